What follows belongs to an exercise in optimizing a design on an open flow for small area, a short achievable clock period and few clock cycles per item; a production flow would make more cautious choices.
Where RTL was checked, it was by simulation tests only, not by an equivalence proof against the original.
Order is by start time. A run may have started before the one above it ended, and the first run may already hold edits.
The series may have gaps, and a smaller design here may also do less where the tests do not look.
No functional check of the RTL was part of runs 3 to 6, 9, 15, 17 and 21.
No activity file was given, so power comes from the tool's default toggle rates.

==> design/flow/design.v <==
`default_nettype none
package skf_pkg;
    localparam int SAMPLE_W = 16;
    localparam int EST_W    = 16;
    localparam int GAIN_W   = 31;
    localparam int CFG_IDX_W = 1;
    localparam int CFG_DAT_W = 32;
    localparam logic [CFG_IDX_W-1:0] REG_MEAS_NOISE = 1'd0;
    localparam logic [CFG_IDX_W-1:0] REG_PROC_NOISE = 1'd1;
    localparam logic [31:0] MEAS_NOISE_RST = 32'd214748365;
    localparam logic [31:0] PROC_NOISE_RST = 32'd536871;
    localparam logic [31:0] COV_RST        = 32'd1073741824;
    localparam logic [GAIN_W-1:0] ONE_Q30  = 31'h4000_0000;
    localparam logic [65:0]       HALF_Q30 = 66'h0_2000_0000;
    localparam int DIV_STEPS = 31;
    localparam logic [4:0] DIV_LAST = 5'(DIV_STEPS - 1);
    localparam int PC_W = 4;
    typedef logic [PC_W-1:0] t_pc;
    localparam t_pc PC_LAST = 4'd12;
    typedef enum logic [3:0] {
        OP_NOP = 4'd0,
        OP_PRED = 4'd1,
        OP_DEN = 4'd2,
        OP_DIV = 4'd3,
        OP_MLO = 4'd4,
        OP_MHI = 4'd5,
        OP_MACC = 4'd6,
        OP_UPDX = 4'd7,
        OP_UPDP = 4'd8,
        OP_DONE = 4'd9
    } t_op;
    typedef enum logic {
        SEL_EST = 1'b0,
        SEL_COV = 1'b1
    } t_sel;
    typedef enum logic [1:0] {
        JMP_NONE = 2'd0,
        JMP_DENZ = 2'd1,
        JMP_LOOP = 2'd2
    } t_jmp;
    typedef struct packed {
        t_op  op;
        t_sel sel;
        t_jmp jmp;
        t_pc  target;
    } t_ctrl;
    function automatic t_ctrl ucode(input t_pc pc);
        t_ctrl w;
        w = {OP_NOP, SEL_EST, JMP_NONE, 4'd0};
        unique case (pc)
            4'd0:    w = {OP_PRED, SEL_EST, JMP_NONE, 4'd0};
            4'd1:    w = {OP_DEN, SEL_EST, JMP_NONE, 4'd0};
            4'd2:    w = {OP_NOP, SEL_EST, JMP_DENZ, 4'd4};
            4'd3:    w = {OP_DIV, SEL_EST, JMP_LOOP, 4'd3};
            4'd4:    w = {OP_MLO, SEL_EST, JMP_NONE, 4'd0};
            4'd5:    w = {OP_MHI, SEL_EST, JMP_NONE, 4'd0};
            4'd6:    w = {OP_MACC, SEL_EST, JMP_NONE, 4'd0};
            4'd7:    w = {OP_UPDX, SEL_EST, JMP_NONE, 4'd0};
            4'd8:    w = {OP_MLO, SEL_COV, JMP_NONE, 4'd0};
            4'd9:    w = {OP_MHI, SEL_COV, JMP_NONE, 4'd0};
            4'd10:   w = {OP_MACC, SEL_COV, JMP_NONE, 4'd0};
            4'd11:   w = {OP_UPDP, SEL_COV, JMP_NONE, 4'd0};
            4'd12:   w = {OP_DONE, SEL_EST, JMP_NONE, 4'd0};
            default: w = {OP_NOP, SEL_EST, JMP_NONE, 4'd0};
        endcase
        ucode = w;
    endfunction
endpackage
`default_nettype wire
`default_nettype none
import skf_pkg::*;
module scalar_kalman_filter
(
    input  wire                       i_clk,
    input  wire                       i_rst_n,
    input  wire                       i_cfg_valid,
    output logic                      o_cfg_ready,
    input  wire       [CFG_IDX_W-1:0] i_cfg_index,
    input  wire       [CFG_DAT_W-1:0] i_cfg_data,
    input  wire                       i_in_valid,
    output logic                      o_in_ready,
    input  wire signed [SAMPLE_W-1:0] i_in_sample,
    output logic                      o_out_valid,
    input  wire                       i_out_ready,
    output logic signed [EST_W-1:0]   o_out_estimate,
    output logic       [GAIN_W-1:0]   o_out_gain
);
    logic        r_busy;
    skf_pkg::t_pc         r_pc;
    skf_pkg::t_pc         n_pc;
    logic [4:0]  r_cnt;
    logic        r_out_valid;
    logic [31:0] r_meas_noise;
    logic [31:0] r_proc_noise;
    logic signed [31:0] r_x;
    logic [31:0] r_p;
    logic signed [SAMPLE_W-1:0] r_z;
    logic [31:0] r_pp;
    logic [32:0] r_den;
    logic [32:0] r_diff;
    logic [32:0] r_rem;
    logic [GAIN_W-1:0] r_q;
    logic signed [50:0] r_prod;
    logic signed [65:0] r_acc;
    logic signed [EST_W-1:0] r_out_est;
    logic [GAIN_W-1:0] r_out_gain;
    skf_pkg::t_ctrl ctrl;
    logic  in_fire;
    logic  out_free;
    logic  jump;
    assign ctrl     = skf_pkg::ucode(r_pc);
    assign in_fire  = i_in_valid && o_in_ready;
    assign out_free = !r_out_valid || i_out_ready;
    assign o_in_ready  = !r_busy;
    assign o_cfg_ready = 1'b1;
    assign o_out_valid    = r_out_valid;
    assign o_out_estimate = r_out_est;
    assign o_out_gain     = r_out_gain;
    always_comb begin
        unique case (ctrl.jmp)
            JMP_DENZ: jump = (r_den == '0);
            JMP_LOOP: jump = (r_cnt != '0);
            default:  jump = 1'b0;
        endcase
        if (jump) begin
            n_pc = ctrl.target;
        end else begin
            n_pc = r_pc + 4'd1;
        end
    end
    logic [32:0] pred_sum;
    assign pred_sum = {1'b0, r_p} + {1'b0, r_proc_noise};
    logic        div_first;
    logic [33:0] div_tmp;
    logic        div_bit;
    assign div_first = (r_cnt == DIV_LAST);
    assign div_tmp   = div_first ? {1'b0, r_rem} : {r_rem, 1'b0};
    assign div_bit   = (div_tmp >= {1'b0, r_den});
    logic signed [33:0] mul_a;
    logic [GAIN_W-1:0]  mul_b_full;
    logic signed [16:0] mul_b;
    logic signed [50:0] mul_p;
    assign mul_a      = (ctrl.sel == SEL_COV) ? $signed({2'b00, r_pp})
                                              : $signed({r_diff[32], r_diff});
    assign mul_b_full = (ctrl.sel == SEL_COV) ? (ONE_Q30 - r_q) : r_q;
    assign mul_b      = (ctrl.op == OP_MHI) ? $signed({2'b00, mul_b_full[30:16]})
                                            : $signed({1'b0, mul_b_full[15:0]});
    assign mul_p      = mul_a * mul_b;
    logic signed [36:0] x_sum;
    logic signed [31:0] x_new;
    assign x_sum = 37'(r_x) + 37'($signed(r_acc[65:30]));
    always_comb begin
        if (x_sum > 37'sd2147483647) begin
            x_new = 32'sh7FFF_FFFF;
        end else if (x_sum < -37'sd2147483648) begin
            x_new = 32'sh8000_0000;
        end else begin
            x_new = x_sum[31:0];
        end
    end
    logic signed [32:0] est_sum;
    logic signed [16:0] est_sh;
    logic signed [EST_W-1:0] est_out;
    assign est_sum = 33'(r_x) + 33'sd32768;
    assign est_sh  = est_sum[32:16];
    always_comb begin
        if (est_sh > 17'sd32767) begin
            est_out = 16'sh7FFF;
        end else if (est_sh < -17'sd32768) begin
            est_out = 16'sh8000;
        end else begin
            est_out = est_sh[15:0];
        end
    end
    always_ff @(posedge i_clk) begin
        if (!i_rst_n) begin
            r_busy       <= 1'b0;
            r_pc         <= '0;
            r_cnt        <= '0;
            r_out_valid  <= 1'b0;
            r_meas_noise <= MEAS_NOISE_RST;
            r_proc_noise <= PROC_NOISE_RST;
            r_x          <= '0;
            r_p          <= COV_RST;
        end else begin
            if (i_cfg_valid && o_cfg_ready) begin
                unique case (i_cfg_index)
                    REG_MEAS_NOISE: r_meas_noise <= i_cfg_data;
                    REG_PROC_NOISE: r_proc_noise <= i_cfg_data;
                    default: ;
                endcase
            end
            if (r_busy && (ctrl.op == OP_DONE) && out_free) begin
                r_out_valid <= 1'b1;
            end else if (i_out_ready) begin
                r_out_valid <= 1'b0;
            end
            if (!r_busy) begin
                if (in_fire) begin
                    r_busy <= 1'b1;
                    r_pc   <= '0;
                end
            end else if (ctrl.op == OP_DONE) begin
                if (out_free) begin
                    r_busy      <= 1'b0;
                    r_pc        <= '0;
                end
            end else begin
                r_pc <= n_pc;
                if (ctrl.op == OP_DEN) begin
                    r_cnt <= DIV_LAST;
                end else if (ctrl.op == OP_DIV) begin
                    r_cnt <= r_cnt - 5'd1;
                end
                if (ctrl.op == OP_UPDX) begin
                    r_x <= x_new;
                end
                if (ctrl.op == OP_UPDP) begin
                    r_p <= r_acc[61:30];
                end
            end
        end
    end
    always_ff @(posedge i_clk) begin
        if (in_fire) begin
            r_z <= i_in_sample;
        end
        if (r_busy) begin
            case (ctrl.op)
                OP_PRED: begin
                    r_pp <= pred_sum[32] ? 32'hFFFF_FFFF : pred_sum[31:0];
                end
                OP_DEN: begin
                    r_den  <= {1'b0, r_pp} + {1'b0, r_meas_noise};
                    r_rem  <= {1'b0, r_pp};
                    r_q    <= '0;
                    r_diff <= {r_z[15], r_z, 16'h0000} - {r_x[31], r_x};
                end
                OP_DIV: begin
                    r_rem <= div_bit ? 33'(div_tmp - {1'b0, r_den}) : div_tmp[32:0];
                    r_q   <= {r_q[GAIN_W-2:0], div_bit};
                end
                OP_MLO: begin
                    r_prod <= mul_p;
                end
                OP_MHI: begin
                    r_acc  <= 66'(r_prod);
                    r_prod <= mul_p;
                end
                OP_MACC: begin
                    r_acc <= r_acc + (66'(r_prod) <<< 16) + $signed(HALF_Q30);
                end
                OP_DONE: begin
                    if (out_free) begin
                        r_out_est  <= est_out;
                        r_out_gain <= r_q;
                    end
                end
                default: ;
            endcase
        end
    end
endmodule
`default_nettype wire
==> design/flow/run.sh <==
#!/bin/bash
# synth_recipe.tcl (not shown) runs the flow's synth.tcl, then flattens the netlist and writes it again
# the make line also repeats each setting of config.mk as NAME=value (left out here)
make -C /OpenROAD-flow-scripts/flow DESIGN_CONFIG=/design/flow/config.mk WORK_HOME=/design/flow/orfs CLKGATE_MAP_FILE= SYNTH_SCRIPT=/design/flow/synth_recipe.tcl finish
==> design/flow/config.mk <==
export PLATFORM = sky130hd
export DESIGN_NAME = scalar_kalman_filter
export DESIGN_NICKNAME = scalar_kalman_filter
export VERILOG_FILES = /design/flow/design.v
export SDC_FILE = /design/flow/constraint.sdc
export NUM_CORES = 4
export LEC_CHECK = 0
export CAP_MARGIN = 20
export CORE_MARGIN = 2
export CORE_UTILIZATION = 40
export SLEW_MARGIN = 20
==> design/flow/constraint.sdc <==
create_clock -name core_clock -period 12.0 [get_ports {i_clk}]
set_input_delay 2.4000 -clock core_clock [delete_from_list [all_inputs] [get_ports {i_clk}]]
set_output_delay 2.4000 -clock core_clock [all_outputs]
set_load 0.01 [all_outputs]
==> metrics.md, run 1 <==
| Metric | Value |
|---|---|
| Clk Latency, worst-skew pair | `~0.67 ns` |
| Critical path type | `register to register` |
| Syn Inst Count | `5,293` |
| Status | `no timing/DRC/antenna violations` |
| Max capacitance violation total | `0` |
| Die height | `350.1 µm` |
| Vias in the first global route | `between 30,000 and 40,000` |
| Number of synthesized flops with an enable pin | `~330` |
| Drt drc | `0` |
| Static leakage | `23.64 nW` |
| Endpoint class of the critical path | `register` |
| WL per Instance | `20.00 µm` |
| Max-slew headroom | `between 20% and 30%` |
| Core area | `roughly 120,000 µm²` |
| Placer Congestion | `slightly above 0.9` |
| WHS Path Cells | `2` |
| Worst-path clk slew | `roughly 0.06 ns` |
| CP Data Required Time | `approximately 12 ns` |
| Setup Viol. Count Final | `0` |
| Avg Vias per Cell | `between 5 and 6` |
| Commonest non-fill, non-tap cell in the layout | `nand2_1` |
| Max incr delay on CP | `around 0.8 ns` |
| Yosys Warn Count | `1` |
| Clock buffer count from CTS | `55` |
| Final HPWL DP | `109,500 µm` |
| Period utilisation layout | `around nine tenths` |
| CP max FO | `29` |
| Nets | `approximately 6,200` |
| Skew final | `around 0.037 ns` |
| CTS resizes | `0` |
| First-pass GRT wire length | `roughly 220,000 µm` |
| Post-layout minimum cycle time | `~11 ns` |
| Placed cell count | `6,839` |
| # IOs | `104` |
| Post-synthesis sequential area ratio | `26.53%` |
| # port buffers | `102` |
| CTS tree | `done` |
| Post-route ant nets | `0` |
| DRT iter0 DRCs | `~3,000` |
| Worst vdd ir | `approximately 0.00011 V` |
| R2r worst-path depth | `31` |
| Netlist cell types | `90` |
| Fmax | `slightly above 90 MHz` |
| Clk sink count | `around 470` |
| R2R Setup Slk | `approximately 1.1 ns` |
| Mean Syn Cell Area | `a little over 9 µm²` |
| Initial DRT Pass Iterations | `6` |
| Mapped Nets | `between 6,000 and 7,000` |
| Max clock buf depth | `3` |
| Commonest cells after routing, fill and taps aside | `882 x nand2_1, 750 x inv_1, 512 x fa_1, 378 x ha_1, 348 x nor2_1` |
| Root buf cell | `clkbuf_16` |
| Ys async rst share | `0%` |
| Hold_buf cts | `0` |
| Layout cell share with drive strength beyond 1 | `4.867%` |
| Area Overhead vs Synth | `9.382%` |
| Crit path arrival time | `~11 ns` |
| # rows | `~130` |
| Initial core utilization | `between 40 and 50%` |
| Diodes inserted | `0` |
| Die area | `approximately 120,000 µm²` |
| Chip width | `roughly 350 µm` |
| Most Frequent Cell on Critical Path | `fa_1` |
| Total GRT Usage | `between 20 and 25%` |
| Post-Route WL | `138,800 µm` |
| Via Count | `between 30,000 and 40,000` |
| Critical Path Source Type | `register` |
| Antenna violations before repair | `1` |
| Min-delay src | `r_p[2]` |
| Most used DFF post-synth | `edfxtp_1` |
| Hold WC Path Type | `register to register` |
| RR Startpoint | `r_q[8]` |
| Setup TNS | `0 ns` |
| PwrDens | `103.7 nW/µm²` |
| RSZ-0062 raised after global routing | `false` |
| Grt total ovfl | `0` |
| Mapped Area | `about 48,000 µm²` |
| Setup repair bufs after CTS | `0` |
| Share of the synthesized area in the top cell type | `about a fifth` |
| Largest net degree at the start of global routing | `86` |
| H-tree depth | `2` |
| Post-Route Utilization | `between 40% and 50%` |
| Synth Register Bits | `around 470` |
| Final slew viol count | `0` |
| Final Hold Vio Count | `0` |
| CP max-delay cell | `nor4b_1` |
| Worst Hold Endpoint | `r_p[2]` |
| Yosys top cell by area | `fa_1` |
| Synth area leaders | `fa_1 21%, edfxtp_1 20%, ha_1 9.9%, nand2_1 6.9%, dfxtp_1 6.1%` |
| Finished Layout Cells | `between 6,000 and 7,000` |
| Worst-margin pin slew | `approximately 1.2 ns` |
| RR Endpoint | `r_prod[50]` |
[cells in the mapped netlist, types with 17 or more instances]
master	instances
o21a_1	29
dfxtp_1	146
and3_1	33
a21o_1	144
fa_1	512
nand4_1	25
mux2_2	33
nor2b_1	35
ha_1	378
o21ai_0	218
inv_1	751
o31ai_1	23
o221a_2	29
clkbuf_1	160
a21oi_1	301
a31oi_1	29
nand3_1	86
mux2i_1	45
xnor2_1	161
xor2_1	83
nand2_1	883
a211oi_1	29
o21bai_1	23
and2_1	86
edfxtp_1	326
or3_1	19
buf_2	27
nor4_1	17
nand2b_1	50
nor2_1	352
nor3_1	48
[power by group]
group	leakage (nW)	internal, mW	switching [mW]
logic	18.6	0.778	1.07
registers	4.16	1.86	0.0503
clock network	0.875	0.964	0.712
total	23.6	3.60	1.83
[worst max-delay path: cells and delay by family (launching register included)]
family / cells / cell delay [ns]
compound gates: 7 / 2.05
simple gates: 12 / 3.81
xor+xnor: 1 / 0.13
flops: 1 / 0.51
buf+inv: 4 / 0.57
fa+ha+maj: 7 / 3.49
[sequential cells by signal, indices dropped and copies added, names as in the netlist, 33 cells and up]
register	flops
r_diff	33
r_prod	51
r_den	33
r_acc	50
r_rem	33
[logic make-up after synthesis]
logic type      after synthesis  share of synthesized area (%)
xor+xnor                    244                          4.460
fa+ha+maj                   890                          31.26
compound gates              967                          12.94
mux                          79                          1.763
simple gates               1683                          15.40
flops                       472                          26.53
buf+inv                     957                          7.630
other cells                   1                       0.007826
[metrics by stage]
step	hold slack (ns)	worst slack [ns]	total power, mW	area [µm²]
final	0.4616	1.150	5.434	52410
after global routing	0.4789	0.7183	5.766	52410
after CTS	0.4608	1.293	5.474	52410
after detailed placement	0.4531	1.401	3.787	50630
after global placement	0.4491	1.503	3.769	50600
after floorplan	0.4206	2.843	3.319	47910
[how the worst max path moves through the flow]
| stage | from | end | slack, ns | cells after the start |
|---|---|---|---|---|
| floorplan | r_q[8] | r_prod[50] | 2.84 | 31 |
| global placement | r_q[8] | r_prod[50] | 1.50 | 31 |
| detailed placement | r_q[8] | r_prod[48] | 1.40 | 31 |
| CTS | r_q[8] | r_prod[48] | 1.29 | 31 |
| global route | r_q[8] | r_prod[50] | 0.72 | 31 |
| finish | r_q[8] | r_prod[50] | 1.15 | 31 |
[routing by layer]
layer	track usage [%]	vias to the layer above	routed length [µm]	share of wire, %
met5	0	-	0	0
met4	7.539	0	4939	3.6
met3	2.566	206	7606	5.5
met2	38.34	1089	65640	47
met1	31.10	18340	60660	44
li1	-	17520	-	-
[final cells by class]
class,instances,area [µm²]
Clock buffer,81,1598
Clock inverter,22,182.7
Sequential cell,472,12720
Tap cell,1600,2002
Inverter,752,2824
Multi-Input combinational cell,3864,31690
Timing Repair Buffer,151,1395
Fill cell,11530,65990
Testbench counts, summed over its fixed seeds: cycles 90,144, items 2,048.
==> inputs of run 2 (changes only) <==
==> design/flow/design.v (replaced) <==
`default_nettype none
package skf_pkg;
    localparam int SAMPLE_W = 16;
    localparam int EST_W    = 16;
    localparam int GAIN_W   = 31;
    localparam int CFG_IDX_W = 1;
    localparam int CFG_DAT_W = 32;
    localparam logic [CFG_IDX_W-1:0] REG_MEAS_NOISE = 1'd0;
    localparam logic [CFG_IDX_W-1:0] REG_PROC_NOISE = 1'd1;
    localparam logic [31:0] MEAS_NOISE_RST = 32'd214748365;
    localparam logic [31:0] PROC_NOISE_RST = 32'd536871;
    localparam logic [31:0] COV_RST        = 32'd1073741824;
    localparam logic [4:0] DIV_LAST = 5'd29;
endpackage
`default_nettype wire
`default_nettype none
import skf_pkg::*;
module scalar_kalman_filter
(
    input  wire                       i_clk,
    input  wire                       i_rst_n,
    input  wire                       i_cfg_valid,
    output logic                      o_cfg_ready,
    input  wire       [CFG_IDX_W-1:0] i_cfg_index,
    input  wire       [CFG_DAT_W-1:0] i_cfg_data,
    input  wire                       i_in_valid,
    output logic                      o_in_ready,
    input  wire signed [SAMPLE_W-1:0] i_in_sample,
    output logic                      o_out_valid,
    input  wire                       i_out_ready,
    output logic signed [EST_W-1:0]   o_out_estimate,
    output logic       [GAIN_W-1:0]   o_out_gain
);
    logic        r_idle;      
    logic        r_fin;       
    logic        r_s1;        
    logic        r_div;       
    logic        r_last;      
    logic        r_first;     
    logic [4:0]  r_cnt;
    logic        r_k30;       
    logic        r_fresh;     
    logic        r_in_ready;
    logic        r_out_valid;
    logic [31:0] r_meas_noise;
    logic [31:0] r_proc_noise;
    logic [32:0] r_rem;       
    logic [32:0] r_den;       
    logic [30:0] r_q;         
    logic [61:0] r_t;         
    logic [61:0] r_x;         
    logic [32:0] r_diff;      
    logic signed [EST_W-1:0] r_est;
    logic in_fire;
    assign in_fire = i_in_valid && r_in_ready;
    assign o_in_ready     = r_in_ready;
    assign o_cfg_ready    = 1'b1;
    assign o_out_valid    = r_out_valid;
    assign o_out_estimate = r_est;
    assign o_out_gain     = r_q;
    logic [61:0] u_sum;
    logic [31:0] p_cur;
    logic [31:0] x_cur;
    assign u_sum = r_t + {29'd0, r_rem};
    assign p_cur = r_fresh ? COV_RST : u_sum[61:30];
    assign x_cur = r_fresh ? 32'd0 : r_x[61:30];
    logic [32:0] pred_sum;
    logic [31:0] pp;
    assign pred_sum = {1'b0, p_cur} + {1'b0, r_proc_noise};
    assign pp       = pred_sum[32] ? 32'hFFFF_FFFF : pred_sum[31:0];
    logic        r_zero;
    logic        pp_zero;
    logic        den_zero;
    logic        k30;
    logic [32:0] den_sum;
    assign r_zero   = (r_meas_noise == 32'd0);
    assign pp_zero  = (r_rem[31:0] == 32'd0);
    assign den_zero = r_zero && pp_zero;
    assign k30      = r_zero && !pp_zero;
    assign den_sum  = {1'b0, r_rem[31:0]} + {1'b0, r_meas_noise};
    logic [34:0] div_tmp;
    logic        div_bit;
    assign div_tmp = {1'b0, r_rem, 1'b0} - {2'b00, r_den};
    assign div_bit = !div_tmp[34];
    logic        acc_on;
    logic        acc_rnd;
    logic [61:0] t_next;
    logic [61:0] x_next;
    assign acc_on  = (r_div && !r_first) || r_last;
    assign acc_rnd = r_div && (r_cnt == DIV_LAST - 5'd1);
    assign t_next  = {r_t[60:0], 1'b0} + (r_q[0] ? {30'd0, r_meas_noise} : 62'd0)
                   + {61'd0, acc_rnd};
    assign x_next  = {r_x[60:0], 1'b0} + (r_q[0] ? {{29{r_diff[32]}}, r_diff} : 62'd0)
                   + {61'd0, acc_rnd};
    logic [31:0] x_new;
    logic [15:0] est_new;
    assign x_new   = r_x[61:30];
    assign est_new = (x_new[31:16] == 16'h7FFF) ? 16'h7FFF : x_new[31:16] + {15'd0, x_new[15]};
    logic stall;
    assign stall = r_first && r_out_valid;
    always_ff @(posedge i_clk) begin
        if (!i_rst_n) begin
            r_idle       <= 1'b1;
            r_fin        <= 1'b0;
            r_s1         <= 1'b0;
            r_div        <= 1'b0;
            r_last       <= 1'b0;
            r_first      <= 1'b0;
            r_fresh      <= 1'b1;
            r_in_ready   <= 1'b1;
            r_out_valid  <= 1'b0;
            r_meas_noise <= MEAS_NOISE_RST;
            r_proc_noise <= PROC_NOISE_RST;
        end else begin
            if (i_cfg_valid) begin
                if (i_cfg_index == REG_MEAS_NOISE) begin
                    r_meas_noise <= i_cfg_data;
                end else begin
                    r_proc_noise <= i_cfg_data;
                end
            end
            if (r_fin) begin
                r_out_valid <= 1'b1;
            end else if (i_out_ready) begin
                r_out_valid <= 1'b0;
            end
            r_fin  <= r_last;
            r_last <= r_div && !stall && (r_cnt == 5'd0);
            if (r_idle || r_fin) begin
                r_idle     <= !in_fire;
                r_s1       <= in_fire;
                r_in_ready <= !in_fire;
            end else begin
                r_idle <= 1'b0;
                r_s1   <= 1'b0;
                r_in_ready <= r_last;
            end
            if (r_s1) begin
                r_div   <= 1'b1;
                r_first <= 1'b1;
                r_fresh <= 1'b0;
            end else if (r_div && !stall) begin
                r_first <= 1'b0;
                if (r_cnt == 5'd0) begin
                    r_div <= 1'b0;
                end
            end
        end
    end
    always_ff @(posedge i_clk) begin
        if ((r_idle || r_fin) && in_fire) begin
            r_rem  <= {1'b0, pp};
            r_diff <= {i_in_sample[15], i_in_sample, 16'h0000};
        end
        if (r_fin) begin
            r_est <= est_new;
        end
        if (r_s1) begin
            r_cnt  <= DIV_LAST;
            r_k30  <= k30;
            r_den  <= {den_sum[32:1], den_sum[0] | den_zero};
            r_rem  <= k30 ? 33'd0 : r_rem;
            r_diff <= r_diff - {x_cur[31], x_cur};
            r_t    <= 62'd0;
            r_x    <= k30 ? {{29{r_diff[32]}}, r_diff} : {{30{x_cur[31]}}, x_cur};
        end
        if (r_div && !stall) begin
            r_cnt <= r_cnt - 5'd1;
            r_rem <= div_bit ? div_tmp[32:0] : {r_rem[31:0], 1'b0};
            r_q   <= {(r_cnt == 5'd0) ? r_k30 : r_q[29], r_q[28:0], div_bit};
        end
        if (acc_on) begin
            r_t <= t_next;
            r_x <= x_next;
        end
    end
endmodule
`default_nettype wire
==> metrics.md, run 2 <==
| Metric | Value |
|---|---|
| Mapped Nets | `3,508 (was 6,237)` |
| DRT iter0 DRCs | `1,846 (was 2,945)` |
| Compound-Gate Fraction of Synth Area | `21.70% (was 12.94%)` |
| Netlist cell types | `84 (was 90)` |
| Avg Vias per Cell | `5.650 (was 5.352)` |
| Clock power frac | `30.6% (was 30.8%)` |
| Number of synthesized flops with an enable pin | `276 (was 326)` |
| R2r worst-path depth | `24 (was 31)` |
| Skew final | `0.03941 ns (was 0.03721 ns)` |
| Chip width | `267.5 µm (was 350.1 µm)` |
| Worst-path clk slew | `0.06 ns (about the same)` |
| Synth Register Bits | `349 (was 472)` |
| Yosys top cell by area | `edfxtp_1 (was fa_1)` |
| Most Frequent Cell on Critical Path | `a31oi_1 (was fa_1)` |
| Ys async rst share | `0% (unchanged)` |
| Mean Syn Cell Area | `8.701 µm² (was 9.052 µm²)` |
| Critical path type | `register to register (unchanged)` |
| Clock buffer count from CTS | `43 (was 55)` |
| RSZ-0062 raised after global routing | `false (unchanged)` |
| CTS tree | `done (unchanged)` |
| Setup repair bufs after CTS | `0 (unchanged)` |
| Period utilisation layout | `56.26% (was 90.42%)` |
| Most used DFF post-synth | `edfxtp_1 (unchanged)` |
| Yosys Warn Count | `1 (unchanged)` |
| Final slew viol count | `0 (unchanged)` |
| Die area | `71,530 µm² (was 122,600 µm²)` |
| R2R Setup Slk | `5.25 ns (was 1.15 ns)` |
| Critical Path Source Type | `register (unchanged)` |
| Sw Ratio | `35.14% (was 33.72%)` |
| WL per Instance | `20.11 µm (was 20.00 µm)` |
| Commonest cells after routing, fill and taps aside | `317 x nand2_1, 297 x a21oi_1, 281 x nor2_1, 276 x edfxtp_1, 257 x ha_1 (was 882 x nand2_1, 750 x inv_1, 512 x fa_1, 378 x ha_1, 348 x nor2_1)` |
| Combinational power share | `32.0% (was 34.0%)` |
| Max capacitance violation total | `0 (unchanged)` |
| Synth area leaders | `edfxtp_1 30%, ha_1 12%, a21oi_1 5.4%, dfxtp_1 5.3%, nand2_1 4.3% (was fa_1 21%, edfxtp_1 20%, ha_1 9.9%, nand2_1 6.9%, dfxtp_1 6.1%)` |
| Post-Route WL | `84,100 µm (was 138,800 µm)` |
| Worst vdd ir | `0.00009324 V (was 0.0001106 V)` |
| Setup TNS | `0 ns (unchanged)` |
| CP max-delay cell | `a21oi_2 (was nor4b_1)` |
| Static leakage | `12.56 nW (was 23.64 nW)` |
| Net Sw Power | `1.463 mW (was 1.832 mW)` |
| Power consumption | `4.165 mW (was 5.434 mW)` |
| Setup Viol. Count Final | `0 (unchanged)` |
| Area Overhead vs Synth | `11.56% (was 9.382%)` |
| CP cell instances | `ha_1, a31oi_1, nor2b_1, o2111ai_1, a31oi_1, nor4_1, or3_1, a21oi_1, or2_2, nand3_1, xor2_1, nor2_1, ha_1, a21o_1, a21o_1, a21o_1, nor4_1, nand3_1, a31oi_1, o21ai_1, a21oi_2, a21oi_1, a31oi_1, o31ai_1` |
| Root buf cell | `clkbuf_16 (unchanged)` |
| Largest family of logic cells by synthesized area | `compound AO/OA/AOI/OAI gates (was adder cells)` |
| Grt total ovfl | `0 (unchanged)` |
| CP max FO | `25 (was 29)` |
| Core area | `68,710 µm² (was 118,400 µm²)` |
| CP Data Required Time | `12.33 ns (was 12.39 ns)` |
| Max incr delay on CP | `0.75 ns (was 0.79 ns)` |
| Post-layout minimum cycle time | `6.751 ns (was 10.85 ns)` |
| Diodes inserted | `0 (unchanged)` |
| First-pass GRT wire length | `130,600 µm (was 217,300 µm)` |
| Layout cell share with drive strength beyond 1 | `4.399% (was 4.867%)` |
| Endpoint class of the critical path | `register (unchanged)` |
| RR Startpoint | `r_rem[1] (was r_q[8])` |
| PwrDens | `134.5 nW/µm² (was 103.7 nW/µm²)` |
| H-tree depth | `2 (unchanged)` |
| Status | `no timing/DRC/antenna violations (unchanged)` |
| Mapped Area | `27,760 µm² (was 47,910 µm²)` |
| Share of the synthesized area in the top cell type | `29.85% (was 21.39%)` |
| Initial core utilization | `40.41% (was 40.47%)` |
| Max clock buf depth | `3 (unchanged)` |
| Hold_buf cts | `0 (unchanged)` |
| CTS resizes | `0 (unchanged)` |
| Total GRT Usage | `23.20% (was 22.97%)` |
| # rows | `96 (was 126)` |
| Nets | `3,534 (was 6,240)` |
| Post-synthesis sequential area ratio | `35.11% (was 26.53%)` |
| Area share of and/or/nand/nor cells after synthesis | `19.12% (was 15.40%)` |
| Portion of netlist area occupied by mux cells | `1.005% (was 1.763%)` |
| # IOs | `104 (unchanged)` |
| Synth top cells by count | `319 x nand2_1, 299 x a21oi_1, 281 x nor2_1 (was 883 x nand2_1, 751 x inv_1, 512 x fa_1)` |
| Post-route ant nets | `0 (unchanged)` |
| Filler cells | `6,868 (was 11,530)` |
| Initial DRT Pass Iterations | `6 (unchanged)` |
| WHS Path Cells | `0 (was 2)` |
| Worst-margin pin slew | `1.216 ns (was 1.194 ns)` |
| Crit path arrival time | `7.08 ns (was 11.24 ns)` |
| Clk sink count | `349 (was 472)` |
| Fraction of synthesized cell area in xor and xnor cells | `7.539% (was 4.460%)` |
| Die height | `267.5 µm (was 350.1 µm)` |
| Most numerous cell in the Yosys netlist | `nand2_1 (unchanged)` |
| Vias in the first global route | `22,720 (was 36,900)` |
| Sequential power share | `37.4% (was 35.2%)` |
| Commonest non-fill, non-tap cell in the layout | `nand2_1 (unchanged)` |
| Post-synthesis adder-cell area fraction | `12.01% (was 31.26%)` |
| Cell Int Power | `2.701 mW (was 3.602 mW)` |
| Syn Inst Count | `3,191 (was 5,293)` |
| Min-delay src | `r_q[11] (was r_p[2])` |
| Largest net degree at the start of global routing | `85 (was 86)` |
| # port buffers | `102 (unchanged)` |
| CP Launch Point | `r_rem[1] (was r_q[8])` |
| Antenna violations before repair | `2 (was 1)` |
| RR Endpoint | `r_rem[19] (was r_prod[50])` |
| Worst Hold Endpoint | `r_q[12] (was r_p[2])` |
| Max-slew headroom | `18.60% (was 20.14%)` |
| Via Count | `23,630 (was 37,160)` |
| Fmax | `148.1 MHz (was 92.16 MHz)` |
| Hold WC Path Type | `register to register (unchanged)` |
| Regs by FF count | `r_t x62, r_x x62 (was r_prod x51, r_acc x50)` |
| Final Hold Vio Count | `0 (unchanged)` |
| Final HPWL DP | `62,710 µm (was 109,500 µm)` |
| Clk Latency, worst-skew pair | `0.60 ns (was 0.67 ns)` |
| Placer Congestion | `0.9364 (was 0.9335)` |
| Drt drc | `0 (unchanged)` |
run 2: kinds of logic after synthesis:
group                    Yosys count
AND/OR/NAND/NOR                 1106
AO/OA/AOI/OAI                    954
flip-flops                       349
adder cells (fa/ha/maj)          263
buffers and inverters            253
XOR/XNOR                         239
multiplexers                      26
other                              1
run 2: power by group through the flow:
stage	registers (mW)	clock network [mW]	logic, mW
global placement	1.58	0	1.31
detailed placement	1.58	0	1.31
finish	1.56	1.27	1.33
floorplan	1.54	0	1.00
CTS	1.56	1.31	1.32
global route	1.57	1.35	1.48
run 2: area by class of cell:
type                            count  area [µm²]  share of cell area [%]
Clock buffer                       52        1162                   3.753
Clock inverter                     27       182.7                  0.5898
Inverter                          110       412.9                   1.333
Multi-Input combinational cell   2589       17100                   55.20
Sequential cell                   349        9754                   31.49
Tap cell                          931        1165                   3.761
Timing Repair Buffer              124        1197                   3.866
run 2: routing by layer:
layer  up-vias  track usage, %  routed length [µm]
met5         -               0                  10
met4         2           8.199                3003
met3       142           2.979                3910
met2       562           38.23               38960
met1     11220           31.22               38220
li1      11710               -                   -
run 2: per-stage QoR:
step	std cells	setup WS, ns	hold slack, ns	util (%)	cell area [µm²]
after floorplan	3191	6.564	0.4406	-	27760
after global placement	4102	5.664	0.4293	43.09	29610
after detailed placement	4103	5.459	0.4328	43.12	29620
after CTS	4182	5.419	0.4397	45.07	30970
after global routing	4182	4.992	0.4601	45.08	30970
final	4182	5.249	0.4420	45.08	30970
run 2: how the worst max path moves through the flow:
stage	to	slack, ns	depth (start not counted)
floorplan	r_rem[25]	6.56	28
global placement	r_rem[19]	5.66	23
detailed placement	r_rem[19]	5.46	24
CTS	r_rem[19]	5.42	24
global route	r_rem[19]	4.99	23
finish	r_rem[19]	5.25	24
run 2: worst max-delay path: cells and delay by family (launching register included):
kind / cells / cell delay (ns)
adders and majority gates: 2 / 0.73
and+or+nand+nor: 8 / 2.09
AOI/OAI and AO/OA: 13 / 2.98
xor gates and xnor gates: 1 / 0.19
DFF: 1 / 0.50
Testbench counts for the RTL of run 2, summed over its fixed seeds: cycles 67,648, items 2,048.
==> inputs of run 3 (changes only) <==
--- a/design/flow/design.v
+++ b/design/flow/design.v
@@ -58,11 +58,9 @@
     assign o_out_valid    = r_out_valid;
     assign o_out_estimate = r_est;
     assign o_out_gain     = r_q;
-    logic [61:0] u_sum;
     logic [31:0] p_cur;
     logic [31:0] x_cur;
-    assign u_sum = r_t + {29'd0, r_rem};
-    assign p_cur = r_fresh ? COV_RST : u_sum[61:30];
+    assign p_cur = r_fresh ? COV_RST : r_t[61:30];
     assign x_cur = r_fresh ? 32'd0 : r_x[61:30];
     logic [32:0] pred_sum;
     logic [31:0] pp;
@@ -89,7 +87,7 @@
     assign acc_on  = (r_div && !r_first) || r_last;
     assign acc_rnd = r_div && (r_cnt == DIV_LAST - 5'd1);
     assign t_next  = {r_t[60:0], 1'b0} + (r_q[0] ? {30'd0, r_meas_noise} : 62'd0)
-                   + {61'd0, acc_rnd};
+                   + (r_last ? {29'd0, r_rem} : {61'd0, acc_rnd});
     assign x_next  = {r_x[60:0], 1'b0} + (r_q[0] ? {{29{r_diff[32]}}, r_diff} : 62'd0)
                    + {61'd0, acc_rnd};
     logic [31:0] x_new;
==> metrics.md, run 3 <==
| Metric | Value |
|---|---|
| Skew final | `0.03965 ns (was 0.03941 ns)` |
| Hold_buf cts | `0 (unchanged)` |
| Grt total ovfl | `0 (unchanged)` |
| Max-slew headroom | `29.93% (was 18.60%)` |
| Regs by FF count | `r_t x62, r_x x62 (unchanged)` |
| Root buf cell | `clkbuf_16 (unchanged)` |
| WL per Instance | `19.34 µm (was 20.11 µm)` |
| Net Sw Power | `1.403 mW (was 1.463 mW)` |
| Sequential power share | `38.0% (was 37.4%)` |
| # IOs | `104 (unchanged)` |
| Min-delay src | `r_q[16] (was r_q[11])` |
| Post-synthesis sequential area ratio | `35.25% (was 35.11%)` |
| Core area | `68,590 µm² (was 68,710 µm²)` |
| Chip width | `267.0 µm (was 267.5 µm)` |
| Post-Route Utilization | `45.11% (was 45.08%)` |
| Hold WC Path Type | `register to register (unchanged)` |
| Static leakage | `12.92 nW (was 12.56 nW)` |
| Ys async rst share | `0% (unchanged)` |
| Mean Syn Cell Area | `8.745 µm² (was 8.701 µm²)` |
| Worst Hold Endpoint | `r_q[17] (was r_q[12])` |
| CTS resizes | `0 (unchanged)` |
| Netlist cell types | `88 (was 84)` |
| Setup repair bufs after CTS | `0 (unchanged)` |
| Setup TNS | `0 ns (unchanged)` |
| R2r worst-path depth | `15 (was 24)` |
| Critical Path Source Type | `register (unchanged)` |
| Synth Register Bits | `349 (unchanged)` |
| CTS tree | `done (unchanged)` |
| Die height | `267.0 µm (was 267.5 µm)` |
| R2R Setup Slk | `6.38 ns (was 5.25 ns)` |
| Post-layout minimum cycle time | `5.615 ns (was 6.751 ns)` |
| Nets | `3,517 (was 3,534)` |
| Synth area leaders | `edfxtp_1 30%, ha_1 10%, nand2_1 5.6%, dfxtp_1 5.3%, a21oi_1 5.2% (was edfxtp_1 30%, ha_1 12%, a21oi_1 5.4%, dfxtp_1 5.3%, nand2_1 4.3%)` |
| CP max-delay cell | `edfxtp_1 (was a21oi_2)` |
| Placer Congestion | `0.9078 (was 0.9364)` |
| Initial DRT Pass Iterations | `6 (unchanged)` |
| DRT iter0 DRCs | `1,659 (was 1,846)` |
| Combinational power share | `30.3% (was 32.0%)` |
| Syn Inst Count | `3,163 (was 3,191)` |
| PwrDens | `133.4 nW/µm² (was 134.5 nW/µm²)` |
| Worst-path clk slew | `0.06 ns (about the same)` |
| Filler cells | `6,775 (was 6,868)` |
| Crit path arrival time | `5.92 ns (was 7.08 ns)` |
| Initial core utilization | `40.33% (was 40.41%)` |
| Max clock buf depth | `3 (unchanged)` |
| Yosys Warn Count | `1 (unchanged)` |
| Avg Vias per Cell | `5.578 (was 5.650)` |
| Cell Int Power | `2.724 mW (was 2.701 mW)` |
| Commonest cells after routing, fill and taps aside | `416 x nand2_1, 286 x a21oi_1, 276 x edfxtp_1, 232 x o21ai_0, 228 x ha_1 (was 317 x nand2_1, 297 x a21oi_1, 281 x nor2_1, 276 x edfxtp_1, 257 x ha_1)` |
| Final slew viol count | `0 (unchanged)` |
| Number of synthesized flops with an enable pin | `276 (unchanged)` |
| First-pass GRT wire length | `126,100 µm (was 130,600 µm)` |
| Vias in the first global route | `22,330 (was 22,720)` |
| Mapped Area | `27,660 µm² (was 27,760 µm²)` |
| Drt drc | `0 (unchanged)` |
| RR Endpoint | `r_t[49] (was r_rem[19])` |
| CP max FO | `44 (was 25)` |
| Yosys top cell by area | `edfxtp_1 (unchanged)` |
| Mapped Nets | `3,482 (was 3,508)` |
| CP Data Required Time | `12.31 ns (was 12.33 ns)` |
| Diodes inserted | `0 (unchanged)` |
| Clk sink count | `349 (unchanged)` |
| Post-Route WL | `80,490 µm (was 84,100 µm)` |
| Antenna violations before repair | `0 (was 2)` |
| Clk Latency, worst-skew pair | `0.59 ns (was 0.60 ns)` |
| Worst vdd ir | `0.0001090 V (was 0.00009324 V)` |
| Fmax | `178.1 MHz (was 148.1 MHz)` |
| H-tree depth | `2 (unchanged)` |
| # port buffers | `102 (unchanged)` |
| RSZ-0062 raised after global routing | `false (unchanged)` |
| Endpoint class of the critical path | `register (unchanged)` |
| Die area | `71,270 µm² (was 71,530 µm²)` |
| Worst-margin pin slew | `1.051 ns (was 1.216 ns)` |
| Post-route ant nets | `0 (unchanged)` |
| Max incr delay on CP | `0.81 ns (was 0.75 ns)` |
| Layout cell share with drive strength beyond 1 | `4.551% (was 4.399%)` |
| Commonest non-fill, non-tap cell in the layout | `nand2_1 (unchanged)` |
| Clock power frac | `31.8% (was 30.6%)` |
| Synth top cells by count | `416 x nand2_1, 288 x a21oi_1, 276 x edfxtp_1 (was 319 x nand2_1, 299 x a21oi_1, 281 x nor2_1)` |
| CP cell instances | `buf_4, nand2_1, fa_1, inv_1, ha_1, fa_1, a211o_1, a211oi_2, o221ai_2, a2111oi_1, o21ai_2, a31oi_2, o21a_2, o21ai_2, a41o_1 (was ha_1, a31oi_1, nor2b_1, o2111ai_1, a31oi_1, nor4_1, or3_1, a21oi_1, or2_2, nand3_1, xor2_1, nor2_1, ha_1, a21o_1, a21o_1, a21o_1, nor4_1, nand3_1, a31oi_1, o21ai_1, a21oi_2, a21oi_1, a31oi_1, o31ai_1)` |
| Final Hold Vio Count | `0 (unchanged)` |
| Period utilisation layout | `46.79% (was 56.26%)` |
| Final HPWL DP | `60,070 µm (was 62,710 µm)` |
| Largest net degree at the start of global routing | `80 (was 85)` |
| Most used DFF post-synth | `edfxtp_1 (unchanged)` |
| Status | `no timing/DRC/antenna violations (unchanged)` |
| RR Startpoint | `r_q[0] (was r_rem[1])` |
| Sw Ratio | `34.00% (was 35.14%)` |
| Share of the synthesized area in the top cell type | `29.96% (was 29.85%)` |
| Setup Viol. Count Final | `0 (unchanged)` |
| Most numerous cell in the Yosys netlist | `nand2_1 (unchanged)` |
| # rows | `96 (unchanged)` |
| Max capacitance violation total | `0 (unchanged)` |
| Critical path type | `register to register (unchanged)` |
| Clock buffer count from CTS | `43 (unchanged)` |
| WHS Path Cells | `0 (unchanged)` |
| Total GRT Usage | `22.40% (was 23.20%)` |
| Area Overhead vs Synth | `11.84% (was 11.56%)` |
| Via Count | `23,210 (was 23,630)` |
| CP Launch Point | `r_q[0] (was r_rem[1])` |
==> run 3: changes by cell type after synthesis, sizes merged, moves of 15 or more <==
cell    previous run  this run
inv              110       182
nand2b            73        35
a21o             155       138
nor2             282       179
nor2b             38        57
nand3             95        80
fa                 6        37
xor2             103        70
nand2            319       416
ha               257       228
nand4             61        38
==> run 3: cell type report <==
type / instances / area, µm² / area share, %
multi-input combinational: 2497 / 16780 / 54.23
sequential: 349 / 9753 / 31.53
timing repair buffer: 124 / 1186 / 3.834
tap: 931 / 1165 / 3.765
clock buffer: 54 / 1147 / 3.709
inverter: 183 / 686.9 / 2.220
clock inverter: 23 / 220.2 / 0.7118
==> run 3: logic make-up (layout without fill, tap and decap cells) <==
kind of cell    after synthesis  count (layout)  synth area share [%]
mux                          34              34                 1.285
buf+inv                     317             384                 4.369
xor+xnor                    204             204                 6.459
simple gates               1047            1047                 18.06
fa+ha+maj                   265             265                 12.99
other cells                   1               1               0.01356
flops                       349             349                 35.25
compound gates              946             946                 21.58
==> run 3: critical path, delay by kind of cell, from the launching register on <==
family,cells,cell delay (ns)
flip-flops,1,0.81
AND/OR/NAND/NOR,1,0.14
buffers and inverters,2,0.57
adder cells (fa/ha/maj),3,1.16
AO/OA/AOI/OAI,9,2.68
==> run 3: metrics by stage <==
stage	power (mW)	hold WS (ns)	area, µm²	instances	setup WS (ns)
6_report	4.127	0.4444	30940	4161	6.385
5_1_grt	4.352	0.4519	30940	4161	6.011
4_1_cts	4.146	0.4452	30930	4161	6.294
3_5_place_dp	2.822	0.4320	29560	4084	6.322
3_3_place_gp	2.821	0.4300	29560	4084	6.379
2_1_floorplan	2.486	0.4406	27660	3163	6.805
==> run 3: worst max path at each step <==
stage / endpoint / slack (ns)
after global placement: r_t[37] / 6.38
after CTS: r_t[49] / 6.29
after floorplan: r_t[0] / 6.80
after detailed placement: r_t[41] / 6.32
after global routing: r_t[53] / 6.01
final: r_t[49] / 6.38
==> run 3: power by group through the flow <==
| stage | Sequential (mW) | Clock (mW) | Combinational [mW] |
|---|---|---|---|
| after floorplan | 1.53 | 0 | 0.956 |
| after global placement | 1.59 | 0 | 1.23 |
| after detailed placement | 1.59 | 0 | 1.23 |
| after CTS | 1.56 | 1.34 | 1.24 |
| after global routing | 1.57 | 1.38 | 1.40 |
| final | 1.57 | 1.31 | 1.25 |
==> run 3: per-layer routing <==
layer  wire length [µm]  global-route usage [%]  up-vias
met5                  0                       0        -
met4               3475                   9.049        0
met3               3163                   2.325      153
met2              38260                   38.20      562
met1              35600                   29.02    11000
li1                   -                       -    11500
==> inputs of run 4 (changes only) <==
==> design/flow/design.v (replaced) <==
`default_nettype none
package skf_pkg;
    localparam int SAMPLE_W = 16;
    localparam int EST_W    = 16;
    localparam int GAIN_W   = 31;
    localparam int CFG_IDX_W = 1;
    localparam int CFG_DAT_W = 32;
    localparam logic [CFG_IDX_W-1:0] REG_MEAS_NOISE = 1'd0;
    localparam logic [CFG_IDX_W-1:0] REG_PROC_NOISE = 1'd1;
    localparam logic [31:0] MEAS_NOISE_RST = 32'd214748365;
    localparam logic [31:0] PROC_NOISE_RST = 32'd536871;
    localparam logic [31:0] COV_RST        = 32'd1073741824;
    localparam logic [3:0] DIV_LAST = 4'd14;
endpackage
`default_nettype wire
`default_nettype none
import skf_pkg::*;
module scalar_kalman_filter
(
    input  wire                       i_clk,
    input  wire                       i_rst_n,
    input  wire                       i_cfg_valid,
    output logic                      o_cfg_ready,
    input  wire       [CFG_IDX_W-1:0] i_cfg_index,
    input  wire       [CFG_DAT_W-1:0] i_cfg_data,
    input  wire                       i_in_valid,
    output logic                      o_in_ready,
    input  wire signed [SAMPLE_W-1:0] i_in_sample,
    output logic                      o_out_valid,
    input  wire                       i_out_ready,
    output logic signed [EST_W-1:0]   o_out_estimate,
    output logic       [GAIN_W-1:0]   o_out_gain
);
    logic        r_idle;      
    logic        r_fin;       
    logic        r_fix;       
    logic        r_div;       
    logic        r_first;     
    logic        r_second;    
    logic        r_last;      
    logic [3:0]  r_cnt;
    logic        r_k30;       
    logic        r_fresh;     
    logic        r_zfull;     
    logic        r_in_ready;
    logic        r_out_valid;
    logic [31:0] r_meas_noise;
    logic [31:0] r_proc_noise;
    logic signed [SAMPLE_W-1:0] r_z;
    logic [31:0] r_pp;        
    logic [32:0] r_den;       
    logic [32:0] r_rem;       
    logic [1:0]  r_d;         
    logic [30:0] r_q;         
    logic [61:0] r_u;         
    logic [61:0] r_x;         
    logic [32:0] r_diff;      
    logic signed [EST_W-1:0] r_est;
    logic accept;
    logic start;
    logic stall;
    assign accept = i_in_valid && r_in_ready;
    assign start  = (r_idle || r_fin) && r_zfull;
    assign stall  = r_second && r_out_valid;
    assign o_in_ready     = r_in_ready;
    assign o_cfg_ready    = 1'b1;
    assign o_out_valid    = r_out_valid;
    assign o_out_estimate = r_est;
    assign o_out_gain     = r_q;
    logic [31:0] p_cur;
    logic [31:0] x_cur;
    assign p_cur = r_fresh ? COV_RST : r_u[61:30];
    assign x_cur = r_fresh ? 32'd0 : r_x[61:30];
    logic [32:0] pred_sum;
    logic [31:0] pp;
    logic        pp_sat;
    assign pred_sum = {1'b0, p_cur} + {1'b0, r_proc_noise};
    assign pp_sat   = pred_sum[32];
    assign pp       = pp_sat ? 32'hFFFF_FFFF : pred_sum[31:0];
    logic [31:0] den_a;
    logic [31:0] den_b;
    logic [32:0] den_s;
    logic [32:0] den_c;
    logic [32:0] den_sum;
    logic        r_zero;
    logic        pq_zero;
    logic        k30;
    assign den_a   = r_fix ? r_pp : p_cur;
    assign den_b   = r_fix ? 32'd0 : r_proc_noise;
    assign den_s   = {1'b0, den_a ^ den_b ^ r_meas_noise};
    assign den_c   = {(den_a & den_b) | (den_a & r_meas_noise) | (den_b & r_meas_noise), 1'b0};
    assign den_sum = den_s + den_c;
    assign r_zero  = (r_meas_noise == 32'd0);
    assign pq_zero = (p_cur == 32'd0) && (r_proc_noise == 32'd0);
    assign k30     = r_zero && !pq_zero;
    logic [35:0] rem4;
    logic [35:0] den1;
    logic [35:0] t1;
    logic [35:0] s1;
    logic [35:0] s3_a;
    logic [35:0] s3_s;
    logic [35:0] s3_c;
    logic [35:0] s3;
    logic        k1;
    logic        ok1;
    logic        ok3;
    logic [1:0]  digit;
    logic [32:0] rem_next;
    assign rem4 = {1'b0, r_rem, 2'b00};
    assign den1 = {3'b000, r_den};
    assign t1   = {2'b00, r_rem, 1'b0} - den1;
    assign s1   = rem4 - den1;
    assign s3_a = {1'b0, r_rem, 2'b10};
    assign s3_s = s3_a ^ ~{den1[34:0], 1'b0} ^ ~den1;
    assign s3_c = {(s3_a[34:0] & ~{den1[33:0], 1'b0}) | (s3_a[34:0] & ~den1[34:0])
                   | (~{den1[33:0], 1'b0} & ~den1[34:0]), 1'b0};
    assign s3   = s3_s + s3_c;
    assign k1   = !t1[35];
    assign ok1  = !s1[35];
    assign ok3  = !s3[35];
    assign digit = {k1, k1 ? ok3 : ok1};
    always_comb begin
        unique case (digit)
            2'd3:    rem_next = s3[32:0];
            2'd2:    rem_next = {t1[31:0], 1'b0};
            2'd1:    rem_next = s1[32:0];
            default: rem_next = rem4[32:0];
        endcase
    end
    logic        rnd;
    logic [61:0] u_a;
    logic [61:0] u_b;
    logic [61:0] u_m;
    logic [61:0] u_s;
    logic [61:0] u_c;
    logic [61:0] u_next;
    logic [61:0] x_a;
    logic [61:0] x_b;
    logic [61:0] x_m;
    logic [61:0] x_s;
    logic [61:0] x_c;
    logic [61:0] x_next;
    logic [61:0] pp_w;
    logic [61:0] diff_w;
    assign rnd    = r_second;
    assign pp_w   = {30'd0, r_pp};
    assign diff_w = {{29{r_diff[32]}}, r_diff};
    assign u_a    = {r_u[59:0], rnd, 1'b1};
    assign u_b    = ~(r_d[1] ? {pp_w[60:0], 1'b0} : 62'd0);
    assign u_m    = ~(r_d[0] ? pp_w : 62'd0);
    assign u_s    = u_a ^ u_b ^ u_m;
    assign u_c    = {(u_a[60:0] & u_b[60:0]) | (u_a[60:0] & u_m[60:0]) | (u_b[60:0] & u_m[60:0]), 1'b1};
    assign u_next = u_s + u_c;
    assign x_a    = {r_x[59:0], rnd, 1'b0};
    assign x_b    = r_d[1] ? {diff_w[60:0], 1'b0} : 62'd0;
    assign x_m    = r_d[0] ? diff_w : 62'd0;
    assign x_s    = x_a ^ x_b ^ x_m;
    assign x_c    = {(x_a[60:0] & x_b[60:0]) | (x_a[60:0] & x_m[60:0]) | (x_b[60:0] & x_m[60:0]), 1'b0};
    assign x_next = x_s + x_c;
    logic [31:0] x_new;
    logic [15:0] est_new;
    assign x_new   = r_x[61:30];
    assign est_new = (x_new[31:16] == 16'h7FFF) ? 16'h7FFF : x_new[31:16] + {15'd0, x_new[15]};
    logic step;
    logic acc;
    assign step = r_div && !stall;
    assign acc  = (step && !r_first) || r_last;
    logic zfull_next;
    assign zfull_next = accept || (r_zfull && !start);
    always_ff @(posedge i_clk) begin
        if (!i_rst_n) begin
            r_idle       <= 1'b1;
            r_fin        <= 1'b0;
            r_fix        <= 1'b0;
            r_div        <= 1'b0;
            r_first      <= 1'b0;
            r_second     <= 1'b0;
            r_last       <= 1'b0;
            r_fresh      <= 1'b1;
            r_zfull      <= 1'b0;
            r_in_ready   <= 1'b1;
            r_out_valid  <= 1'b0;
            r_meas_noise <= MEAS_NOISE_RST;
            r_proc_noise <= PROC_NOISE_RST;
        end else begin
            if (i_cfg_valid) begin
                if (i_cfg_index == REG_MEAS_NOISE) begin
                    r_meas_noise <= i_cfg_data;
                end else begin
                    r_proc_noise <= i_cfg_data;
                end
            end
            r_zfull    <= zfull_next;
            r_in_ready <= !zfull_next;
            if (r_fin) begin
                r_out_valid <= 1'b1;
            end else if (i_out_ready) begin
                r_out_valid <= 1'b0;
            end
            if (start) begin
                r_fresh <= 1'b0;
            end
            r_idle   <= (r_idle || r_fin) && !start;
            r_fix    <= start && pp_sat;
            r_first  <= (start && !pp_sat) || r_fix;
            r_second <= (step && r_first) || stall;
            r_last   <= step && (r_cnt == 4'd0);
            r_fin    <= r_last;
            if ((start && !pp_sat) || r_fix) begin
                r_div <= 1'b1;
            end else if (step && (r_cnt == 4'd0)) begin
                r_div <= 1'b0;
            end
        end
    end
    always_ff @(posedge i_clk) begin
        if (accept) begin
            r_z <= i_in_sample;
        end
        if (r_fin) begin
            r_est <= est_new;
        end
        if (start || r_fix) begin
            r_den <= {den_sum[32:1], den_sum[0] | (r_zero && pq_zero && !r_fix)};
            r_cnt <= DIV_LAST;
        end
        if (start) begin
            r_pp   <= pp;
            r_k30  <= k30;
            r_rem  <= k30 ? 33'd0 : {1'b0, pp};
            r_u    <= k30 ? 62'd0 : {30'd0, pp};
            r_x    <= k30 ? {{30{r_z[15]}}, r_z, 16'h0000} : {{30{x_cur[31]}}, x_cur};
            r_diff <= {r_z[15], r_z, 16'h0000};
        end
        if (step) begin
            r_cnt <= r_cnt - 4'd1;
            r_rem <= rem_next;
            r_d   <= digit;
            if (r_first) begin
                r_diff <= r_diff - r_x[32:0];
            end
        end
        if (acc) begin
            r_u <= u_next;
            r_x <= x_next;
            r_q <= {r_last ? r_k30 : r_q[28], r_q[27:0], r_d};
        end
    end
endmodule
`default_nettype wire
==> metrics.md, run 4 <==
| Metric | Value |
|---|---|
| Yosys Warn Count | `1 (unchanged)` |
| WHS | `0.4432 ns (was 0.4444 ns)` |
| Most used DFF post-synth | `edfxtp_1 (unchanged)` |
| Setup Viol. Count Final | `0 (unchanged)` |
| Combinational power share | `49.6% (was 30.3%)` |
| Final HPWL DP | `82,540 µm (was 60,070 µm)` |
| Via Count | `30,120 (was 23,210)` |
| Mapped Nets | `4,534 (was 3,482)` |
| Core area | `88,510 µm² (was 68,590 µm²)` |
| Fmax | `183.1 MHz (was 178.1 MHz)` |
| # rows | `109 (was 96)` |
| Setup TNS | `0 ns (unchanged)` |
| Ys async rst share | `0% (unchanged)` |
| CP max FO | `35 (was 44)` |
| Max-slew headroom | `27.24% (was 29.93%)` |
| Endpoint class of the critical path | `register (unchanged)` |
| Filler cells | `8,652 (was 6,775)` |
| Antenna violations before repair | `1 (was 0)` |
| Sw Ratio | `41.80% (was 34.00%)` |
| H-tree depth | `2 (unchanged)` |
| Most numerous cell in the Yosys netlist | `nand2_1 (unchanged)` |
| PwrDens | `173.6 nW/µm² (was 133.4 nW/µm²)` |
| Worst Path Buf+Inv | `2 (unchanged)` |
| CP Data Required Time | `12.33 ns (was 12.31 ns)` |
| Synth area leaders | `edfxtp_1 25%, ha_1 10%, fa_1 9.0%, dfxtp_1 6.0%, a21oi_1 5.1% (was edfxtp_1 30%, ha_1 10%, nand2_1 5.6%, dfxtp_1 5.3%, a21oi_1 5.2%)` |
| Syn Inst Count | `4,029 (was 3,163)` |
| Avg Vias per Cell | `5.715 (was 5.578)` |
| RSZ-0062 raised after global routing | `false (unchanged)` |
| Post-layout minimum cycle time | `5.462 ns (was 5.615 ns)` |
| Status | `no timing/DRC/antenna violations (unchanged)` |
| Static leakage | `16.71 nW (was 12.92 nW)` |
| Critical Path Source Type | `register (unchanged)` |
| Mean Syn Cell Area | `8.880 µm² (was 8.745 µm²)` |
| Hold_buf cts | `0 (unchanged)` |
| WL per Instance | `20.53 µm (was 19.34 µm)` |
| Post-synthesis sequential area ratio | `30.55% (was 35.25%)` |
| Clk sink count | `400 (was 349)` |
| Root buf cell | `clkbuf_16 (unchanged)` |
| Critical path type | `register to register (unchanged)` |
| Grt total ovfl | `0 (unchanged)` |
| Design area | `39,690 µm² (was 30,940 µm²)` |
| Crit path arrival time | `5.79 ns (was 5.92 ns)` |
| Post-Place Setup Slack | `6.662 ns (was 6.322 ns)` |
| Commonest non-fill, non-tap cell in the layout | `nand2_1 (unchanged)` |
| CP max-delay cell | `a2111oi_0 (was edfxtp_1)` |
| CTS resizes | `0 (unchanged)` |
| Max clock buf depth | `3 (unchanged)` |
| Period utilisation layout | `45.51% (was 46.79%)` |
| Cell Int Power | `4.011 mW (was 2.724 mW)` |
| Synth Register Bits | `400 (was 349)` |
| Yosys top cell by area | `edfxtp_1 (unchanged)` |
| # IOs | `104 (unchanged)` |
| Hold WC Path Type | `register to register (unchanged)` |
| Vias in the first global route | `29,170 (was 22,330)` |
| Placer Congestion | `0.9471 (was 0.9078)` |
| # port buffers | `102 (unchanged)` |
| Post-Route WL | `108,200 µm (was 80,490 µm)` |
| Layout cell share with drive strength beyond 1 | `4.192% (was 4.551%)` |
| Mapped Area | `35,780 µm² (was 27,660 µm²)` |
| Skew final | `0.08547 ns (was 0.03965 ns)` |
| Netlist cell types | `89 (was 88)` |
| Commonest cells after routing, fill and taps aside | `463 x nand2_1, 368 x a21oi_1, 292 x edfxtp_1, 291 x ha_1, 269 x inv_1 (was 416 x nand2_1, 286 x a21oi_1, 276 x edfxtp_1, 232 x o21ai_0, 228 x ha_1)` |
| Worst-margin pin slew | `1.090 ns (was 1.051 ns)` |
| Net Sw Power | `2.881 mW (was 1.403 mW)` |
| Worst vdd ir | `0.0001110 V (was 0.0001090 V)` |
| Post-route ant nets | `0 (unchanged)` |
| Worst-path clk slew | `0.06 ns (about the same)` |
| Setup repair bufs after CTS | `0 (unchanged)` |
| Most Frequent Cell on Critical Path | `a21oi_1` |
| Initial DRT Pass Iterations | `5 (was 6)` |
| Final slew viol count | `0 (unchanged)` |
| Worst setup margin | `6.538 ns (was 6.385 ns)` |
| Nets | `4,565 (was 3,517)` |
| Number of synthesized flops with an enable pin | `292 (was 276)` |
| Synth top cells by count | `464 x nand2_1, 368 x a21oi_1, 292 x edfxtp_1 (was 416 x nand2_1, 288 x a21oi_1, 276 x edfxtp_1)` |
| Largest net degree at the start of global routing | `71 (was 80)` |
| Post-DP Area | `37,930 µm² (was 29,560 µm²)` |
| Max capacitance violation total | `0 (unchanged)` |
| Clock buffer count from CTS | `52 (was 43)` |
| First-pass GRT wire length | `169,200 µm (was 126,100 µm)` |
| Max incr delay on CP | `0.78 ns (was 0.81 ns)` |
| Sequential power share | `27.0% (was 38.0%)` |
| CP cell instances | `buf_4, nand2b_1, nor2_1, a21oi_1, fa_1, inv_1, ha_1, a21o_1, a21oi_1, nand2b_1, a2111oi_0, nor3_1, o32ai_1, a21oi_1, o21ai_0, o31a_1, nor4b_1, a211o_1 (was buf_4, nand2_1, fa_1, inv_1, ha_1, fa_1, a211o_1, a211oi_2, o221ai_2, a2111oi_1, o21ai_2, a31oi_2, o21a_2, o21ai_2, a41o_1)` |
| Total GRT Usage | `23.46% (was 22.40%)` |
| Regs by FF count | `r_u x62, r_x x62 (was r_t x62, r_x x62)` |
| Drt drc | `0 (unchanged)` |
| DRT iter0 DRCs | `2,443 (was 1,659)` |
| Area Overhead vs Synth | `10.95% (was 11.84%)` |
| Share of the synthesized area in the top cell type | `24.51% (was 29.96%)` |
| Clk Latency, worst-skew pair | `0.67 ns (was 0.59 ns)` |
| CP top delay family | `compound AO/OA/AOI/OAI gates (unchanged)` |
| Die area | `91,850 µm² (was 71,270 µm²)` |
| Clock power frac | `23.5% (was 31.8%)` |
| Die height | `303.1 µm (was 267.0 µm)` |
| Initial core utilization | `40.42% (was 40.33%)` |
| CTS tree | `done (unchanged)` |
| Chip width | `303.1 µm (was 267.0 µm)` |
| Final Hold Vio Count | `0 (unchanged)` |
## run 4: worst register-to-register path, stage by stage (launching register included)
cell       delay (ns)
dfxtp_2          0.57
buf_4            0.45
nand2b_1         0.27
nor2_1           0.06
a21oi_1          0.20
fa_1             0.44
inv_1            0.06
ha_1             0.16
a21o_1           0.11
a21oi_1          0.08
nand2b_1         0.18
a2111oi_0        0.78
nor3_1           0.11
o32ai_1          0.54
a21oi_1          0.17
o21ai_0          0.39
o31a_1           0.24
nor4b_1          0.07
a211o_1          0.28
## run 4: layout make-up
cell class,instances,area [µm²],area share [%]
flip-flops and latches,400,10930,27.54
multi-input cells,3199,23260,58.59
clock inverters,24,267.8,0.6745
well taps,1165,1458,3.672
inverters,275,1033,2.604
repair buffers,132,1246,3.139
clock buffers,73,1493,3.760
diodes,3,7.507,0.01891
## run 4: logic make-up after synthesis
group	share of synthesized area, %
AOI/OAI and AO/OA	20.90
buffers and inverters	4.581
adders and majority gates	19.13
xor gates and xnor gates	6.316
other	0.01048
muxes	1.329
DFF	30.55
and+or+nand+nor	17.19
## run 4: per-stage QoR
step	util [%]	std cells	power [mW]
after floorplan	-	4029	4.398
after global placement	42.85	5171	5.231
after detailed placement	42.85	5171	5.235
after CTS	44.84	5268	6.888
after global routing	44.84	5268	7.370
final	44.85	5271	6.892
## run 4: worst paths after layout
kind                               from         to  slack, ns  cells after the start
worst max-delay path            r_fresh  r_den[30]       6.54                     18
worst min-delay path            r_q[17]    r_q[19]       0.44                      0
worst max register to register  r_fresh  r_den[30]       6.54                     18
worst min register to register  r_q[17]    r_q[19]       0.44                      0
## run 4: layer usage
metal	track usage, %	vias to the layer above	routed length, µm
li1	-	14530	-
met1	34.93	14540	51820
met2	36.25	922	47270
met3	2.914	128	7046
met4	5.161	0	2071
met5	0	-	0
## run 4: power groups by stage
| stage | registers (mW) | clock network, mW | logic, mW |
|---|---|---|---|
| final | 1.86 | 1.62 | 3.42 |
| after global routing | 1.88 | 1.69 | 3.80 |
| after CTS | 1.86 | 1.65 | 3.38 |
| after detailed placement | 1.88 | 0 | 3.35 |
| after global placement | 1.88 | 0 | 3.35 |
| after floorplan | 1.81 | 0 | 2.58 |
==> inputs of run 5 (changes only) <==
==> design/flow/flow/run.sh (new file) <==
#!/bin/bash
# Standard layout, with timing repair aiming for a setup slack of 7 ns at the design's clock
# period (the clock and constraints are unchanged).
set -euo pipefail
bash standard.sh SETUP_SLACK_MARGIN=7 finish > standard.log 2>&1
==> design/flow/standard.sh (new file) <==
#!/bin/bash
# synth_recipe.tcl (not shown) runs the flow's synth.tcl, then flattens the netlist and writes it again
# the make line also repeats each setting of config.mk as NAME=value (left out here)
make -C /OpenROAD-flow-scripts/flow DESIGN_CONFIG=/design/flow/config.mk WORK_HOME=/design/flow/orfs CLKGATE_MAP_FILE= SYNTH_SCRIPT=/design/flow/synth_recipe.tcl "${@:-finish}"
removed: design/flow/run.sh
==> metrics.md, run 5 <==
| Metric | Value |
|---|---|
| Status | `no timing/DRC/antenna violations (unchanged)` |
| Mapped Area | `35,780 µm² (unchanged)` |
| Hold_buf cts | `0 (unchanged)` |
| Via Count | `30,160 (was 30,120)` |
| Number of synthesized flops with an enable pin | `292 (unchanged)` |
| Drt drc | `0 (unchanged)` |
| # IOs | `104 (unchanged)` |
| Total GRT Usage | `23.48% (was 23.46%)` |
| Commonest non-fill, non-tap cell in the layout | `nand2_1 (unchanged)` |
| Post-route ant nets | `0 (unchanged)` |
| CP cell instances | `inv_1, fa_1, inv_1, fa_1, nand2b_1, a21oi_1, o21ai_0, o21ai_2, a21bo_2, a21oi_1, o31a_2, buf_4, a21oi_1, a221oi_1, a311oi_1, a31o_2 (was buf_4, nand2b_1, nor2_1, a21oi_1, fa_1, inv_1, ha_1, a21o_1, a21oi_1, nand2b_1, a2111oi_0, nor3_1, o32ai_1, a21oi_1, o21ai_0, o31a_1, nor4b_1, a211o_1)` |
| # port buffers | `102 (unchanged)` |
| Sequential power share | `26.8% (was 27.0%)` |
| Initial DRT Pass Iterations | `5 (unchanged)` |
| Max-slew headroom | `26.40% (was 27.24%)` |
| Post-layout minimum cycle time | `4.745 ns (was 5.462 ns)` |
| Clock power frac | `23.4% (was 23.5%)` |
| Die area | `91,850 µm² (unchanged)` |
| Setup TNS | `0 ns (unchanged)` |
| Avg Vias per Cell | `5.721 (was 5.715)` |
| Share of the synthesized area in the top cell type | `24.51% (unchanged)` |
| Vias in the first global route | `29,190 (was 29,170)` |
| First-pass GRT wire length | `169,300 µm (was 169,200 µm)` |
| Synth Register Bits | `400 (unchanged)` |
| Mean Syn Cell Area | `8.880 µm² (unchanged)` |
| Commonest cells after routing, fill and taps aside | `463 x nand2_1, 368 x a21oi_1, 292 x edfxtp_1, 291 x ha_1, 268 x inv_1 (was 463 x nand2_1, 368 x a21oi_1, 292 x edfxtp_1, 291 x ha_1, 269 x inv_1)` |
| Post-Route WL | `108,600 µm (was 108,200 µm)` |
| Die height | `303.1 µm (unchanged)` |
| Max capacitance violation total | `0 (unchanged)` |
| Clk Latency, worst-skew pair | `0.66 ns (was 0.67 ns)` |
| Worst Path Buf+Inv | `3 (was 2)` |
| Final HPWL DP | `82,540 µm (unchanged)` |
| WL per Instance | `20.60 µm (was 20.53 µm)` |
| DRT iter0 DRCs | `2,358 (was 2,443)` |
| Sw Ratio | `41.88% (was 41.80%)` |
| Synth area leaders | `edfxtp_1 25%, ha_1 10%, fa_1 9.0%, dfxtp_1 6.0%, a21oi_1 5.1% (unchanged)` |
| Worst vdd ir | `0.0001149 V (was 0.0001110 V)` |
| CP Data Required Time | `12.46 ns (was 12.33 ns)` |
| Core area | `88,510 µm² (unchanged)` |
| Combinational power share | `49.8% (was 49.6%)` |
| Final Hold Vio Count | `0 (unchanged)` |
| Grt total ovfl | `0 (unchanged)` |
| Worst-margin pin slew | `1.102 ns (was 1.090 ns)` |
| Endpoint class of the critical path | `register (unchanged)` |
| Regs by FF count | `r_u x62, r_x x62 (unchanged)` |
| Net Sw Power | `2.896 mW (was 2.881 mW)` |
| H-tree depth | `2 (unchanged)` |
| Nets | `4,567 (was 4,565)` |
| Root buf cell | `clkbuf_16 (unchanged)` |
| CTS tree | `done (unchanged)` |
| Layout cell share with drive strength beyond 1 | `4.555% (was 4.192%)` |
| CP max-delay cell | `fa_1 (was a2111oi_0)` |
| Ys async rst share | `0% (unchanged)` |
| Power consumption | `6.915 mW (was 6.892 mW)` |
| Crit path arrival time | `5.20 ns (was 5.79 ns)` |
| Static leakage | `16.74 nW (was 16.71 nW)` |
| Synth top cells by count | `464 x nand2_1, 368 x a21oi_1, 292 x edfxtp_1 (unchanged)` |
| Final slew viol count | `0 (unchanged)` |
| CP max FO | `54 (was 35)` |
| Largest net degree at the start of global routing | `71 (unchanged)` |
| Max clock buf depth | `3 (unchanged)` |
| Cell Int Power | `4.019 mW (was 4.011 mW)` |
| Yosys top cell by area | `edfxtp_1 (unchanged)` |
| Critical Path Source Type | `register (unchanged)` |
| CP top delay family | `compound AO/OA/AOI/OAI gates (unchanged)` |
| Yosys Warn Count | `1 (unchanged)` |
| Clock buffer count from CTS | `52 (unchanged)` |
| Worst-path clk slew | `0.06 ns (about the same)` |
| Placer Congestion | `0.9471 (unchanged)` |
| Clk sink count | `400 (unchanged)` |
| Mapped Nets | `4,534 (unchanged)` |
| PwrDens | `173.6 nW/µm² (about the same)` |
| Post-synthesis sequential area ratio | `30.55% (unchanged)` |
| Max incr delay on CP | `0.55 ns (was 0.78 ns)` |
| Hold WC Path Type | `register to register (unchanged)` |
| Setup Viol. Count Final | `0 (unchanged)` |
| Finished Layout Cells | `5,271 (unchanged)` |
| Area Overhead vs Synth | `11.31% (was 10.95%)` |
| # rows | `109 (unchanged)` |
| Period utilisation layout | `39.54% (was 45.51%)` |
| Critical path type | `register to register (unchanged)` |
| Fmax | `210.8 MHz (was 183.1 MHz)` |
| Initial core utilization | `40.42% (unchanged)` |
| Antenna violations before repair | `1 (unchanged)` |
| Chip width | `303.1 µm (unchanged)` |
| Syn Inst Count | `4,029 (unchanged)` |
| Post-Place Setup Slack | `6.662 ns (unchanged)` |
| Most numerous cell in the Yosys netlist | `nand2_1 (unchanged)` |
| Most Frequent Cell on Critical Path | `a21oi_1 (unchanged)` |
| Placed cell count | `5,171 (unchanged)` |
| Skew final | `0.08329 ns (was 0.08547 ns)` |
| Most used DFF post-synth | `edfxtp_1 (unchanged)` |
| RSZ-0062 raised after global routing | `false (unchanged)` |
| Netlist cell types | `89 (unchanged)` |
| Worst setup margin | `7.255 ns (was 6.538 ns)` |
-- run 5: cell counts after synthesis --
Identical to the previous run, type by type.
-- run 5: through the flow --
stage	hold WS (ns)	area, µm²	utilization (%)
final	0.4432	39820	44.99
after global routing	0.4609	39820	44.99
after CTS	0.4456	39710	44.87
after detailed placement	0.4336	37930	42.85
after global placement	0.4278	37930	42.85
after floorplan	0.4405	35780	-
-- run 5: area by class of cell --
cell class | count | area (µm²)
antenna | 1 | 2.502
clock buffer | 73 | 1493
inverter | 275 | 1037
sequential | 400 | 10940
timing repair buffer | 134 | 1305
multi-input combinational | 3199 | 23320
tap | 1165 | 1458
fill | 8646 | 48690
clock inverter | 24 | 267.8
-- run 5: cell families (layout without fill, tap and decap cells) --
family                   Yosys count  count (layout)  share of synthesized area, %
flip-flops                       400             400                         30.55
buffers and inverters            430             506                         4.581
AO/OA/AOI/OAI                   1171            1171                         20.90
XOR/XNOR                         258             258                         6.316
adder cells (fa/ha/maj)          451             451                         19.13
AND/OR/NAND/NOR                 1271            1271                         17.19
other                              1               2                       0.01048
multiplexers                      47              47                         1.329
-- run 5: final timing paths --
path | from | end | slack (ns) | cells past startpoint
max | r_den[1] | r_rem[27] | 7.26 | 16
max reg2reg | r_den[1] | r_rem[27] | 7.26 | 16
min reg2reg | r_q[17] | r_q[19] | 0.44 | 0
min | r_q[17] | r_q[19] | 0.44 | 0
-- run 5: timing repair --
item / 4_1_cts / 5_1_grt
setup buffers: 0 / 2
pin swaps: 0 / 0
cloned: 0 / 0
gates resized for setup: 11 / 23
endpoints found under the setup margin: 20 / 47
-- run 5: routing by layer --
| layer | wire length (µm) | up-vias | track usage (%) |
|---|---|---|---|
| met1 | 52120 | 14580 | 34.96 |
| met4 | 2044 | 0 | 5.090 |
| met3 | 6855 | 125 | 2.879 |
| met5 | 0 | - | 0 |
| met2 | 47560 | 921 | 36.34 |
| li1 | - | 14530 | - |
-- run 5: power groups by stage --
stage	Clock, mW	Sequential [mW]	Combinational (mW)
global route	1.69	1.87	3.82
CTS	1.65	1.86	3.39
global placement	0	1.88	3.35
floorplan	0	1.81	2.58
detailed placement	0	1.88	3.35
finish	1.62	1.86	3.44
-- run 5: worst register-to-register path, cell delays in order, from the launching register on --
cell	delay [ns]
edfxtp_1	0.48
inv_1	0.17
fa_1	0.55
inv_1	0.06
fa_1	0.41
nand2b_1	0.18
a21oi_1	0.23
o21ai_0	0.27
o21ai_2	0.30
a21bo_2	0.26
a21oi_1	0.16
o31a_2	0.37
buf_4	0.30
a21oi_1	0.23
a221oi_1	0.09
a311oi_1	0.41
a31o_2	0.17
==> inputs of run 6 (changes only) <==
==> design/flow/flow/run.sh (replaced) <==
#!/bin/bash
# Standard layout, with timing repair aiming for a setup slack of 8 ns at the design's clock
# period (the clock and constraints are unchanged).
set -euo pipefail
bash standard.sh SETUP_SLACK_MARGIN=8 finish > standard.log 2>&1
==> metrics.md, run 6 <==
| Metric | Value |
|---|---|
| RSZ-0062 raised after global routing | `true (was false)` |
| Most numerous cell in the Yosys netlist | `nand2_1 (unchanged)` |
| Hold_buf cts | `0 (unchanged)` |
| Worst Hold Endpoint | `r_q[25] (was r_q[19])` |
| Min-delay src | `r_q[23] (was r_q[17])` |
| # IOs | `104 (unchanged)` |
| RR Startpoint | `r_rem[1] (was r_den[1])` |
| Initial core utilization | `40.42% (unchanged)` |
| Most Frequent Cell on Critical Path | `o21ai_1 (was a21oi_1)` |
| Status | `no timing/DRC/antenna violations (unchanged)` |
| WHS Path Cells | `0 (unchanged)` |
| Die height | `303.1 µm (unchanged)` |
| Avg Vias per Cell | `5.800 (was 5.721)` |
| Hold WC Path Type | `register to register (unchanged)` |
| R2r worst-path depth | `13 (was 16)` |
| CP Data Required Time | `12.36 ns (was 12.46 ns)` |
| Critical Path Source Type | `register (unchanged)` |
| CP max FO | `3 (was 54)` |
| Largest net degree at the start of global routing | `125 (was 71)` |
| Total GRT Usage | `24.56% (was 23.48%)` |
| # port buffers | `102 (unchanged)` |
| Skew final | `0.05539 ns (was 0.08329 ns)` |
| Commonest non-fill, non-tap cell in the layout | `nand2_1 (unchanged)` |
| Net Sw Power | `3.272 mW (was 2.896 mW)` |
| Mapped Nets | `4,534 (unchanged)` |
| Initial DRT Pass Iterations | `6 (was 5)` |
| Post-layout minimum cycle time | `4.296 ns (was 4.745 ns)` |
| Clock buffer count from CTS | `52 (unchanged)` |
| Chip width | `303.1 µm (unchanged)` |
| RR Endpoint | `r_rem[30] (was r_rem[27])` |
| CP max-delay cell | `fa_2 (was fa_1)` |
| Synth top cells by count | `464 x nand2_1, 368 x a21oi_1, 292 x edfxtp_1 (unchanged)` |
| Regs by FF count | `r_u x62, r_x x62 (unchanged)` |
| Synth area leaders | `edfxtp_1 25%, ha_1 10%, fa_1 9.0%, dfxtp_1 6.0%, a21oi_1 5.1% (unchanged)` |
| PwrDens | `176.6 nW/µm² (was 173.6 nW/µm²)` |
| Finished Layout Cells | `5,455 (was 5,271)` |
| Vias in the first global route | `29,920 (was 29,190)` |
| Number of synthesized flops with an enable pin | `292 (unchanged)` |
| Layout cell share with drive strength beyond 1 | `16.78% (was 4.555%)` |
| Post-synthesis sequential area ratio | `30.55% (unchanged)` |
| Drt drc | `0 (unchanged)` |
| Fmax | `232.8 MHz (was 210.8 MHz)` |
| Max capacitance violation total | `0 (unchanged)` |
| Yosys top cell by area | `edfxtp_1 (unchanged)` |
| Max-slew headroom | `24.96% (was 26.40%)` |
| Mean Syn Cell Area | `8.880 µm² (unchanged)` |
| Nets | `4,751 (was 4,567)` |
| Die area | `91,850 µm² (unchanged)` |
| Multi-input gate area | `25,720 µm² (was 23,320 µm²)` |
| Clk Latency, worst-skew pair | `0.65 ns (was 0.66 ns)` |
| First-pass GRT wire length | `176,900 µm (was 169,300 µm)` |
| Crit path arrival time | `4.65 ns (was 5.20 ns)` |
| DRT iter0 DRCs | `2,741 (was 2,358)` |
| Antenna violations before repair | `5 (was 1)` |
| Static leakage | `18.21 nW (was 16.74 nW)` |
| Final HPWL DP | `82,350 µm (was 82,540 µm)` |
| Placer Congestion | `0.9356 (was 0.9471)` |
| Root buf cell | `clkbuf_16 (unchanged)` |
| Area Overhead vs Synth | `23.54% (was 11.31%)` |
| Power consumption | `7.805 mW (was 6.915 mW)` |
| Sequential power share | `23.9% (was 26.8%)` |
| Combinational power share | `54.2% (was 49.8%)` |
| Worst Path Buf+Inv | `0 (was 3)` |
| Clk sink count | `400 (unchanged)` |
| Final slew viol count | `0 (unchanged)` |
| Period utilisation layout | `35.80% (was 39.54%)` |
| Yosys Warn Count | `1 (unchanged)` |
| Via Count | `31,640 (was 30,160)` |
| CTS tree | `done (unchanged)` |
| Syn Inst Count | `4,029 (unchanged)` |
| Worst-margin pin slew | `1.126 ns (was 1.102 ns)` |
| Diodes inserted | `0 (was 1)` |
| Synth Register Bits | `400 (unchanged)` |
| Placed cell count | `5,168 (was 5,171)` |
| Most used DFF post-synth | `edfxtp_1 (unchanged)` |
| R2R Setup Slk | `7.70 ns (was 7.26 ns)` |
| WL per Instance | `21.64 µm (was 20.60 µm)` |
| Clock power frac | `21.9% (was 23.4%)` |
| Post-Route WL | `118,000 µm (was 108,600 µm)` |
| Share of the synthesized area in the top cell type | `24.51% (unchanged)` |
| Setup Viol. Count Final | `0 (unchanged)` |
| Sw Ratio | `41.92% (was 41.88%)` |
| Final Hold Vio Count | `0 (unchanged)` |
| Setup TNS | `0 ns (unchanged)` |
| CP cell instances | `fa_2, ha_4, o21ai_1, o21a_1, or3b_4, a2111o_1, a31oi_4, a221oi_4, nor2b_2, nor4b_2, a2111oi_2, o21ai_1, a221o_1 (was inv_1, fa_1, inv_1, fa_1, nand2b_1, a21oi_1, o21ai_0, o21ai_2, a21bo_2, a21oi_1, o31a_2, buf_4, a21oi_1, a221oi_1, a311oi_1, a31o_2)` |
| Post-Route Utilization | `49.94% (was 44.99%)` |
| Cell Int Power | `4.533 mW (was 4.019 mW)` |
| CP top delay family | `compound AO/OA/AOI/OAI gates (unchanged)` |
| Max incr delay on CP | `0.53 ns (was 0.55 ns)` |
| Netlist cell types | `89 (unchanged)` |
| Ys async rst share | `0% (unchanged)` |
| Mapped Area | `35,780 µm² (unchanged)` |
| # rows | `109 (unchanged)` |
| Worst-path clk slew | `0.06 ns (about the same)` |
| Core area | `88,510 µm² (unchanged)` |
| Register area | `10,940 µm² (about the same)` |
| Critical path type | `register to register (unchanged)` |
| Max clock buf depth | `3 (unchanged)` |
| Worst vdd ir | `0.0001277 V (was 0.0001149 V)` |
| Post-route ant nets | `0 (unchanged)` |
| Filler cells | `8,100 (was 8,646)` |
| Grt total ovfl | `0 (unchanged)` |
| Commonest cells after routing, fill and taps aside | `443 x nand2_1, 310 x a21oi_1, 292 x edfxtp_1, 249 x inv_1, 219 x ha_1 (was 463 x nand2_1, 368 x a21oi_1, 292 x edfxtp_1, 291 x ha_1, 268 x inv_1)` |
| H-tree depth | `2 (unchanged)` |
| Endpoint class of the critical path | `register (unchanged)` |
-- run 6: cell counts after synthesis --
Identical to the previous run, type by type.
-- run 6: cell families (layout without fill, tap and decap cells) --
logic type	Yosys count	in the layout	synth area share, %
flops	400	400	30.55
fa+ha+maj	451	451	19.13
xor+xnor	258	258	6.316
buf+inv	430	685	4.581
simple gates	1271	1277	17.19
compound gates	1171	1171	20.90
mux	47	47	1.329
other cells	1	1	0.01048
-- run 6: timing repair --
| action | in CTS | in global routing |
|---|---|---|
| setup endpoints to repair | 217 | 169 |
| pin swaps | 78 | 165 |
| cloned | 12 | 10 |
| resized for setup | 258 | 304 |
| hold endpoints to repair | 0 | 0 |
| setup buffers | 74 | 93 |
-- run 6: cell type report --
type	instances	share of cell area [%]
clock buffer	70	3.210
tap	1165	3.298
timing repair buffer	310	7.167
timing repair inverter	2	0.03397
sequential	400	24.75
multi-input combinational	3205	58.19
inverter	275	2.361
clock inverter	28	0.9879
-- run 6: per-layer routing --
| layer | wire length (µm) | GRT usage [%] |
|---|---|---|
| met4 | 3053 | 5.782 |
| met5 | 35 | 0 |
| met3 | 8187 | 3.208 |
| met1 | 54390 | 36.30 |
| met2 | 52360 | 37.95 |
-- run 6: worst max path at each step --
stage                   from   endpoint  depth (start not counted)
CTS                 r_rem[3]  r_rem[30]                         12
global route        r_rem[1]  r_rem[30]                         13
finish              r_rem[1]  r_rem[30]                         13
floorplan             r_d[1]    r_x[54]                         15
detailed placement    r_d[1]    r_x[54]                         15
global placement      r_d[1]    r_x[54]                         15
-- run 6: stage by stage --
step / hold WS (ns) / setup WS [ns] / cell area, µm²
finish: 0.4481 / 7.704 / 44200
CTS: 0.4512 / 7.845 / 41980
global route: 0.4611 / 7.646 / 44200
global placement: 0.4290 / 6.938 / 38000
detailed placement: 0.4366 / 6.924 / 38000
floorplan: 0.4405 / 7.927 / 35930
-- run 6: power by group through the flow --
stage	registers, mW	clock network [mW]	logic (mW)
after global placement	1.89	0	3.39
after CTS	1.85	1.74	3.76
after floorplan	1.81	0	2.61
after detailed placement	1.89	0	3.38
after global routing	1.88	1.79	4.61
final	1.86	1.71	4.23
==> inputs of run 7 (changes only) <==
--- a/design/flow/design.v
+++ b/design/flow/design.v
@@ -40,13 +40,10 @@
     logic        r_last;      
     logic [3:0]  r_cnt;
     logic        r_k30;       
-    logic        r_fresh;     
-    logic        r_zfull;     
     logic        r_in_ready;
     logic        r_out_valid;
     logic [31:0] r_meas_noise;
     logic [31:0] r_proc_noise;
-    logic signed [SAMPLE_W-1:0] r_z;
     logic [31:0] r_pp;        
     logic [32:0] r_den;       
     logic [32:0] r_rem;       
@@ -60,7 +57,7 @@
     logic start;
     logic stall;
     assign accept = i_in_valid && r_in_ready;
-    assign start  = (r_idle || r_fin) && r_zfull;
+    assign start  = accept;
     assign stall  = r_second && r_out_valid;
     assign o_in_ready     = r_in_ready;
     assign o_cfg_ready    = 1'b1;
@@ -69,8 +66,8 @@
     assign o_out_gain     = r_q;
     logic [31:0] p_cur;
     logic [31:0] x_cur;
-    assign p_cur = r_fresh ? COV_RST : r_u[61:30];
-    assign x_cur = r_fresh ? 32'd0 : r_x[61:30];
+    assign p_cur = r_u[61:30];
+    assign x_cur = r_x[61:30];
     logic [32:0] pred_sum;
     logic [31:0] pp;
     logic        pp_sat;
@@ -85,8 +82,8 @@
     logic        r_zero;
     logic        pq_zero;
     logic        k30;
-    assign den_a   = r_fix ? r_pp : p_cur;
-    assign den_b   = r_fix ? 32'd0 : r_proc_noise;
+    assign den_a   = p_cur | {32{r_fix}};
+    assign den_b   = r_proc_noise & {32{!r_fix}};
     assign den_s   = {1'b0, den_a ^ den_b ^ r_meas_noise};
     assign den_c   = {(den_a & den_b) | (den_a & r_meas_noise) | (den_b & r_meas_noise), 1'b0};
     assign den_sum = den_s + den_c;
@@ -165,8 +162,6 @@
     logic acc;
     assign step = r_div && !stall;
     assign acc  = (step && !r_first) || r_last;
-    logic zfull_next;
-    assign zfull_next = accept || (r_zfull && !start);
     always_ff @(posedge i_clk) begin
         if (!i_rst_n) begin
             r_idle       <= 1'b1;
@@ -176,8 +171,6 @@
             r_first      <= 1'b0;
             r_second     <= 1'b0;
             r_last       <= 1'b0;
-            r_fresh      <= 1'b1;
-            r_zfull      <= 1'b0;
             r_in_ready   <= 1'b1;
             r_out_valid  <= 1'b0;
             r_meas_noise <= MEAS_NOISE_RST;
@@ -190,15 +183,11 @@
                     r_proc_noise <= i_cfg_data;
                 end
             end
-            r_zfull    <= zfull_next;
-            r_in_ready <= !zfull_next;
+            r_in_ready <= ((r_idle || r_fin) && !start) || r_last;
             if (r_fin) begin
                 r_out_valid <= 1'b1;
             end else if (i_out_ready) begin
                 r_out_valid <= 1'b0;
-            end
-            if (start) begin
-                r_fresh <= 1'b0;
             end
             r_idle   <= (r_idle || r_fin) && !start;
             r_fix    <= start && pp_sat;
@@ -214,9 +203,19 @@
         end
     end
     always_ff @(posedge i_clk) begin
-        if (accept) begin
-            r_z <= i_in_sample;
-        end
+        if (!i_rst_n) begin
+            r_u[61:30] <= COV_RST;
+            r_x[61:30] <= 32'd0;
+        end else if (start) begin
+            r_u[61:30] <= {30'd0, k30 ? 2'b00 : pp[31:30]};
+            r_x[61:30] <= k30 ? {{30{i_in_sample[15]}}, i_in_sample[15:14]}
+                              : {{30{x_cur[31]}}, x_cur[31:30]};
+        end else if (acc) begin
+            r_u[61:30] <= u_next[61:30];
+            r_x[61:30] <= x_next[61:30];
+        end
+    end
+    always_ff @(posedge i_clk) begin
         if (r_fin) begin
             r_est <= est_new;
         end
@@ -228,9 +227,9 @@
             r_pp   <= pp;
             r_k30  <= k30;
             r_rem  <= k30 ? 33'd0 : {1'b0, pp};
-            r_u    <= k30 ? 62'd0 : {30'd0, pp};
-            r_x    <= k30 ? {{30{r_z[15]}}, r_z, 16'h0000} : {{30{x_cur[31]}}, x_cur};
-            r_diff <= {r_z[15], r_z, 16'h0000};
+            r_u[29:0] <= k30 ? 30'd0 : pp[29:0];
+            r_x[29:0] <= k30 ? {i_in_sample[13:0], 16'h0000} : x_cur[29:0];
+            r_diff    <= {i_in_sample[15], i_in_sample, 16'h0000};
         end
         if (step) begin
             r_cnt <= r_cnt - 4'd1;
@@ -241,8 +240,8 @@
             end
         end
         if (acc) begin
-            r_u <= u_next;
-            r_x <= x_next;
+            r_u[29:0] <= u_next[29:0];
+            r_x[29:0] <= x_next[29:0];
             r_q <= {r_last ? r_k30 : r_q[28], r_q[27:0], r_d};
         end
     end
==> design/flow/flow/run.sh (replaced) <==
#!/bin/bash
# Standard layout (standard.sh, unchanged synthesis), with timing repair aiming for
# 7.5 ns of setup slack at the design's clock period. The clock and constraints are unchanged.
set -euo pipefail
bash standard.sh SETUP_SLACK_MARGIN=7.5 finish > standard.log 2>&1
==> metrics.md, run 7 <==
| Metric | Value |
|---|---|
| RR Startpoint | `r_den[0] (was r_rem[1])` |
| CP max FO | `18 (was 3)` |
| Max clock buf depth | `3 (unchanged)` |
| Stages on the worst setup path | `12 (was 13)` |
| Worst-path clk slew | `0.06 ns (about the same)` |
| Post-synthesis sequential area ratio | `27.57% (was 30.55%)` |
| R2r worst-path depth | `12 (was 13)` |
| Final Hold Vio Count | `0 (unchanged)` |
| DRT iter0 DRCs | `2,492 (was 2,741)` |
| Endpoint class of the critical path | `register (unchanged)` |
| Setup Viol. Count Final | `0 (unchanged)` |
| Core area | `88,100 µm² (was 88,510 µm²)` |
| Root buf cell | `clkbuf_16 (unchanged)` |
| Final HPWL DP | `82,410 µm (was 82,350 µm)` |
| Critical path type | `register to register (unchanged)` |
| Filler cells | `8,826 (was 8,100)` |
| Register area | `9774 µm² (was 10,940 µm²)` |
| Layout cell share with drive strength beyond 1 | `5.776% (was 16.78%)` |
| Die area | `90,990 µm² (was 91,850 µm²)` |
| Clk sink count | `382 (was 400)` |
| Avg Vias per Cell | `5.752 (was 5.800)` |
| Mapped Nets | `4,653 (was 4,534)` |
| # IOs | `104 (unchanged)` |
| Hold_buf cts | `0 (unchanged)` |
| RR Endpoint | `r_rem[2] (was r_rem[30])` |
| Grt total ovfl | `0 (unchanged)` |
| Total GRT Usage | `23.50% (was 24.56%)` |
| Most numerous cell in the Yosys netlist | `nand2_1 (unchanged)` |
| Clock buffer count from CTS | `48 (was 52)` |
| Worst-margin pin slew | `1.142 ns (was 1.126 ns)` |
| Fmax | `227.4 MHz (was 232.8 MHz)` |
| Clk Latency, worst-skew pair | `0.65 ns (about the same)` |
| Diodes inserted | `0 (unchanged)` |
| RSZ-0062 raised after global routing | `true (unchanged)` |
| WL per Instance | `20.38 µm (was 21.64 µm)` |
| Nets | `4,672 (was 4,751)` |
| Mapped Area | `35,440 µm² (was 35,780 µm²)` |
| Commonest non-fill, non-tap cell in the layout | `nand2_1 (unchanged)` |
| Drt drc | `0 (unchanged)` |
| CP top delay family | `compound AO/OA/AOI/OAI gates (unchanged)` |
| Antenna violations before repair | `3 (was 5)` |
| Hold WC Path Type | `register to register (unchanged)` |
| Most Frequent Cell on Critical Path | `o21ai_1 (unchanged)` |
| CP Launch Point | `r_den[0] (was r_rem[1])` |
| Chip width | `301.7 µm (was 303.1 µm)` |
| Initial DRT Pass Iterations | `7 (was 6)` |
| Yosys top cell by area | `edfxtp_1 (unchanged)` |
| Syn Inst Count | `4,148 (was 4,029)` |
| # rows | `109 (unchanged)` |
| CP Data Required Time | `12.33 ns (was 12.36 ns)` |
| Number of synthesized flops with an enable pin | `212 (was 292)` |
| Synth area leaders | `edfxtp_1 18%, ha_1 10%, dfxtp_1 9.6%, fa_1 9.0%, nand2_1 5.0% (was edfxtp_1 25%, ha_1 10%, fa_1 9.0%, dfxtp_1 6.0%, a21oi_1 5.1%)` |
| Critical Path Source Type | `register (unchanged)` |
| Initial core utilization | `40.22% (was 40.42%)` |
| First-pass GRT wire length | `169,400 µm (was 176,900 µm)` |
| CP max-delay cell | `nand2_1 (was fa_2)` |
| Via Count | `30,900 (was 31,640)` |
| Multi-input gate area | `24,090 µm² (was 25,720 µm²)` |
| Max capacitance violation total | `0 (unchanged)` |
| Share of the synthesized area in the top cell type | `17.96% (was 24.51%)` |
| CTS tree | `done (unchanged)` |
| Commonest cells after routing, fill and taps aside | `464 x nand2_1, 324 x a21oi_1, 289 x ha_1, 275 x inv_1, 271 x nor2_1 (was 443 x nand2_1, 310 x a21oi_1, 292 x edfxtp_1, 249 x inv_1, 219 x ha_1)` |
| # port buffers | `102 (unchanged)` |
| Metal2 WL | `45,290 µm (was 52,360 µm)` |
| Vias in the first global route | `29,160 (was 29,920)` |
| Final slew viol count | `0 (unchanged)` |
| Worst Path Buf+Inv | `1 (was 0)` |
| Area Overhead vs Synth | `11.71% (was 23.54%)` |
| Netlist cell types | `99 (was 89)` |
| Max-slew headroom | `23.89% (was 24.96%)` |
| Mean Syn Cell Area | `8.543 µm² (was 8.880 µm²)` |
| Regs by FF count | `r_u x62, r_x x62 (unchanged)` |
| Max Used Layer | `met5 (unchanged)` |
| CP cell instances | `fa_1, nand2b_1, a21oi_1, o21ai_1, o21ai_1, a31oi_1, o31a_1, o21a_1, buf_4, nand2_1, a211oi_1, a221o_1 (was fa_2, ha_4, o21ai_1, o21a_1, or3b_4, a2111o_1, a31oi_4, a221oi_4, nor2b_2, nor4b_2, a2111oi_2, o21ai_1, a221o_1)` |
| Skew final | `0.07704 ns (was 0.05539 ns)` |
| Synth Register Bits | `382 (was 400)` |
| H-tree depth | `2 (unchanged)` |
| Post-layout minimum cycle time | `4.398 ns (was 4.296 ns)` |
| Placer Congestion | `0.9252 (was 0.9356)` |
| Period utilisation layout | `36.65% (was 35.80%)` |
| Largest net degree at the start of global routing | `91 (was 125)` |
| Status | `no timing/DRC/antenna violations (unchanged)` |
| Synth top cells by count | `468 x nand2_1, 331 x a21oi_1, 291 x ha_1 (was 464 x nand2_1, 368 x a21oi_1, 292 x edfxtp_1)` |
| End of the critical path | `r_rem[2] (was r_rem[30])` |
| Ys async rst share | `0% (unchanged)` |
| Crit path arrival time | `4.72 ns (was 4.65 ns)` |
| WHS | `0.4450 ns (was 0.4481 ns)` |
| R2R Setup Slk | `7.60 ns (was 7.70 ns)` |
| Setup TNS | `0 ns (unchanged)` |
| Most used DFF post-synth | `edfxtp_1 (unchanged)` |
| WL met1 | `53,260 µm (was 54,390 µm)` |
| Post-Route WL | `109,500 µm (was 118,000 µm)` |
| Die height | `301.7 µm (was 303.1 µm)` |
| Max incr delay on CP | `0.59 ns (was 0.53 ns)` |
| Yosys Warn Count | `1 (unchanged)` |
| Post-route ant nets | `0 (unchanged)` |
| Met3 wire length | `7822 µm (was 8187 µm)` |
[run 7: final cells by class]
cell class / instances / share of cell area (%)
Clock buffer: 64 / 3.401
Clock inverter: 26 / 0.8091
Inverter: 291 / 2.772
Multi-Input combinational cell: 3295 / 60.86
Sequential cell: 382 / 24.69
Tap cell: 1165 / 3.682
Timing Repair Buffer: 149 / 3.780
[run 7: worst min-delay path by stage]
stage | startpoint | endpoint | slack, ns | cells after the start
2_1_floorplan | r_div | r_div | 0.44 | 2
3_3_place_gp | r_q[4] | r_q[6] | 0.43 | 0
3_5_place_dp | r_q[22] | r_q[24] | 0.44 | 0
4_1_cts | r_q[19] | r_q[21] | 0.45 | 0
5_1_grt | r_q[19] | r_q[21] | 0.46 | 0
6_report | r_q[19] | r_q[21] | 0.44 | 0
[run 7: layer usage]
layer	GRT usage, %	vias up
li1	-	14880
met1	36.03	14850
met2	33.92	1008
met3	3.163	157
met4	6.990	4
met5	0	-
[run 7: logic make-up (layout without fill, tap and decap cells)]
logic type	Yosys count	in the layout	synth area share (%)
and+or+nand+nor	1290	1290	17.26
AOI/OAI and AO/OA	1253	1253	23.11
buffers and inverters	471	530	5.134
adders and majority gates	451	451	19.31
DFF	382	382	27.57
xor gates and xnor gates	264	264	6.525
muxes	36	36	1.080
other	1	1	0.01058
[run 7: worst register-to-register path, cell delays in order, from the launching register on]
cell and delay [ns]:
edfxtp_1 0.56, fa_1 0.50, nand2b_1 0.19, a21oi_1 0.21, o21ai_1 0.17, o21ai_1 0.27
a31oi_1 0.31, o31a_1 0.41, o21a_1 0.21, buf_4 0.22, nand2_1 0.61, a211oi_1 0.13
a221o_1 0.30
[run 7: through the flow]
step           util, %  std cells  area, µm²  worst slack, ns
6_report         44.93       5372      39590            7.602
3_5_place_dp     42.47       5260      37410            6.876
4_1_cts          44.47       5351      39180            7.376
2_1_floorplan        -       4148      35440            7.555
3_3_place_gp     42.47       5260      37410            6.931
5_1_grt          44.93       5372      39590            7.376
[run 7: repair_timing]
| action | 4_1_cts | 5_1_grt |
|---|---|---|
| setup buffers | 1 | 18 |
| gates cloned | 0 | 2 |
| setup endpoints to repair | 68 | 62 |
| resized for setup | 20 | 50 |
| pin swaps | 3 | 6 |
Testbench counts for the RTL of run 7, summed over its fixed seeds: cycles 34,880, items 2,048.
Power of run 7 is not shown: the default activity estimate is doubtful for this run.
==> inputs of run 8 (changes only) <==
==> design/flow/flow/run.sh (replaced) <==
#!/bin/bash
# Standard layout (standard.sh, unchanged synthesis), with timing repair aiming for
# 8 ns of setup slack at the design's clock period. The clock and constraints are unchanged.
set -euo pipefail
bash standard.sh SETUP_SLACK_MARGIN=8 finish > standard.log 2>&1
--- a/design/flow/config.mk
+++ b/design/flow/config.mk
@@ -7,5 +7,5 @@
 export LEC_CHECK = 0
 export CAP_MARGIN = 20
 export CORE_MARGIN = 2
-export CORE_UTILIZATION = 40
+export CORE_UTILIZATION = 60
 export SLEW_MARGIN = 20
==> metrics.md, run 8 <==
| Metric | Value |
|---|---|
| Post-layout minimum cycle time | `4.117 ns (was 4.398 ns)` |
| Die height | `247.0 µm (was 301.7 µm)` |
| Core area | `58,690 µm² (was 88,100 µm²)` |
| RR Endpoint | `r_rem[0] (was r_rem[2])` |
| Min-delay src | `r_q[13] (was r_q[19])` |
| Largest net degree at the start of global routing | `91 (unchanged)` |
| Regs by FF count | `r_u x62, r_x x62 (unchanged)` |
| WL per Instance | `22.64 µm (was 20.38 µm)` |
| Avg Vias per Cell | `6.394 (was 5.752)` |
| Worst-path clk slew | `0.06 ns (about the same)` |
| Mean Syn Cell Area | `8.543 µm² (unchanged)` |
| Clk Latency, worst-skew pair | `0.61 ns (was 0.65 ns)` |
| Vias in the first global route | `29,770 (was 29,160)` |
| Chip width | `247.0 µm (was 301.7 µm)` |
| Die area | `61,020 µm² (was 90,990 µm²)` |
| Most used DFF post-synth | `edfxtp_1 (unchanged)` |
| Layout cell share with drive strength beyond 1 | `14.90% (was 5.776%)` |
| Max capacitance violation total | `0 (unchanged)` |
| Grt total ovfl | `0 (unchanged)` |
| Clk sink count | `382 (unchanged)` |
| Initial DRT Pass Iterations | `6 (was 7)` |
| CTS tree | `done (unchanged)` |
| Crit path arrival time | `4.45 ns (was 4.72 ns)` |
| Clock buffer count from CTS | `46 (was 48)` |
| Area Overhead vs Synth | `18.85% (was 11.71%)` |
| Netlist cell types | `99 (unchanged)` |
| # IOs | `104 (unchanged)` |
| WHS | `0.4456 ns (was 0.4450 ns)` |
| First-pass GRT wire length | `171,600 µm (was 169,400 µm)` |
| Commonest non-fill, non-tap cell in the layout | `nand2_1 (unchanged)` |
| Worst-margin pin slew | `1.304 ns (was 1.142 ns)` |
| DRT iter0 DRCs | `3,450 (was 2,492)` |
| Syn Inst Count | `4,148 (unchanged)` |
| Max-slew headroom | `12.30% (was 23.89%)` |
| Fmax | `242.9 MHz (was 227.4 MHz)` |
| Ys async rst share | `0% (unchanged)` |
| Endpoint class of the critical path | `register (unchanged)` |
| Finished Layout Cells | `5,116 (was 5,372)` |
| Share of the synthesized area in the top cell type | `17.96% (unchanged)` |
| Post-synthesis sequential area ratio | `27.57% (unchanged)` |
| Portion of netlist area occupied by mux cells | `1.080% (unchanged)` |
| Setup TNS | `0 ns (unchanged)` |
| Synth Register Bits | `382 (unchanged)` |
| WHS Path Cells | `0 (unchanged)` |
| CP Data Required Time | `12.33 ns (about the same)` |
| Synth top cells by count | `468 x nand2_1, 331 x a21oi_1, 291 x ha_1 (unchanged)` |
| Hold_buf cts | `0 (unchanged)` |
| Compound-Gate Fraction of Synth Area | `23.11% (unchanged)` |
| Hold WC Path Type | `register to register (unchanged)` |
| # port buffers | `102 (unchanged)` |
| Mapped Area | `35,440 µm² (unchanged)` |
| # rows | `89 (was 109)` |
| Final slew viol count | `0 (unchanged)` |
| Root buf cell | `clkbuf_16 (unchanged)` |
| Fraction of synthesized cell area in xor and xnor cells | `6.525% (unchanged)` |
| Post-synthesis adder-cell area fraction | `19.31% (unchanged)` |
| Yosys top cell by area | `edfxtp_1 (unchanged)` |
| Critical Path Source Type | `register (unchanged)` |
| R2R Setup Slk | `7.88 ns (was 7.60 ns)` |
| RR Startpoint | `r_den[5] (was r_den[0])` |
| H-tree depth | `2 (unchanged)` |
| R2r worst-path depth | `15 (was 12)` |
| Commonest cells after routing, fill and taps aside | `450 x nand2_1, 288 x a21oi_1, 260 x inv_1, 256 x nor2_1, 220 x ha_1 (was 464 x nand2_1, 324 x a21oi_1, 289 x ha_1, 275 x inv_1, 271 x nor2_1)` |
| RSZ-0062 raised after global routing | `true (unchanged)` |
| Drt drc | `0 (unchanged)` |
| Setup Viol. Count Final | `0 (unchanged)` |
| Max clock buf depth | `3 (unchanged)` |
| Mapped Nets | `4,653 (unchanged)` |
| Synth area leaders | `edfxtp_1 18%, ha_1 10%, dfxtp_1 9.6%, fa_1 9.0%, nand2_1 5.0% (unchanged)` |
| Via Count | `32,710 (was 30,900)` |
| Final Hold Vio Count | `0 (unchanged)` |
| Post-route ant nets | `0 (unchanged)` |
| Nets | `4,814 (was 4,672)` |
| Worst Hold Endpoint | `r_q[15] (was r_q[21])` |
| Diodes inserted | `0 (unchanged)` |
| Most numerous cell in the Yosys netlist | `nand2_1 (unchanged)` |
| Initial core utilization | `60.39% (was 40.22%)` |
| Largest family of logic cells by synthesized area | `compound AO/OA/AOI/OAI gates (unchanged)` |
| Critical path type | `register to register (unchanged)` |
| Status | `no timing/DRC/antenna violations (unchanged)` |
| Final HPWL DP | `81,500 µm (was 82,410 µm)` |
| Area share of and/or/nand/nor cells after synthesis | `17.26% (unchanged)` |
| Total GRT Usage | `36.31% (was 23.50%)` |
| Antenna violations before repair | `3 (unchanged)` |
| Period utilisation layout | `34.31% (was 36.65%)` |
| Placed cell count | `4,866 (was 5,260)` |
| CP max FO | `6 (was 18)` |
| Skew final | `0.03436 ns (was 0.07704 ns)` |
| Yosys Warn Count | `1 (unchanged)` |
| Post-Route WL | `115,800 µm (was 109,500 µm)` |
| Number of synthesized flops with an enable pin | `212 (unchanged)` |
| Placer Congestion | `0.9614 (was 0.9252)` |
[run 8: cell counts after synthesis]
Identical to the previous run, type by type.
[run 8: routing by layer]
layer | routed length (µm) | vias up | track usage, %
met1 | 50270 | 15610 | 53.38
li1 | - | 15180 | -
met2 | 48440 | 1673 | 52.53
met3 | 13280 | 247 | 8.563
met5 | 32 | - | 0
met4 | 3795 | 4 | 11.22
[run 8: logic make-up (layout without fill, tap and decap cells)]
family | after synthesis | in the layout
buf+inv | 471 | 663
xor+xnor | 264 | 264
mux | 36 | 36
other cells | 1 | 1
fa+ha+maj | 451 | 451
simple gates | 1290 | 1293
flops | 382 | 382
compound gates | 1253 | 1253
[run 8: through the flow]
step                cell area [µm²]  utilization [%]  setup WS, ns
floorplan                     35510                -         7.933
global placement              36950            62.97         6.613
detailed placement            36950            62.97         6.497
CTS                           39900            67.99         7.790
global route                  42120            71.77         7.771
finish                        42120            71.77         7.883
[run 8: critical path: stages, from the launching register on]
cell	delay, ns
edfxtp_1	0.41
inv_2	0.13
fa_1	0.46
ha_4	0.28
a21o_1	0.21
nor3_2	0.21
a211oi_2	0.10
buf_4	0.16
o211ai_1	0.44
a211oi_2	0.16
o31ai_2	0.30
nor2b_4	0.25
buf_8	0.17
nand2_1	0.07
a21boi_2	0.21
a32o_1	0.29
[run 8: timing repair]
item                                    4_1_cts  5_1_grt
pin swaps                                    47      145
setup buffers                                79       76
endpoints found under the setup margin      180      136
gates resized for setup                     166      309
hold endpoints to repair                      0        0
cloned                                        7        6
[run 8: area by class of cell]
type / count / area, µm²
inverters: 291 / 1110
repair buffers: 288 / 2820
repair inverters: 2 / 15.01
clock inverters: 21 / 206.4
fillers: 4605 / 16570
well taps: 773 / 967.2
clock buffers: 61 / 1267
multi-input cells: 3298 / 25950
flip-flops and latches: 382 / 9781
[run 8: worst max path at each step]
stage,startpoint,slack [ns],to,cells past startpoint
2_1_floorplan,r_d[1],7.93,r_x[59],14
5_1_grt,r_den[2],7.77,r_rem[27],16
4_1_cts,r_d[1],7.79,r_x[58],17
3_5_place_dp,r_d[0],6.50,r_x[49],15
6_report,r_den[5],7.88,r_rem[0],15
3_3_place_gp,r_d[0],6.61,r_x[45],15
Power of run 8 is not shown: the default activity estimate is doubtful for this run.
==> inputs of run 9 (changes only) <==
--- a/design/flow/design.v
+++ b/design/flow/design.v
@@ -124,6 +124,33 @@
             default: rem_next = rem4[32:0];
         endcase
     end
+    function automatic logic [61:0] add62(input logic [61:0] a, input logic [61:0] b);
+        logic [61:0] g;
+        logic [61:0] p;
+        logic [61:0] gg;
+        logic [61:0] pp;
+        g  = a & b;
+        p  = a ^ b;
+        gg = g;
+        pp = p;
+        for (int l = 0; l < 6; l++) begin
+            for (int i = 0; i < 62; i++) begin
+                if ((i % (2 << l)) == (2 << l) - 1) begin
+                    gg[i] = gg[i] | (pp[i] & gg[i - (1 << l)]);
+                    pp[i] = pp[i] & pp[i - (1 << l)];
+                end
+            end
+        end
+        for (int l = 4; l >= 0; l--) begin
+            for (int i = 0; i < 62; i++) begin
+                if (i >= (3 << l) - 1 && ((i - ((3 << l) - 1)) % (2 << l)) == 0) begin
+                    gg[i] = gg[i] | (pp[i] & gg[i - (1 << l)]);
+                    pp[i] = pp[i] & pp[i - (1 << l)];
+                end
+            end
+        end
+        add62 = p ^ {gg[60:0], 1'b0};
+    endfunction
     logic        rnd;
     logic [61:0] u_a;
     logic [61:0] u_b;
@@ -147,13 +174,13 @@
     assign u_m    = ~(r_d[0] ? pp_w : 62'd0);
     assign u_s    = u_a ^ u_b ^ u_m;
     assign u_c    = {(u_a[60:0] & u_b[60:0]) | (u_a[60:0] & u_m[60:0]) | (u_b[60:0] & u_m[60:0]), 1'b1};
-    assign u_next = u_s + u_c;
+    assign u_next = add62(u_s, u_c);
     assign x_a    = {r_x[59:0], rnd, 1'b0};
     assign x_b    = r_d[1] ? {diff_w[60:0], 1'b0} : 62'd0;
     assign x_m    = r_d[0] ? diff_w : 62'd0;
     assign x_s    = x_a ^ x_b ^ x_m;
     assign x_c    = {(x_a[60:0] & x_b[60:0]) | (x_a[60:0] & x_m[60:0]) | (x_b[60:0] & x_m[60:0]), 1'b0};
-    assign x_next = x_s + x_c;
+    assign x_next = add62(x_s, x_c);
     logic [31:0] x_new;
     logic [15:0] est_new;
     assign x_new   = r_x[61:30];
==> design/flow/flow/run.sh (replaced) <==
#!/bin/bash
# Standard layout (standard.sh, unchanged synthesis), with timing repair aiming for
# 7.5 ns of setup slack at the design's clock period, and plain buffers on the ports.
# The clock and constraints are unchanged.
set -euo pipefail
bash standard.sh SETUP_SLACK_MARGIN=7.5 'BUFFER_PORTS_ARGS=-buffer_cell sky130_fd_sc_hd__buf_2' finish > standard.log 2>&1
--- a/design/flow/config.mk
+++ b/design/flow/config.mk
@@ -7,5 +7,5 @@
 export LEC_CHECK = 0
 export CAP_MARGIN = 20
 export CORE_MARGIN = 2
-export CORE_UTILIZATION = 60
+export CORE_UTILIZATION = 40
 export SLEW_MARGIN = 20
==> metrics.md, run 9 <==
| Metric | Value |
|---|---|
| Regs by FF count | `r_u x62, r_x x62 (unchanged)` |
| Netlist cell types | `84 (was 99)` |
| First-pass GRT wire length | `164,300 µm (was 171,600 µm)` |
| Clk Latency, worst-skew pair | `0.64 ns (was 0.61 ns)` |
| RSZ-0062 raised after global routing | `true (unchanged)` |
| Final HPWL DP | `76,360 µm (was 81,500 µm)` |
| Hold WC Path Type | `register to register (unchanged)` |
| Die height | `297.4 µm (was 247.0 µm)` |
| # port buffers | `102 (unchanged)` |
| CTS tree | `done (unchanged)` |
| Initial DRT Pass Iterations | `5 (was 6)` |
| H-tree depth | `2 (unchanged)` |
| Critical path type | `register to register (unchanged)` |
| Max-slew headroom | `29.46% (was 12.30%)` |
| Period utilisation layout | `38.31% (was 34.31%)` |
| Hold_buf cts | `0 (unchanged)` |
| Post-Route WL | `106,700 µm (was 115,800 µm)` |
| # rows | `107 (was 89)` |
| Most Frequent Cell on Critical Path | `buf_6 (was a211oi_2)` |
| Area Overhead vs Synth | `14.04% (was 18.85%)` |
| Most numerous cell in the Yosys netlist | `nand2_1 (unchanged)` |
| Commonest non-fill, non-tap cell in the layout | `nand2_1 (unchanged)` |
| Ys async rst share | `0% (unchanged)` |
| Initial core utilization | `40.39% (was 60.39%)` |
| Root buf cell | `clkbuf_16 (unchanged)` |
| Static leakage | `between 15 and 20 nW` |
| Antenna violations before repair | `3 (unchanged)` |
| Diodes inserted | `0 (unchanged)` |
| Most used DFF post-synth | `edfxtp_1 (unchanged)` |
| Worst-path clk slew | `0.06 ns (about the same)` |
| Register area | `9773 µm² (was 9781 µm²)` |
| Nets | `4,656 (was 4,814)` |
| Total GRT Usage | `23.23% (was 36.31%)` |
| Max clock buf depth | `3 (unchanged)` |
| Setup TNS | `0 ns (unchanged)` |
| Worst vdd ir | `about 0.00013 V` |
| Max incr delay on CP | `0.53 ns (was 0.46 ns)` |
| CP Data Required Time | `12.31 ns (was 12.33 ns)` |
| Die area | `88,470 µm² (was 61,020 µm²)` |
| Largest net degree at the start of global routing | `106 (was 91)` |
| Filler cells | `8,282 (was 4,605)` |
| Yosys top cell by area | `edfxtp_1 (unchanged)` |
| Placer Congestion | `0.9060 (was 0.9614)` |
| Status | `no timing/DRC/antenna violations (unchanged)` |
| Post-layout minimum cycle time | `4.597 ns (was 4.117 ns)` |
| Mapped Area | `34,440 µm² (was 35,440 µm²)` |
| Final Hold Vio Count | `0 (unchanged)` |
| Fmax | `217.5 MHz (was 242.9 MHz)` |
| Endpoint class of the critical path | `register (unchanged)` |
| Synth area leaders | `edfxtp_1 18%, fa_1 12%, ha_1 11%, dfxtp_1 9.9%, nand2_1 5.5% (was edfxtp_1 18%, ha_1 10%, dfxtp_1 9.6%, fa_1 9.0%, nand2_1 5.0%)` |
| Syn Inst Count | `3,986 (was 4,148)` |
| Multi-input gate area | `23,290 µm² (was 25,950 µm²)` |
| CP max FO | `7 (was 6)` |
| Core area | `85,280 µm² (was 58,690 µm²)` |
| Commonest cells after routing, fill and taps aside | `498 x nand2_1, 402 x inv_1, 293 x ha_1, 267 x a21oi_1, 263 x nor2_1 (was 450 x nand2_1, 288 x a21oi_1, 260 x inv_1, 256 x nor2_1, 220 x ha_1)` |
| WL per Instance | `20.22 µm (was 22.64 µm)` |
| Skew final | `0.06578 ns (was 0.03436 ns)` |
| Drt drc | `0 (unchanged)` |
| Vias in the first global route | `28,500 (was 29,770)` |
| Number of synthesized flops with an enable pin | `212 (unchanged)` |
| Clock buffer count from CTS | `49 (was 46)` |
| Max capacitance violation total | `0 (unchanged)` |
| Clk sink count | `382 (unchanged)` |
| Avg Vias per Cell | `5.613 (was 6.394)` |
| CP max-delay cell | `fa_1 (unchanged)` |
| Share of the synthesized area in the top cell type | `18.48% (was 17.96%)` |
| Critical Path Source Type | `register (unchanged)` |
| Mean Syn Cell Area | `8.641 µm² (was 8.543 µm²)` |
| Via Count | `29,630 (was 32,710)` |
| Post-synthesis sequential area ratio | `28.36% (was 27.57%)` |
| Grt total ovfl | `0 (unchanged)` |
| Synth Register Bits | `382 (unchanged)` |
| DRT iter0 DRCs | `2,263 (was 3,450)` |
| WHS | `0.4465 ns (was 0.4456 ns)` |
| Mapped Nets | `4,548 (was 4,653)` |
| Worst-margin pin slew | `1.056 ns (was 1.304 ns)` |
| Final slew viol count | `0 (unchanged)` |
| Yosys Warn Count | `1 (unchanged)` |
| # IOs | `104 (unchanged)` |
| Crit path arrival time | `4.91 ns (was 4.45 ns)` |
| PwrDens | `281.8 nW/µm²` |
| Synth top cells by count | `509 x nand2_1, 408 x inv_1, 303 x ha_1 (was 468 x nand2_1, 331 x a21oi_1, 291 x ha_1)` |
| Post-route ant nets | `0 (unchanged)` |
| Chip width | `297.4 µm (was 247.0 µm)` |
| Layout cell share with drive strength beyond 1 | `11.32% (was 14.90%)` |
| Setup Viol. Count Final | `0 (unchanged)` |
run 9: changes by cell type after synthesis, moves of 33 or more:
cell,delta
inv_1,+120
a21oi_1,-47
fa_1,+45
xor2_1,-45
a21boi_0,-44
nand2_1,+41
a21o_1,-34
o21ai_0,-33
run 9: worst paths after layout:
kind | slack (ns) | to | depth (start not counted) | from
worst min-delay path | 0.45 | r_q[19] | 0 | r_q[17]
worst max register to register | 7.40 | r_u[11] | 26 | r_d[1]
worst max-delay path | 7.40 | r_u[11] | 26 | r_d[1]
worst min register to register | 0.45 | r_q[19] | 0 | r_q[17]
run 9: timing repair:
item / CTS / global route
pin swaps: 36 / 66
setup endpoints to repair: 138 / 109
gates resized for setup: 74 / 106
setup buffers: 43 / 22
gates cloned: 7 / 5
run 9: kinds of logic after synthesis:
| kind of cell | share of synthesized area, % |
|---|---|
| AOI/OAI and AO/OA | 19.68 |
| adders and majority gates | 22.92 |
| muxes | 0.4650 |
| xor gates and xnor gates | 5.569 |
| and+or+nand+nor | 16.71 |
| buffers and inverters | 6.274 |
| DFF | 28.36 |
| other | 0.01089 |
run 9: cell type report:
type | count | area share, %
multi-input cells | 3046 | 59.30
flip-flops and latches | 382 | 24.88
repair buffers | 201 | 4.084
inverters | 413 | 3.985
clock buffers | 77 | 3.670
well taps | 1144 | 3.644
clock inverters | 14 | 0.4141
repair inverters | 1 | 0.01911
run 9: layer usage:
metal | share of wire (%) | GRT usage (%) | vias to the layer above
met2 | 44 | 35.80 | 963
met5 | 0.022 | 0 | -
met4 | 2.3 | 5.544 | 4
li1 | - | - | 14150
met3 | 6.6 | 3.111 | 148
met1 | 47 | 34.32 | 14370
run 9: power by group:
group          switching, mW  internal (mW)
Clock                  0.628          0.852
Sequential             0.265           1.73
Combinational           4.36           3.23
run 9: through the flow:
step / cells / power (mW) / setup WS, ns / area [µm²] / utilization [%]
floorplan: 3986 / 7.013 / 7.453 / 34530 / -
global placement: 5110 / 8.647 / 6.658 / 36090 / 42.32
detailed placement: 5110 / 8.671 / 6.554 / 36090 / 42.32
CTS: 5251 / 10.60 / 7.378 / 38540 / 45.19
global route: 5278 / 12.02 / 7.176 / 39280 / 46.06
finish: 5278 / 11.07 / 7.403 / 39280 / 46.06
run 9: critical path, delay by kind of cell (launching register included):
| kind | cells | cell delay [ns] |
|---|---|---|
| flops | 1 | 0.42 |
| xor+xnor | 1 | 0.19 |
| fa+ha+maj | 3 | 1.01 |
| simple gates | 2 | 0.26 |
| buf+inv | 13 | 1.29 |
| compound gates | 7 | 1.14 |
==> inputs of run 10 (changes only) <==
--- a/design/flow/design.v
+++ b/design/flow/design.v
@@ -124,33 +124,6 @@
             default: rem_next = rem4[32:0];
         endcase
     end
-    function automatic logic [61:0] add62(input logic [61:0] a, input logic [61:0] b);
-        logic [61:0] g;
-        logic [61:0] p;
-        logic [61:0] gg;
-        logic [61:0] pp;
-        g  = a & b;
-        p  = a ^ b;
-        gg = g;
-        pp = p;
-        for (int l = 0; l < 6; l++) begin
-            for (int i = 0; i < 62; i++) begin
-                if ((i % (2 << l)) == (2 << l) - 1) begin
-                    gg[i] = gg[i] | (pp[i] & gg[i - (1 << l)]);
-                    pp[i] = pp[i] & pp[i - (1 << l)];
-                end
-            end
-        end
-        for (int l = 4; l >= 0; l--) begin
-            for (int i = 0; i < 62; i++) begin
-                if (i >= (3 << l) - 1 && ((i - ((3 << l) - 1)) % (2 << l)) == 0) begin
-                    gg[i] = gg[i] | (pp[i] & gg[i - (1 << l)]);
-                    pp[i] = pp[i] & pp[i - (1 << l)];
-                end
-            end
-        end
-        add62 = p ^ {gg[60:0], 1'b0};
-    endfunction
     logic        rnd;
     logic [61:0] u_a;
     logic [61:0] u_b;
@@ -174,13 +147,13 @@
     assign u_m    = ~(r_d[0] ? pp_w : 62'd0);
     assign u_s    = u_a ^ u_b ^ u_m;
     assign u_c    = {(u_a[60:0] & u_b[60:0]) | (u_a[60:0] & u_m[60:0]) | (u_b[60:0] & u_m[60:0]), 1'b1};
-    assign u_next = add62(u_s, u_c);
+    assign u_next = u_s + u_c;
     assign x_a    = {r_x[59:0], rnd, 1'b0};
     assign x_b    = r_d[1] ? {diff_w[60:0], 1'b0} : 62'd0;
     assign x_m    = r_d[0] ? diff_w : 62'd0;
     assign x_s    = x_a ^ x_b ^ x_m;
     assign x_c    = {(x_a[60:0] & x_b[60:0]) | (x_a[60:0] & x_m[60:0]) | (x_b[60:0] & x_m[60:0]), 1'b0};
-    assign x_next = add62(x_s, x_c);
+    assign x_next = x_s + x_c;
     logic [31:0] x_new;
     logic [15:0] est_new;
     assign x_new   = r_x[61:30];
==> metrics.md, run 10 <==
| Metric | Value |
|---|---|
| Synth top cells by count | `468 x nand2_1, 331 x a21oi_1, 291 x ha_1 (was 509 x nand2_1, 408 x inv_1, 303 x ha_1)` |
| CP max FO | `28 (was 7)` |
| Synth Register Bits | `382 (unchanged)` |
| Clock buffer count from CTS | `49 (unchanged)` |
| Drt drc | `0 (unchanged)` |
| Die area | `90,990 µm² (was 88,470 µm²)` |
| Post-route ant nets | `0 (unchanged)` |
| Synth area leaders | `edfxtp_1 18%, ha_1 10%, dfxtp_1 9.6%, fa_1 9.0%, nand2_1 5.0% (was edfxtp_1 18%, fa_1 12%, ha_1 11%, dfxtp_1 9.9%, nand2_1 5.5%)` |
| Setup TNS | `0 ns (unchanged)` |
| Commonest cells after routing, fill and taps aside | `464 x nand2_1, 323 x a21oi_1, 289 x ha_1, 283 x inv_1, 271 x nor2_1 (was 498 x nand2_1, 402 x inv_1, 293 x ha_1, 267 x a21oi_1, 263 x nor2_1)` |
| Chip width | `301.7 µm (was 297.4 µm)` |
| Worst Path Buf+Inv | `3 (was 13)` |
| Mapped Area | `35,440 µm² (was 34,440 µm²)` |
| Share of the synthesized area in the top cell type | `17.96% (was 18.48%)` |
| WHS Path Cells | `0 (unchanged)` |
| Area Overhead vs Synth | `10.86% (was 14.04%)` |
| Root buf cell | `clkbuf_16 (unchanged)` |
| Final HPWL DP | `83,600 µm (was 76,360 µm)` |
| Number of synthesized flops with an enable pin | `212 (unchanged)` |
| Post-Route WL | `112,700 µm (was 106,700 µm)` |
| Setup Viol. Count Final | `0 (unchanged)` |
| Most used DFF post-synth | `edfxtp_1 (unchanged)` |
| # rows | `109 (was 107)` |
| Status | `no timing/DRC/antenna violations (unchanged)` |
| Placer Congestion | `0.9551 (was 0.9060)` |
| Post-synthesis sequential area ratio | `27.57% (was 28.36%)` |
| Mapped Nets | `4,653 (was 4,548)` |
| Worst-margin pin slew | `1.087 ns (was 1.056 ns)` |
| Critical Path Source Type | `register (unchanged)` |
| Post-layout minimum cycle time | `4.436 ns (was 4.597 ns)` |
| Vias in the first global route | `29,140 (was 28,500)` |
| Clk sink count | `382 (unchanged)` |
| Mean Syn Cell Area | `8.543 µm² (was 8.641 µm²)` |
| Final Hold Vio Count | `0 (unchanged)` |
| Stages on the worst setup path | `16 (was 26)` |
| # port buffers | `102 (unchanged)` |
| Filler cells | `8,799 (was 8,282)` |
| Design area | `39,290 µm² (was 39,280 µm²)` |
| CP max-delay cell | `fa_1 (unchanged)` |
| CP Data Required Time | `12.52 ns (was 12.31 ns)` |
| Layout cell share with drive strength beyond 1 | `8.407% (was 11.32%)` |
| Total GRT Usage | `23.95% (was 23.23%)` |
| Yosys Warn Count | `1 (unchanged)` |
| Endpoint class of the critical path | `register (unchanged)` |
| Hold_buf cts | `0 (unchanged)` |
| Avg Vias per Cell | `5.816 (was 5.613)` |
| Die height | `301.7 µm (was 297.4 µm)` |
| Max clock buf depth | `3 (unchanged)` |
| Placed cell count | `5,259 (was 5,110)` |
| Grt total ovfl | `0 (unchanged)` |
| Period utilisation layout | `36.96% (was 38.31%)` |
| Max incr delay on CP | `0.52 ns (was 0.53 ns)` |
| Regs by FF count | `r_u x62, r_x x62 (unchanged)` |
| Yosys top cell by area | `edfxtp_1 (unchanged)` |
| Final slew viol count | `0 (unchanged)` |
| CP top delay family | `compound AO/OA/AOI/OAI gates (was buffers and inverters)` |
| Via Count | `31,270 (was 29,630)` |
| # IOs | `104 (unchanged)` |
| Syn Inst Count | `4,148 (was 3,986)` |
| Most numerous cell in the Yosys netlist | `nand2_1 (unchanged)` |
| Initial DRT Pass Iterations | `6 (was 5)` |
| Post-DP Area | `36,910 µm² (was 36,090 µm²)` |
| WL per Instance | `20.96 µm (was 20.22 µm)` |
| Clk Latency, worst-skew pair | `0.65 ns (was 0.64 ns)` |
| Skew final | `0.06428 ns (was 0.06578 ns)` |
| Core area | `88,100 µm² (was 85,280 µm²)` |
| First-pass GRT wire length | `171,800 µm (was 164,300 µm)` |
| Most Frequent Cell on Critical Path | `buf_12 (was buf_6)` |
| Nets | `4,677 (was 4,656)` |
| Fmax | `225.5 MHz (was 217.5 MHz)` |
| Max capacitance violation total | `0 (unchanged)` |
| Ys async rst share | `0% (unchanged)` |
| Commonest non-fill, non-tap cell in the layout | `nand2_1 (unchanged)` |
| Crit path arrival time | `4.96 ns (was 4.91 ns)` |
| RSZ-0062 raised after global routing | `true (unchanged)` |
| CTS tree | `done (unchanged)` |
| CP cell instances | `buf_12, nand2_1, inv_1, buf_12, fa_1, ha_2, and4_1, and2_1, a311o_1, a211oi_2, a2bb2oi_2, nand3_1, a31oi_4, o21ai_2, nor4b_1, o221a_2` |
| Finished Layout Cells | `5,377 (was 5,278)` |
| Hold WC Path Type | `register to register (unchanged)` |
| Largest net degree at the start of global routing | `91 (was 106)` |
| Max-slew headroom | `27.48% (was 29.46%)` |
| R2r worst-path depth | `16 (was 26)` |
| Netlist cell types | `99 (was 84)` |
| Antenna violations before repair | `3 (unchanged)` |
| Critical path type | `register to register (unchanged)` |
| H-tree depth | `2 (unchanged)` |
| DRT iter0 DRCs | `2,817 (was 2,263)` |
| Initial core utilization | `40.22% (was 40.39%)` |
| Worst-path clk slew | `0.06 ns (about the same)` |
-- run 10: cell types whose count changed in the layout (fill, tap and decap cells not counted), sizes merged, moves of 45 or more --
| cell | delta |
|---|---|
| nand2 | -46 |
| inv | -116 |
| buf | -49 |
| a21boi | +47 |
| xor2 | +45 |
| fa | -45 |
| o21ai | +46 |
-- run 10: area by class of cell --
cell class	count	area, µm²	share of cell area (%)
diodes	1	2.502	0.006370
clock buffers	66	1364	3.471
clock inverters	24	335.3	0.8535
inverters	291	1097	2.793
multi-input cells	3297	24200	61.61
flip-flops and latches	382	9774	24.88
well taps	1165	1458	3.710
repair buffers	151	1051	2.675
-- run 10: what timing repair did --
action	in CTS	in global routing
setup endpoints to repair	72	77
gates cloned	2	4
pin swaps	1	12
setup buffers	1	20
resized for setup	26	47
-- run 10: path summary, 6_finish.rpt --
path,from,to,slack [ns]
setup / recovery,r_d[0],r_x[59],7.56
hold / removal,r_q[7],r_q[9],0.45
setup reg to reg,r_d[0],r_x[59],7.56
hold reg to reg,r_q[7],r_q[9],0.45
-- run 10: cells by family (layout without fill, tap and decap cells) --
logic type	Yosys count	in the layout	share of synthesized area (%)
buf+inv	471	532	5.134
mux	36	36	1.080
fa+ha+maj	451	451	19.31
xor+xnor	264	264	6.525
other cells	1	2	0.01058
simple gates	1290	1292	17.26
compound gates	1253	1253	23.11
flops	382	382	27.57
-- run 10: per-layer routing --
layer | share of wire [%] | global-route usage [%] | wire (µm)
met5 | 0.024 | 0 | 27
met4 | 2.6 | 6.318 | 2974
met3 | 7.1 | 2.788 | 8027
met2 | 42 | 35.41 | 47440
met1 | 48 | 36.58 | 54220
-- run 10: through the flow --
stage | hold slack (ns) | worst slack (ns) | utilization, %
floorplan | 0.4406 | 7.555 | -
global placement | 0.4212 | 6.837 | 41.89
detailed placement | 0.4296 | 6.769 | 41.89
CTS | 0.4449 | 7.348 | 44.02
global route | 0.4570 | 7.418 | 44.59
finish | 0.4450 | 7.564 | 44.59
Testbench counts for the RTL of run 10, summed over its fixed seeds: cycles 34,880, items 2,048.
Power of run 10 is not shown: the default activity estimate is doubtful for this run.
==> inputs of run 11 (changes only) <==
==> design/flow/flow/run.sh (replaced) <==
#!/bin/bash
# Standard layout (standard.sh, unchanged synthesis), with timing repair aiming for
# 8 ns of setup slack at the design's clock period, and plain buffers on the ports.
# The clock and constraints are unchanged.
set -euo pipefail
bash standard.sh SETUP_SLACK_MARGIN=8 'BUFFER_PORTS_ARGS=-buffer_cell sky130_fd_sc_hd__buf_2' finish > standard.log 2>&1
==> metrics.md, run 11 <==
| Metric | Value |
|---|---|
| Status | `no timing/DRC/antenna violations (unchanged)` |
| WHS Path Cells | `0 (unchanged)` |
| Syn Inst Count | `4,148 (unchanged)` |
| Synth top cells by count | `468 x nand2_1, 331 x a21oi_1, 291 x ha_1 (unchanged)` |
| Worst-path clk slew | `0.06 ns (about the same)` |
| Multi-input gate area | `25,950 µm² (was 24,200 µm²)` |
| RSZ-0062 raised after global routing | `true (unchanged)` |
| Crit path arrival time | `4.58 ns (was 4.96 ns)` |
| Layout cell share with drive strength beyond 1 | `17.74% (was 8.407%)` |
| Mean Syn Cell Area | `8.543 µm² (unchanged)` |
| Most numerous cell in the Yosys netlist | `nand2_1 (unchanged)` |
| Endpoint class of the critical path | `register (unchanged)` |
| Final slew viol count | `0 (unchanged)` |
| Max capacitance violation total | `0 (unchanged)` |
| CP Data Required Time | `12.43 ns (was 12.52 ns)` |
| Max incr delay on CP | `0.46 ns (was 0.52 ns)` |
| First-pass GRT wire length | `177,100 µm (was 171,800 µm)` |
| Drt drc | `0 (unchanged)` |
| Clk Latency, worst-skew pair | `0.64 ns (was 0.65 ns)` |
| Max clock buf depth | `3 (unchanged)` |
| Setup TNS | `0 ns (unchanged)` |
| # rows | `109 (unchanged)` |
| Period utilisation layout | `34.62% (was 36.96%)` |
| Final Hold Vio Count | `0 (unchanged)` |
| WL per Instance | `21.43 µm (was 20.96 µm)` |
| Min-delay src | `r_q[23] (was r_q[7])` |
| Post-synthesis sequential area ratio | `27.57% (unchanged)` |
| CTS tree | `done (unchanged)` |
| Critical path type | `register to register (unchanged)` |
| Number of synthesized flops with an enable pin | `212 (unchanged)` |
| Root buf cell | `clkbuf_16 (unchanged)` |
| Synth Register Bits | `382 (unchanged)` |
| Total GRT Usage | `24.91% (was 23.95%)` |
| Core area | `88,100 µm² (unchanged)` |
| Regs by FF count | `r_u x62, r_x x62 (unchanged)` |
| R2R Setup Slk | `7.85 ns (was 7.56 ns)` |
| Mapped Area | `35,440 µm² (unchanged)` |
| Yosys top cell by area | `edfxtp_1 (unchanged)` |
| Ys async rst share | `0% (unchanged)` |
| Hold_buf cts | `0 (unchanged)` |
| Final HPWL DP | `83,290 µm (was 83,600 µm)` |
| Avg Vias per Cell | `5.821 (was 5.816)` |
| Post-route ant nets | `0 (unchanged)` |
| Commonest non-fill, non-tap cell in the layout | `nand2_1 (unchanged)` |
| Most Frequent Cell on Critical Path | `buf_12 (unchanged)` |
| Vias in the first global route | `29,730 (was 29,140)` |
| # IOs | `104 (unchanged)` |
| Critical Path Source Type | `register (unchanged)` |
| Grt total ovfl | `0 (unchanged)` |
| Register area | `9782 µm² (was 9774 µm²)` |
| Yosys Warn Count | `1 (unchanged)` |
| Nets | `4,839 (was 4,677)` |
| # port buffers | `102 (unchanged)` |
| Clk sink count | `382 (unchanged)` |
| Netlist cell types | `99 (unchanged)` |
| Hold WC Path Type | `register to register (unchanged)` |
| Via Count | `32,210 (was 31,270)` |
| Die area | `90,990 µm² (unchanged)` |
| Fmax | `240.7 MHz (was 225.5 MHz)` |
| Synth area leaders | `edfxtp_1 18%, ha_1 10%, dfxtp_1 9.6%, fa_1 9.0%, nand2_1 5.0% (unchanged)` |
| Post-layout minimum cycle time | `4.154 ns (was 4.436 ns)` |
| Initial DRT Pass Iterations | `5 (was 6)` |
| Worst Path Buf+Inv | `4 (was 3)` |
| RR Startpoint | `r_den[13] (was r_d[0])` |
| CP max FO | `6 (was 28)` |
| Most used DFF post-synth | `edfxtp_1 (unchanged)` |
| Chip width | `301.7 µm (unchanged)` |
| Worst-margin pin slew | `1.162 ns (was 1.087 ns)` |
| Skew final | `0.05535 ns (was 0.06428 ns)` |
| Initial core utilization | `40.22% (unchanged)` |
| Worst Hold Endpoint | `r_q[25] (was r_q[9])` |
| Die height | `301.7 µm (unchanged)` |
| CP cell instances | `inv_4, fa_1, ha_4, a21o_1, or3_4, o211ai_1, a211oi_2, o31ai_2, nor2b_4, buf_12, buf_12, clkbuf_16, mux2i_4, a22oi_1, o21ai_0 (was buf_12, nand2_1, inv_1, buf_12, fa_1, ha_2, and4_1, and2_1, a311o_1, a211oi_2, a2bb2oi_2, nand3_1, a31oi_4, o21ai_2, nor4b_1, o221a_2)` |
| CP top delay family | `compound AO/OA/AOI/OAI gates (unchanged)` |
| Filler cells | `8,549 (was 8,799)` |
| Max-slew headroom | `21.70% (was 27.48%)` |
| R2r worst-path depth | `15 (was 16)` |
| H-tree depth | `2 (unchanged)` |
| Post-Route WL | `118,600 µm (was 112,700 µm)` |
| Placer Congestion | `0.9526 (was 0.9551)` |
| Setup Viol. Count Final | `0 (unchanged)` |
| Share of the synthesized area in the top cell type | `17.96% (unchanged)` |
| Diodes inserted | `0 (was 1)` |
| Area Overhead vs Synth | `19.68% (was 10.86%)` |
| Mapped Nets | `4,653 (unchanged)` |
| RR Endpoint | `r_rem[13] (was r_x[59])` |
| Clock buffer count from CTS | `46 (was 49)` |
| CP max-delay cell | `fa_1 (unchanged)` |
| Commonest cells after routing, fill and taps aside | `451 x nand2_1, 290 x a21oi_1, 260 x inv_1, 259 x nor2_1, 221 x ha_1 (was 464 x nand2_1, 323 x a21oi_1, 289 x ha_1, 283 x inv_1, 271 x nor2_1)` |
| Antenna violations before repair | `2 (was 3)` |
| Largest net degree at the start of global routing | `91 (unchanged)` |
| DRT iter0 DRCs | `2,868 (was 2,817)` |
run 11: cell count changes in the layout (fill, tap and decap cells not counted), moves of 15 or more:
cell     delta
a21oi_1    -33
and2_1     -16
ha_2       +17
ha_4       +51
inv_1      -23
buf_6      +22
and2_4     +15
inv_2      +17
o21ai_0    -27
ha_1       -68
a21oi_2    +24
buf_4     +125
run 11: worst max-delay path by stage:
stage,startpoint,to,slack (ns),depth (start not counted)
3_3_place_gp,i_in_valid,r_x[60],6.79,8
3_5_place_dp,r_d[0],r_x[49],6.79,15
2_1_floorplan,r_d[1],r_x[59],7.93,14
6_report,r_den[13],r_rem[13],7.85,15
5_1_grt,r_d[0],r_x[48],7.78,18
4_1_cts,r_d[1],r_x[59],7.91,16
run 11: area by class of cell:
type | count | share of cell area [%]
clock buffers | 67 | 3.074
clock inverters | 16 | 0.3629
inverters | 291 | 2.640
multi-input cells | 3296 | 61.19
flip-flops and latches | 382 | 23.06
well taps | 1165 | 3.437
repair buffers | 315 | 6.198
repair inverters | 2 | 0.03540
run 11: cells by family after synthesis:
kind of cell             count (synthesis)  synth area share [%]
AO/OA/AOI/OAI                         1253                 23.11
multiplexers                            36                 1.080
other                                    1               0.01058
adder cells (fa/ha/maj)                451                 19.31
AND/OR/NAND/NOR                       1290                 17.26
buffers and inverters                  471                 5.134
XOR/XNOR                               264                 6.525
flip-flops                             382                 27.57
run 11: metal layers:
metal  part of all wire [%]  global-route usage (%)
met5                  0.024                       0
met2                     42                   36.84
met1                     47                   37.70
met4                    3.3                   7.555
met3                    7.9                   2.846
run 11: through the flow:
step / cells / hold WS [ns] / worst slack, ns / util (%) / instance area, µm²
CTS: 5416 / 0.4496 / 7.910 / 45.38 / 39980
floorplan: 4148 / 0.4406 / 7.933 / - / 35510
detailed placement: 5257 / 0.4341 / 6.793 / 41.92 / 36940
finish: 5534 / 0.4417 / 7.846 / 48.14 / 42410
global route: 5534 / 0.4534 / 7.778 / 48.14 / 42410
global placement: 5257 / 0.4257 / 6.791 / 41.92 / 36930
run 11: worst reg2reg max path, delay by kind of cell, from the launching register on:
family / cells / cell delay, ns
buf+inv: 4 / 0.53
mux: 1 / 0.28
flops: 1 / 0.43
simple gates: 2 / 0.66
compound gates: 6 / 1.30
fa+ha+maj: 2 / 0.74
run 11: repair_timing:
| item | 4_1_cts | 5_1_grt |
|---|---|---|
| hold endpoints to repair | 0 | 0 |
| gates cloned | 7 | 10 |
| setup buffers | 69 | 108 |
| pin swaps | 61 | 164 |
| setup endpoints to repair | 149 | 115 |
| resized for setup | 180 | 297 |
Power of run 11 is not shown: the default activity estimate is doubtful for this run.
==> inputs of run 12 (changes only) <==
--- a/design/flow/design.v
+++ b/design/flow/design.v
@@ -124,6 +124,33 @@
             default: rem_next = rem4[32:0];
         endcase
     end
+    function automatic logic [61:0] add62(input logic [61:0] a, input logic [61:0] b);
+        logic [61:0] g;
+        logic [61:0] p;
+        logic [61:0] gg;
+        logic [61:0] pp;
+        g  = a & b;
+        p  = a ^ b;
+        gg = g;
+        pp = p;
+        for (int l = 0; l < 6; l++) begin
+            for (int i = 0; i < 62; i++) begin
+                if ((i % (2 << l)) == (2 << l) - 1) begin
+                    gg[i] = gg[i] | (pp[i] & gg[i - (1 << l)]);
+                    pp[i] = pp[i] & pp[i - (1 << l)];
+                end
+            end
+        end
+        for (int l = 4; l >= 0; l--) begin
+            for (int i = 0; i < 62; i++) begin
+                if (i >= (3 << l) - 1 && ((i - ((3 << l) - 1)) % (2 << l)) == 0) begin
+                    gg[i] = gg[i] | (pp[i] & gg[i - (1 << l)]);
+                    pp[i] = pp[i] & pp[i - (1 << l)];
+                end
+            end
+        end
+        add62 = p ^ {gg[60:0], 1'b0};
+    endfunction
     logic        rnd;
     logic [61:0] u_a;
     logic [61:0] u_b;
@@ -154,6 +181,10 @@
     assign x_s    = x_a ^ x_b ^ x_m;
     assign x_c    = {(x_a[60:0] & x_b[60:0]) | (x_a[60:0] & x_m[60:0]) | (x_b[60:0] & x_m[60:0]), 1'b0};
     assign x_next = x_s + x_c;
+    logic [61:0] diff_sum;
+    logic [32:0] diff_next;
+    assign diff_sum  = add62({29'd0, r_diff[32:1], 1'b1}, {29'd0, ~r_x[32:0]});
+    assign diff_next = diff_sum[32:0];
     logic [31:0] x_new;
     logic [15:0] est_new;
     assign x_new   = r_x[61:30];
@@ -236,7 +267,7 @@
             r_rem <= rem_next;
             r_d   <= digit;
             if (r_first) begin
-                r_diff <= r_diff - r_x[32:0];
+                r_diff <= diff_next;
             end
         end
         if (acc) begin
==> design/flow/flow/run.sh (replaced) <==
#!/bin/bash
# Standard layout (standard.sh, unchanged synthesis), with timing repair aiming for
# 7.75 ns of setup slack at the design's clock period, and plain buffers on the ports.
# The clock and constraints are unchanged.
set -euo pipefail
bash standard.sh SETUP_SLACK_MARGIN=7.75 'BUFFER_PORTS_ARGS=-buffer_cell sky130_fd_sc_hd__buf_2' finish > standard.log 2>&1
==> metrics.md, run 12 <==
| Metric | Value |
|---|---|
| Syn Inst Count | `4,025 (was 4,148)` |
| Area Overhead vs Synth | `17.48% (was 19.68%)` |
| Fmax | `232.7 MHz (was 240.7 MHz)` |
| RR Endpoint | `r_x[57] (was r_rem[13])` |
| Final Hold Vio Count | `0 (unchanged)` |
| CP Launch Point | `r_d[0] (was r_den[13])` |
| Post-layout minimum cycle time | `4.298 ns (was 4.154 ns)` |
| Max-slew headroom | `31.01% (was 21.70%)` |
| Synth top cells by count | `464 x nand2_1, 370 x a21oi_1, 302 x inv_1 (was 468 x nand2_1, 331 x a21oi_1, 291 x ha_1)` |
| # rows | `107 (was 109)` |
| Clock buffer count from CTS | `47 (was 46)` |
| First-pass GRT wire length | `167,100 µm (was 177,100 µm)` |
| Core area | `85,410 µm² (was 88,100 µm²)` |
| Max clock buf depth | `3 (unchanged)` |
| Netlist cell types | `88 (was 99)` |
| Regs by FF count | `r_u x62, r_x x62 (unchanged)` |
| Final slew viol count | `0 (unchanged)` |
| Setup Viol. Count Final | `0 (unchanged)` |
| Period utilisation layout | `35.81% (was 34.62%)` |
| Hold_buf cts | `0 (unchanged)` |
| CP Data Required Time | `12.52 ns (was 12.43 ns)` |
| Critical Path Source Type | `register (unchanged)` |
| Initial DRT Pass Iterations | `6 (was 5)` |
| RSZ-0062 raised after global routing | `true (unchanged)` |
| Yosys top cell by area | `edfxtp_1 (unchanged)` |
| Layout cell share with drive strength beyond 1 | `13.77% (was 17.74%)` |
| # port buffers | `102 (unchanged)` |
| Number of synthesized flops with an enable pin | `212 (unchanged)` |
| Setup TNS | `0 ns (unchanged)` |
| Root buf cell | `clkbuf_16 (unchanged)` |
| Yosys Warn Count | `1 (unchanged)` |
| Post-synthesis sequential area ratio | `28.29% (was 27.57%)` |
| Max capacitance violation total | `0 (unchanged)` |
| DRT iter0 DRCs | `2,473 (was 2,868)` |
| Status | `no timing/DRC/antenna violations (unchanged)` |
| Mapped Nets | `4,543 (was 4,653)` |
| Filler cells | `8,304 (was 8,549)` |
| Chip width | `297.8 µm (was 301.7 µm)` |
| Post-Route WL | `109,900 µm (was 118,600 µm)` |
| Share of the synthesized area in the top cell type | `18.44% (was 17.96%)` |
| Worst-margin pin slew | `1.035 ns (was 1.162 ns)` |
| Grt total ovfl | `0 (unchanged)` |
| Final HPWL DP | `77,780 µm (was 83,290 µm)` |
| Post-route ant nets | `0 (unchanged)` |
| Mean Syn Cell Area | `8.578 µm² (was 8.543 µm²)` |
| Largest net degree at the start of global routing | `74 (was 91)` |
| Mapped Area | `34,530 µm² (was 35,440 µm²)` |
| RR Startpoint | `r_d[0] (was r_den[13])` |
| Via Count | `30,400 (was 32,210)` |
| R2R Setup Slk | `7.70 ns (was 7.85 ns)` |
| Finished Layout Cells | `5,334 (was 5,534)` |
| Die height | `297.8 µm (was 301.7 µm)` |
| Commonest cells after routing, fill and taps aside | `453 x nand2_1, 348 x a21oi_1, 288 x inv_1, 244 x ha_1, 235 x nor2_1 (was 451 x nand2_1, 290 x a21oi_1, 260 x inv_1, 259 x nor2_1, 221 x ha_1)` |
| Initial core utilization | `40.42% (was 40.22%)` |
| CP max FO | `9 (was 6)` |
| Placed cell count | `5,131 (was 5,257)` |
| Crit path arrival time | `4.81 ns (was 4.58 ns)` |
| Clk Latency, worst-skew pair | `0.63 ns (was 0.64 ns)` |
| Avg Vias per Cell | `5.699 (was 5.821)` |
| Synth area leaders | `edfxtp_1 18%, ha_1 10%, fa_1 10%, dfxtp_1 9.9%, a21oi_1 5.4% (was edfxtp_1 18%, ha_1 10%, dfxtp_1 9.6%, fa_1 9.0%, nand2_1 5.0%)` |
| Clk sink count | `382 (unchanged)` |
| Synth Register Bits | `382 (unchanged)` |
| Most used DFF post-synth | `edfxtp_1 (unchanged)` |
| Critical path type | `register to register (unchanged)` |
| Total GRT Usage | `23.71% (was 24.91%)` |
| Skew final | `0.04923 ns (was 0.05535 ns)` |
| Placer Congestion | `0.8985 (was 0.9526)` |
| Vias in the first global route | `28,640 (was 29,730)` |
| Commonest non-fill, non-tap cell in the layout | `nand2_1 (unchanged)` |
| Worst-path clk slew | `0.06 ns (about the same)` |
| Drt drc | `0 (unchanged)` |
| Nets | `4,668 (was 4,839)` |
| Ys async rst share | `0% (unchanged)` |
| R2r worst-path depth | `16 (was 15)` |
| Hold WC Path Type | `register to register (unchanged)` |
| Most numerous cell in the Yosys netlist | `nand2_1 (unchanged)` |
| Endpoint class of the critical path | `register (unchanged)` |
| Antenna violations before repair | `3 (was 2)` |
| WL per Instance | `20.60 µm (was 21.43 µm)` |
| Die area | `88,690 µm² (was 90,990 µm²)` |
| End of the critical path | `r_x[57] (was r_rem[13])` |
| # IOs | `104 (unchanged)` |
| CTS tree | `done (unchanged)` |
| H-tree depth | `2 (unchanged)` |
run 12: cell count changes after synthesis, moves of 12 or more:
cell      previous run  this run
a21boi_0            49         6
a21oi_1            331       370
nor2_1             273       249
o22ai_1             29        48
nand3_1            105        88
buf_2               25         9
fa_1               160       175
or3_1               27        12
xor2_1             123       108
inv_1              288       302
a31oi_1             57        45
mux2i_1             27        15
run 12: cell families (layout without fill, tap and decap cells):
| group | after synthesis | in the layout | synth area share [%] |
|---|---|---|---|
| AOI/OAI and AO/OA | 1203 | 1203 | 22.08 |
| xor gates and xnor gates | 260 | 260 | 6.595 |
| adders and majority gates | 464 | 464 | 20.62 |
| buffers and inverters | 469 | 632 | 5.146 |
| DFF | 382 | 382 | 28.29 |
| muxes | 18 | 18 | 0.5327 |
| other | 1 | 2 | 0.01086 |
| and+or+nand+nor | 1228 | 1229 | 16.73 |
run 12: area by class of cell:
| class | instances | area [µm²] | area share (%) |
|---|---|---|---|
| Antenna cell | 1 | 2.502 | 0.006169 |
| Timing Repair Buffer | 240 | 2016 | 4.969 |
| Clock inverter | 24 | 339.1 | 0.8359 |
| Multi-Input combinational cell | 3175 | 24500 | 60.40 |
| Sequential cell | 382 | 9776 | 24.10 |
| Timing Repair inverter | 1 | 7.507 | 0.01851 |
| Clock buffer | 64 | 1336 | 3.294 |
| Tap cell | 1144 | 1431 | 3.529 |
| Inverter | 303 | 1155 | 2.847 |
run 12: worst max-delay path, stage by stage, from the launching register on:
cell and delay (ns):
edfxtp_1 0.41, buf_6 0.17, buf_12 0.14, and2_1 0.14, fa_1 0.53, ha_4 0.22
o21a_1 0.18, o21a_1 0.16, o22a_2 0.25, a31oi_4 0.25, o21ai_4 0.09, o41a_1 0.49
a31o_4 0.25, a221oi_4 0.34, o21ai_4 0.15, a21o_1 0.19, a211o_1 0.24
run 12: how the worst min path moves through the flow:
stage                    from         to  slack (ns)  cells past startpoint
CTS                    r_q[6]     r_q[8]        0.44                      0
global placement       r_q[6]     r_q[8]        0.42                      0
detailed placement     r_q[7]     r_q[9]        0.43                      0
finish                 r_q[6]     r_q[8]        0.44                      0
global route           r_q[3]     r_q[5]        0.46                      0
floorplan           r_diff[0]  r_diff[0]        0.44                      2
run 12: what timing repair did:
| item | CTS | global route |
|---|---|---|
| pin swaps | 31 | 93 |
| resized for setup | 126 | 202 |
| cloned | 9 | 5 |
| endpoints found under the setup margin | 128 | 123 |
| setup buffers | 44 | 55 |
run 12: stage by stage:
stage,hold slack (ns),util [%],setup slack [ns],cell area (µm²)
global placement,0.4228,42.35,6.787,36170
CTS,0.4399,45.79,7.689,39110
detailed placement,0.4281,42.35,6.702,36180
global route,0.4573,47.49,7.576,40560
finish,0.4417,47.49,7.702,40570
floorplan,0.4429,-,7.658,34620
run 12: metal layers:
layer | GRT usage [%] | part of all wire (%) | up-vias | wire [µm]
met4 | 7.011 | 3.0 | 4 | 3317
li1 | - | - | 14590 | -
met2 | 35.19 | 42 | 1027 | 46580
met5 | 0 | 0.026 | - | 29
met1 | 34.67 | 47 | 14610 | 51390
met3 | 4.696 | 7.8 | 160 | 8540
Testbench counts for the RTL of run 12, summed over its fixed seeds: cycles 34,880, items 2,048.
Power of run 12 is not shown: the default activity estimate is doubtful for this run.
==> inputs of run 13 (changes only) <==
==> design/flow/flow/run.sh (replaced) <==
#!/bin/bash
# Standard layout (standard.sh, unchanged synthesis), with timing repair aiming for
# 7.0 ns of setup slack at the design's clock period, and plain buffers on the ports.
# The clock and constraints are unchanged.
set -euo pipefail
bash standard.sh SETUP_SLACK_MARGIN=7.0 'BUFFER_PORTS_ARGS=-buffer_cell sky130_fd_sc_hd__buf_2' finish > standard.log 2>&1
==> metrics.md, run 13 <==
| Metric | Value |
|---|---|
| Initial DRT Pass Iterations | `6 (unchanged)` |
| Clk Latency, worst-skew pair | `0.64 ns (was 0.63 ns)` |
| Period utilisation layout | `39.79% (was 35.81%)` |
| Post-Route Utilization | `44.37% (was 47.49%)` |
| Die area | `88,690 µm² (unchanged)` |
| Layout cell share with drive strength beyond 1 | `6.676% (was 13.77%)` |
| Worst-path clk slew | `0.07 ns (was 0.06 ns)` |
| Yosys Warn Count | `1 (unchanged)` |
| Most used DFF post-synth | `edfxtp_1 (unchanged)` |
| Worst Hold Endpoint | `r_q[24] (was r_q[8])` |
| Antenna violations before repair | `4 (was 3)` |
| CP max FO | `66 (was 9)` |
| WL per Instance | `19.63 µm (was 20.60 µm)` |
| Largest net degree at the start of global routing | `82 (was 74)` |
| Skew final | `0.06196 ns (was 0.04923 ns)` |
| Hold WC Path Type | `register to register (unchanged)` |
| First-pass GRT wire length | `160,000 µm (was 167,100 µm)` |
| Regs by FF count | `r_u x62, r_x x62 (unchanged)` |
| Setup TNS | `0 ns (unchanged)` |
| RSZ-0062 raised after global routing | `true (unchanged)` |
| H-tree depth | `2 (unchanged)` |
| Critical Path Source Type | `register (unchanged)` |
| Mapped Nets | `4,543 (unchanged)` |
| Grt total ovfl | `0 (unchanged)` |
| Chip width | `297.8 µm (unchanged)` |
| Drt drc | `0 (unchanged)` |
| Synth top cells by count | `464 x nand2_1, 370 x a21oi_1, 302 x inv_1 (unchanged)` |
| # IOs | `104 (unchanged)` |
| Final HPWL DP | `77,980 µm (was 77,780 µm)` |
| Status | `no timing/DRC/antenna violations (unchanged)` |
| Netlist cell types | `88 (unchanged)` |
| Most numerous cell in the Yosys netlist | `nand2_1 (unchanged)` |
| Mapped Area | `34,530 µm² (unchanged)` |
| Post-layout minimum cycle time | `4.775 ns (was 4.298 ns)` |
| CP Data Required Time | `12.58 ns (was 12.52 ns)` |
| WHS Path Cells | `0 (unchanged)` |
| Crit path arrival time | `5.35 ns (was 4.81 ns)` |
| Setup Viol. Count Final | `0 (unchanged)` |
| Initial core utilization | `40.42% (unchanged)` |
| # rows | `107 (unchanged)` |
| Commonest non-fill, non-tap cell in the layout | `nand2_1 (unchanged)` |
| Ys async rst share | `0% (unchanged)` |
| Post-route ant nets | `0 (unchanged)` |
| Synth area leaders | `edfxtp_1 18%, ha_1 10%, fa_1 10%, dfxtp_1 9.9%, a21oi_1 5.4% (unchanged)` |
| DRT iter0 DRCs | `2,452 (was 2,473)` |
| CTS tree | `done (unchanged)` |
| WHS | `0.4413 ns (was 0.4417 ns)` |
| Synth Register Bits | `382 (unchanged)` |
| Worst-margin pin slew | `1.100 ns (was 1.035 ns)` |
| Hold_buf cts | `0 (unchanged)` |
| Avg Vias per Cell | `5.660 (was 5.699)` |
| Post-Route WL | `102,500 µm (was 109,900 µm)` |
| # port buffers | `102 (unchanged)` |
| Mean Syn Cell Area | `8.578 µm² (unchanged)` |
| Critical path type | `register to register (unchanged)` |
| Final slew viol count | `0 (unchanged)` |
| Syn Inst Count | `4,025 (unchanged)` |
| Max clock buf depth | `3 (unchanged)` |
| Area Overhead vs Synth | `9.770% (was 17.48%)` |
| Root buf cell | `clkbuf_16 (unchanged)` |
| RR Endpoint | `r_x[57] (unchanged)` |
| Core area | `85,410 µm² (unchanged)` |
| Filler cells | `8,663 (was 8,304)` |
| Clock buffer count from CTS | `46 (was 47)` |
| Clk sink count | `382 (unchanged)` |
| Max capacitance violation total | `0 (unchanged)` |
| Via Count | `29,540 (was 30,400)` |
| Die height | `297.8 µm (unchanged)` |
| R2R Setup Slk | `7.22 ns (was 7.70 ns)` |
| Endpoint class of the critical path | `register (unchanged)` |
| Commonest cells after routing, fill and taps aside | `460 x nand2_1, 370 x a21oi_1, 299 x inv_1, 289 x ha_1, 246 x nor2_1 (was 453 x nand2_1, 348 x a21oi_1, 288 x inv_1, 244 x ha_1, 235 x nor2_1)` |
| Final Hold Vio Count | `0 (unchanged)` |
| Yosys top cell by area | `edfxtp_1 (unchanged)` |
| Nets | `4,556 (was 4,668)` |
| Share of the synthesized area in the top cell type | `18.44% (unchanged)` |
| Post-synthesis sequential area ratio | `28.29% (unchanged)` |
| Vias in the first global route | `27,710 (was 28,640)` |
| R2r worst-path depth | `17 (was 16)` |
| RR Startpoint | `r_d[1] (was r_d[0])` |
| Max-slew headroom | `26.60% (was 31.01%)` |
| Number of synthesized flops with an enable pin | `212 (unchanged)` |
| Total GRT Usage | `22.48% (was 23.71%)` |
| Min-delay src | `r_q[22] (was r_q[6])` |
| Placer Congestion | `0.9176 (was 0.8985)` |
| Fmax | `209.4 MHz (was 232.7 MHz)` |
run 13: repair_timing:
item | 4_1_cts | 5_1_grt
setup endpoints to repair | 27 | 47
gates resized for setup | 4 | 27
pin swaps | 0 | 1
setup buffers | 0 | 1
run 13: cells by family (layout without fill, tap and decap cells):
family	count (synthesis)	in the layout	synth area share, %
and+or+nand+nor	1228	1228	16.73
AOI/OAI and AO/OA	1203	1203	22.08
buffers and inverters	469	518	5.146
adders and majority gates	464	464	20.62
DFF	382	382	28.29
xor gates and xnor gates	260	260	6.595
muxes	18	18	0.5327
other	1	2	0.01086
run 13: worst max-delay path, cell delays in order, from the launching register on:
cell,delay (ns)
edfxtp_1,0.37
buf_12,0.29
nand2_1,0.18
inv_1,0.10
clkbuf_8,0.33
fa_1,0.48
ha_1,0.38
a21oi_1,0.21
nor2b_1,0.08
o31a_1,0.25
o41ai_1,0.33
a21oi_1,0.11
or2_2,0.28
a31o_2,0.24
a221oi_2,0.36
o21ai_2,0.16
a2111oi_1,0.42
a211o_1,0.15
run 13: worst max-delay path by stage:
stage	from	depth (start not counted)	slack, ns	end
after floorplan	r_diff[32]	15	7.27	r_x[57]
after global placement	i_in_valid	9	6.75	r_x[60]
after detailed placement	r_d[1]	15	6.73	r_u[55]
after CTS	r_d[1]	17	6.94	r_x[57]
after global routing	r_d[1]	17	6.88	r_x[57]
final	r_d[1]	17	7.22	r_x[57]
run 13: routing by layer:
layer	GRT usage [%]	routed length (µm)	up-vias	share of wire (%)
met4	4.882	1934	0	1.9
met5	0	0	-	0
li1	-	-	14330	-
met3	2.487	5989	114	5.8
met2	33.73	43610	795	43
met1	34.47	50930	14300	50
run 13: final cells by class:
class / instances / area, µm² / share of cell area, %
Clock buffer: 61 / 1354 / 3.572
Antenna cell: 1 / 2.502 / 0.006602
Multi-Input combinational cell: 3174 / 23100 / 60.95
Tap cell: 1144 / 1431 / 3.777
Inverter: 303 / 1142 / 3.014
Clock inverter: 23 / 292.8 / 0.7725
Sequential cell: 382 / 9771 / 25.78
Timing Repair Buffer: 131 / 808.3 / 2.133
run 13: per-stage QoR:
stage                     cells  cell area [µm²]  setup slack [ns]
after floorplan            4025            34530             7.275
final                      5219            37900             7.225
after global placement     5132            36100             6.745
after global routing       5218            37900             6.884
after CTS                  5216            37770             6.941
after detailed placement   5132            36100             6.732
Power of run 13 is not shown: the default activity estimate is doubtful for this run.
==> inputs of run 14 (changes only) <==
==> design/flow/flow/run.sh (replaced) <==
#!/bin/bash
# Standard layout (standard.sh, unchanged synthesis), with timing repair aiming for
# 7.5 ns of setup slack at the design's clock period, and plain buffers on the ports.
# The clock and constraints are unchanged.
set -euo pipefail
bash standard.sh SETUP_SLACK_MARGIN=7.5 'BUFFER_PORTS_ARGS=-buffer_cell sky130_fd_sc_hd__buf_2' finish > standard.log 2>&1
==> metrics.md, run 14 <==
| Metric | Value |
|---|---|
| Core area | `85,410 µm² (unchanged)` |
| CP max FO | `33 (was 66)` |
| Status | `no timing/DRC/antenna violations (unchanged)` |
| Endpoint class of the critical path | `register (unchanged)` |
| Most numerous cell in the Yosys netlist | `nand2_1 (unchanged)` |
| Met3 Usage GRT | `3.901% (was 2.487%)` |
| Number of synthesized flops with an enable pin | `212 (unchanged)` |
| Clock buffer count from CTS | `47 (was 46)` |
| Met2 Use GR | `34.29% (was 33.73%)` |
| CP cell instances | `buf_4, clkbuf_16, and2_1, fa_1, ha_1, a211oi_2, o21bai_1, o22a_2, a31oi_4, o21ai_2, o41a_1, a31o_2, a221oi_4, o21ai_4, a2111oi_4, a211o_1 (was buf_12, nand2_1, inv_1, clkbuf_8, fa_1, ha_1, a21oi_1, nor2b_1, o31a_1, o41ai_1, a21oi_1, or2_2, a31o_2, a221oi_2, o21ai_2, a2111oi_1, a211o_1)` |
| CTS tree | `done (unchanged)` |
| Max clock buf depth | `3 (unchanged)` |
| Diodes inserted | `0 (was 1)` |
| Syn Inst Count | `4,025 (unchanged)` |
| Initial core utilization | `40.42% (unchanged)` |
| Final HPWL DP | `78,180 µm (was 77,980 µm)` |
| Placer Congestion | `0.9076 (was 0.9176)` |
| Fmax | `227.7 MHz (was 209.4 MHz)` |
| Mapped Nets | `4,543 (unchanged)` |
| Layout cell share with drive strength beyond 1 | `8.695% (was 6.676%)` |
| Yosys top cell by area | `edfxtp_1 (unchanged)` |
| R2R Setup Slk | `7.61 ns (was 7.22 ns)` |
| Final Hold Vio Count | `0 (unchanged)` |
| Max capacitance violation total | `0 (unchanged)` |
| Skew final | `0.09639 ns (was 0.06196 ns)` |
| Ys async rst share | `0% (unchanged)` |
| Mean Syn Cell Area | `8.578 µm² (unchanged)` |
| Post-synthesis sequential area ratio | `28.29% (unchanged)` |
| Grt total ovfl | `0 (unchanged)` |
| Die area | `88,690 µm² (unchanged)` |
| Area Overhead vs Synth | `11.47% (was 9.770%)` |
| R2r worst-path depth | `16 (was 17)` |
| Chip width | `297.8 µm (unchanged)` |
| Root buf cell | `clkbuf_16 (unchanged)` |
| Worst Hold Endpoint | `r_q[4] (was r_q[24])` |
| Max-slew headroom | `34.58% (was 26.60%)` |
| Critical Path Source Type | `register (unchanged)` |
| Regs by FF count | `r_u x62, r_x x62 (unchanged)` |
| Min-delay src | `r_q[2] (was r_q[22])` |
| Busiest grt layer | `met2 (was met1)` |
| Largest net degree at the start of global routing | `76 (was 82)` |
| Netlist cell types | `88 (unchanged)` |
| CP max-delay cell | `o41a_1 (was fa_1)` |
| RR Endpoint | `r_x[57] (unchanged)` |
| Synth area leaders | `edfxtp_1 18%, ha_1 10%, fa_1 10%, dfxtp_1 9.9%, a21oi_1 5.4% (unchanged)` |
| Commonest non-fill, non-tap cell in the layout | `nand2_1 (unchanged)` |
| RR Startpoint | `r_d[1] (unchanged)` |
| # rows | `107 (unchanged)` |
| Post-route ant nets | `0 (unchanged)` |
| Mapped Area | `34,530 µm² (unchanged)` |
| First-pass GRT wire length | `161,300 µm (was 160,000 µm)` |
| WL per Instance | `19.91 µm (was 19.63 µm)` |
| Drt drc | `0 (unchanged)` |
| Share of the synthesized area in the top cell type | `18.44% (unchanged)` |
| Critical path type | `register to register (unchanged)` |
| Via Count | `29,750 (was 29,540)` |
| # IOs | `104 (unchanged)` |
| Max incr delay on CP | `0.48 ns (about the same)` |
| DRT iter0 DRCs | `2,498 (was 2,452)` |
| Period utilisation layout | `36.60% (was 39.79%)` |
| Synth Register Bits | `382 (unchanged)` |
| Total GRT Usage | `22.72% (was 22.48%)` |
| Met1 usage | `33.43% (was 34.47%)` |
| Antenna violations before repair | `0 (was 4)` |
| Nets | `4,585 (was 4,556)` |
| # port buffers | `102 (unchanged)` |
| Die height | `297.8 µm (unchanged)` |
| Final slew viol count | `0 (unchanged)` |
| Commonest cells after routing, fill and taps aside | `459 x nand2_1, 362 x a21oi_1, 295 x inv_1, 286 x ha_1, 240 x nor2_1 (was 460 x nand2_1, 370 x a21oi_1, 299 x inv_1, 289 x ha_1, 246 x nor2_1)` |
| H-tree depth | `2 (unchanged)` |
| Post-layout minimum cycle time | `4.392 ns (was 4.775 ns)` |
| RSZ-0062 raised after global routing | `true (unchanged)` |
| Clk Latency, worst-skew pair | `0.64 ns (about the same)` |
| Worst-margin pin slew | `0.9707 ns (was 1.100 ns)` |
| CP Data Required Time | `12.57 ns (was 12.58 ns)` |
| Worst-path clk slew | `0.06 ns (was 0.07 ns)` |
| Setup TNS | `0 ns (unchanged)` |
| Initial DRT Pass Iterations | `6 (unchanged)` |
| Most used DFF post-synth | `edfxtp_1 (unchanged)` |
| Post-Route WL | `104,500 µm (was 102,500 µm)` |
| Clk sink count | `382 (unchanged)` |
| Crit path arrival time | `4.96 ns (was 5.35 ns)` |
| Synth top cells by count | `464 x nand2_1, 370 x a21oi_1, 302 x inv_1 (unchanged)` |
| WHS Path Cells | `0 (unchanged)` |
| Yosys Warn Count | `1 (unchanged)` |
| Hold_buf cts | `0 (unchanged)` |
| Setup Viol. Count Final | `0 (unchanged)` |
| Vias in the first global route | `28,220 (was 27,710)` |
| Hold WC Path Type | `register to register (unchanged)` |
| Avg Vias per Cell | `5.667 (was 5.660)` |
[run 14: cell counts after synthesis]
Identical to the previous run, type by type.
[run 14: logic make-up after synthesis]
kind of cell / count (synthesis) / synth area share, %
and+or+nand+nor: 1228 / 16.73
AOI/OAI and AO/OA: 1203 / 22.08
xor gates and xnor gates: 260 / 6.595
adders and majority gates: 464 / 20.62
DFF: 382 / 28.29
muxes: 18 / 0.5327
other: 1 / 0.01086
buffers and inverters: 469 / 5.146
[run 14: layer usage]
metal | vias up | routed length (µm)
li1 | 14390 | -
met3 | 123 | 7242
met4 | 0 | 2457
met1 | 14330 | 50450
met5 | - | 0
met2 | 911 | 44370
[run 14: repair_timing]
action	4_1_cts	5_1_grt
setup buffers	1	23
endpoints found under the setup margin	97	108
cloned	0	5
resized for setup	37	70
pin swaps	0	12
[run 14: worst max path at each step]
stage | startpoint | to | slack [ns]
finish | r_d[1] | r_x[57] | 7.61
CTS | r_d[1] | r_x[57] | 7.37
global route | r_d[1] | r_u[55] | 7.40
detailed placement | r_d[1] | r_u[55] | 6.60
global placement | r_d[1] | r_u[55] | 6.83
floorplan | r_d[1] | r_x[57] | 7.53
[run 14: layout make-up]
class                      instances  area, µm²
clock buffer                      62       1287
sequential                       382       9771
timing repair buffer             159       1140
fill                            8531      46930
clock inverter                    26      286.5
inverter                         303       1152
multi-input combinational       3174      23420
tap                             1144       1431
[run 14: stage by stage]
stage	hold WS (ns)	setup slack (ns)	instances	instance area [µm²]	utilization (%)
6_report	0.4373	7.608	5250	38490	45.06
5_1_grt	0.4589	7.396	5250	38490	45.06
4_1_cts	0.4363	7.368	5220	37870	44.33
3_5_place_dp	0.4257	6.596	5131	36110	42.28
3_3_place_gp	0.4249	6.826	5131	36110	42.27
2_1_floorplan	0.4429	7.532	4025	34540	-
[run 14: critical path: cells and delay by family (launching register included)]
family                     cells  cell delay (ns)
buffers and inverters          2             0.41
and+or+nand+nor                1             0.18
AOI/OAI and AO/OA             11             2.73
adders and majority gates      2             0.63
DFF                            1             0.44
Power of run 14 is not shown: the default activity estimate is doubtful for this run.
==> inputs of run 15 (changes only) <==
--- a/design/flow/design.v
+++ b/design/flow/design.v
@@ -68,25 +68,23 @@
     logic [31:0] x_cur;
     assign p_cur = r_u[61:30];
     assign x_cur = r_x[61:30];
+    logic sel_p;
+    logic sel_d;
+    assign sel_p = r_idle || r_fin;
+    assign sel_d = sel_p || r_fix;
     logic [32:0] pred_sum;
     logic [31:0] pp;
     logic        pp_sat;
-    assign pred_sum = {1'b0, p_cur} + {1'b0, r_proc_noise};
     assign pp_sat   = pred_sum[32];
     assign pp       = pp_sat ? 32'hFFFF_FFFF : pred_sum[31:0];
     logic [31:0] den_a;
     logic [31:0] den_b;
-    logic [32:0] den_s;
-    logic [32:0] den_c;
     logic [32:0] den_sum;
     logic        r_zero;
     logic        pq_zero;
     logic        k30;
     assign den_a   = p_cur | {32{r_fix}};
     assign den_b   = r_proc_noise & {32{!r_fix}};
-    assign den_s   = {1'b0, den_a ^ den_b ^ r_meas_noise};
-    assign den_c   = {(den_a & den_b) | (den_a & r_meas_noise) | (den_b & r_meas_noise), 1'b0};
-    assign den_sum = den_s + den_c;
     assign r_zero  = (r_meas_noise == 32'd0);
     assign pq_zero = (p_cur == 32'd0) && (r_proc_noise == 32'd0);
     assign k30     = r_zero && !pq_zero;
@@ -169,18 +167,20 @@
     assign rnd    = r_second;
     assign pp_w   = {30'd0, r_pp};
     assign diff_w = {{29{r_diff[32]}}, r_diff};
-    assign u_a    = {r_u[59:0], rnd, 1'b1};
-    assign u_b    = ~(r_d[1] ? {pp_w[60:0], 1'b0} : 62'd0);
-    assign u_m    = ~(r_d[0] ? pp_w : 62'd0);
+    assign u_a    = sel_p ? {30'd0, p_cur} : {r_u[59:0], rnd, 1'b1};
+    assign u_b    = sel_p ? {30'd0, r_proc_noise} : ~(r_d[1] ? {pp_w[60:0], 1'b0} : 62'd0);
+    assign u_m    = sel_p ? 62'd0 : ~(r_d[0] ? pp_w : 62'd0);
     assign u_s    = u_a ^ u_b ^ u_m;
-    assign u_c    = {(u_a[60:0] & u_b[60:0]) | (u_a[60:0] & u_m[60:0]) | (u_b[60:0] & u_m[60:0]), 1'b1};
+    assign u_c    = {(u_a[60:0] & u_b[60:0]) | (u_a[60:0] & u_m[60:0]) | (u_b[60:0] & u_m[60:0]), !sel_p};
     assign u_next = u_s + u_c;
-    assign x_a    = {r_x[59:0], rnd, 1'b0};
-    assign x_b    = r_d[1] ? {diff_w[60:0], 1'b0} : 62'd0;
-    assign x_m    = r_d[0] ? diff_w : 62'd0;
+    assign pred_sum = u_next[32:0];
+    assign x_a    = sel_d ? {30'd0, den_a} : {r_x[59:0], rnd, 1'b0};
+    assign x_b    = sel_d ? {30'd0, den_b} : (r_d[1] ? {diff_w[60:0], 1'b0} : 62'd0);
+    assign x_m    = sel_d ? {30'd0, r_meas_noise} : (r_d[0] ? diff_w : 62'd0);
     assign x_s    = x_a ^ x_b ^ x_m;
     assign x_c    = {(x_a[60:0] & x_b[60:0]) | (x_a[60:0] & x_m[60:0]) | (x_b[60:0] & x_m[60:0]), 1'b0};
     assign x_next = x_s + x_c;
+    assign den_sum = x_next[32:0];
     logic [61:0] diff_sum;
     logic [32:0] diff_next;
     assign diff_sum  = add62({29'd0, r_diff[32:1], 1'b1}, {29'd0, ~r_x[32:0]});
==> metrics.md, run 15 <==
| Metric | Value |
|---|---|
| Status | `no timing/DRC/antenna violations (unchanged)` |
| Largest net degree at the start of global routing | `68 (was 76)` |
| Root buf cell | `clkbuf_16 (unchanged)` |
| Initial DRT Pass Iterations | `6 (unchanged)` |
| Initial core utilization | `40.41% (was 40.42%)` |
| Share of the synthesized area in the top cell type | `19.56% (was 18.44%)` |
| Period utilisation layout | `38.90% (was 36.60%)` |
| Worst Hold Endpoint | `r_q[15] (was r_q[4])` |
| Worst-path clk slew | `0.07 ns (was 0.06 ns)` |
| Hold WC Path Type | `register to register (unchanged)` |
| Via Count | `31,240 (was 29,750)` |
| Mapped Area | `32,550 µm² (was 34,530 µm²)` |
| First-pass GRT wire length | `184,800 µm (was 161,300 µm)` |
| Antenna violations before repair | `8 (was 0)` |
| Critical Path Source Type | `register (unchanged)` |
| Post-layout minimum cycle time | `4.668 ns (was 4.392 ns)` |
| Mean Syn Cell Area | `8.344 µm² (was 8.578 µm²)` |
| Synth Register Bits | `382 (unchanged)` |
| RR Startpoint | `r_idle (was r_d[1])` |
| Grt total ovfl | `0 (unchanged)` |
| Fmax | `214.2 MHz (was 227.7 MHz)` |
| Ys async rst share | `0% (unchanged)` |
| Clock buffer count from CTS | `44 (was 47)` |
| Vias in the first global route | `29,050 (was 28,220)` |
| Post-route ant nets | `0 (unchanged)` |
| Most numerous cell in the Yosys netlist | `nand2_1 (unchanged)` |
| Synth area leaders | `edfxtp_1 20%, dfxtp_1 10%, fa_1 8.9%, ha_1 8.8%, nand2_1 7.5% (was edfxtp_1 18%, ha_1 10%, fa_1 10%, dfxtp_1 9.9%, a21oi_1 5.4%)` |
| CTS tree | `done (unchanged)` |
| # IOs | `104 (unchanged)` |
| Worst-margin pin slew | `1.069 ns (was 0.9707 ns)` |
| Yosys Warn Count | `1 (unchanged)` |
| Final slew viol count | `0 (unchanged)` |
| Core area | `80,550 µm² (was 85,410 µm²)` |
| Most used DFF post-synth | `edfxtp_1 (unchanged)` |
| RR Endpoint | `r_x[55] (was r_x[57])` |
| Synth top cells by count | `649 x nand2_1, 377 x a21oi_1, 260 x inv_1 (was 464 x nand2_1, 370 x a21oi_1, 302 x inv_1)` |
| H-tree depth | `2 (unchanged)` |
| Number of synthesized flops with an enable pin | `212 (unchanged)` |
| Netlist cell types | `83 (was 88)` |
| Min-delay src | `r_q[13] (was r_q[2])` |
| Post-Route WL | `126,500 µm (was 104,500 µm)` |
| RSZ-0062 raised after global routing | `true (unchanged)` |
| Syn Inst Count | `3,901 (was 4,025)` |
| Nets | `4,487 (was 4,585)` |
| CP max FO | `6 (was 33)` |
| Clk Latency, worst-skew pair | `0.60 ns (was 0.64 ns)` |
| Skew final | `0.02826 ns (was 0.09639 ns)` |
| R2R Setup Slk | `7.33 ns (was 7.61 ns)` |
| Avg Vias per Cell | `6.057 (was 5.667)` |
| Max clock buf depth | `3 (unchanged)` |
| Max capacitance violation total | `0 (unchanged)` |
| Drt drc | `0 (unchanged)` |
| Total GRT Usage | `29.36% (was 22.72%)` |
| WHS Path Cells | `0 (unchanged)` |
| Final Hold Vio Count | `0 (unchanged)` |
| Layout cell share with drive strength beyond 1 | `17.92% (was 8.695%)` |
| WL per Instance | `24.52 µm (was 19.91 µm)` |
| Filler cells | `7,599 (was 8,531)` |
| Mapped Nets | `4,327 (was 4,543)` |
| Critical path type | `register to register (unchanged)` |
| Die area | `83,670 µm² (was 88,690 µm²)` |
| Yosys top cell by area | `edfxtp_1 (unchanged)` |
| Setup Viol. Count Final | `0 (unchanged)` |
| Placer Congestion | `0.9800 (was 0.9076)` |
| Regs by FF count | `r_u x62, r_x x62 (unchanged)` |
| Commonest non-fill, non-tap cell in the layout | `nand2_1 (unchanged)` |
| Setup TNS | `0 ns (unchanged)` |
| Post-synthesis sequential area ratio | `30.01% (was 28.29%)` |
| # rows | `104 (was 107)` |
| Commonest cells after routing, fill and taps aside | `611 x nand2_1, 341 x a21oi_1, 245 x inv_1, 212 x edfxtp_1, 189 x nor2_1 (was 459 x nand2_1, 362 x a21oi_1, 295 x inv_1, 286 x ha_1, 240 x nor2_1)` |
| Endpoint class of the critical path | `register (unchanged)` |
| Crit path arrival time | `5.15 ns (was 4.96 ns)` |
| Area Overhead vs Synth | `21.09% (was 11.47%)` |
| DRT iter0 DRCs | `3,124 (was 2,498)` |
| Max-slew headroom | `27.71% (was 34.58%)` |
| R2r worst-path depth | `20 (was 16)` |
| # port buffers | `102 (unchanged)` |
| Chip width | `289.3 µm (was 297.8 µm)` |
| Die height | `289.3 µm (was 297.8 µm)` |
| CP Data Required Time | `12.48 ns (was 12.57 ns)` |
| Final HPWL DP | `89,920 µm (was 78,180 µm)` |
| Clk sink count | `382 (unchanged)` |
-- run 15: cell count changes after synthesis, moves of 37 or more --
| cell | before | now |
|---|---|---|
| a21o_1 | 174 | 114 |
| o21ai_0 | 242 | 199 |
| o22ai_1 | 48 | 11 |
| and2_1 | 92 | 33 |
| nand2_1 | 464 | 649 |
| ha_1 | 289 | 228 |
| nand2b_1 | 83 | 33 |
| a21boi_0 | 6 | 55 |
| inv_1 | 302 | 260 |
| nor2_1 | 249 | 202 |
-- run 15: cell type report --
| class | count | area [µm²] | share of cell area, % |
|---|---|---|---|
| flip-flops and latches | 382 | 9776 | 24.80 |
| repair buffers | 309 | 2620 | 6.647 |
| repair inverters | 4 | 47.55 | 0.1206 |
| well taps | 1060 | 1326 | 3.365 |
| diodes | 2 | 5.005 | 0.01270 |
| inverters | 260 | 1005 | 2.549 |
| clock buffers | 64 | 1319 | 3.346 |
| clock inverters | 16 | 138.9 | 0.3524 |
| multi-input cells | 3060 | 23180 | 58.81 |
-- run 15: how the worst max path moves through the flow --
stage / startpoint / endpoint / slack, ns
after detailed placement: r_fin / r_x[60] / 5.66
after global routing: r_idle / r_rem[28] / 7.16
after CTS: r_fin / r_x[47] / 7.34
after floorplan: r_fin / r_x[55] / 7.39
after global placement: r_fin / r_x[60] / 5.72
final: r_idle / r_x[55] / 7.33
-- run 15: cell families after synthesis --
family,share of synthesized area (%)
and+or+nand+nor,18.19
AOI/OAI and AO/OA,22.42
buffers and inverters,5.535
DFF,30.01
adders and majority gates,17.62
xor gates and xnor gates,5.866
muxes,0.3421
other,0.01152
-- run 15: what timing repair did --
item                       CTS  global route
setup buffers              113            46
pin swaps                   72            85
gates resized for setup    266           199
setup endpoints to repair  218           173
hold buffers                 0             0
gates cloned                20             0
-- run 15: worst max-delay path, stage by stage (launching register included) --
cell      delay, ns
dfxtp_2        0.33
or2_4          0.32
buf_6          0.16
nor2_4         0.18
and2_4         0.25
buf_12         0.14
buf_6          0.13
nand2_8        0.08
fa_1           0.54
inv_1          0.07
ha_4           0.32
and4_4         0.26
nand2b_4       0.05
or3_4          0.33
or3_4          0.33
o21ba_4        0.22
o31ai_4        0.25
nor2b_4        0.19
a31oi_1        0.09
mux2i_1        0.13
a21o_1         0.15
-- run 15: layer usage --
metal	track usage [%]	part of all wire, %	vias to the layer above
met1	38.84	40	15020
li1	-	-	14170
met4	15.55	6.3	12
met5	0	0.062	-
met3	7.315	10	429
met2	44.12	43	1603
-- run 15: through the flow --
step | setup slack, ns | instance area (µm²) | hold WS [ns] | util, % | std cells
2_1_floorplan | 7.393 | 32940 | 0.4244 | - | 3901
4_1_cts | 7.336 | 38150 | 0.4420 | 47.36 | 5109
6_report | 7.332 | 39420 | 0.4412 | 48.93 | 5157
5_1_grt | 7.162 | 39410 | 0.4503 | 48.93 | 5155
3_5_place_dp | 5.657 | 34120 | 0.4281 | 42.36 | 4896
3_3_place_gp | 5.716 | 34120 | 0.4218 | 42.36 | 4896
Power of run 15 is not shown: the default activity estimate is doubtful for this run.
==> inputs of run 16 (changes only) <==
==> design/flow/design.v: back to that of run 12 <==
--- a/design/flow/config.mk
+++ b/design/flow/config.mk
@@ -5,7 +5,7 @@
 export SDC_FILE = /design/flow/constraint.sdc
 export NUM_CORES = 4
 export LEC_CHECK = 0
-export CAP_MARGIN = 20
+export CAP_MARGIN = 0
 export CORE_MARGIN = 2
 export CORE_UTILIZATION = 40
-export SLEW_MARGIN = 20
+export SLEW_MARGIN = 0
==> metrics.md, run 16 <==
| Metric | Value |
|---|---|
| Status | `no timing/DRC/antenna violations (unchanged)` |
| Commonest non-fill, non-tap cell in the layout | `nand2_1 (unchanged)` |
| Crit path arrival time | `4.91 ns (was 5.15 ns)` |
| Endpoint class of the critical path | `register (unchanged)` |
| Skew final | `0.05584 ns (was 0.02826 ns)` |
| Final Hold Vio Count | `0 (unchanged)` |
| Post-DP Area | `36,110 µm² (was 34,120 µm²)` |
| CP Data Required Time | `12.50 ns (was 12.48 ns)` |
| Post-Route WL | `106,500 µm (was 126,500 µm)` |
| Filler cells | `8,435 (was 7,599)` |
| Share of the synthesized area in the top cell type | `18.44% (was 19.56%)` |
| Mean Syn Cell Area | `8.578 µm² (was 8.344 µm²)` |
| Post-route ant nets | `0 (unchanged)` |
| Post-layout minimum cycle time | `4.415 ns (was 4.668 ns)` |
| Via Count | `29,980 (was 31,240)` |
| Ys async rst share | `0% (unchanged)` |
| Yosys top cell by area | `edfxtp_1 (unchanged)` |
| Critical path type | `register to register (unchanged)` |
| Initial DRT Pass Iterations | `8 (was 6)` |
| Max-slew headroom | `23.90% (was 27.71%)` |
| Register area | `9774 µm² (was 9776 µm²)` |
| Multi-input gate area | `23,650 µm² (was 23,180 µm²)` |
| Max clock buf depth | `3 (unchanged)` |
| Hold_buf cts | `0 (unchanged)` |
| # rows | `107 (was 104)` |
| Worst-path clk slew | `0.06 ns (was 0.07 ns)` |
| Synth Register Bits | `382 (unchanged)` |
| First-pass GRT wire length | `163,100 µm (was 184,800 µm)` |
| Hold WC Path Type | `register to register (unchanged)` |
| Yosys Warn Count | `1 (unchanged)` |
| Clock buffer count from CTS | `47 (was 44)` |
| Most used DFF post-synth | `edfxtp_1 (unchanged)` |
| Area Overhead vs Synth | `12.63% (was 21.09%)` |
| CP Launch Point | `r_d[1] (was r_idle)` |
| Placer Congestion | `0.9076 (was 0.9800)` |
| Netlist cell types | `88 (was 83)` |
| Worst-margin pin slew | `1.139 ns (was 1.069 ns)` |
| Period utilisation layout | `36.79% (was 38.90%)` |
| Initial core utilization | `40.42% (was 40.41%)` |
| Grt total ovfl | `0 (unchanged)` |
| Diodes inserted | `0 (was 2)` |
| H-tree depth | `2 (unchanged)` |
| Synth area leaders | `edfxtp_1 18%, ha_1 10%, fa_1 10%, dfxtp_1 9.9%, a21oi_1 5.4% (was edfxtp_1 20%, dfxtp_1 10%, fa_1 8.9%, ha_1 8.8%, nand2_1 7.5%)` |
| # port buffers | `102 (unchanged)` |
| Setup TNS | `0 ns (unchanged)` |
| Die area | `88,690 µm² (was 83,670 µm²)` |
| Number of synthesized flops with an enable pin | `212 (unchanged)` |
| Commonest cells after routing, fill and taps aside | `457 x nand2_1, 360 x a21oi_1, 296 x inv_1, 280 x ha_1, 244 x nor2_1 (was 611 x nand2_1, 341 x a21oi_1, 245 x inv_1, 212 x edfxtp_1, 189 x nor2_1)` |
| Final HPWL DP | `78,060 µm (was 89,920 µm)` |
| Regs by FF count | `r_u x62, r_x x62 (unchanged)` |
| Final slew viol count | `0 (unchanged)` |
| Vias in the first global route | `28,340 (was 29,050)` |
| Setup Viol. Count Final | `0 (unchanged)` |
| Fmax | `226.5 MHz (was 214.2 MHz)` |
| Chip width | `297.8 µm (was 289.3 µm)` |
| Avg Vias per Cell | `5.695 (was 6.057)` |
| Syn Inst Count | `4,025 (was 3,901)` |
| Largest net degree at the start of global routing | `76 (was 68)` |
| Synth top cells by count | `464 x nand2_1, 370 x a21oi_1, 302 x inv_1 (was 649 x nand2_1, 377 x a21oi_1, 260 x inv_1)` |
| WL per Instance | `20.24 µm (was 24.52 µm)` |
| CTS tree | `done (unchanged)` |
| Design area | `38,890 µm² (was 39,420 µm²)` |
| Core area | `85,410 µm² (was 80,550 µm²)` |
| Most numerous cell in the Yosys netlist | `nand2_1 (unchanged)` |
| Critical Path Source Type | `register (unchanged)` |
| DRT iter0 DRCs | `2,506 (was 3,124)` |
| Die height | `297.8 µm (was 289.3 µm)` |
| Mapped Area | `34,530 µm² (was 32,550 µm²)` |
| Total GRT Usage | `23.09% (was 29.36%)` |
| Clk Latency, worst-skew pair | `0.65 ns (was 0.60 ns)` |
| CP max FO | `14 (was 6)` |
| Layout cell share with drive strength beyond 1 | `9.439% (was 17.92%)` |
| Mapped Nets | `4,543 (was 4,327)` |
| Nets | `4,600 (was 4,487)` |
| Root buf cell | `clkbuf_16 (unchanged)` |
| Post-synthesis sequential area ratio | `28.29% (was 30.01%)` |
| Clk sink count | `382 (unchanged)` |
| Min-delay src | `r_q[2] (was r_q[13])` |
| RSZ-0062 raised after global routing | `true (unchanged)` |
| # IOs | `104 (unchanged)` |
| Drt drc | `0 (unchanged)` |
| Max capacitance violation total | `0 (unchanged)` |
| RR Startpoint | `r_d[1] (was r_idle)` |
| Antenna violations before repair | `2 (was 8)` |
==> run 16: changes by cell type after synthesis, sizes merged, moves of 31 or more <==
cell | before | now
nand2 | 650 | 465
nand2b | 33 | 83
and2 | 34 | 92
ha | 228 | 289
nor2 | 204 | 249
o22ai | 11 | 49
a21o | 114 | 174
a21boi | 57 | 6
inv | 260 | 303
nand3 | 125 | 88
o21ai | 206 | 245
fa | 144 | 175
==> run 16: final cells by class <==
cell class | count | share of cell area [%]
multi-input combinational | 3174 | 60.82
clock buffer | 68 | 3.465
sequential | 382 | 25.13
clock inverter | 20 | 0.5148
tap | 1144 | 3.681
timing repair buffer | 174 | 3.417
inverter | 303 | 2.963
==> run 16: final timing paths <==
path	to	slack, ns	depth (start not counted)
worst min register to register	r_q[4]	0.44	0
worst min-delay path	r_q[4]	0.44	0
worst max register to register	r_x[57]	7.58	18
worst max-delay path	r_x[57]	7.58	18
==> run 16: timing repair <==
| action | 4_1_cts | 5_1_grt |
|---|---|---|
| pin swaps | 1 | 28 |
| endpoints found under the setup margin | 119 | 104 |
| gates resized for setup | 51 | 98 |
| setup buffers | 7 | 30 |
| gates cloned | 3 | 6 |
==> run 16: kinds of logic after synthesis <==
logic type	count (synthesis)	synth area share, %
AND/OR/NAND/NOR	1228	16.73
AO/OA/AOI/OAI	1203	22.08
buffers and inverters	469	5.146
adder cells (fa/ha/maj)	464	20.62
flip-flops	382	28.29
XOR/XNOR	260	6.595
multiplexers	18	0.5327
other	1	0.01086
==> run 16: routing by layer <==
metal | share of wire, % | up-vias | wire length, µm | global-route usage [%]
met3 | 7.5 | 140 | 7950 | 4.441
met4 | 2.6 | 2 | 2771 | 5.994
met2 | 42 | 954 | 45230 | 34.57
met5 | 0.017 | - | 18 | 0
met1 | 47 | 14450 | 50570 | 33.91
li1 | - | 14440 | - | -
==> run 16: critical path, stage by stage (launching register included) <==
cell	delay, ns
edfxtp_1	0.41
buf_4	0.16
buf_12	0.15
nand2_4	0.09
clkinvlp_4	0.11
buf_12	0.17
fa_1	0.51
ha_1	0.28
a21oi_2	0.18
nor2b_1	0.08
o31a_1	0.25
o41ai_2	0.36
a21oi_1	0.10
or2_2	0.28
a31o_2	0.25
a221oi_4	0.31
o21ai_4	0.14
a21o_1	0.19
a211o_1	0.26
==> run 16: per-stage QoR <==
stage	hold slack, ns	setup slack [ns]	cells	util [%]
after floorplan	0.4429	7.532	4025	-
after global placement	0.4249	6.826	5131	42.27
after detailed placement	0.4257	6.617	5131	42.27
after CTS	0.4392	7.393	5229	44.55
after global routing	0.4582	7.393	5265	45.53
final	0.4393	7.585	5265	45.53
Testbench counts for the RTL of run 16, summed over its fixed seeds: cycles 34,880, items 2,048.
Power of run 16 is not shown: the default activity estimate is doubtful for this run.
==> inputs of run 17 (changes only) <==
--- a/design/flow/design.v
+++ b/design/flow/design.v
@@ -48,6 +48,7 @@
     logic [32:0] r_den;       
     logic [32:0] r_rem;       
     logic [1:0]  r_d;         
+    logic [1:0]  r_dn;        
     logic [30:0] r_q;         
     logic [61:0] r_u;         
     logic [61:0] r_x;         
@@ -170,8 +171,8 @@
     assign pp_w   = {30'd0, r_pp};
     assign diff_w = {{29{r_diff[32]}}, r_diff};
     assign u_a    = {r_u[59:0], rnd, 1'b1};
-    assign u_b    = ~(r_d[1] ? {pp_w[60:0], 1'b0} : 62'd0);
-    assign u_m    = ~(r_d[0] ? pp_w : 62'd0);
+    assign u_b    = {62{r_dn[1]}} | ~{pp_w[60:0], 1'b0};
+    assign u_m    = {62{r_dn[0]}} | ~pp_w;
     assign u_s    = u_a ^ u_b ^ u_m;
     assign u_c    = {(u_a[60:0] & u_b[60:0]) | (u_a[60:0] & u_m[60:0]) | (u_b[60:0] & u_m[60:0]), 1'b1};
     assign u_next = u_s + u_c;
@@ -266,6 +267,7 @@
             r_cnt <= r_cnt - 4'd1;
             r_rem <= rem_next;
             r_d   <= digit;
+            r_dn  <= ~digit;
             if (r_first) begin
                 r_diff <= diff_next;
             end
--- a/design/flow/config.mk
+++ b/design/flow/config.mk
@@ -5,7 +5,7 @@
 export SDC_FILE = /design/flow/constraint.sdc
 export NUM_CORES = 4
 export LEC_CHECK = 0
-export CAP_MARGIN = 0
+export CAP_MARGIN = 20
 export CORE_MARGIN = 2
 export CORE_UTILIZATION = 40
-export SLEW_MARGIN = 0
+export SLEW_MARGIN = 20
==> metrics.md, run 17 <==
| Metric | Value |
|---|---|
| Status | `no timing/DRC/antenna violations (unchanged)` |
| Hold_buf cts | `0 (unchanged)` |
| Total GRT Usage | `22.83% (was 23.09%)` |
| Setup Viol. Count Final | `0 (unchanged)` |
| Max-slew headroom | `10.51% (was 23.90%)` |
| Max capacitance violation total | `0 (unchanged)` |
| First-pass GRT wire length | `161,700 µm (was 163,100 µm)` |
| Post-DP Area | `35,790 µm² (was 36,110 µm²)` |
| Commonest non-fill, non-tap cell in the layout | `nand2_1 (unchanged)` |
| Mapped Nets | `4,457 (was 4,543)` |
| Share of the synthesized area in the top cell type | `18.75% (was 18.44%)` |
| Worst setup margin | `7.554 ns (was 7.585 ns)` |
| Setup TNS | `0 ns (unchanged)` |
| Worst Hold Endpoint | `r_q[10] (was r_q[4])` |
| DRT iter0 DRCs | `2,331 (was 2,506)` |
| CTS tree | `done (unchanged)` |
| Fmax | `224.9 MHz (was 226.5 MHz)` |
| WL per Instance | `20.17 µm (was 20.24 µm)` |
| Regs by FF count | `r_u x62, r_x x62 (unchanged)` |
| RR Endpoint | `r_rem[3] (was r_x[57])` |
| Die height | `296.7 µm (was 297.8 µm)` |
| Placer Congestion | `0.9069 (was 0.9076)` |
| # port buffers | `102 (unchanged)` |
| Critical path type | `register to register (unchanged)` |
| Die area | `88,060 µm² (was 88,690 µm²)` |
| Initial DRT Pass Iterations | `5 (was 8)` |
| Largest net degree at the start of global routing | `89 (was 76)` |
| H-tree depth | `2 (unchanged)` |
| Netlist cell types | `89 (was 88)` |
| Min-delay src | `r_q[8] (was r_q[2])` |
| Synth Register Bits | `384 (was 382)` |
| Post-Route Utilization | `45.10% (was 45.53%)` |
| Crit path arrival time | `4.78 ns (was 4.91 ns)` |
| Mean Syn Cell Area | `8.703 µm² (was 8.578 µm²)` |
| Synth area leaders | `edfxtp_1 19%, ha_1 11%, fa_1 10%, dfxtp_1 9.9%, nand2_1 5.0% (was edfxtp_1 18%, ha_1 10%, fa_1 10%, dfxtp_1 9.9%, a21oi_1 5.4%)` |
| Ys async rst share | `0% (unchanged)` |
| Vias in the first global route | `28,450 (was 28,340)` |
| Post-layout minimum cycle time | `4.446 ns (was 4.415 ns)` |
| Clock buffer count from CTS | `46 (was 47)` |
| Nets | `4,521 (was 4,600)` |
| Layout cell share with drive strength beyond 1 | `9.287% (was 9.439%)` |
| Drt drc | `0 (unchanged)` |
| CP Data Required Time | `12.34 ns (was 12.50 ns)` |
| CP max FO | `32 (was 14)` |
| Final HPWL DP | `75,190 µm (was 78,060 µm)` |
| Avg Vias per Cell | `5.680 (was 5.695)` |
| Most used DFF post-synth | `edfxtp_1 (unchanged)` |
| Via Count | `29,430 (was 29,980)` |
| Initial core utilization | `40.32% (was 40.42%)` |
| Post-Route WL | `104,500 µm (was 106,500 µm)` |
| Diodes inserted | `0 (unchanged)` |
| Grt total ovfl | `0 (unchanged)` |
| Area Overhead vs Synth | `11.83% (was 12.63%)` |
| Hold WC Path Type | `register to register (unchanged)` |
| R2r worst-path depth | `13 (was 18)` |
| Yosys top cell by area | `edfxtp_1 (unchanged)` |
| Worst-margin pin slew | `1.325 ns (was 1.139 ns)` |
| Clk sink count | `384 (was 382)` |
| RSZ-0062 raised after global routing | `true (unchanged)` |
| # rows | `107 (unchanged)` |
| Root buf cell | `clkbuf_16 (unchanged)` |
| R2R Setup Slk | `7.55 ns (was 7.58 ns)` |
| Post-Place Setup Slack | `6.413 ns (was 6.617 ns)` |
| Most numerous cell in the Yosys netlist | `nand2_1 (unchanged)` |
| Post-route ant nets | `0 (unchanged)` |
| Final slew viol count | `0 (unchanged)` |
| Design area | `38,340 µm² (was 38,890 µm²)` |
| Syn Inst Count | `3,939 (was 4,025)` |
| Chip width | `296.7 µm (was 297.8 µm)` |
| Number of synthesized flops with an enable pin | `214 (was 212)` |
| Yosys Warn Count | `1 (unchanged)` |
| Worst-path clk slew | `0.07 ns (was 0.06 ns)` |
| Period utilisation layout | `37.05% (was 36.79%)` |
| Post-synthesis sequential area ratio | `28.67% (was 28.29%)` |
| Commonest cells after routing, fill and taps aside | `453 x nand2_1, 315 x a21oi_1, 284 x ha_1, 274 x inv_1, 253 x nor2_1 (was 457 x nand2_1, 360 x a21oi_1, 296 x inv_1, 280 x ha_1, 244 x nor2_1)` |
| Endpoint class of the critical path | `register (unchanged)` |
| Antenna violations before repair | `3 (was 2)` |
| WHS Path Cells | `0 (unchanged)` |
| Core area | `85,010 µm² (was 85,410 µm²)` |
| # IOs | `104 (unchanged)` |
| Max clock buf depth | `3 (unchanged)` |
| Clk Latency, worst-skew pair | `0.60 ns (was 0.65 ns)` |
| RR Startpoint | `r_u[41] (was r_d[1])` |
| Mapped Area | `34,280 µm² (was 34,530 µm²)` |
| Critical Path Source Type | `register (unchanged)` |
| Final Hold Vio Count | `0 (unchanged)` |
| Skew final | `0.02638 ns (was 0.05584 ns)` |
| Synth top cells by count | `457 x nand2_1, 321 x a21oi_1, 289 x ha_1 (was 464 x nand2_1, 370 x a21oi_1, 302 x inv_1)` |
-- run 17: cell count changes after synthesis, moves of 11 or more --
cell	previous run	this run
o21ai_0	242	217
a21oi_1	370	321
a21o_1	174	126
inv_1	302	284
o21ai_1	1	13
clkbuf_1	146	128
nand2b_1	83	130
and2_1	92	68
buf_2	9	20
o22ai_1	48	12
o211ai_1	41	63
a32o_1	2	21
nor2b_1	26	54
-- run 17: repair_timing --
item | in CTS | in global routing
pin swaps | 5 | 26
endpoints found under the setup margin | 107 | 109
gates cloned | 4 | 5
setup buffers | 19 | 25
resized for setup | 38 | 79
-- run 17: cell type report --
| cell class | count | area (µm²) |
|---|---|---|
| Clock buffer | 62 | 1346 |
| Clock inverter | 21 | 162.7 |
| Fill cell | 8352 | 46680 |
| Inverter | 285 | 1085 |
| Multi-Input combinational cell | 3113 | 23300 |
| Sequential cell | 384 | 9834 |
| Tap cell | 1144 | 1431 |
| Timing Repair Buffer | 171 | 1164 |
| Timing Repair inverter | 2 | 12.51 |
-- run 17: worst max path at each step --
stage                        start  cells past startpoint   endpoint
after floorplan             r_d[1]                     17    r_x[58]
after global placement      r_d[1]                     16    r_x[60]
after detailed placement    r_d[1]                     16    r_x[60]
after CTS                 r_rem[0]                     15  r_rem[27]
after global routing        r_d[1]                     18    r_x[58]
final                      r_u[41]                     13   r_rem[3]
-- run 17: stage by stage --
step | cells | hold WS, ns
3_3_place_gp | 5046 | 0.4238
2_1_floorplan | 3939 | 0.4429
6_report | 5182 | 0.4437
5_1_grt | 5182 | 0.4638
3_5_place_dp | 5046 | 0.4289
4_1_cts | 5152 | 0.4459
-- run 17: logic make-up after synthesis --
logic type	count (synthesis)	synth area share (%)
simple gates	1289	18.09
other cells	1	0.01094
flops	384	28.67
xor+xnor	264	6.745
compound gates	1082	20.47
fa+ha+maj	464	20.77
mux	8	0.2372
buf+inv	447	5.011
-- run 17: metal layers --
layer / vias to the layer above / global-route usage, % / part of all wire [%]
met5: - / 0 / 0.014
met4: 2 / 6.261 / 2.7
met3: 143 / 2.919 / 6.3
met2: 868 / 35.34 / 44
met1: 14280 / 33.36 / 47
li1: 14140 / - / -
-- run 17: worst max-delay path, cell delays in order (launching register included) --
cell and delay [ns]:
dfxtp_1 0.55, ha_1 0.36, a21oi_1 0.28, nand2_1 0.14, or4_1 0.42, o31ai_1 0.08
a211o_1 0.28, nor4b_1 0.09, a211o_1 0.30, a21oi_2 0.23, o21a_1 0.16, buf_4 0.34
o21ai_0 0.54, a32o_1 0.39
Power of run 17 is not shown: the default activity estimate is doubtful for this run.
==> inputs of run 18 (changes only) <==
--- a/design/flow/design.v
+++ b/design/flow/design.v
@@ -48,7 +48,6 @@
     logic [32:0] r_den;       
     logic [32:0] r_rem;       
     logic [1:0]  r_d;         
-    logic [1:0]  r_dn;        
     logic [30:0] r_q;         
     logic [61:0] r_u;         
     logic [61:0] r_x;         
@@ -171,8 +170,8 @@
     assign pp_w   = {30'd0, r_pp};
     assign diff_w = {{29{r_diff[32]}}, r_diff};
     assign u_a    = {r_u[59:0], rnd, 1'b1};
-    assign u_b    = {62{r_dn[1]}} | ~{pp_w[60:0], 1'b0};
-    assign u_m    = {62{r_dn[0]}} | ~pp_w;
+    assign u_b    = ~(r_d[1] ? {pp_w[60:0], 1'b0} : 62'd0);
+    assign u_m    = ~(r_d[0] ? pp_w : 62'd0);
     assign u_s    = u_a ^ u_b ^ u_m;
     assign u_c    = {(u_a[60:0] & u_b[60:0]) | (u_a[60:0] & u_m[60:0]) | (u_b[60:0] & u_m[60:0]), 1'b1};
     assign u_next = u_s + u_c;
@@ -267,7 +266,6 @@
             r_cnt <= r_cnt - 4'd1;
             r_rem <= rem_next;
             r_d   <= digit;
-            r_dn  <= ~digit;
             if (r_first) begin
                 r_diff <= diff_next;
             end
--- a/design/flow/config.mk
+++ b/design/flow/config.mk
@@ -8,4 +8,6 @@
 export CAP_MARGIN = 20
 export CORE_MARGIN = 2
 export CORE_UTILIZATION = 40
+export GPL_ROUTABILITY_DRIVEN = 0
+export PLACE_DENSITY = 0.75
 export SLEW_MARGIN = 20
==> metrics.md, run 18 <==
| Metric | Value |
|---|---|
| Mapped Area | `34,530 µm² (was 34,280 µm²)` |
| Netlist cell types | `88 (was 89)` |
| WL per Instance | `19.31 µm (was 20.17 µm)` |
| Post-layout minimum cycle time | `4.525 ns (was 4.446 ns)` |
| Met2 Use GR | `33.89% (was 35.34%)` |
| Synth top cells by count | `464 x nand2_1, 370 x a21oi_1, 302 x inv_1 (was 457 x nand2_1, 321 x a21oi_1, 289 x ha_1)` |
| Area Overhead vs Synth | `12.25% (was 11.83%)` |
| Number of synthesized flops with an enable pin | `212 (was 214)` |
| Total GRT Usage | `21.94% (was 22.83%)` |
| Critical Path Source Type | `register (unchanged)` |
| Max-slew headroom | `28.80% (was 10.51%)` |
| Mapped Nets | `4,543 (was 4,457)` |
| # port buffers | `102 (unchanged)` |
| DRT iter0 DRCs | `2,995 (was 2,331)` |
| Period utilisation layout | `37.71% (was 37.05%)` |
| Max incr delay on CP | `0.87 ns (was 0.55 ns)` |
| Share of the synthesized area in the top cell type | `18.44% (was 18.75%)` |
| CP max-delay cell | `nor2_1 (was dfxtp_1)` |
| Post-synthesis sequential area ratio | `28.29% (was 28.67%)` |
| CTS tree | `done (unchanged)` |
| Worst Hold Endpoint | `r_q[9] (was r_q[10])` |
| Clock buffer count from CTS | `46 (unchanged)` |
| Worst-margin pin slew | `1.068 ns (was 1.325 ns)` |
| Synth area leaders | `edfxtp_1 18%, ha_1 10%, fa_1 10%, dfxtp_1 9.9%, a21oi_1 5.4% (was edfxtp_1 19%, ha_1 11%, fa_1 10%, dfxtp_1 9.9%, nand2_1 5.0%)` |
| RSZ-0062 raised after global routing | `true (unchanged)` |
| Layout cell share with drive strength beyond 1 | `9.424% (was 9.287%)` |
| Regs by FF count | `r_u x62, r_x x62 (unchanged)` |
| Crit path arrival time | `4.81 ns (was 4.78 ns)` |
| Commonest non-fill, non-tap cell in the layout | `nand2_1 (unchanged)` |
| Root buf cell | `clkbuf_16 (unchanged)` |
| Setup Viol. Count Final | `0 (unchanged)` |
| Via Count | `30,800 (was 29,430)` |
| Worst-path clk slew | `0.06 ns (was 0.07 ns)` |
| Grt total ovfl | `0 (unchanged)` |
| Stages on the worst setup path | `11 (was 13)` |
| Worst Path Buf+Inv | `0 (was 1)` |
| Clk Latency, worst-skew pair | `0.60 ns (about the same)` |
| Busiest grt layer | `met2 (unchanged)` |
| CP max FO | `19 (was 32)` |
| Syn Inst Count | `4,025 (was 3,939)` |
| Initial core utilization | `40.42% (was 40.32%)` |
| Endpoint class of the critical path | `register (unchanged)` |
| # rows | `107 (unchanged)` |
| Most Frequent Cell on Critical Path | `a21oi_2 (was a211o_1)` |
| Die height | `297.8 µm (was 296.7 µm)` |
| Chip width | `297.8 µm (was 296.7 µm)` |
| Max capacitance violation total | `0 (unchanged)` |
| Post-route ant nets | `0 (unchanged)` |
| R2R Setup Slk | `7.47 ns (was 7.55 ns)` |
| Ys async rst share | `0% (unchanged)` |
| # IOs | `104 (unchanged)` |
| Hold WC Path Type | `register to register (unchanged)` |
| Avg Vias per Cell | `5.853 (was 5.680)` |
| Met1 usage | `30.80% (was 33.36%)` |
| Core area | `85,410 µm² (was 85,010 µm²)` |
| Setup TNS | `0 ns (unchanged)` |
| CP Data Required Time | `12.29 ns (was 12.34 ns)` |
| RR Startpoint | `r_u[32] (was r_u[41])` |
| Largest net degree at the start of global routing | `73 (was 89)` |
| Drt drc | `0 (unchanged)` |
| Critical path type | `register to register (unchanged)` |
| RR Endpoint | `r_u[27] (was r_rem[3])` |
| WHS Path Cells | `0 (unchanged)` |
| Min-delay src | `r_q[7] (was r_q[8])` |
| Max clock buf depth | `3 (unchanged)` |
| Most used DFF post-synth | `edfxtp_1 (unchanged)` |
| Vias in the first global route | `29,090 (was 28,450)` |
| Synth Register Bits | `382 (was 384)` |
| Die area | `88,690 µm² (was 88,060 µm²)` |
| Antenna violations before repair | `1 (was 3)` |
| Initial DRT Pass Iterations | `5 (unchanged)` |
| CP cell instances | `ha_1, nor2b_1, o31a_1, o22ai_2, o2111ai_2, a21oi_2, a21oi_2, a221o_1, a31o_2, nor2_1, o22ai_1 (was ha_1, a21oi_1, nand2_1, or4_1, o31ai_1, a211o_1, nor4b_1, a211o_1, a21oi_2, o21a_1, buf_4, o21ai_0, a32o_1)` |
| Yosys top cell by area | `edfxtp_1 (unchanged)` |
| Most numerous cell in the Yosys netlist | `nand2_1 (unchanged)` |
| CP top delay family | `compound AO/OA/AOI/OAI gates (unchanged)` |
| Hold_buf cts | `0 (unchanged)` |
| Fmax | `221.0 MHz (was 224.9 MHz)` |
| Mean Syn Cell Area | `8.578 µm² (was 8.703 µm²)` |
| H-tree depth | `2 (unchanged)` |
| Commonest cells after routing, fill and taps aside | `457 x nand2_1, 362 x a21oi_1, 295 x inv_1, 273 x ha_1, 246 x nor2_1 (was 453 x nand2_1, 315 x a21oi_1, 284 x ha_1, 274 x inv_1, 253 x nor2_1)` |
| Clk sink count | `382 (was 384)` |
| Met3 Usage GRT | `3.187% (was 2.919%)` |
| R2r worst-path depth | `11 (was 13)` |
| Skew final | `0.03758 ns (was 0.02638 ns)` |
| First-pass GRT wire length | `158,600 µm (was 161,700 µm)` |
| Final Hold Vio Count | `0 (unchanged)` |
| Status | `no timing/DRC/antenna violations (unchanged)` |
| Post-Route WL | `101,600 µm (was 104,500 µm)` |
| Nets | `4,600 (was 4,521)` |
| Yosys Warn Count | `1 (unchanged)` |
| Final slew viol count | `0 (unchanged)` |
| Final HPWL DP | `73,070 µm (was 75,190 µm)` |
run 18: changes by cell type in the layout (fill, tap and decap cells not counted), moves of 27 or more:
cell	previous run	this run
a21o_1	126	174
a21oi_1	315	362
nand2b_1	129	83
nor2b_1	52	25
o22ai_1	12	47
run 18: final cells by class:
cell class | count | area [µm²]
Sequential cell | 382 | 9773
Clock buffer | 65 | 1304
Antenna cell | 2 | 5.005
Fill cell | 8106 | 46660
Clock inverter | 18 | 138.9
Timing Repair inverter | 1 | 7.507
Multi-Input combinational cell | 3175 | 23680
Inverter | 303 | 1162
Tap cell | 1144 | 1431
Timing Repair Buffer | 173 | 1260
run 18: stage by stage:
stage	utilization (%)	std cells	setup WS [ns]	area (µm²)	hold slack [ns]
finish	45.38	5263	7.475	38760	0.4414
global route	45.37	5261	7.392	38750	0.4549
CTS	44.43	5229	7.433	37950	0.4405
detailed placement	42.26	5132	6.512	36100	0.4266
global placement	42.26	5132	6.633	36100	0.4225
floorplan	-	4025	7.532	34540	0.4429
run 18: kinds of logic (layout without fill, tap and decap cells):
logic type      count (synthesis)  count (layout)  share of synthesized area, %
simple gates                 1228            1229                         16.73
compound gates               1203            1203                         22.08
flops                         382             382                         28.29
fa+ha+maj                     464             464                         20.62
other cells                     1               3                       0.01086
xor+xnor                      260             260                         6.595
buf+inv                       469             560                         5.146
mux                            18              18                        0.5327
run 18: metal layers:
layer  vias up  share of wire [%]
met5         -                  0
met4         0                4.4
met3       243                8.9
met2      1387                 44
met1     14720                 43
li1      14450                  -
run 18: worst max-delay path by stage:
stage / start / to / slack, ns
after floorplan: r_d[1] / r_x[57] / 7.53
after global placement: i_in_valid / r_x[60] / 6.63
after detailed placement: r_d[1] / r_x[57] / 6.51
after CTS: r_d[0] / r_x[57] / 7.43
after global routing: r_d[0] / r_x[56] / 7.39
final: r_u[32] / r_u[27] / 7.47
run 18: repair_timing:
item,in CTS,in global routing
pin swaps,3,27
setup buffers,10,26
cloned,4,5
gates resized for setup,50,96
setup endpoints to repair,93,78
Testbench counts for the RTL of run 18, summed over its fixed seeds: cycles 34,880, items 2,048.
Power of run 18 is not shown: the default activity estimate is doubtful for this run.
==> inputs of run 19 (changes only) <==
--- a/design/flow/config.mk
+++ b/design/flow/config.mk
@@ -8,6 +8,5 @@
 export CAP_MARGIN = 20
 export CORE_MARGIN = 2
 export CORE_UTILIZATION = 40
-export GPL_ROUTABILITY_DRIVEN = 0
-export PLACE_DENSITY = 0.75
+export CTS_BUF_LIST = sky130_fd_sc_hd__clkbuf_4 sky130_fd_sc_hd__clkbuf_8
 export SLEW_MARGIN = 20
==> metrics.md, run 19 <==
| Metric | Value |
|---|---|
| Status | `no timing/DRC/antenna violations (unchanged)` |
| Post-route ant nets | `0 (unchanged)` |
| Skew final | `0.06798 ns (was 0.03758 ns)` |
| Clk Latency, worst-skew pair | `0.74 ns (was 0.60 ns)` |
| Final Hold Vio Count | `0 (unchanged)` |
| RSZ-0062 raised after global routing | `true (unchanged)` |
| Layout cell share with drive strength beyond 1 | `10.58% (was 9.424%)` |
| Final slew viol count | `0 (unchanged)` |
| # rows | `107 (unchanged)` |
| Placer Congestion | `between 0.9 and 1` |
| Total GRT Usage | `23.44% (was 21.94%)` |
| Worst-margin pin slew | `1.000 ns (was 1.068 ns)` |
| Synth Register Bits | `382 (unchanged)` |
| CTS tree | `done (unchanged)` |
| WHS Path Cells | `0 (unchanged)` |
| Endpoint class of the critical path | `register (unchanged)` |
| Die height | `297.8 µm (unchanged)` |
| First-pass GRT wire length | `164,800 µm (was 158,600 µm)` |
| WL per Instance | `20.08 µm (was 19.31 µm)` |
| Clk sink count | `382 (unchanged)` |
| Worst Hold Endpoint | `r_q[4] (was r_q[9])` |
| Crit path arrival time | `5.12 ns (was 4.81 ns)` |
| Critical Path Source Type | `register (unchanged)` |
| Regs by FF count | `r_u x62, r_x x62 (unchanged)` |
| # port buffers | `102 (unchanged)` |
| Setup Viol. Count Final | `0 (unchanged)` |
| Post-Route WL | `106,700 µm (was 101,600 µm)` |
| Critical path type | `register to register (unchanged)` |
| Commonest cells after routing, fill and taps aside | `457 x nand2_1, 360 x a21oi_1, 297 x inv_1, 281 x ha_1, 244 x nor2_1 (was 457 x nand2_1, 362 x a21oi_1, 295 x inv_1, 273 x ha_1, 246 x nor2_1)` |
| Commonest non-fill, non-tap cell in the layout | `nand2_1 (unchanged)` |
| Clock buffer count from CTS | `77 (was 46)` |
| Number of synthesized flops with an enable pin | `212 (unchanged)` |
| Mapped Nets | `4,543 (unchanged)` |
| # IOs | `104 (unchanged)` |
| Min-delay src | `r_q[2] (was r_q[7])` |
| Yosys Warn Count | `1 (unchanged)` |
| Worst-path clk slew | `0.06 ns (about the same)` |
| Most numerous cell in the Yosys netlist | `nand2_1 (unchanged)` |
| Mapped Area | `34,530 µm² (unchanged)` |
| CP Data Required Time | `12.67 ns (was 12.29 ns)` |
| Root buf cell | `clkbuf_8 (was clkbuf_16)` |
| Most used DFF post-synth | `edfxtp_1 (unchanged)` |
| CP max FO | `16 (was 19)` |
| Post-synthesis sequential area ratio | `28.29% (unchanged)` |
| Ys async rst share | `0% (unchanged)` |
| Antenna violations before repair | `1 (unchanged)` |
| Fmax | `225.1 MHz (was 221.0 MHz)` |
| Max-slew headroom | `32.59% (was 28.80%)` |
| Final HPWL DP | `78,180 µm (was 73,070 µm)` |
| Drt drc | `0 (unchanged)` |
| Mean Syn Cell Area | `8.578 µm² (unchanged)` |
| Netlist cell types | `88 (unchanged)` |
| Period utilisation layout | `37.02% (was 37.71%)` |
| Via Count | `30,090 (was 30,800)` |
| Grt total ovfl | `0 (unchanged)` |
| Filler cells | `8,533 (was 8,106)` |
| R2R Setup Slk | `7.56 ns (was 7.47 ns)` |
| Post-layout minimum cycle time | `4.442 ns (was 4.525 ns)` |
| Avg Vias per Cell | `5.661 (was 5.853)` |
| Largest net degree at the start of global routing | `76 (was 73)` |
| Nets | `4,623 (was 4,600)` |
| Core area | `85,410 µm² (unchanged)` |
| Share of the synthesized area in the top cell type | `18.44% (unchanged)` |
| Die area | `88,690 µm² (unchanged)` |
| Initial DRT Pass Iterations | `9 (was 5)` |
| R2r worst-path depth | `16 (was 11)` |
| Synth top cells by count | `464 x nand2_1, 370 x a21oi_1, 302 x inv_1 (unchanged)` |
| Hold WC Path Type | `register to register (unchanged)` |
| Max capacitance violation total | `0 (unchanged)` |
| Syn Inst Count | `4,025 (unchanged)` |
| Setup TNS | `0 ns (unchanged)` |
| Chip width | `297.8 µm (unchanged)` |
| H-tree depth | `3 (was 2)` |
| RR Startpoint | `r_d[1] (was r_u[32])` |
| Area Overhead vs Synth | `12.74% (was 12.25%)` |
| Initial core utilization | `40.42% (unchanged)` |
| RR Endpoint | `r_x[56] (was r_u[27])` |
| DRT iter0 DRCs | `2,504 (was 2,995)` |
| Max clock buf depth | `3 (unchanged)` |
| Vias in the first global route | `28,750 (was 29,090)` |
| Synth area leaders | `edfxtp_1 18%, ha_1 10%, fa_1 10%, dfxtp_1 9.9%, a21oi_1 5.4% (unchanged)` |
| Yosys top cell by area | `edfxtp_1 (unchanged)` |
[run 19: cell counts after synthesis]
Identical to the previous run, type by type.
[run 19: cell type report]
class                           instances  area, µm²  area share (%)
Antenna cell                            3      7.507         0.01929
Clock buffer                          113       1380           3.545
Clock inverter                         29      265.3          0.6814
Inverter                              303       1149           2.951
Multi-Input combinational cell       3174      23630           60.70
Sequential cell                       382       9773           25.11
Tap cell                             1144       1431           3.677
Timing Repair Buffer                  167       1294           3.323
[run 19: what timing repair did]
| item | 4_1_cts | 5_1_grt |
|---|---|---|
| cloned | 4 | 4 |
| setup endpoints to repair | 99 | 101 |
| hold endpoints to repair | 0 | 0 |
| gates resized for setup | 59 | 79 |
| setup buffers | 8 | 22 |
| hold buffers | 0 | 0 |
| pin swaps | 8 | 23 |
[run 19: per-layer routing]
layer	vias up	part of all wire (%)	global-route usage, %	routed length, µm
li1	14500	-	-	-
met1	14470	47	34.06	50410
met2	954	43	35.14	45410
met3	163	7.9	4.849	8393
met4	0	2.3	6.389	2496
met5	-	0	0	0
[run 19: worst max path at each step]
stage,start,endpoint,slack (ns),cells past startpoint
CTS,r_d[0],r_u[55],7.40,16
floorplan,r_d[1],r_x[57],7.53,15
global placement,r_d[1],r_u[55],6.83,15
detailed placement,r_d[1],r_u[55],6.60,15
finish,r_d[1],r_x[56],7.56,16
global route,r_d[1],r_x[56],7.44,16
[run 19: cell families (layout without fill, tap and decap cells)]
kind of cell	Yosys count	count (layout)	share of synthesized area, %
AO/OA/AOI/OAI	1203	1203	22.08
XOR/XNOR	260	260	6.595
adder cells (fa/ha/maj)	464	464	20.62
buffers and inverters	469	612	5.146
flip-flops	382	382	28.29
multiplexers	18	18	0.5327
other	1	4	0.01086
AND/OR/NAND/NOR	1228	1228	16.73
[run 19: worst max-delay path: stages (launching register included)]
cell and delay [ns]:
edfxtp_1 0.38, buf_4 0.19, bufbuf_16 0.30, and2_1 0.16
fa_1 0.45, ha_1 0.37, a21o_1 0.23, a211oi_1 0.32
o31a_1 0.19, o21ai_0 0.13, a211o_1 0.31, nand2_1 0.08
nand4_1 0.18, a31oi_2 0.25, o21ai_1 0.17, a2111oi_0 0.50
a211o_1 0.17
[run 19: through the flow]
| step | cell area, µm² | hold slack (ns) | utilization [%] | std cells | worst slack, ns |
|---|---|---|---|---|---|
| global route | 38920 | 0.4568 | 45.57 | 5313 | 7.437 |
| floorplan | 34540 | 0.4429 | - | 4025 | 7.532 |
| finish | 38930 | 0.4385 | 45.57 | 5315 | 7.558 |
| global placement | 36110 | 0.4249 | 42.27 | 5131 | 6.826 |
| detailed placement | 36110 | 0.4257 | 42.28 | 5131 | 6.596 |
| CTS | 38240 | 0.4395 | 44.77 | 5285 | 7.404 |
Power of run 19 is not shown: the default activity estimate is doubtful for this run.
==> inputs of run 20 (changes only) <==
--- a/design/flow/config.mk
+++ b/design/flow/config.mk
@@ -8,5 +8,5 @@
 export CAP_MARGIN = 20
 export CORE_MARGIN = 2
 export CORE_UTILIZATION = 40
-export CTS_BUF_LIST = sky130_fd_sc_hd__clkbuf_4 sky130_fd_sc_hd__clkbuf_8
+export CTS_BUF_LIST = sky130_fd_sc_hd__clkbuf_8
 export SLEW_MARGIN = 20
==> metrics.md, run 20 <==
| Metric | Value |
|---|---|
| RSZ-0062 raised after global routing | `true (unchanged)` |
| Status | `no timing/DRC/antenna violations (unchanged)` |
| # port buffers | `102 (unchanged)` |
| Final Hold Vio Count | `0 (unchanged)` |
| Filler cells | `8,547 (was 8,533)` |
| Clk Latency, worst-skew pair | `0.73 ns (was 0.74 ns)` |
| DRT iter0 DRCs | `2,343 (was 2,504)` |
| Worst-path clk slew | `0.06 ns (about the same)` |
| WHS Path Cells | `0 (unchanged)` |
| Die area | `88,690 µm² (unchanged)` |
| R2r worst-path depth | `16 (unchanged)` |
| Fmax | `227.2 MHz (was 225.1 MHz)` |
| Initial DRT Pass Iterations | `10 (was 9)` |
| Commonest cells after routing, fill and taps aside | `457 x nand2_1, 360 x a21oi_1, 325 x inv_1, 280 x ha_1, 244 x nor2_1 (was 457 x nand2_1, 360 x a21oi_1, 297 x inv_1, 281 x ha_1, 244 x nor2_1)` |
| Worst Path Buf+Inv | `2 (unchanged)` |
| Critical path type | `register to register (unchanged)` |
| CP Data Required Time | `12.66 ns (was 12.67 ns)` |
| Hold WC Path Type | `register to register (unchanged)` |
| Max clock buf depth | `3 (unchanged)` |
| Antenna violations before repair | `1 (unchanged)` |
| Avg Vias per Cell | `5.659 (was 5.661)` |
| Post-layout minimum cycle time | `4.401 ns (was 4.442 ns)` |
| Nets | `4,622 (was 4,623)` |
| Synth Register Bits | `382 (unchanged)` |
| CP top delay family | `compound AO/OA/AOI/OAI gates (unchanged)` |
| Synth top cells by count | `464 x nand2_1, 370 x a21oi_1, 302 x inv_1 (unchanged)` |
| Min-delay src | `r_q[2] (unchanged)` |
| Layout cell share with drive strength beyond 1 | `9.911% (was 10.58%)` |
| Endpoint class of the critical path | `register (unchanged)` |
| Syn Inst Count | `4,025 (unchanged)` |
| Core area | `85,410 µm² (unchanged)` |
| Commonest non-fill, non-tap cell in the layout | `nand2_1 (unchanged)` |
| Critical Path Source Type | `register (unchanged)` |
| Post-Route WL | `106,900 µm (was 106,700 µm)` |
| # rows | `107 (unchanged)` |
| Post-route ant nets | `0 (unchanged)` |
| Ys async rst share | `0% (unchanged)` |
| Largest net degree at the start of global routing | `76 (unchanged)` |
| Final slew viol count | `0 (unchanged)` |
| Yosys Warn Count | `1 (unchanged)` |
| Final HPWL DP | `78,180 µm (unchanged)` |
| Chip width | `297.8 µm (unchanged)` |
| CP Launch Point | `r_d[1] (unchanged)` |
| Mean Syn Cell Area | `8.578 µm² (unchanged)` |
| Clk sink count | `382 (unchanged)` |
| Root buf cell | `clkbuf_8 (unchanged)` |
| Vias in the first global route | `28,770 (was 28,750)` |
| Netlist cell types | `88 (unchanged)` |
| Drt drc | `0 (unchanged)` |
| Mapped Nets | `4,543 (unchanged)` |
| Skew final | `0.06778 ns (was 0.06798 ns)` |
| Mapped Area | `34,530 µm² (unchanged)` |
| Max incr delay on CP | `0.46 ns (was 0.50 ns)` |
| Clock buffer count from CTS | `77 (unchanged)` |
| CP cell instances | `buf_4, bufbuf_16, and2_1, fa_1, ha_1, a21o_1, a211oi_1, o31a_1, o21ai_0, a211o_1, nand2_1, nand4_1, a31oi_2, o21ai_1, a2111oi_0, a211o_1 (unchanged)` |
| CP max FO | `16 (unchanged)` |
| Placer Congestion | `0.9076 (unchanged)` |
| Setup Viol. Count Final | `0 (unchanged)` |
| Number of synthesized flops with an enable pin | `212 (unchanged)` |
| Post-Place Setup Slack | `6.596 ns (unchanged)` |
| Max capacitance violation total | `0 (unchanged)` |
| WL per Instance | `20.11 µm (was 20.08 µm)` |
| Regs by FF count | `r_u x62, r_x x62 (unchanged)` |
| RR Startpoint | `r_d[1] (unchanged)` |
| Max-slew headroom | `35.57% (was 32.59%)` |
| Crit path arrival time | `5.06 ns (was 5.12 ns)` |
| Most used DFF post-synth | `edfxtp_1 (unchanged)` |
| Worst setup margin | `7.599 ns (was 7.558 ns)` |
| Worst-margin pin slew | `0.9664 ns (was 1.000 ns)` |
| Area Overhead vs Synth | `12.44% (was 12.74%)` |
| Total GRT Usage | `23.44% (unchanged)` |
| Setup TNS | `0 ns (unchanged)` |
| Most Frequent Cell on Critical Path | `a211o_1 (unchanged)` |
| # IOs | `104 (unchanged)` |
| CTS tree | `done (unchanged)` |
| Post-synthesis sequential area ratio | `28.29% (unchanged)` |
| CP max-delay cell | `a2111oi_0 (unchanged)` |
| Most numerous cell in the Yosys netlist | `nand2_1 (unchanged)` |
| Die height | `297.8 µm (unchanged)` |
| Initial core utilization | `40.42% (unchanged)` |
| First-pass GRT wire length | `164,800 µm (about the same)` |
| Via Count | `30,070 (was 30,090)` |
| Stages on the worst setup path | `16 (unchanged)` |
| Grt total ovfl | `0 (unchanged)` |
| Period utilisation layout | `36.67% (was 37.02%)` |
| Synth area leaders | `edfxtp_1 18%, ha_1 10%, fa_1 10%, dfxtp_1 9.9%, a21oi_1 5.4% (unchanged)` |
| Share of the synthesized area in the top cell type | `18.44% (unchanged)` |
| Hold_buf cts | `0 (unchanged)` |
| Yosys top cell by area | `edfxtp_1 (unchanged)` |
| H-tree depth | `3 (unchanged)` |
## run 20: through the flow
step / cell area, µm² / utilization [%] / instances / hold WS [ns]
after detailed placement: 36110 / 42.28 / 5131 / 0.4257
final: 38820 / 45.45 / 5314 / 0.4386
after CTS: 38140 / 44.65 / 5285 / 0.4396
after floorplan: 34540 / - / 4025 / 0.4429
after global routing: 38820 / 45.45 / 5312 / 0.4569
after global placement: 36110 / 42.27 / 5131 / 0.4249
## run 20: per-layer routing
metal / track usage [%] / vias to the layer above / part of all wire [%]
li1: - / 14490 / -
met3: 4.864 / 162 / 7.8
met2: 35.13 / 974 / 42
met1: 34.04 / 14440 / 47
met5: 0 / - / 0
met4: 6.425 / 0 / 2.5
## run 20: final cells by class
cell class	instances	area, µm²	area share, %
Clock buffer	85	1170	3.013
Clock inverter	57	370.4	0.9539
Sequential cell	382	9773	25.17
Timing Repair Buffer	166	1286	3.313
Tap cell	1144	1431	3.687
Inverter	303	1149	2.959
Multi-Input combinational cell	3174	23640	60.88
Antenna cell	3	7.507	0.01934
## run 20: cell families (layout without fill, tap and decap cells)
group | Yosys count | in the layout | share of synthesized area [%]
fa+ha+maj | 464 | 464 | 20.62
buf+inv | 469 | 611 | 5.146
xor+xnor | 260 | 260 | 6.595
mux | 18 | 18 | 0.5327
flops | 382 | 382 | 28.29
other cells | 1 | 4 | 0.01086
simple gates | 1228 | 1228 | 16.73
compound gates | 1203 | 1203 | 22.08
## run 20: final timing paths
path / slack, ns / endpoint
max: 7.60 / r_x[56]
min: 0.44 / r_q[4]
max reg2reg: 7.60 / r_x[56]
min reg2reg: 0.44 / r_q[4]
## run 20: repair_timing
action | in CTS | in global routing
gates resized for setup | 59 | 81
setup buffers | 8 | 21
gates cloned | 4 | 4
endpoints found under the setup margin | 99 | 102
pin swaps | 8 | 23
Power of run 20 is not shown: the default activity estimate is doubtful for this run.
==> inputs of run 21 (changes only) <==
--- a/design/flow/design.v
+++ b/design/flow/design.v
@@ -152,35 +152,51 @@
         add62 = p ^ {gg[60:0], 1'b0};
     endfunction
     logic        rnd;
-    logic [61:0] u_a;
-    logic [61:0] u_b;
-    logic [61:0] u_m;
-    logic [61:0] u_s;
-    logic [61:0] u_c;
+    logic [61:0] pp_w;
+    logic [33:0] u_a;
+    logic [33:0] u_b;
+    logic [33:0] u_m;
+    logic [33:0] u_s;
+    logic [34:0] u_c;
+    logic [35:0] u_lo;
+    logic [27:0] u_h2;
+    logic [27:0] u_h1;
+    logic [27:0] u_h0;
     logic [61:0] u_next;
-    logic [61:0] x_a;
-    logic [61:0] x_b;
-    logic [61:0] x_m;
-    logic [61:0] x_s;
-    logic [61:0] x_c;
+    logic [33:0] x_a;
+    logic [33:0] x_b;
+    logic [33:0] x_m;
+    logic [33:0] x_s;
+    logic [34:0] x_c;
+    logic [35:0] x_lo;
+    logic [1:0]  x_v;
+    logic [27:0] x_h0;
+    logic [27:0] x_h1;
+    logic [27:0] x_h2;
     logic [61:0] x_next;
-    logic [61:0] pp_w;
-    logic [61:0] diff_w;
     assign rnd    = r_second;
     assign pp_w   = {30'd0, r_pp};
-    assign diff_w = {{29{r_diff[32]}}, r_diff};
-    assign u_a    = {r_u[59:0], rnd, 1'b1};
-    assign u_b    = ~(r_d[1] ? {pp_w[60:0], 1'b0} : 62'd0);
-    assign u_m    = ~(r_d[0] ? pp_w : 62'd0);
+    assign u_a    = {r_u[31:0], rnd, 1'b1};
+    assign u_b    = ~(r_d[1] ? {1'b0, r_pp, 1'b0} : 34'd0);
+    assign u_m    = ~(r_d[0] ? {2'b00, r_pp} : 34'd0);
     assign u_s    = u_a ^ u_b ^ u_m;
-    assign u_c    = {(u_a[60:0] & u_b[60:0]) | (u_a[60:0] & u_m[60:0]) | (u_b[60:0] & u_m[60:0]), 1'b1};
-    assign u_next = u_s + u_c;
-    assign x_a    = {r_x[59:0], rnd, 1'b0};
-    assign x_b    = r_d[1] ? {diff_w[60:0], 1'b0} : 62'd0;
-    assign x_m    = r_d[0] ? diff_w : 62'd0;
+    assign u_c    = {(u_a & u_b) | (u_a & u_m) | (u_b & u_m), 1'b1};
+    assign u_lo   = {2'b00, u_s} + {1'b0, u_c};
+    assign u_h2   = r_u[59:32];
+    assign u_h1   = r_u[59:32] - 28'd1;
+    assign u_h0   = r_u[59:32] - 28'd2;
+    assign u_next = {u_lo[35] ? u_h2 : (u_lo[34] ? u_h1 : u_h0), u_lo[33:0]};
+    assign x_a    = {r_x[31:0], rnd, 1'b0};
+    assign x_b    = r_d[1] ? {r_diff, 1'b0} : 34'd0;
+    assign x_m    = r_d[0] ? {r_diff[32], r_diff} : 34'd0;
     assign x_s    = x_a ^ x_b ^ x_m;
-    assign x_c    = {(x_a[60:0] & x_b[60:0]) | (x_a[60:0] & x_m[60:0]) | (x_b[60:0] & x_m[60:0]), 1'b0};
-    assign x_next = x_s + x_c;
+    assign x_c    = {(x_a & x_b) | (x_a & x_m) | (x_b & x_m), 1'b0};
+    assign x_lo   = {2'b00, x_s} + {1'b0, x_c};
+    assign x_v    = {1'b0, r_d[1] & r_diff[32]} + {1'b0, r_d[0] & r_diff[32]};
+    assign x_h0   = r_x[59:32] - {26'd0, x_v};
+    assign x_h1   = x_h0 + 28'd1;
+    assign x_h2   = x_h0 + 28'd2;
+    assign x_next = {x_lo[35] ? x_h2 : (x_lo[34] ? x_h1 : x_h0), x_lo[33:0]};
     logic [61:0] diff_sum;
     logic [32:0] diff_next;
     assign diff_sum  = add62({29'd0, r_diff[32:1], 1'b1}, {29'd0, ~r_x[32:0]});
--- a/design/flow/config.mk
+++ b/design/flow/config.mk
@@ -8,5 +8,4 @@
 export CAP_MARGIN = 20
 export CORE_MARGIN = 2
 export CORE_UTILIZATION = 40
-export CTS_BUF_LIST = sky130_fd_sc_hd__clkbuf_8
 export SLEW_MARGIN = 20
==> metrics.md, run 21 <==
| Metric | Value |
|---|---|
| Netlist cell types | `84 (was 88)` |
| Mapped Nets | `4,496 (was 4,543)` |
| Status | `no timing/DRC/antenna violations (unchanged)` |
| Clk Latency, worst-skew pair | `0.59 ns (was 0.73 ns)` |
| Largest net degree at the start of global routing | `89 (was 76)` |
| Post-layout minimum cycle time | `4.702 ns (was 4.401 ns)` |
| Worst setup margin | `7.298 ns (was 7.599 ns)` |
| Final HPWL DP | `77,400 µm (was 78,180 µm)` |
| Clk sink count | `382 (unchanged)` |
| Share of the synthesized area in the top cell type | `18.73% (was 18.44%)` |
| Commonest cells after routing, fill and taps aside | `484 x nand2_1, 301 x inv_1, 270 x a21oi_1, 251 x nor2_1, 239 x o21ai_0 (was 457 x nand2_1, 360 x a21oi_1, 325 x inv_1, 280 x ha_1, 244 x nor2_1)` |
| Post-Route WL | `107,400 µm (was 106,900 µm)` |
| Root buf cell | `clkbuf_16 (was clkbuf_8)` |
| R2r worst-path depth | `18 (was 16)` |
| # rows | `106 (was 107)` |
| RR Endpoint | `r_x[60] (was r_x[56])` |
| Post-synthesis sequential area ratio | `28.74% (was 28.29%)` |
| Max capacitance violation total | `0 (unchanged)` |
| Portion of netlist area occupied by mux cells | `0.9018% (was 0.5327%)` |
| Post-synthesis adder-cell area fraction | `18.79% (was 20.62%)` |
| Total GRT Usage | `23.91% (was 23.44%)` |
| Most numerous cell in the Yosys netlist | `nand2_1 (unchanged)` |
| Fmax | `212.7 MHz (was 227.2 MHz)` |
| Clock buffer count from CTS | `45 (was 77)` |
| WHS | `0.4465 ns (was 0.4386 ns)` |
| Most used DFF post-synth | `edfxtp_1 (unchanged)` |
| First-pass GRT wire length | `163,400 µm (was 164,800 µm)` |
| Largest family of logic cells by synthesized area | `compound AO/OA/AOI/OAI gates (unchanged)` |
| Filler cells | `8,172 (was 8,547)` |
| CP cell instances | `buf_12, buf_12, buf_12, and2_1, fa_1, ha_4, a21o_1, a31o_4, or3_4, o2111a_1, o21a_1, mux2_4, mux2i_4, nand4_1, buf_6, or4_4, xnor2_2, o22ai_1 (was buf_4, bufbuf_16, and2_1, fa_1, ha_1, a21o_1, a211oi_1, o31a_1, o21ai_0, a211o_1, nand2_1, nand4_1, a31oi_2, o21ai_1, a2111oi_0, a211o_1)` |
| Crit path arrival time | `5.21 ns (was 5.06 ns)` |
| Via Count | `30,130 (was 30,070)` |
| Synth area leaders | `edfxtp_1 19%, dfxtp_1 10%, ha_1 10%, fa_1 8.8%, nand2_1 5.5% (was edfxtp_1 18%, ha_1 10%, fa_1 10%, dfxtp_1 9.9%, a21oi_1 5.4%)` |
| Final Hold Vio Count | `0 (unchanged)` |
| Most Frequent Cell on Critical Path | `buf_12 (was a211o_1)` |
| Area Overhead vs Synth | `15.21% (was 12.44%)` |
| WL per Instance | `20.25 µm (was 20.11 µm)` |
| CP Data Required Time | `12.50 ns (was 12.66 ns)` |
| Avg Vias per Cell | `5.678 (was 5.659)` |
| Die height | `295.5 µm (was 297.8 µm)` |
| Area share of and/or/nand/nor cells after synthesis | `19.44% (was 16.73%)` |
| Final slew viol count | `0 (unchanged)` |
| Min-delay src | `r_q[8] (was r_q[2])` |
| Syn Inst Count | `4,021 (was 4,025)` |
| Core area | `83,950 µm² (was 85,410 µm²)` |
| Nets | `4,608 (was 4,622)` |
| Chip width | `295.5 µm (was 297.8 µm)` |
| Period utilisation layout | `39.18% (was 36.67%)` |
| Grt total ovfl | `0 (unchanged)` |
| Drt drc | `0 (unchanged)` |
| CP top delay family | `compound AO/OA/AOI/OAI gates (unchanged)` |
| Hold WC Path Type | `register to register (unchanged)` |
| Layout cell share with drive strength beyond 1 | `11.70% (was 9.911%)` |
| DRT iter0 DRCs | `2,539 (was 2,343)` |
| Busiest grt layer | `met2 (unchanged)` |
| Endpoint class of the critical path | `register (unchanged)` |
| Critical Path Source Type | `register (unchanged)` |
| Max clock buf depth | `3 (unchanged)` |
| Ys async rst share | `0% (unchanged)` |
| Vias in the first global route | `28,160 (was 28,770)` |
| Worst Hold Endpoint | `r_q[10] (was r_q[4])` |
| Die area | `87,330 µm² (was 88,690 µm²)` |
| Post-Place Setup Slack | `6.477 ns (was 6.596 ns)` |
| RR Startpoint | `r_d[0] (was r_d[1])` |
| CP max FO | `6 (was 16)` |
| # port buffers | `102 (unchanged)` |
| Initial DRT Pass Iterations | `5 (was 10)` |
| Max-slew headroom | `28.82% (was 35.57%)` |
| Synth top cells by count | `494 x nand2_1, 308 x inv_1, 277 x a21oi_1 (was 464 x nand2_1, 370 x a21oi_1, 302 x inv_1)` |
| Post-Route Utilization | `46.65% (was 45.45%)` |
| Worst-margin pin slew | `1.065 ns (was 0.9664 ns)` |
| Hold_buf cts | `0 (unchanged)` |
| Antenna violations before repair | `6 (was 1)` |
| CP max-delay cell | `fa_1 (was a2111oi_0)` |
| Met3 Usage GRT | `3.879% (was 4.864%)` |
| Placer Congestion | `0.9130 (was 0.9076)` |
| Worst-path clk slew | `0.06 ns (about the same)` |
| # IOs | `104 (unchanged)` |
| Worst Path Buf+Inv | `4 (was 2)` |
| Yosys Warn Count | `1 (unchanged)` |
| CTS tree | `done (unchanged)` |
| Critical path type | `register to register (unchanged)` |
| Initial core utilization | `40.49% (was 40.42%)` |
| CP Launch Point | `r_d[0] (was r_d[1])` |
| Commonest non-fill, non-tap cell in the layout | `nand2_1 (unchanged)` |
| Compound-Gate Fraction of Synth Area | `19.77% (was 22.08%)` |
| Number of synthesized flops with an enable pin | `212 (unchanged)` |
| R2R Setup Slk | `7.30 ns (was 7.60 ns)` |
| Skew final | `0.03080 ns (was 0.06778 ns)` |
| Met1 usage | `35.16% (was 34.04%)` |
| Setup Viol. Count Final | `0 (unchanged)` |
| RSZ-0062 raised after global routing | `true (unchanged)` |
| WHS Path Cells | `0 (unchanged)` |
| Mapped Area | `33,990 µm² (was 34,530 µm²)` |
| Yosys top cell by area | `edfxtp_1 (unchanged)` |
| Max incr delay on CP | `0.55 ns (was 0.46 ns)` |
| Fraction of synthesized cell area in xor and xnor cells | `7.071% (was 6.595%)` |
| Post-route ant nets | `0 (unchanged)` |
| Regs by FF count | `r_u x62, r_x x62 (unchanged)` |
| Met2 Use GR | `35.84% (was 35.13%)` |
| H-tree depth | `2 (was 3)` |
| Setup TNS | `0 ns (unchanged)` |
| Mean Syn Cell Area | `8.453 µm² (was 8.578 µm²)` |
| Synth Register Bits | `382 (unchanged)` |
==> run 21: cells by family (layout without fill, tap and decap cells) <==
kind of cell / after synthesis / after routing
and+or+nand+nor: 1379 / 1380
AOI/OAI and AO/OA: 1063 / 1063
buffers and inverters: 473 / 621
adders and majority gates: 421 / 421
DFF: 382 / 382
xor gates and xnor gates: 272 / 272
muxes: 30 / 30
other: 1 / 3
==> run 21: layout make-up <==
| cell class | instances | area, µm² | share of cell area (%) |
|---|---|---|---|
| multi-input combinational | 3167 | 23510 | 60.02 |
| sequential | 382 | 9774 | 24.96 |
| timing repair buffer | 228 | 1817 | 4.639 |
| tap | 1134 | 1419 | 3.623 |
| clock buffer | 60 | 1245 | 3.179 |
| inverter | 309 | 1162 | 2.968 |
| clock inverter | 24 | 234.0 | 0.5975 |
| antenna | 2 | 5.005 | 0.01278 |
==> run 21: worst max-delay path by stage <==
stage,end,slack [ns],depth (start not counted)
floorplan,r_x[60],7.15,18
global placement,r_x[60],6.56,17
detailed placement,r_x[60],6.48,17
CTS,r_x[60],7.29,15
global route,r_x[60],7.19,18
finish,r_x[60],7.30,18
==> run 21: worst reg2reg max path, delay by kind of cell (launching register included) <==
| kind | cells | cell delay [ns] |
|---|---|---|
| AO/OA/AOI/OAI | 5 | 1.08 |
| flip-flops | 1 | 0.46 |
| AND/OR/NAND/NOR | 4 | 1.07 |
| XOR/XNOR | 1 | 0.14 |
| adder cells (fa/ha/maj) | 2 | 0.78 |
| multiplexers | 2 | 0.50 |
| buffers and inverters | 4 | 0.63 |
==> run 21: timing repair <==
item                                    CTS  global route
setup buffers                            44            44
pin swaps                                36            91
gates cloned                              5             5
endpoints found under the hold margin     0             0
endpoints found under the setup margin  101            84
resized for setup                       105           140
==> run 21: per-stage QoR <==
step	instance area, µm²	cells
after global placement	35570	5122
final	39160	5306
after global routing	39160	5304
after floorplan	34060	4021
after CTS	38160	5255
after detailed placement	35570	5122
==> run 21: per-layer routing <==
layer  wire [µm]  vias up
li1            -    14450
met1       50650    14540
met2       46260      989
met3        7508      150
met4        2994        6
met5          43        -
Power of run 21 is not shown: the default activity estimate is doubtful for this run.

## static timing again, ports no longer ideal
No port has a modelled driver above. Below, the same layouts with a new extraction and two added sets of constraints. Step 1 sets driving cells, clkbuf_16 on the clock port and buf_2 on the other inputs (assumed; they add their load-dependent delay and slew). Step 2, shift: input delay + t, output delay - t, t = (earliest + latest rising clock arrival at the registers) / 2. This alone moves slack from input paths to output paths. Slacks: ideal / step 1 / step 2; pairs: ideal / step 1.
| run | t, ns | setup slack, ns | latest minus earliest clock arrival (ns) | worst slew at a driven data input, ns | pins driven straight from the clock port |
|---|---|---|---|---|---|
| run 1 | 0.723 | 1.150 / 1.150 / 1.150 | 0.038 / 0.038 | 0.06 | 1 |
| run 2 | 0.647 | 5.249 / 5.249 / 5.249 | 0.043 / 0.042 | 0.05 | 1 |
| run 3 | 0.632 | 6.385 / 6.385 / 6.385 | 0.040 / 0.040 | 0.09 | 1 |
| run 4 | 0.684 | 6.538 / 6.538 / 6.538 | 0.086 / 0.086 | 0.06 | 1 |
| run 5 | 0.683 | 7.255 / 7.255 / 7.255 | 0.083 / 0.084 | 0.06 | 1 |
| run 6 | 0.686 | 7.704 / 7.704 / 7.578 | 0.056 / 0.057 | 0.11 | 1 |
| run 7 | 0.673 | 7.602 / 7.602 / 7.066 | 0.077 / 0.077 | 0.08 | 1 |
| run 8 | 0.661 | 7.883 / 7.883 / 7.327 | 0.035 / 0.035 | 0.04 | 1 |
| run 9 | 0.669 | 7.403 / 7.403 / 7.403 | 0.066 / 0.066 | 0.13 | 1 |
| run 10 | 0.681 | 7.564 / 7.564 / 7.128 | 0.065 / 0.065 | 0.07 | 1 |
| run 11 | 0.671 | 7.846 / 7.846 / 7.449 | 0.055 / 0.055 | 0.06 | 1 |
| run 12 | 0.676 | 7.702 / 7.702 / 7.241 | 0.050 / 0.050 | 0.07 | 1 |
| run 13 | 0.682 | 7.225 / 7.225 / 6.754 | 0.063 / 0.063 | 0.09 | 1 |
| run 14 | 0.667 | 7.608 / 7.608 / 7.022 | 0.097 / 0.096 | 0.06 | 1 |
| run 15 | 0.654 | 7.332 / 7.332 / 6.919 | 0.029 / 0.028 | 0.06 | 1 |
| run 16 | 0.687 | 7.585 / 7.585 / 6.975 | 0.056 / 0.056 | 0.07 | 1 |
| run 17 | 0.650 | 7.554 / 7.554 / 7.160 | 0.026 / 0.026 | 0.05 | 1 |
| run 18 | 0.641 | 7.475 / 7.475 / 7.006 | 0.040 / 0.040 | 0.06 | 1 |
| run 19 | 0.766 | 7.558 / 7.558 / 6.934 | 0.068 / 0.068 | 0.06 | 1 |
| run 20 | 0.762 | 7.599 / 7.599 / 6.973 | 0.069 / 0.069 | 0.06 | 1 |
| run 21 | 0.647 | 7.298 / 7.298 / 7.209 | 0.031 / 0.031 | 0.09 | 1 |
After both steps setup and hold are still met in every run listed. The setup slack of run 20, which loses most, moves by 0.000 ns with the drivers and by -0.626 ns with both steps.
